Source: an optimization exercise on an open RTL-to-GDS flow (aim: small area). Production flows keep margins and buffers that such runs may drop. Where RTL was checked, it was by simulation tests only, not by an equivalence proof against the original. The runs stand in the order in which they began. Some may have run side by side, so a run need not build on the results above it, and the first need not be the original design. Some runs may be left out. An edit can pass the tests and still lose a function that they never use. For run 1, only the layout was checked, not whether the RTL still works. Power figures rest on the tool's default switching activity, not on a simulated workload.

[flow/config.mk]
export PLATFORM = sky130hd
export DESIGN_NAME = data_mem_responder
export DESIGN_NICKNAME = data_mem_responder
export VERILOG_FILES = /design/flow/design.v
export SDC_FILE = /design/flow/constraint.sdc
export NUM_CORES = 4
export LEC_CHECK = 0
export CAP_MARGIN = 20
export CORE_MARGIN = 2
export CORE_UTILIZATION = 40
export SLEW_MARGIN = 20
export SYNTH_HIERARCHICAL = 1
export SYNTH_MINIMUM_KEEP_SIZE = 0
[flow/constraint.sdc]
create_clock -name core_clock -period 6.5 [get_ports {clk}]
set_input_delay 1.3000 -clock core_clock [delete_from_list [all_inputs] [get_ports {clk}]]
set_output_delay 1.3000 -clock core_clock [all_outputs]
set_load 0.01 [all_outputs]
[flow/design.v]
module data_mem_responder #(
  parameter int DEPTH   = 64,
  parameter int LATENCY = 2
) (
  input  logic        clk,
  input  logic        reset,
  input  logic        MemReq,
  input  logic        MemWriteM,
  input  logic [31:0] ALUOutM,
  input  logic [31:0] WriteDataM,
  output logic [31:0] ReadData,
  output logic        MemStall,
  output logic        MemDone,
  output logic        AddrErr
);
  localparam int AW = $clog2(DEPTH);
  logic            wait_q, done_q;
  logic            idle_s, accept_s;
  logic            phase_q;
  logic [AW-1:0]   idx_q;
  logic            ok_q, ld_q;
  logic [31:0]     rdata_q;
  logic            err_q;
  logic            addr_ok_s;
  logic [AW-1:0]   widx_s;
  logic            wr_s;
  logic [31:0]     c_s;
  logic [DEPTH-1:0] set_s, keep_s, rsel_s;
  logic [DEPTH-1:0][31:0] mem_q;
  logic [31:0]     rd_s;
  assign idle_s    = !wait_q && !done_q;
  assign accept_s  = idle_s && MemReq && !reset;
  assign addr_ok_s = (ALUOutM[1:0] == 2'b00) && (ALUOutM[31:AW+2] == '0);
  assign widx_s    = ALUOutM[AW+1:2];
  assign wr_s      = accept_s && MemWriteM && addr_ok_s;
  assign c_s       = WriteDataM ^ {32{phase_q}};
  always_ff @(posedge clk) begin
    if (reset) begin
      wait_q  <= 1'b0;
      done_q  <= 1'b0;
      phase_q <= 1'b0;
    end else begin
      wait_q  <= idle_s && MemReq;
      done_q  <= wait_q;
      phase_q <= !phase_q;
    end
  end
  always_ff @(posedge clk) begin
    idx_q <= widx_s;
    ok_q  <= addr_ok_s;
    ld_q  <= !MemWriteM;
  end
  for (genvar i = 0; i < DEPTH; i++) begin : g_row
    assign set_s[i]  = reset || (wr_s && (widx_s == AW'(i)));
    assign keep_s[i] = reset || !(wr_s && (widx_s == AW'(i)));
    assign rsel_s[i] = ok_q && (idx_q == AW'(i));
    dmr_row u_row (.clk(clk), .set(set_s[i]), .keep(keep_s[i]), .c(c_s), .q(mem_q[i]));
  end
  for (genvar j = 0; j < 32; j++) begin : g_col
    logic [DEPTH-1:0] qcol;
    for (genvar i = 0; i < DEPTH; i++) begin : g_bit
      assign qcol[i] = mem_q[i][j];
    end
    dmr_rdcol #(.N(DEPTH)) u_rd (.q(qcol), .sn(~rsel_s), .r(rd_s[j]));
  end
  always_ff @(posedge clk) begin
    if (reset) begin
      rdata_q <= 32'd0;
      err_q   <= 1'b0;
    end else if (wait_q) begin
      if (ld_q) rdata_q <= ok_q ? (rd_s ^ {32{phase_q}}) : 32'd0;
      if (!ok_q) err_q <= 1'b1;
    end
  end
  assign MemStall = !reset && ((idle_s && MemReq) || wait_q);
  assign MemDone  = done_q;
  assign ReadData = rdata_q;
  assign AddrErr  = err_q;
endmodule
module dmr_row (
  input  logic        clk,
  input  logic        set,
  input  logic        keep,
  input  logic [31:0] c,
  output logic [31:0] q
);
  always_ff @(posedge clk) begin
    q <= ~((q | {32{set}}) & ({32{keep}} | c));
  end
endmodule
module dmr_rdcol #(
  parameter int N = 64
) (
  input  logic [N-1:0] q,
  input  logic [N-1:0] sn,
  output logic         r
);
  assign r = &(q | sn);
endmodule
[flow/run.sh]
#!/bin/bash
# synth_recipe.tcl (not shown) runs the flow's synth.tcl, then flattens the netlist and writes it again
# the make line also repeats each setting of config.mk as NAME=value (left out here)
make -C /OpenROAD-flow-scripts/flow DESIGN_CONFIG=/design/flow/config.mk WORK_HOME=/design/flow/orfs CLKGATE_MAP_FILE= SYNTH_SCRIPT=/design/flow/synth_recipe.tcl finish
==> run summary, run 1 <==
- The run finished with no timing, DRC or antenna violations.
- The synthesized netlist devotes 6.21% of its cell area to simple gates.
- Yosys mapped the design onto 33 distinct sky130hd cell types.
- The setup TNS is 0 ns.
- By area, the combinational part of the netlist is dominated by compound AO/OA/AOI/OAI gates.
- The worst register-to-register path has a depth of 11.
- Setup repair after global routing left no endpoint under its margin.
- The fraction of the core area covered by cells at the end of the flow is 45.9%.
- TritonCTS built the clock tree.
- After Yosys synthesis, full adders, half adders and majority gates account for 0% of the synthesized area.
- The worst-case headroom to the max-slew limit is 18.1%.
- The initial detailed-routing violation count is 7702.
- Compared with the post-synthesis result, the final layout area differs by 14.0%.
- The compound-cell area share of the yosys netlist is 28.5%.
- The final critical path takes up 74.3% of the cycle.
- The site row count is 153.
- The count of nets left with antenna violations once routing finished came out at 0.
- The sequential element share of the synthesized area is 59.6%.
- The placer's final routability congestion estimate is 0.970.
- In the routed layout, each cell is associated on average with a via count of 6.82.
- Counting instances, the worst hold path has a depth of 1.
- The total count of max-transition violations in the final report is 0.
- For this design the ratio of total power to cell area is 354 mW/mm2.
- The number of maximum-capacitance violations is 0.
- On the final layout, the worst clock skew is 0.0478 ns.
- The wire length of the first global-routing pass is 405000 um.
- The number of gates resized after CTS is 0.
- The number of antenna violations at the first check in global routing is 8.
- The total instance count after detailed placement is 8826.
- The cell sitting at the root of the clock tree is a clkbuf_16.
- The die outline area is 0.179 mm2.
- Entering global routing, the biggest net connects 70 pins.
- The xor and xnor area share after synthesis is 0.798%.
- Across the VDD grid, the largest voltage drop is 0.285 mV.
- Global routing used 30.2% of the available tracks.
- The tightest min-delay check is of the flop to flop type.
- Based on the critical path, the design can be clocked at up to 207 MHz.
- The number of CTS-inserted buffers is 205.
- The pre-CTS worst setup slack is 1.54 ns.
- The number of failing hold endpoints at the final stage was 0.
- The number of nets handed over by synthesis was 6714.
- Of all nets on the critical path, the largest fanout is 23.
- The nature of the critical path endpoint is a flop.
- The post-route non-filler standard cell count is 9212.
- For the pin with the worst max-slew slack, the measured transition is 1.22 ns.
- After clock tree synthesis, the clock-pin slew on the worst setup and hold paths is 0.06 ns.
- The clock tree synthesis step divided the H-tree into 4 levels.
- The top cell types in the final layout, fill and taps aside, are o22ai_1 (3072), dfxtp_1 (2091), nor2_1 (493).
- For this run, the number of Yosys warnings is 8.
- The library cell used most frequently in the layout, excluding fill and tap cells, is o22ai_1.
- The number of iterations in the first detailed-routing pass is 8.
- The floorplan step set the die height to 423 um.
- The aggregate global routing overflow is 0.
- The routed length per placed instance is 30.8 um.
- The post-synthesis register bit count is 2092.
- The residual DRC count is 0.
- The gate count after technology mapping is 6646.
- The buffer count from post-CTS setup fixing is 0.
- The required time at the worst-slack endpoint is 7.31 ns.
- Subtracting the final worst setup slack from the clock period gives 4.83 ns.
- The routed layout has 62786 vias.
- No sink is reached through more buffers than the 3 on the longest clock path.
- The total number of nets in the final design is 6779.
- The synthesized area is 0.0702 mm2.
- The worst setup path category is flop to flop.
- STA classifies the critical path startpoint as a flop.
- The leakage power total is 29.4 nW.
- The mean instance size in the synthesized netlist is 10.6 um2.
- The later-pin clock latency in the skew report is 0.88 ns.
- The share of final-layout standard cells stronger than drive strength 1 is 10.1%.
- The die extent in x is 423 um.
- The mux share of post-synthesis cell area is 0%.
- The tightest hold margin is 0.442 ns.
- The data arrival at the endpoint of the critical path is 5.63 ns.
- The initial cell density of the core is 40.3%.
- The number of primary I/O pins is 103.
- The final setup violation count is 0.
- The total area inside the core boundary comes to 0.174 mm2.
- The quantity of hold-fixing buffers added after cts is 0.
- The final setup slack of the worst path is 1.67 ns.
- The total routed wirelength is 283000 um.
- The number of global-route vias before repair is 57951.
- Detailed placement finished with a half-perimeter wire length of 170000 um.
- During placement, the flow inserted port buffers numbering 102.
- The number of clock sinks is 2092.
==> Yosys stat by module, one instance, submodules excluded, a selection <==
module	cell area, um2	copies in the design
data_mem_responder	3850	1
dmr_row	890	64
==> through the flow <==
step           cell area, um2  total power [W]
2_1_floorplan           70200           0.0157
3_3_place_gp            73000           0.0163
5_1_grt                 80000           0.0291
6_report                80000           0.0283
3_5_place_dp            73000           0.0164
4_1_cts                 79900           0.0283
==> flip-flops by register name, indices dropped and copies added (netlist names) <==
register       flops
err_q              1
g_row.u_row.q   2048
ld_q               1
idx_q              6
ok_q               1
rdata_q           32
wait_q             1
phase_q            1
done_q             1
==> path summary, 6_finish.rpt <==
kind                                  from                       endpoint  slack [ns]
max                       idx_q[3]$_DFF_P_        rdata_q[6]$_SDFFE_PP0P_        1.67
min          g_row[47].u_row.q[12]$_DFF_P_  g_row[47].u_row.q[12]$_DFF_P_        0.44
max reg2reg               idx_q[3]$_DFF_P_        rdata_q[6]$_SDFFE_PP0P_        1.67
min reg2reg  g_row[47].u_row.q[12]$_DFF_P_  g_row[47].u_row.q[12]$_DFF_P_        0.44
==> layer usage <==
layer  up-vias  global-route usage [%]  routed length [um]
li1      26991                       -                   -
met1     31359                    38.0              109000
met2      3583                    44.6              123000
met3       845                    7.36               27700
met4         8                    22.9               24200
met5         -                       0                  50
==> logic make-up (layout without fill, tap and decap cells) <==
family / count (synthesis) / count (layout)
other cells: 0 / 4
xor+xnor: 64 / 64
buf+inv: 449 / 686
simple gates: 872 / 872
flops: 2092 / 2092
compound gates: 3169 / 3169
==> Yosys cell counts <==
cell / instances / area [um2]
a22oi_1: 32 / 240
nand3_1: 97 / 485
inv_1: 5 / 18.8
or4b_4: 1 / 13.8
a31o_1: 3 / 26.3
and3_1: 2 / 12.5
and4_1: 1 / 8.76
buf_8: 1 / 15.0
or2_2: 2 / 12.5
or3b_2: 1 / 8.76
a31o_2: 61 / 534
nand2_1: 69 / 259
nor4_2: 42 / 526
nand3b_1: 2 / 15.0
o22ai_1: 3072 / 19200
nor4_1: 36 / 225
and2_1: 1 / 6.26
or4_1: 1 / 7.51
nand2b_1: 6 / 37.5
buf_2: 205 / 1030
xor2_1: 64 / 561
nor4_4: 10 / 213
nor2b_1: 1 / 6.26
buf_6: 194 / 2180
nor3_1: 8 / 40.0
buf_1: 3 / 11.3
a21oi_1: 1 / 5.00
nor2_1: 493 / 1850
nand4_1: 96 / 601
clkbuf_1: 41 / 154
nor3b_1: 1 / 7.51
or4_4: 2 / 22.5
dfxtp_1: 2092 / 41900
==> worst max-delay path, stage by stage, from the launching register on <==
cell and delay [ns]:
dfxtp_1 0.53, nand2b_1 0.21, nor3_2 0.95, nand2_1 0.99, buf_4 0.49, o22ai_1 0.19
nor2_1 0.11, nand4_1 0.35, nor4_2 0.12, xor2_1 0.54, a22oi_1 0.14, nor2_1 0.11
==> layout make-up <==
class | count | area (um2)
Inverter | 5 | 18.8
Sequential cell | 2092 | 41900
Multi-Input combinational cell | 4105 | 25700
Timing Repair Buffer | 302 | 2610
Tap cell | 2325 | 2910
Clock inverter | 62 | 850
Antenna cell | 4 | 10.0
Fill cell | 16079 | 94200
Clock buffer | 317 | 6070
==> power by group <==
part	internal [W]	switching [W]
Sequential	0.0137	0.000477
Clock	0.00687	0.00521
Combinational	0.000698	0.00133
Total	0.0213	0.00702
==> inputs of run 2 (changes only) <==
==> flow/design.v (replaced) <==
module data_mem_responder #(
  parameter int DEPTH   = 64,
  parameter int LATENCY = 2
) (
  input  logic        clk,
  input  logic        reset,
  input  logic        MemReq,
  input  logic        MemWriteM,
  input  logic [31:0] ALUOutM,
  input  logic [31:0] WriteDataM,
  output logic [31:0] ReadData,
  output logic        MemStall,
  output logic        MemDone,
  output logic        AddrErr
);
  localparam int AW = $clog2(DEPTH);
  localparam int NR = DEPTH / 2;
  localparam int RW = AW - 1;
  logic            wait_q, done_q, clr_q;
  logic            pa_q, pb_q, rho_s;
  logic [AW-1:0]   idx_q;
  logic            ok_q, ld_q;
  logic [31:0]     w_q;
  logic [31:0]     rdata_q;
  logic            err_q;
  logic            idle_s, accept_s, addr_ok_s;
  logic [RW-1:0]   ring_s;
  logic            inj_s;
  logic [31:0]     c_s, ra_s, rav_s;
  logic [NR-1:0]   dec_s, set_s, keep_s;
  logic [NR-1:0][31:0] qa_s;
  assign idle_s    = !wait_q && !done_q;
  assign accept_s  = idle_s && MemReq && !reset;
  assign addr_ok_s = (ALUOutM[1:0] == 2'b00) && (ALUOutM[31:AW+2] == '0);
  assign rho_s     = pa_q ^ pb_q;
  assign ring_s = wait_q ? idx_q[AW-1:1] : ALUOutM[AW+1:3];
  assign inj_s  = wait_q ? (!ld_q && ok_q && (idx_q[0] != rho_s))
                         : (accept_s && MemWriteM && addr_ok_s && (ALUOutM[2] != rho_s));
  assign c_s    = (wait_q ? w_q : WriteDataM) ^ {32{pb_q}};
  always_ff @(posedge clk) begin
    if (reset) begin
      wait_q <= 1'b0;
      done_q <= 1'b0;
      pa_q   <= 1'b0;
      pb_q   <= 1'b1;
    end else begin
      wait_q <= idle_s && MemReq;
      done_q <= wait_q;
      pa_q   <= !pb_q;
      pb_q   <= pa_q;
    end
  end
  always_ff @(posedge clk) begin
    clr_q <= reset;
    idx_q <= ALUOutM[AW+1:2];
    ok_q  <= addr_ok_s;
    ld_q  <= !MemWriteM;
    w_q   <= MemWriteM ? WriteDataM : rav_s;
  end
  for (genvar r = 0; r < NR; r++) begin : g_ring
    assign dec_s[r]  = (ring_s == RW'(r));
    assign set_s[r]  = reset || clr_q || (inj_s && dec_s[r]);
    assign keep_s[r] = reset || !(inj_s && dec_s[r]);
    dmr_ring u_ring (.clk(clk), .set(set_s[r]), .keep(keep_s[r]), .c(c_s), .qa(qa_s[r]));
  end
  for (genvar j = 0; j < 32; j++) begin : g_col
    logic [NR-1:0] qcol;
    for (genvar r = 0; r < NR; r++) begin : g_bit
      assign qcol[r] = qa_s[r][j];
    end
    dmr_rdcol #(.N(NR)) u_rd (.q(qcol), .sn(~dec_s), .r(ra_s[j]));
  end
  assign rav_s = ra_s ^ {32{pa_q}};
  always_ff @(posedge clk) begin
    if (reset) begin
      rdata_q <= 32'd0;
      err_q   <= 1'b0;
    end else if (wait_q) begin
      if (ld_q) rdata_q <= !ok_q ? 32'd0 : (idx_q[0] == rho_s) ? rav_s : w_q;
      if (!ok_q) err_q <= 1'b1;
    end
  end
  assign MemStall = !reset && ((idle_s && MemReq) || wait_q);
  assign MemDone  = done_q;
  assign ReadData = rdata_q;
  assign AddrErr  = err_q;
endmodule
module dmr_ring (
  input  logic        clk,
  input  logic        set,
  input  logic        keep,
  input  logic [31:0] c,
  output logic [31:0] qa
);
  logic [31:0] qb;
  always_ff @(posedge clk) begin
    qa <= ~((qb | {32{set}}) & ({32{keep}} | c));
    qb <= qa;
  end
endmodule
module dmr_rdcol #(
  parameter int N = 32
) (
  input  logic [N-1:0] q,
  input  logic [N-1:0] sn,
  output logic         r
);
  assign r = &(q | sn);
endmodule
==> run 2 against run 1 <==
Compared with the run above:
- sequential share of layout area rose by 9.4 points
- count of clock-buffer cells in the layout fell by 31
- register-to-register slack improved by 0.07 ns
- synthesized area fell by 16%
- global-route usage fell by 5.9 points
- via count fell by 34%
- sequential power barely moved
- critical path depth fell by 7
- critical endpoint is now MemStall
- largest power group unchanged
- highest routed layer unchanged
==> run summary, run 2 <==
- The run finished with no timing, DRC or antenna violations.
- The site row count came to 140 (-8.5%).
- The area growth from synthesis to layout is 17.5%.
- The half-perimeter wire length after placement is 114000 um (-33%).
- The post-place instance area was 0.0622 mm2 (-15%).
- The largest registers in the layout are g_ring.u_ring.qa (1024), g_ring.u_ring.qb (1024).
- Counting stages on the worst path, the most repeated cell is clkdlybuf4s50_1.
- The total count of max-transition violations in the final report is 0 (unchanged).
- The aggregate global routing overflow is 0 (unchanged).
- The largest stage delay on the critical path is 0.80 ns (-0.19 ns).
- The placer's final routability congestion estimate is 0.905 (-6.8%).
- The relative contribution of sequential cells to total power was 50.2% (about the same).
- Among all stages on the critical path, the largest delay is contributed by clkdlybuf4s50_1.
- The number of antenna violations at the first check in global routing is 10 (+2).
- The placeable core region is 0.146 mm2 (-16%).
- The number of failing hold endpoints at the final stage was 0 (unchanged).
- The number of global-route vias before repair is 40843 (-30%).
- The initial cell density of the core was 40.3% (about the same).
- The post-synthesis register bit count was 2126 (+1.6%).
- The buffer count from post-CTS setup fixing is 0 (unchanged).
- The gate count after technology mapping is 4677 (-30%).
- The later-pin clock latency in the skew report is 0.83 ns (-0.05 ns).
- The worst clock skew came to 0.0222 ns (-0.0256 ns).
- The via total after detailed routing was 41296 (-34%).
- The final setup violation count is 0 (unchanged).
- The net switching component of the power is 0.00676 W (-3.7%).
- The fraction of post-synthesis cell area in the top cell type by area came to 72.6% (+13 points).
- The count of input and output buffers came to 102 (unchanged).
- The internal power component was 0.0214 W (+0.55%).
- The worst-case headroom to the max-slew limit is 24.5% (+6.5 points).
- The total number of nets in the final design is 4979 (-27%).
- The clock transition at the registers of the reported paths is 0.06 ns (about the same).
- The all-layer global routing usage is 24.3% (-5.9 points).
- The maximum frequency from static timing analysis was 203 MHz (-1.8%).
- The maximum number of pins on one net before global-route repair is 36 (-49%).
- The residual DRC count is 0 (unchanged).
- The setup TNS was 0 ns (unchanged).
- The number of gates resized after CTS is 0 (unchanged).
- The total routed wirelength is 189000 um (-33%).
- The critical path is of the input pin to primary output type.
- The critical path's top delay family is buffers and inverters.
- The signal on the critical path passes through clkdlybuf4s50_1 > nor2b_1 > or2_2 > clkdlybuf4s50_1.
- The wire length of the first global-routing pass was 277000 um (-32%).
- The largest area contributor in the synthesized netlist is dfxtp_1.
- The number of iterations in the first detailed-routing pass was 6 (-2).
- The number of H-tree branching levels is 4 (unchanged).
- The path class of the tightest hold or removal check is flop to flop.
- The number of primary I/O pins is 103 (unchanged).
- The synthesized area is 0.0587 mm2 (-16%).
- In the post-synthesis netlist, the biggest area contributors are dfxtp_1 (73%), o22ai_1 (16%), buf_6 (2.0%).
- The type of element launching the critical path is an input pin.
- The fraction of power consumed by the clock network is 42.4% (-0.2 points).
- The number of clock sinks is 2126 (+1.6%).
- In the layout the commonest cells are dfxtp_1 (2123), o22ai_1 (1536), nor2_1 (293).
- The height of the chip was 387 um (-8.5%).
- The quantity of hold-fixing buffers added after cts is 0 (unchanged).
- The final non-filler cell area is 0.0689 mm2 (-14%).
- The clock period minus final worst setup slack is 4.92 ns (+0.0888 ns).
- The commonest register cell after synthesis is dfxtp_1.
- The combinational share of power is 7.4% (+0.2 points).
- The actual transition at the worst max-transition pin is 1.13 ns (-0.0946 ns).
- The mean instance size in the synthesized netlist is 12.5 um2 (+19%).
- The worst-case clock buffer depth was 3 (unchanged).
- The number of distinct standard cells referenced by the synthesized netlist is 43 (+30%).
- The peak supply drop was 0.290 mV (+1.6%).
- Sorting the synthesized cells by how often they occur yields dfxtp_1 (2126), o22ai_1 (1536), nor2_1 (296).
- The number of warning messages in the yosys log is 8 (unchanged).
- The remaining antenna violation count was 0 (unchanged).
- The total power density per cell area came to 409 mW/mm2 (+16%).
- The sequential element share of the synthesized area is 72.6% (+13 points).
- The total of fill cells in the finished design was 12736 (-21%).
- The number of maximum-capacitance violations is 0 (unchanged).
- The share of final-layout standard cells stronger than drive strength 1 is 12.4% (+2.4 points).
- The total power consumption of the routed design was 0.0282 W (-0.50%).
- The fraction of power spent switching nets was 24.0% (-0.79 points).
- The post-synthesis net count came to 4745 (-29%).
- The routed via count divided by cell count is 5.91 (-13%).
- The register area is 0.0426 mm2 (+1.6%).
- Setup repair after global routing left no endpoint under its margin.
- The required time at the worst-slack endpoint is 5.20 ns (-2.11 ns).
- The routed length per placed instance was 27.0 um (-12%).
- The data arrival at the endpoint of the critical path is 3.62 ns (-2.01 ns).
- The number of CTS-inserted buffers came to 195 (-4.9%).
- The portion of the clock cycle consumed by the worst path in the final layout came to 75.6% (+1.4 points).
- The area of the multi-input gates is 0.0148 mm2 (-42%).
- The buffer and inverter count on the worst path is 2 (+1).
- The share of synthesized registers carrying an async set or reset was 0% (unchanged).
- The die extent in x came to 387 um (-8.5%).
- The clock tree from TritonCTS is built.
- The largest driver fanout on the critical path came to 10 (-57%).
- The worst setup path is captured at a primary output.
- The most instantiated library cell after synthesis is dfxtp_1.
- The number of enable flip-flop cells after synthesis is 0 (unchanged).
- The die outline area is 0.150 mm2 (-16%).
- The library cell used as clock root buffer is clkbuf_16.
- The most common library cell in the layout ignoring fill and taps is dfxtp_1.
- The initial detailed-routing violation count came to 3623 (-53%).
- The leakage power total is 26.9 nW (-8.4%).
==> run 2: worst paths after layout <==
check                                                startpoint                         endpoint  slack [ns]  cells after the start
worst min-delay path            g_ring[28].u_ring.qa[9]$_DFF_P_  g_ring[28].u_ring.qb[9]$_DFF_P_        0.34                      0
worst min register to register  g_ring[28].u_ring.qa[9]$_DFF_P_  g_ring[28].u_ring.qb[9]$_DFF_P_        0.34                      0
worst max-delay path                                      reset                         MemStall        1.58                      4
worst max register to register                wait_q$_SDFF_PP0_                  w_q[29]$_DFF_P_        1.74                     11
==> run 2: power groups by stage <==
| stage | clock network, W | registers (W) | logic, W |
|---|---|---|---|
| 2_1_floorplan | 0 | 0.0143 | 0.00119 |
| 3_3_place_gp | 0 | 0.0144 | 0.00200 |
| 3_5_place_dp | 0 | 0.0144 | 0.00203 |
| 4_1_cts | 0.0120 | 0.0141 | 0.00204 |
| 5_1_grt | 0.0125 | 0.0142 | 0.00216 |
| 6_report | 0.0120 | 0.0141 | 0.00209 |
==> run 2: per-module statistics from Yosys (local to each module, per instance), excerpt <==
module              cell area, um2  cells  copies in the design  flops+latches
data_mem_responder            5010    549                     1             78
dmr_ring                      1530    102                    32             64
==> run 2: cell type report <==
| class | instances | share of cell area [%] |
|---|---|---|
| diodes | 2 | 0.00726 |
| clock buffers | 286 | 8.49 |
| clock inverters | 69 | 1.30 |
| inverters | 2 | 0.0109 |
| multi-input cells | 2307 | 21.5 |
| flip-flops and latches | 2126 | 61.8 |
| well taps | 1917 | 3.48 |
| repair buffers | 279 | 3.49 |
==> run 2: kinds of logic (layout without fill, tap and decap cells) <==
group / count (synthesis) / in the layout / share of synthesized area [%]
simple gates: 459 / 459 / 3.46
flops: 2126 / 2126 / 72.6
buf+inv: 244 / 636 / 3.15
xor+xnor: 68 / 68 / 1.08
mux: 98 / 98 / 1.76
other cells: 0 / 2 / 0
compound gates: 1682 / 1682 / 18.0
==> run 2: routing by layer <==
| layer | track usage, % | wire [um] |
|---|---|---|
| met4 | 7.81 | 4970 |
| met5 | 0 | 48 |
| met1 | 34.2 | 84200 |
| met3 | 5.32 | 15300 |
| met2 | 37.1 | 84100 |
==> run 2: through the flow <==
stage               util [%]  std cells  hold WS, ns  setup WS (ns)
floorplan                  -       4677        0.332           2.93
global placement        42.7       6628        0.333           1.30
detailed placement      42.7       6629        0.337           1.27
CTS                     47.3       6984        0.332           1.65
global route            47.4       6986        0.338           1.60
finish                  47.4       6988        0.340           1.58
==> run 2: worst reg2reg max path, stage by stage, from the launching register on <==
cell	delay [ns]
dfxtp_4	0.73
buf_4	0.64
nand3b_1	0.34
a22oi_1	0.67
nand2_1	0.63
buf_4	0.43
o22ai_1	0.25
nor2_1	0.12
nand4_1	0.29
nor2_1	0.09
xor2_1	0.17
mux2_2	0.30
==> inputs of run 3 (changes only) <==
--- a/flow/config.mk
+++ b/flow/config.mk
@@ -7,7 +7,8 @@
 export LEC_CHECK = 0
 export CAP_MARGIN = 20
 export CORE_MARGIN = 2
-export CORE_UTILIZATION = 40
+export CORE_UTILIZATION = 65
+export CTS_BUF_LIST = sky130_fd_sc_hd__clkbuf_8
 export SLEW_MARGIN = 20
 export SYNTH_HIERARCHICAL = 1
 export SYNTH_MINIMUM_KEEP_SIZE = 0
==> run 3 against run 2 <==
Compared with the run above:
- non-clock buffer count rose by 1
- via count increased by 1.9%
- maximum frequency grew 8.6%
- utilization grew 28 points
- hold slack worse by 0.021 ns
- count of clock-buffer cells in the layout grew 109
- register-to-register slack improved by 0.69 ns
- cell area decreased by 2.3%
- largest power group unchanged
- wire length fell by 5.7%
- largest cell class unchanged
- final cell count down 7.8%
- critical path type is now flop to primary output
- synthesized cell count is the same
- sequential share of layout area up 1.5 points
==> run summary, run 3 <==
- The total power consumption of the routed design is 0.0265 W (-5.9%).
- The worst register-to-register path begins at pb_q$_SDFF_PP1_.
- The met3 routing resource usage after global routing came to 9.83% (+4.5 points).
- The site row count is 110 (-21%).
- The number of H-tree branching levels was 5 (+1).
- The met1 track demand over resource in global routing is 51.2% (+17 points).
- The height of the chip is 304 um (-21%).
- The number of cells traversed by the worst register-to-register path is 7 (-4).
- The launching element of the worst setup path is wait_q$_SDFF_PP0_.
- The sequential element share of the synthesized area is 72.6% (unchanged).
- The total power density per cell area is 394 mW/mm2 (-3.6%).
- The largest driver fanout on the critical path is 36 (+26).
- The clock transition at the registers of the reported paths is 0.07 ns (about the same).
- The number of enable flip-flop cells after synthesis is 0 (unchanged).
- The residual DRC count was 0 (unchanged).
- The initial detailed-routing violation count is 4146 (+14%).
- The count of input and output buffers was 102 (unchanged).
- The number of CTS-inserted buffers came to 322 (+65%).
- The later-pin clock latency in the skew report is 0.98 ns (+0.15 ns).
- The worst-case clock buffer depth is 4 (+1).
- The library cell used as clock root buffer is clkbuf_8.
- The synthesized area is 0.0587 mm2 (unchanged).
- In this run the worst setup path terminates at MemStall.
- From synthesis to final layout, the design area changed by 14.8%.
- The number of warning messages in the yosys log is 8 (unchanged).
- The die outline area is 0.0927 mm2 (-38%).
- The die extent in x is 304 um (-21%).
- The total routed wirelength came to 178000 um (-5.7%).
- The largest area contributor in the synthesized netlist is dfxtp_1.
- The library cell used most frequently in the layout, excluding fill and tap cells, is dfxtp_1.
- The quantity of hold-fixing buffers added after cts is 0 (unchanged).
- The number of failing hold endpoints at the final stage came to 0 (unchanged).
- The number of antenna violations at the first check in global routing is 3 (-7).
- The number of maximum-capacitance violations is 0 (unchanged).
- Yosys attributes the largest share of cell area to dfxtp_1 (73%), o22ai_1 (16%), buf_6 (2.0%).
- The maximum number of pins on one net before global-route repair came to 37 (+2.8%).
- The worst setup path category is flop to primary output.
- The endpoint of the lowest-slack register-to-register path is g_ring[12].u_ring.qa[30]$_DFF_P_.
- The placer's final routability congestion estimate was 0.874 (-3.3%).
- The leakage power total is 27.1 nW (+0.92%).
- The placeable core region was 0.0897 mm2 (-38%).
- The total count of max-transition violations in the final report is 0 (unchanged).
- The number of gates resized after CTS is 0 (unchanged).
- The number of iterations in the first detailed-routing pass is 7 (+1).
- The flow ran to the end and the layout has no timing, DRC or antenna violations.
- The clock tree from TritonCTS is built.
- The share of synthesized registers carrying an async set or reset came to 0% (unchanged).
- The worst clock skew is 0.0649 ns (+0.0427 ns).
- The actual transition at the worst max-transition pin is 1.16 ns (+0.0281 ns).
- The peak supply drop is 0.295 mV (+2.0%).
- The clock period minus final worst setup slack is 4.53 ns (-0.390 ns).
- The fraction of post-synthesis cell area in the top cell type by area is 72.6% (unchanged).
- By count the netlist is led by dfxtp_1 (2126), o22ai_1 (1536), nor2_1 (296).
- The mean instance size in the synthesized netlist is 12.5 um2 (unchanged).
- The gate count after technology mapping is 4677 (unchanged).
- The routed via count divided by cell count came to 6.53 (+11%).
- The all-layer global routing usage is 37.6% (+13 points).
- STA classifies the critical path endpoint as a primary output.
- The initial cell density of the core is 65.4% (+25 points).
- The share of final-layout standard cells stronger than drive strength 1 was 14.0% (+1.6 points).
- The post-synthesis net count is 4745 (unchanged).
- Setup repair after global routing left no endpoint under its margin.
- The total number of nets in the final design came to 5107 (+2.6%).
- The tightest min-delay check is of the flop to flop type.
- The buffer count from post-CTS setup fixing is 0 (unchanged).
- The number of clock sinks is 2126 (unchanged).
- The global-route met2 utilization is 57.6% (+20 points).
- The post-synthesis register bit count was 2126 (unchanged).
- The most instantiated library cell after synthesis is dfxtp_1.
- The aggregate global routing overflow was 0 (unchanged).
- The setup slack of the worst register-to-register path is 2.43 ns (+0.69 ns).
- STA classifies the critical path startpoint as a flop.
- The commonest register cell after synthesis is dfxtp_1.
- The data arrival at the endpoint of the critical path is 3.23 ns (-0.39 ns).
- The required time at the worst-slack endpoint is 5.20 ns (about the same).
- The setup TNS came to 0 ns (unchanged).
- The remaining antenna violation count is 0 (unchanged).
- The number of primary I/O pins is 103 (unchanged).
- The half-perimeter wire length after placement is 103000 um (-9.4%).
- The maximum frequency from static timing analysis is 221 MHz (+8.6%).
- The final setup violation count came to 0 (unchanged).
- The via total after detailed routing is 42073 (+1.9%).
- The worst-case headroom to the max-slew limit is 22.6% (-2.0 points).
- The wire length of the first global-routing pass is 265000 um (-4.4%).
- The largest registers in the layout are g_ring.u_ring.qa (1024), g_ring.u_ring.qb (1024).
- The number of distinct standard cells referenced by the synthesized netlist is 43 (unchanged).
- The library cells used most frequently in the layout, excluding fill and tap cells, are dfxtp_1 (2123), o22ai_1 (1536), clkbuf_8 (395).
- The number of global-route vias before repair was 42292 (+3.5%).
- The routed length per placed instance is 27.6 um (+2.2%).
- In this run the most used layer during global routing was met2.
- The portion of the clock cycle consumed by the worst path in the final layout was 69.7% (-6.0 points).
==> run 3: cell count changes in the layout (fill, tap and decap cells not counted), sizes merged <==
cell and change:
bufinv -17, inv +112, clkbuf +110, diode +1, clkinvlp +3, clkinv -14
==> run 3: worst min-delay path by stage <==
| stage | from | to | slack [ns] | cells past startpoint |
|---|---|---|---|---|
| 3_5_place_dp | g_ring[21].u_ring.qa[17]$_DFF_P_ | g_ring[21].u_ring.qb[17]$_DFF_P_ | 0.34 | 0 |
| 3_3_place_gp | g_ring[23].u_ring.qa[25]$_DFF_P_ | g_ring[23].u_ring.qb[25]$_DFF_P_ | 0.33 | 0 |
| 4_1_cts | g_ring[19].u_ring.qa[17]$_DFF_P_ | g_ring[19].u_ring.qb[17]$_DFF_P_ | 0.31 | 0 |
| 5_1_grt | g_ring[11].u_ring.qa[17]$_DFF_P_ | g_ring[11].u_ring.qb[17]$_DFF_P_ | 0.33 | 0 |
| 6_report | g_ring[24].u_ring.qa[28]$_DFF_P_ | g_ring[24].u_ring.qb[28]$_DFF_P_ | 0.32 | 0 |
| 2_1_floorplan | g_ring[15].u_ring.qa[0]$_DFF_P_ | g_ring[15].u_ring.qb[0]$_DFF_P_ | 0.33 | 0 |
==> run 3: report_power, final <==
group / leakage (nW) / internal (W) / switching, W
sequential: 17.6 / 0.0138 / 0.000328
clock: 3.58 / 0.00545 / 0.00489
combinational: 5.92 / 0.000699 / 0.00135
==> run 3: layout make-up <==
type                            instances  area, um2
Tap cell                             1176       1470
Inverter                                2       7.51
Multi-Input combinational cell       2307      14800
Fill cell                            6143      22400
Clock inverter                        153        644
Antenna cell                            3       7.51
Clock buffer                          395       5440
Sequential cell                      2126      42600
Timing Repair Buffer                  280       2380
==> run 3: logic make-up after synthesis <==
kind of cell / synth area share, %
AND/OR/NAND/NOR: 3.46
XOR/XNOR: 1.08
flip-flops: 72.6
AO/OA/AOI/OAI: 18.0
multiplexers: 1.76
buffers and inverters: 3.15
==> run 3: worst max-delay path, cell delays in order, from the launching register on <==
cell             delay (ns)
dfxtp_4                0.50
buf_4                  0.65
nor2b_1                0.29
or2_2                  0.23
clkdlybuf4s50_1        0.57
==> run 3: Yosys stat by module (local to each module, per instance), excerpt <==
module	cells	flip-flops and latches
dmr_ring	102	64
data_mem_responder	549	78
==> run 3: metal layers <==
metal,wire length (um),vias up
li1,-,18512
met1,74300,20951
met2,79900,2167
met3,17600,439
met4,6020,4
met5,80,-
==> run 3: per-stage QoR <==
| step | hold WS [ns] | instances | area, um2 | setup WS [ns] | utilization [%] |
|---|---|---|---|---|---|
| floorplan | 0.332 | 4677 | 58700 | 2.93 | - |
| global placement | 0.333 | 5884 | 61000 | 1.49 | 68.0 |
| detailed placement | 0.337 | 5888 | 61200 | 1.52 | 68.1 |
| CTS | 0.309 | 6436 | 67200 | 1.98 | 74.9 |
| global route | 0.327 | 6440 | 67300 | 1.90 | 75.0 |
| finish | 0.319 | 6442 | 67300 | 1.97 | 75.0 |
==> inputs of run 4 (changes only) <==
--- a/flow/config.mk
+++ b/flow/config.mk
@@ -8,7 +8,8 @@
 export CAP_MARGIN = 20
 export CORE_MARGIN = 2
 export CORE_UTILIZATION = 65
-export CTS_BUF_LIST = sky130_fd_sc_hd__clkbuf_8
+export CTS_CLUSTER_DIAMETER = 100
+export CTS_CLUSTER_SIZE = 30
 export SLEW_MARGIN = 20
 export SYNTH_HIERARCHICAL = 1
 export SYNTH_MINIMUM_KEEP_SIZE = 0
==> run 4 against run 3 <==
Compared with the run above:
- clock power fell by about 40%
- register-to-register slack got worse by 0.16 ns
- count of clock-buffer cells in the layout fell by 310
- sequential share of layout area rose by 3.9 points
- cell area fell by 5.9%
- combinational power barely moved
- total power fell by 16%
- non-clock buffer count fell by 2
- via count fell by 5.0%
- die area did not move
==> run summary, run 4 <==
- The portion of the clock cycle consumed by the worst path in the final layout came to 67.5% (-2.1 points).
- The clock period minus final worst setup slack is 4.39 ns (-0.138 ns).
- The number of warning messages in the yosys log was 8 (unchanged).
- The share of synthesized registers carrying an async set or reset is 0% (unchanged).
- The critical register-to-register path startpoint is pb_q$_SDFF_PP1_.
- The die outline area is 0.0927 mm2 (unchanged).
- The number of primary I/O pins is 103 (unchanged).
- Compared with the post-synthesis result, the final layout area differs by 8.03%.
- The peak supply drop is 0.224 mV (-24%).
- The total number of nets in the final design is 4863 (-4.8%).
- In the synthesized netlist the dominant register cell turns out to be dfxtp_1.
- The height of the chip is 304 um (unchanged).
- The number of gates resized after CTS is 0 (unchanged).
- The initial detailed-routing violation count came to 3891 (-6.2%).
- The clock tree from TritonCTS is built.
- The placeable core region is 0.0897 mm2 (unchanged).
- The setup TNS is 0 ns (unchanged).
- The routed length per placed instance is 28.7 um (+3.9%).
- The library cell used most frequently in the layout, excluding fill and tap cells, is dfxtp_1.
- The number of antenna violations at the first check in global routing is 2 (-1).
- The number of failing hold endpoints at the final stage came to 0 (unchanged).
- The number of maximum-capacitance violations is 0 (unchanged).
- The number of distinct standard cells referenced by the synthesized netlist was 43 (unchanged).
- The buffer count from post-CTS setup fixing is 0 (unchanged).
- The gate count after technology mapping is 4677 (unchanged).
- The die extent in x is 304 um (unchanged).
- The setup slack of the worst register-to-register path is 2.27 ns (-0.16 ns).
- The post-synthesis net count is 4745 (unchanged).
- The count of input and output buffers is 102 (unchanged).
- The xor and xnor area share after synthesis is 1.08% (unchanged).
- The final setup violation count came to 0 (unchanged).
- The fraction of the core area covered by cells at the end of the flow is 70.6% (-4.4 points).
- The number of global-route vias before repair is 39607 (-6.3%).
- The all-layer global routing usage is 36.3% (-1.3 points).
- The number of H-tree branching levels is 3 (-2).
- The synthesized area is 0.0587 mm2 (unchanged).
- The clock transition at the registers of the reported paths is 0.12 ns (+0.05 ns).
- The total power density per cell area is 352 mW/mm2 (-11%).
- The maximum number of pins on one net before global-route repair is 37 (unchanged).
- Setup repair after global routing left no endpoint under its margin.
- The nature of the critical path endpoint is a flop.
- The actual transition at the worst max-transition pin is 1.20 ns (+0.0468 ns).
- The run finished with no timing, DRC or antenna violations.
- The largest area contributor in the synthesized netlist is dfxtp_1.
- The worst-case clock buffer depth is 3 (-1).
- The simple-gate area share of the yosys netlist is 3.46% (unchanged).
- The critical path is of the input pin to flop type.
- The routed via count divided by cell count came to 6.69 (+2.4%).
- The placer's final routability congestion estimate is 0.874 (unchanged).
- The later-pin clock latency in the skew report came to 0.70 ns (-0.28 ns).
- The commonest cells after synthesis are dfxtp_1 (2126), o22ai_1 (1536), nor2_1 (296).
- In the final layout, the registers with the most flip-flops are g_ring.u_ring.qa (1024), g_ring.u_ring.qb (1024).
- The mux share of post-synthesis cell area was 1.76% (unchanged).
- The post-synthesis register bit count was 2126 (unchanged).
- The remaining antenna violation count was 0 (unchanged).
- The mean instance size in the synthesized netlist is 12.5 um2 (unchanged).
- The half-perimeter wire length after placement is 103000 um (unchanged).
- The total of fill cells in the finished design is 6545 (+6.5%).
- The sequential element share of the synthesized area is 72.6% (unchanged).
- The via total after detailed routing is 39969 (-5.0%).
- The fraction of post-synthesis cell area in the top cell type by area came to 72.6% (unchanged).
- The aggregate global routing overflow is 0 (unchanged).
- The number of clock sinks came to 2126 (unchanged).
- The most instantiated library cell after synthesis is dfxtp_1.
- The total count of max-transition violations in the final report came to 0 (unchanged).
- The most critical setup path has its startpoint at ALUOutM[5].
- The wire length of the first global-routing pass is 256000 um (-3.3%).
- The number of CTS-inserted buffers is 80 (-75%).
- The arithmetic-cell share of the synthesized area counting full adders, half adders and majority gates is 0% (unchanged).
- The maximum frequency from static timing analysis is 228 MHz (+3.1%).
- The post-route non-filler standard cell count is 5978 (-7.2%).
- The required time at the worst-slack endpoint is 7.10 ns (+1.90 ns).
- The path class of the lowest-slack min-delay path is flop to flop.
- The total routed wirelength is 172000 um (-3.6%).
- The compound-cell area share of the yosys netlist is 18.0% (unchanged).
- The worst-case headroom to the max-slew limit was 19.5% (-3.1 points).
- In the post-synthesis netlist, the biggest area contributors are dfxtp_1 (73%), o22ai_1 (16%), buf_6 (2.0%).
- The worst setup path is launched from an input pin.
- The largest driver fanout on the critical path came to 21 (-42%).
- The share of final-layout standard cells stronger than drive strength 1 came to 8.21% (-5.8 points).
- The worst clock skew is 0.0354 ns (-0.0295 ns).
- The initial cell density of the core is 65.4% (unchanged).
- The number of enable flip-flop cells after synthesis is 0 (unchanged).
- The data arrival at the endpoint of the critical path is 4.99 ns (+1.76 ns).
- The leakage power total is 24.6 nW (-9.3%).
- The top cell types in the final layout, fill and taps aside, are dfxtp_1 (2123), o22ai_1 (1536), nor2_1 (295).
- The total instance count after detailed placement came to 5888 (unchanged).
- The tree is rooted in a clkbuf_16.
- The main combinational cell family by area after synthesis is compound AO/OA/AOI/OAI gates.
- The residual DRC count is 0 (unchanged).
- The number of iterations in the first detailed-routing pass is 6 (-1).
- The site row count came to 110 (unchanged).
- The origin of the worst min-delay path is g_ring[14].u_ring.qa[23]$_DFF_P_.
- The quantity of hold-fixing buffers added after cts was 0 (unchanged).
==> run 4: cells by family after synthesis <==
logic type,after synthesis
and+or+nand+nor,459
buffers and inverters,244
DFF,2126
AOI/OAI and AO/OA,1682
muxes,98
xor gates and xnor gates,68
==> run 4: worst paths after layout <==
kind | end | cells after the start
worst max-delay path | w_q[6]$_DFF_P_ | 12
worst min-delay path | g_ring[14].u_ring.qb[23]$_DFF_P_ | 0
worst max register to register | g_ring[15].u_ring.qa[3]$_DFF_P_ | 8
worst min register to register | g_ring[14].u_ring.qb[23]$_DFF_P_ | 0
==> run 4: per-stage QoR <==
stage	area (um2)	hold slack [ns]	power, W	worst slack [ns]
floorplan	58700	0.332	0.0155	2.93
global placement	61000	0.333	0.0163	1.49
detailed placement	61200	0.337	0.0164	1.52
CTS	63300	0.323	0.0223	2.21
global route	63400	0.330	0.0229	1.98
finish	63400	0.328	0.0223	2.11
==> run 4: worst max-delay path, stage by stage <==
cell	delay (ns)
clkdlybuf4s50_1	0.59
or3b_1	0.48
a22oi_2	0.30
buf_4	0.23
nand2_1	0.44
buf_4	0.44
o22ai_1	0.25
nor2_1	0.14
nand4_1	0.23
nor2_1	0.09
xor2_1	0.17
mux2_2	0.29
==> run 4: area by class of cell <==
| type | count | area [um2] | share of cell area (%) |
|---|---|---|---|
| diodes | 1 | 2.50 | 0.00395 |
| clock buffers | 85 | 2110 | 3.32 |
| clock inverters | 3 | 55.1 | 0.0869 |
| inverters | 2 | 7.51 | 0.0118 |
| multi-input cells | 2307 | 14800 | 23.4 |
| flip-flops and latches | 2126 | 42600 | 67.2 |
| well taps | 1176 | 1470 | 2.32 |
| repair buffers | 278 | 2360 | 3.73 |
==> run 4: metal layers <==
metal / part of all wire [%] / routed length, um / vias up / GRT usage, %
met4: 3.2 / 5570 / 2 / 11.8
li1: - / - / 17817 / -
met3: 9.1 / 15600 / 355 / 7.60
met5: 0.0064 / 11 / - / 0.258
met2: 45 / 76800 / 1802 / 56.1
met1: 43 / 73500 / 19993 / 51.3
==> run 4: per-module statistics from Yosys (local to each module, per instance), excerpt <==
module              flops+latches  times used
dmr_ring                       64          32
data_mem_responder             78           1
==> run 4: power breakdown <==
part	leakage [nW]	internal (W)	switching (W)
logic	5.91	0.000697	0.00134
registers	17.6	0.0138	0.000324
clock network	1.06	0.00239	0.00377
==> inputs of run 5 (changes only) <==
--- a/flow/design.v
+++ b/flow/design.v
@@ -71,13 +71,19 @@
     dmr_rdcol #(.N(NR)) u_rd (.q(qcol), .sn(~dec_s), .r(ra_s[j]));
   end
   assign rav_s = ra_s ^ {32{pa_q}};
+  logic upd_s, rd_keep_s, rd_late_s, rd_early_s;
+  assign upd_s      = !reset && wait_q && ld_q;
+  assign rd_keep_s  = !reset && !(wait_q && ld_q);
+  assign rd_late_s  = upd_s && ok_q && (idx_q[0] == rho_s);
+  assign rd_early_s = upd_s && ok_q && (idx_q[0] != rho_s);
+  always_ff @(posedge clk) begin
+    rdata_q <= (rdata_q & {32{rd_keep_s}}) | (rav_s & {32{rd_late_s}}) | (w_q & {32{rd_early_s}});
+  end
   always_ff @(posedge clk) begin
     if (reset) begin
-      rdata_q <= 32'd0;
-      err_q   <= 1'b0;
-    end else if (wait_q) begin
-      if (ld_q) rdata_q <= !ok_q ? 32'd0 : (idx_q[0] == rho_s) ? rav_s : w_q;
-      if (!ok_q) err_q <= 1'b1;
+      err_q <= 1'b0;
+    end else if (wait_q && !ok_q) begin
+      err_q <= 1'b1;
     end
   end
   assign MemStall = !reset && ((idle_s && MemReq) || wait_q);
==> flow/flow/run.sh (new file) <==
#!/bin/bash
set -euo pipefail
bash standard.sh \
  "CTS_ARGS=-sink_clustering_enable -repair_clock_nets -buf_list sky130_fd_sc_hd__clkbuf_16 -sink_clustering_size 24 -sink_clustering_max_diameter 100 -dont_use_dummy_load" \
  "BUFFER_PORTS_ARGS=-buffer_cell sky130_fd_sc_hd__buf_1" \
  "RECOVER_POWER=100" \
  finish > standard_flow.log 2>&1
==> flow/standard.sh (new file) <==
#!/bin/bash
# synth_recipe.tcl (not shown) runs the flow's synth.tcl, then flattens the netlist and writes it again
# the make line also repeats each setting of config.mk as NAME=value (left out here)
make -C /OpenROAD-flow-scripts/flow DESIGN_CONFIG=/design/flow/config.mk WORK_HOME=/design/flow/orfs CLKGATE_MAP_FILE= SYNTH_SCRIPT=/design/flow/synth_recipe.tcl "${@:-finish}"
--- a/flow/config.mk
+++ b/flow/config.mk
@@ -9,7 +9,7 @@
 export CORE_MARGIN = 2
 export CORE_UTILIZATION = 65
 export CTS_CLUSTER_DIAMETER = 100
-export CTS_CLUSTER_SIZE = 30
+export CTS_CLUSTER_SIZE = 24
 export SLEW_MARGIN = 20
 export SYNTH_HIERARCHICAL = 1
 export SYNTH_MINIMUM_KEEP_SIZE = 0
removed: flow/run.sh
==> run 5 against run 4 <==
Compared with the run above:
- the layout now fails its checks (max-capacitance violations, max-slew violations)
- sequential cell count is the same
- total power grew 1.4%
- wire length grew 0.47%
- clock power grew 6.0%
- sequential power is essentially flat
- register-to-register slack lost 1.1 ns
- hold slack lost 0.0091 ns
- worst setup slack lost 0.95 ns
- non-clock buffer count shrank 28
- critical path type is now flop to flop
- largest cell class unchanged
- highest routed layer unchanged
==> run summary, run 5 <==
- The placeable core region is 0.0896 mm2 (-0.15%).
- The die extent in x is 304 um (-0.14%).
- The number of enable flip-flop cells after synthesis is 0 (unchanged).
- The peak supply drop was 0.293 mV (+31%).
- The actual transition at the worst max-transition pin came to 3.23 ns (+2.03 ns).
- Ranked by instance count, the synthesized netlist is headed by dfxtp_1 (2126), o22ai_1 (1536), nor2_1 (328).
- The worst-case headroom to the max-slew limit came to -115% (-130 points).
- The clock period minus final worst setup slack is 5.34 ns (+0.947 ns).
- The path class of the lowest-slack min-delay path is flop to flop.
- The number of warning messages in the yosys log is 8 (unchanged).
- The fraction of power consumed by the clock network is 28.9% (+1.3 points).
- The buffer count from post-CTS setup fixing is 0 (unchanged).
- The routed via count divided by cell count is 6.72 (+0.58%).
- The slowest cell on the critical path is clkbuf_1.
- The clock transition at the registers of the reported paths came to 0.09 ns (-0.03 ns).
- The residual DRC count is 0 (unchanged).
- The flow ran to the end, but the layout failed its checks.
- The number of global-route vias before repair is 39431 (-0.44%).
- The number of antenna violations at the first check in global routing is 4 (+2).
- The number of maximum-capacitance violations came to 22 (+22).
- The number of distinct standard cells referenced by the synthesized netlist is 40 (-7.0%).
- The mean instance size in the synthesized netlist came to 12.3 um2 (-1.8%).
- In this run the worst setup path begins at pb_q$_SDFF_PP1_.
- The data arrival at the endpoint of the critical path was 5.95 ns (+0.96 ns).
- The quantity of hold-fixing buffers added after cts is 0 (unchanged).
- The critical path's most frequent cell is clkbuf_1.
- In the layout the commonest cells are dfxtp_1 (2123), o22ai_1 (1536), nor2_1 (325).
- The tightest hold margin is 0.319 ns (-0.00907 ns).
- The number of cells traversed by the worst register-to-register path came to 4 (-4).
- The fraction of power spent switching nets was 24.3% (-0.029 points).
- The share of final-layout standard cells stronger than drive strength 1 is 6.04% (-2.2 points).
- The final setup violation count came to 0 (unchanged).
- The setup slack of the worst register-to-register path is 1.16 ns (-1.11 ns).
- The post-synthesis register bit count was 2126 (unchanged).
- The sequential element share of the synthesized area is 72.8% (+0.21 points).
- The initial cell density of the core is 65.3% (-0.091 points).
- The total power density per cell area is 361 mW/mm2 (+2.6%).
- The final non-filler cell area is 0.0626 mm2 (-1.2%).
- The checks that failed: max-capacitance violations, max-slew violations.
- The share of synthesized registers carrying an async set or reset is 0% (unchanged).
- The all-layer global routing usage is 36.4% (+0.13 points).
- The total routed wirelength is 172000 um (+0.47%).
- In the final layout, the registers with the most flip-flops are g_ring.u_ring.qa (1024), g_ring.u_ring.qb (1024).
- STA classifies the critical path startpoint as a flop.
- The aggregate global routing overflow is 0 (unchanged).
- The hold path depth is 0 (unchanged).
- The later-pin clock latency in the skew report is 0.72 ns (+0.02 ns).
- The relative contribution of sequential cells to total power was 62.4% (-0.9 points).
- The library cell used most frequently in the layout, excluding fill and tap cells, is dfxtp_1.
- The initial detailed-routing violation count is 3857 (-0.87%).
- The worst setup path endpoint is g_ring[7].u_ring.qa[4]$_DFF_P_.
- The synthesized design spends more area on one cell type than any other, namely dfxtp_1.
- The wire length of the first global-routing pass is 257000 um (+0.18%).
- The number of CTS-inserted buffers is 98 (+23%).
- The gate count after technology mapping is 4750 (+1.6%).
- The synthesis-to-finish area growth is 7.01%.
- After synthesis, the cell types taking the most area are dfxtp_1 (73%), o22ai_1 (16%), nor2_1 (2.1%).
- The height of the chip is 304 um (-0.14%).
- The die outline area is 0.0924 mm2 (-0.29%).
- Walking the worst path, the cells encountered are clkbuf_1 > xnor2_1 > clkbuf_1 > o22ai_1.
- The commonest register cell after synthesis is dfxtp_1.
- The number of primary I/O pins is 103 (unchanged).
- The fraction of post-synthesis cell area in the top cell type by area is 72.8% (+0.21 points).
- The post-place instance area is 0.0602 mm2 (-1.5%).
- The combinational share of power was 8.7% (-0.4 points).
- The leakage power total is 24.1 nW (-2.1%).
- The maximum frequency from static timing analysis is 187 MHz (-18%).
- The total count of max-transition violations in the final report is 631 (+631).
- The half-perimeter wire length after placement is 102000 um (-1.0%).
- TritonCTS built the clock tree.
- The worst setup path is of the flop to flop kind.
- The internal power component is 0.0171 W (+1.4%).
- The largest driver fanout on the critical path is 21 (unchanged).
- The number of iterations in the first detailed-routing pass was 5 (-1).
- By instance count, the leading cell after synthesis is dfxtp_1.
- The number of gates resized after CTS was 0 (unchanged).
- The number of clock sinks is 2126 (unchanged).
- The library cell used as clock root buffer is clkbuf_16.
- The largest stage delay on the critical path is 2.07 ns (+1.48 ns).
- The setup TNS came to 0 ns (unchanged).
- The worst register-to-register path begins at pb_q$_SDFF_PP1_.
- The site row count is 110 (unchanged).
- The count of input and output buffers came to 102 (unchanged).
- The worst-case clock buffer depth was 3 (unchanged).
- The required time at the worst-slack endpoint is 7.11 ns (about the same).
- The post-synthesis net count is 4818 (+1.5%).
- The routed length per placed instance was 28.6 um (-0.35%).
- The portion of the clock cycle consumed by the worst path in the final layout was 82.1% (+15 points).
- The number of failing hold endpoints at the final stage is 0 (unchanged).
- The synthesized area came to 0.0585 mm2 (-0.29%).
- The net switching component of the power came to 0.00550 W (+1.2%).
- The total number of nets in the final design is 4918 (+1.1%).
- The worst clock skew was 0.0508 ns (+0.0154 ns).
- The nature of the critical path endpoint is a flop.
- The remaining antenna violation count is 0 (unchanged).
- The endpoint identified for the worst register-to-register timing path is g_ring[7].u_ring.qa[4]$_DFF_P_.
- The via total after detailed routing is 40530 (+1.4%).
- Setup repair after global routing left no endpoint under its margin.
- The number of H-tree branching levels was 3 (unchanged).
- The maximum number of pins on one net before global-route repair came to 66 (+78%).
- The placer's final routability congestion estimate was 0.853 (-2.5%).
## run 5: per-layer routing
layer / vias to the layer above / share of wire, % / track usage [%]
li1: 17987 / - / -
met1: 20387 / 43 / 52.7
met2: 1815 / 45 / 56.0
met3: 339 / 8.8 / 6.12
met4: 2 / 3.6 / 11.9
met5: - / 0.0058 / 0
## run 5: how the worst min path moves through the flow
stage	start	slack, ns	endpoint
global placement	g_ring[9].u_ring.qa[13]$_DFF_P_	0.33	g_ring[9].u_ring.qb[13]$_DFF_P_
detailed placement	g_ring[12].u_ring.qa[21]$_DFF_P_	0.34	g_ring[12].u_ring.qb[21]$_DFF_P_
global route	g_ring[4].u_ring.qa[31]$_DFF_P_	0.32	g_ring[4].u_ring.qb[31]$_DFF_P_
CTS	g_ring[28].u_ring.qa[24]$_DFF_P_	0.31	g_ring[28].u_ring.qb[24]$_DFF_P_
finish	g_ring[15].u_ring.qa[26]$_DFF_P_	0.32	g_ring[15].u_ring.qb[26]$_DFF_P_
floorplan	g_ring[15].u_ring.qa[0]$_DFF_P_	0.33	g_ring[15].u_ring.qb[0]$_DFF_P_
## run 5: power by group through the flow
stage,sequential [W],clock [W],combinational [W]
final,0.0141,0.00653,0.00197
after global routing,0.0142,0.00702,0.00205
after global placement,0.0144,0,0.00187
after floorplan,0.0143,0,0.00116
after detailed placement,0.0144,0,0.00190
after CTS,0.0141,0.00655,0.00191
## run 5: worst max-delay path, delay by kind of cell (launching register included)
family          cells  cell delay (ns)
xor+xnor            1             1.25
compound gates      1             0.35
flops               1             0.73
buf+inv             2             2.87
## run 5: cells by family after synthesis
group	synth area share [%]
xor gates and xnor gates	1.07
and+or+nand+nor	3.85
AOI/OAI and AO/OA	18.5
DFF	72.8
buffers and inverters	3.20
muxes	0.584
## run 5: layout make-up
type	count	area, um2
fillers	6661	27000
multi-input cells	2371	14500
inverters	3	11.3
diodes	3	7.51
flip-flops and latches	2126	42600
repair buffers	250	1540
well taps	1176	1470
clock buffers	98	2450
## run 5: Yosys stat by module, one instance, submodules excluded, excerpt
module,cells,flops+latches,times used
data_mem_responder,622,78,1
dmr_ring,102,64,32
## run 5: metrics by stage
stage | power (W) | cells | util [%] | worst slack (ns)
floorplan | 0.0154 | 4750 | - | 2.72
global placement | 0.0162 | 5914 | 67.1 | 1.70
detailed placement | 0.0163 | 5916 | 67.2 | 1.62
CTS | 0.0226 | 6014 | 69.9 | 2.15
global route | 0.0233 | 6024 | 69.8 | 1.05
finish | 0.0226 | 6027 | 69.9 | 1.16
==> inputs of run 6 (changes only) <==
==> flow/run.sh (new file) <==
#!/bin/bash
# synth_recipe.tcl (not shown) runs the flow's synth.tcl, then flattens the netlist and writes it again
# the make line also repeats each setting of config.mk as NAME=value (left out here)
make -C /OpenROAD-flow-scripts/flow DESIGN_CONFIG=/design/flow/config.mk WORK_HOME=/design/flow/orfs CLKGATE_MAP_FILE= SYNTH_SCRIPT=/design/flow/synth_recipe.tcl finish
removed: flow/flow/run.sh
removed: flow/standard.sh
==> run 6 against run 5 <==
Compared with the run above:
- now clean on timing, DRC and antenna
- sequential power hardly changed
- critical path depth is 9 higher
- largest power group unchanged
- clock skew is 0.025 ns lower
- critical endpoint is now rdata_q[31]$_DFF_P_
==> run summary, run 6 <==
- The run finished with no timing, DRC or antenna violations.
- The setup slack of the worst register-to-register path is 1.80 ns (+0.64 ns).
- The relative contribution of sequential cells to total power is 61.9% (-0.5 points).
- The share of final-layout standard cells stronger than drive strength 1 is 7.67% (+1.6 points).
- The slowest cell on the critical path is nand2_1.
- The synthesized design spends more area on one cell type than any other, namely dfxtp_1.
- Setup repair after global routing left no endpoint under its margin.
- The number of primary I/O pins is 103 (unchanged).
- In the final layout, the registers with the most flip-flops are g_ring.u_ring.qa (1024), g_ring.u_ring.qb (1024).
- The worst-case headroom to the max-slew limit is 11.9% (+130 points).
- The number of failing hold endpoints at the final stage is 0 (unchanged).
- The synthesized area came to 0.0585 mm2 (unchanged).
- The buffer and inverter count on the worst path is 2 (unchanged).
- The actual transition at the worst max-transition pin is 1.32 ns (-1.91 ns).
- The critical register-to-register path startpoint is wait_q$_SDFF_PP0_.
- The count of input and output buffers is 102 (unchanged).
- The number of cells traversed by the worst register-to-register path was 12 (+8).
- The clock transition at the registers of the reported paths was 0.09 ns (about the same).
- The site row count was 110 (unchanged).
- The worst setup path is of the input pin to flop kind.
- The die extent in x is 304 um (unchanged).
- The aggregate global routing overflow is 0 (unchanged).
- The total power consumption of the routed design came to 0.0228 W (+0.74%).
- The number of antenna violations at the first check in global routing is 2 (-2).
- The worst clock skew is 0.0261 ns (-0.0247 ns).
- In this run the critical register-to-register path is captured at rdata_q[31]$_DFF_P_.
- The total power density per cell area was 358 mW/mm2 (-1.0%).
- The commonest cells after synthesis are dfxtp_1 (2126), o22ai_1 (1536), nor2_1 (328).
- In this run the most critical hold path is launched from g_ring[3].u_ring.qa[25]$_DFF_P_.
- The most used flip-flop cell after synthesis is dfxtp_1.
- The synthesis-to-finish area growth is 8.89%.
- The gate count after technology mapping is 4750 (unchanged).
- The post-synthesis register bit count is 2126 (unchanged).
- The total of fill cells in the finished design is 6437 (-3.4%).
- The height of the chip was 304 um (unchanged).
- The initial cell density of the core came to 65.3% (unchanged).
- The clock tree from TritonCTS is built.
- The hold path depth was 0 (unchanged).
- The leakage power total came to 24.6 nW (+2.3%).
- The all-layer global routing usage is 37.3% (+0.85 points).
- The routed length per placed instance is 29.0 um (+1.5%).
- The number of distinct standard cells referenced by the synthesized netlist is 40 (unchanged).
- The path class of the tightest hold or removal check is flop to flop.
- The register area is 0.0426 mm2 (unchanged).
- The post-route non-filler standard cell count is 6066 (+0.65%).
- The largest stage delay on the critical path is 0.87 ns (-1.20 ns).
- STA classifies the critical path endpoint as a flop.
- The pre-CTS worst setup slack is 1.13 ns (-0.489 ns).
- The initial detailed-routing violation count is 4203 (+9.0%).
- The routed via count divided by cell count came to 6.76 (+0.55%).
- The sequential element share of the synthesized area is 72.8% (unchanged).
- The most common library cell in the layout ignoring fill and taps is dfxtp_1.
- The total routed wirelength is 176000 um (+2.2%).
- The library cells used most frequently in the layout, excluding fill and tap cells, are dfxtp_1 (2123), o22ai_1 (1536), nor2_1 (327).
- The number of warning messages in the yosys log is 8 (unchanged).
- The maximum number of pins on one net before global-route repair is 66 (unchanged).
- The data arrival at the endpoint of the critical path is 5.60 ns (-0.35 ns).
- The maximum frequency from static timing analysis is 200 MHz (+6.5%).
- The number of global-route vias before repair is 40635 (+3.1%).
- The hold-critical path endpoint is g_ring[3].u_ring.qb[25]$_DFF_P_.
- The die outline area is 0.0924 mm2 (unchanged).
- The library cell used as clock root buffer is clkbuf_16.
- The total count of max-transition violations in the final report is 0 (-100%).
- The number of CTS-inserted buffers is 98 (unchanged).
- The worst-case clock buffer depth came to 3 (unchanged).
- The final setup slack of the worst path was 1.49 ns (+0.326 ns).
- The placeable core region was 0.0896 mm2 (unchanged).
- The number of enable flip-flop cells after synthesis is 0 (unchanged).
- The mean instance size in the synthesized netlist is 12.3 um2 (unchanged).
- The number of clock sinks came to 2126 (unchanged).
- The total number of nets in the final design is 4950 (+0.65%).
- The required time at the worst-slack endpoint is 7.09 ns (-0.02 ns).
- The peak supply drop is 0.232 mV (-21%).
- The type of element launching the critical path is an input pin.
- The wire length of the first global-routing pass is 263000 um (+2.4%).
- The final setup violation count came to 0 (unchanged).
- The remaining antenna violation count was 0 (unchanged).
- The internal power component is 0.0172 W (+0.73%).
- The residual DRC count is 0 (unchanged).
- The fraction of post-synthesis cell area in the top cell type by area is 72.8% (unchanged).
- The area of the multi-input gates is 0.0146 mm2 (+0.38%).
- The half-perimeter wire length after placement is 107000 um (+4.8%).
- The number of iterations in the first detailed-routing pass was 6 (+1).
- The portion of the clock cycle consumed by the worst path in the final layout came to 77.1% (-5.0 points).
- The number of H-tree branching levels is 3 (unchanged).
- By instance count, the leading cell after synthesis is dfxtp_1.
- The critical path's top delay family is simple AND/OR/NAND/NOR gates.
- The share of synthesized registers carrying an async set or reset came to 0% (unchanged).
- The later-pin clock latency in the skew report came to 0.72 ns (about the same).
- The buffer count from post-CTS setup fixing is 0 (unchanged).
- The quantity of hold-fixing buffers added after cts is 0 (unchanged).
- The total instance count after detailed placement was 5954 (+0.64%).
- The number of gates resized after CTS is 0 (unchanged).
- After synthesis, the cell types taking the most area are dfxtp_1 (73%), o22ai_1 (16%), nor2_1 (2.1%).
- The fraction of power spent switching nets is 24.3% (about the same).
- Walking the worst path, the cells encountered are clkdlybuf4s50_1 > or3b_2 > a22oi_1 > nand2_1 > buf_4 > o22ai_1 > nor2_1 > nand4_1 > nor2_1 > xnor2_1 > nand2_1 > o21ai_0 > o21ai_0.
- The placer's final routability congestion estimate is 0.924 (+8.4%).
- The setup TNS is 0 ns (unchanged).
- The via total after detailed routing is 41018 (+1.2%).
- The post-synthesis net count came to 4818 (unchanged).
- The combinational share of power is 8.8% (about the same).
- The fraction of power consumed by the clock network is 29.3% (+0.4 points).
- The number of maximum-capacitance violations came to 0 (-100%).
- The largest driver fanout on the critical path is 17 (-19%).
- The total number of cells along the worst setup path is 13 (+9).
- The clock period minus final worst setup slack came to 5.01 ns (-0.326 ns).
- The net switching component of the power is 0.00554 W (+0.75%).
run 6: cell types whose count changed in the layout (fill, tap and decap cells not counted), sizes merged:
cell | previous run | this run
clkdlybuf4s50 | 0 | 102
buf | 216 | 180
clkbuf | 132 | 103
inv | 3 | 6
diode | 3 | 2
run 6: cells by family (layout without fill, tap and decap cells):
| family | count (synthesis) | count (layout) | synth area share (%) |
|---|---|---|---|
| AOI/OAI and AO/OA | 1746 | 1746 | 18.5 |
| xor gates and xnor gates | 68 | 68 | 1.07 |
| buffers and inverters | 253 | 391 | 3.20 |
| DFF | 2126 | 2126 | 72.8 |
| muxes | 34 | 34 | 0.584 |
| other | 0 | 2 | 0 |
| and+or+nand+nor | 523 | 523 | 3.85 |
run 6: Yosys stat by module, one instance, submodules excluded, a selection:
module              cell area, um2  cells  flops+latches
data_mem_responder            4840    622             78
dmr_ring                      1530    102             64
run 6: final cells by class:
class	instances	share of cell area, %
diodes	2	0.00786
clock buffers	103	3.98
clock inverters	3	0.0452
inverters	3	0.0177
multi-input cells	2371	22.9
flip-flops and latches	2126	66.8
well taps	1176	2.31
repair buffers	282	3.89
run 6: routing by layer:
metal / track usage, % / routed length, um
met3: 8.33 / 17500
met2: 57.0 / 77800
met5: 0.465 / 73
met1: 52.6 / 75100
met4: 12.7 / 5620
run 6: stage by stage:
step | utilization [%] | hold WS (ns) | area (um2)
final | 71.1 | 0.342 | 63700
after global routing | 71.1 | 0.351 | 63700
after CTS | 71.0 | 0.344 | 63600
after detailed placement | 68.1 | 0.337 | 61000
after global placement | 68.1 | 0.332 | 61000
after floorplan | - | 0.332 | 58500
run 6: worst max-delay path by stage:
stage                          start                                to  slack (ns)
after global routing      ALUOutM[4]               rdata_q[31]$_DFF_P_        1.42
after CTS                 ALUOutM[4]               rdata_q[31]$_DFF_P_        1.88
after global placement    ALUOutM[4]               rdata_q[31]$_DFF_P_        1.19
after detailed placement  ALUOutM[4]               rdata_q[31]$_DFF_P_        1.13
final                     ALUOutM[4]               rdata_q[31]$_DFF_P_        1.49
after floorplan           ALUOutM[3]  g_ring[30].u_ring.qa[21]$_DFF_P_        2.72
run 6: power by group through the flow:
stage	clock network, W	registers [W]	logic, W
finish	0.00668	0.0141	0.00199
global placement	0	0.0144	0.00189
global route	0.00712	0.0142	0.00208
detailed placement	0	0.0144	0.00191
floorplan	0	0.0143	0.00116
CTS	0.00666	0.0141	0.00192
==> inputs of run 7 (changes only) <==
==> flow/flow/run.sh (new file) <==
#!/bin/bash
set -euo pipefail
bash standard.sh \
  "CTS_ARGS=-sink_clustering_enable -repair_clock_nets -buf_list sky130_fd_sc_hd__clkbuf_16 -sink_clustering_size 24 -sink_clustering_max_diameter 100 -dont_use_dummy_load" \
  "BUFFER_PORTS_ARGS=-buffer_cell sky130_fd_sc_hd__buf_1" \
  finish > standard_flow.log 2>&1
==> flow/standard.sh (new file) <==
#!/bin/bash
# synth_recipe.tcl (not shown) runs the flow's synth.tcl, then flattens the netlist and writes it again
# the make line also repeats each setting of config.mk as NAME=value (left out here)
make -C /OpenROAD-flow-scripts/flow DESIGN_CONFIG=/design/flow/config.mk WORK_HOME=/design/flow/orfs CLKGATE_MAP_FILE= SYNTH_SCRIPT=/design/flow/synth_recipe.tcl "${@:-finish}"
removed: flow/run.sh
==> run 7 against run 6 <==
Compared with the run above:
- worst setup slack gained 0.55 ns
- clock power shrank 2%
- combinational power is essentially flat
- first-iteration DRC count shrank 4.8%
- highest routed layer unchanged
- critical path type is now flop to flop
- die area is the same
==> run summary, run 7 <==
- The all-layer global routing usage is 36.4% (-0.85 points).
- The final setup slack of the worst path is 2.04 ns (+0.553 ns).
- The number of global-route vias before repair is 39431 (-3.0%).
- The post-synthesis net count came to 4818 (unchanged).
- The number of iterations in the first detailed-routing pass came to 6 (unchanged).
- The residual DRC count came to 0 (unchanged).
- The share of final-layout standard cells stronger than drive strength 1 is 6.97% (-0.70 points).
- The actual transition at the worst max-transition pin came to 1.17 ns (-0.154 ns).
- The via total after detailed routing was 40505 (-1.3%).
- The setup TNS was 0 ns (unchanged).
- The total number of nets in the final design came to 4918 (-0.65%).
- For this run, the leading register cell type out of synthesis is dfxtp_1.
- The routed via count divided by cell count is 6.72 (-0.61%).
- The final setup violation count was 0 (unchanged).
- The number of distinct standard cells referenced by the synthesized netlist is 40 (unchanged).
- The die outline area is 0.0924 mm2 (unchanged).
- The required time at the worst-slack endpoint is 7.09 ns (about the same).
- The largest driver fanout on the critical path is 55 (+38).
- The site row count is 110 (unchanged).
- The leakage power total is 24.2 nW (-1.7%).
- The total instance count after detailed placement is 5916 (-0.64%).
- The number of antenna violations at the first check in global routing is 4 (+2).
- The worst-case headroom to the max-slew limit is 21.8% (+9.9 points).
- The synthesis-to-finish area growth is 7.57%.
- dfxtp_1 is the most common cell in the netlist.
- The aggregate global routing overflow is 0 (unchanged).
- The pre-CTS worst setup slack is 1.62 ns (+0.489 ns).
- The gate count after technology mapping is 4750 (unchanged).
- The largest registers in the layout are g_ring.u_ring.qa (1024), g_ring.u_ring.qb (1024).
- The peak supply drop is 0.293 mV (+26%).
- The total routed wirelength is 172000 um (-2.1%).
- The portion of the clock cycle consumed by the worst path in the final layout is 68.6% (-8.5 points).
- The fraction of post-synthesis cell area in the top cell type by area came to 72.8% (unchanged).
- TritonCTS built the clock tree.
- The commonest cells after synthesis are dfxtp_1 (2126), o22ai_1 (1536), nor2_1 (328).
- The number of warning messages in the yosys log was 8 (unchanged).
- The total count of max-transition violations in the final report came to 0 (unchanged).
- The worst setup path category is flop to flop.
- The wire length of the first global-routing pass is 257000 um (-2.4%).
- The count of input and output buffers is 102 (unchanged).
- In the post-synthesis netlist, the biggest area contributors are dfxtp_1 (73%), o22ai_1 (16%), nor2_1 (2.1%).
- The clock period minus final worst setup slack is 4.46 ns (-0.553 ns).
- The remaining antenna violation count was 0 (unchanged).
- The half-perimeter wire length after placement is 102000 um (-4.6%).
- The nature of the critical path endpoint is a flop.
- The share of synthesized registers carrying an async set or reset is 0% (unchanged).
- The synthesized design spends more area on one cell type than any other, namely dfxtp_1.
- The clock transition at the registers of the reported paths is 0.10 ns (about the same).
- The mean instance size in the synthesized netlist is 12.3 um2 (unchanged).
- The number of CTS-inserted buffers was 98 (unchanged).
- The sequential element share of the synthesized area came to 72.8% (unchanged).
- The path class of the lowest-slack min-delay path is flop to flop.
- The placer's final routability congestion estimate was 0.853 (-7.7%).
- The buffer count from post-CTS setup fixing came to 0 (unchanged).
- The maximum frequency from static timing analysis is 224 MHz (+12%).
- The worst-case clock buffer depth is 3 (unchanged).
- In the layout the commonest cells are dfxtp_1 (2123), o22ai_1 (1536), nor2_1 (325).
- The placeable core region came to 0.0896 mm2 (unchanged).
- The quantity of hold-fixing buffers added after cts came to 0 (unchanged).
- The height of the chip is 304 um (unchanged).
- The flow ran to the end and the layout has no timing, DRC or antenna violations.
- CTS placed an instance of clkbuf_16 at the clock tree root.
- The initial detailed-routing violation count is 4001 (-4.8%).
- The die extent in x was 304 um (unchanged).
- The number of enable flip-flop cells after synthesis is 0 (unchanged).
- The maximum number of pins on one net before global-route repair came to 66 (unchanged).
- Setup repair after global routing left no endpoint under its margin.
- The number of clock sinks is 2126 (unchanged).
- The post-synthesis register bit count is 2126 (unchanged).
- The number of H-tree branching levels is 3 (unchanged).
- The synthesized area is 0.0585 mm2 (unchanged).
- The data arrival at the endpoint of the critical path was 5.05 ns (-0.55 ns).
- The number of gates resized after CTS is 0 (unchanged).
- The initial cell density of the core is 65.3% (unchanged).
- The number of primary I/O pins was 103 (unchanged).
- The post-route non-filler standard cell count is 6027 (-0.64%).
- The total power density per cell area is 360 mW/mm2 (+0.60%).
- The worst clock skew is 0.0527 ns (+0.0266 ns).
- The type of element launching the critical path is a flop.
- The routed length per placed instance is 28.6 um (-1.5%).
- The number of failing hold endpoints at the final stage is 0 (unchanged).
- The later-pin clock latency in the skew report was 0.73 ns (about the same).
- The most common library cell in the layout ignoring fill and taps is dfxtp_1.
- The number of maximum-capacitance violations came to 0 (unchanged).
run 7: cell counts after synthesis:
No cell type changed its count.
run 7: critical path, cell delays in order (launching register included):
cell and delay [ns]:
dfxtp_4 0.95, or3b_2 0.57, a22oi_2 0.50, nand2_1 0.70
buf_4 0.49, o22ai_1 0.22, nor2_1 0.13, nand4_1 0.20
nor2_1 0.08, xnor2_1 0.20, nand2_1 0.08, o21ai_0 0.10
o21ai_0 0.09
run 7: through the flow:
stage	utilization [%]	hold slack [ns]	total power, W	cell area, um2
floorplan	-	0.332	0.0154	58500
global placement	67.1	0.332	0.0162	60100
detailed placement	67.2	0.337	0.0163	60200
CTS	69.9	0.312	0.0226	62700
global route	70.2	0.323	0.0233	62900
finish	70.2	0.315	0.0226	62900
run 7: layout make-up:
class                           instances  area, um2
Timing Repair Buffer                  250       1690
Clock buffer                           98       2450
Inverter                                3       11.3
Sequential cell                      2126      42600
Multi-Input combinational cell       2371      14700
Tap cell                             1176       1470
Antenna cell                            3       7.51
Fill cell                            6589      26700
run 7: power by group:
part	internal (W)	leakage [nW]	switching [W]	total (W)
combinational	0.000645	5.40	0.00135	0.00199
sequential	0.0138	17.6	0.000326	0.0141
clock	0.00270	1.21	0.00384	0.00654
total	0.0171	24.2	0.00551	0.0226
run 7: modules after synthesis, one instance, submodules excluded, a selection:
module / times used / cells / flops+latches
data_mem_responder: 1 / 622 / 78
dmr_ring: 32 / 102 / 64
run 7: logic make-up (layout without fill, tap and decap cells):
family | Yosys count | after routing | synth area share [%]
AOI/OAI and AO/OA | 1746 | 1746 | 18.5
and+or+nand+nor | 523 | 523 | 3.85
xor gates and xnor gates | 68 | 68 | 1.07
muxes | 34 | 34 | 0.584
DFF | 2126 | 2126 | 72.8
other | 0 | 3 | 0
buffers and inverters | 253 | 351 | 3.20
run 7: final timing paths:
kind                                         start                               end  slack [ns]  cells past startpoint
setup / recovery                 wait_q$_SDFF_PP0_               rdata_q[20]$_DFF_P_        2.04                     12
hold / removal    g_ring[28].u_ring.qa[24]$_DFF_P_  g_ring[28].u_ring.qb[24]$_DFF_P_        0.31                      0
setup reg to reg                 wait_q$_SDFF_PP0_               rdata_q[20]$_DFF_P_        2.04                     12
hold reg to reg   g_ring[28].u_ring.qa[24]$_DFF_P_  g_ring[28].u_ring.qb[24]$_DFF_P_        0.31                      0
run 7: routing by layer:
layer | vias to the layer above | wire [um] | GRT usage [%]
met5 | - | 10 | 0
met4 | 2 | 5990 | 11.9
met3 | 325 | 14600 | 6.12
met2 | 1832 | 76900 | 56.0
met1 | 20368 | 74900 | 52.7
li1 | 17978 | - | -
==> inputs of run 8 (changes only) <==
--- a/flow/config.mk
+++ b/flow/config.mk
@@ -7,7 +7,7 @@
 export LEC_CHECK = 0
 export CAP_MARGIN = 20
 export CORE_MARGIN = 2
-export CORE_UTILIZATION = 65
+export CORE_UTILIZATION = 75
 export CTS_CLUSTER_DIAMETER = 100
 export CTS_CLUSTER_SIZE = 24
 export SLEW_MARGIN = 20
==> run 8 against run 7 <==
Compared with the run above:
- via count up 2.9%
- critical endpoint is now g_ring[29].u_ring.qa[6]$_DFF_P_
- largest cell class unchanged
- critical path type unchanged
- still clean on timing, DRC and antenna
- utilization is 10 points higher
- first-iteration DRC count rose by 12%
==> run summary, run 8 <==
- The total count of max-transition violations in the final report is 0 (unchanged).
- The final setup violation count is 0 (unchanged).
- The portion of the clock cycle consumed by the worst path in the final layout came to 70.9% (+2.3 points).
- The height of the chip came to 283 um (-6.8%).
- The half-perimeter wire length after placement was 101000 um (-0.70%).
- The final antenna diode count is 0 (-3).
- The setup TNS came to 0 ns (unchanged).
- The total power density per cell area came to 362 mW/mm2 (+0.61%).
- The share of synthesized registers carrying an async set or reset was 0% (unchanged).
- In the final layout, the registers with the most flip-flops are g_ring.u_ring.qa (1024), g_ring.u_ring.qb (1024).
- The largest area contributor in the synthesized netlist is dfxtp_1.
- The routed via count divided by cell count is 7.08 (+5.4%).
- The remaining antenna violation count is 0 (unchanged).
- The buffer count from post-CTS setup fixing came to 0 (unchanged).
- The library cell used as clock root buffer is clkbuf_16.
- The final setup slack of the worst path is 1.89 ns (-0.152 ns).
- The actual transition at the worst max-transition pin is 1.17 ns (+0.00515 ns).
- Among all cell types in the netlist, the one instantiated most often is dfxtp_1.
- The initial detailed-routing violation count was 4491 (+12%).
- The post-synthesis register bit count is 2126 (unchanged).
- The commonest register cell after synthesis is dfxtp_1.
- The leakage power total came to 24.1 nW (-0.47%).
- The flow ran to the end and the layout has no timing, DRC or antenna violations.
- The placer's final routability congestion estimate came to 0.898 (+5.3%).
- The via total after detailed routing is 41689 (+2.9%).
- The number of distinct standard cells referenced by the synthesized netlist came to 40 (unchanged).
- The clock transition at the registers of the reported paths was 0.09 ns (about the same).
- The die outline area is 0.0802 mm2 (-13%).
- The number of gates resized after CTS was 0 (unchanged).
- After synthesis, the cell types taking the most area are dfxtp_1 (73%), o22ai_1 (16%), nor2_1 (2.1%).
- Ranked by instance count, the synthesized netlist is headed by dfxtp_1 (2126), o22ai_1 (1536), nor2_1 (328).
- The number of antenna violations at the first check in global routing came to 2 (-2).
- The clock tree from TritonCTS is built.
- The worst-case headroom to the max-slew limit is 21.4% (-0.43 points).
- The maximum number of pins on one net before global-route repair is 66 (unchanged).
- The sequential element share of the synthesized area is 72.8% (unchanged).
- The pre-CTS worst setup slack is 1.63 ns (+0.00768 ns).
- The aggregate global routing overflow is 0 (unchanged).
- The die extent in x is 283 um (-6.8%).
- The gate count after technology mapping came to 4750 (unchanged).
- The worst hold path belongs to the class flop to flop.
- The mean instance size in the synthesized netlist is 12.3 um2 (unchanged).
- Setup repair after global routing left no endpoint under its margin.
- The worst setup path is launched from a flop.
- The largest driver fanout on the critical path is 30 (-45%).
- The total routed wirelength is 169000 um (-2.2%).
- The worst setup path category is flop to flop.
- The share of final-layout standard cells stronger than drive strength 1 came to 6.89% (-0.080 points).
- The synthesized area was 0.0585 mm2 (unchanged).
- The quantity of hold-fixing buffers added after cts is 0 (unchanged).
- The total number of nets in the final design is 4916 (-0.041%).
- The wire length of the first global-routing pass is 254000 um (-1.2%).
- The data arrival at the endpoint of the critical path is 5.13 ns (+0.08 ns).
- The number of warning messages in the yosys log is 8 (unchanged).
- The site row count was 102 (-7.3%).
- The peak supply drop is 0.313 mV (+6.8%).
- The maximum frequency from static timing analysis is 217 MHz (-3.3%).
- The required time at the worst-slack endpoint is 7.01 ns (-0.08 ns).
- The later-pin clock latency in the skew report is 0.70 ns (-0.03 ns).
- The number of primary I/O pins was 103 (unchanged).
- The number of global-route vias before repair is 40878 (+3.7%).
- The residual DRC count is 0 (unchanged).
- The number of clock sinks was 2126 (unchanged).
- The routed length per placed instance is 28.6 um (+0.17%).
- The synthesis-to-finish area growth is 6.62%.
- The all-layer global routing usage is 41.0% (+4.6 points).
- The number of CTS-inserted buffers is 98 (unchanged).
- STA classifies the critical path endpoint as a flop.
- The count of input and output buffers was 102 (unchanged).
- The total of fill cells in the finished design is 4750 (-28%).
- The number of iterations in the first detailed-routing pass is 5 (-1).
- The number of maximum-capacitance violations is 0 (unchanged).
- Leaving out fill and tap cells, the most frequent cell in the layout is dfxtp_1.
- The number of failing hold endpoints at the final stage was 0 (unchanged).
- The initial cell density of the core is 75.6% (+10 points).
- The post-synthesis net count is 4818 (unchanged).
- The fraction of post-synthesis cell area in the top cell type by area is 72.8% (unchanged).
- The worst clock skew is 0.0655 ns (+0.0128 ns).
- The fraction of the core area covered by cells at the end of the flow was 80.6% (+10 points).
- In the layout the commonest cells are dfxtp_1 (2123), o22ai_1 (1536), nor2_1 (326).
- The clock period minus final worst setup slack is 4.61 ns (+0.152 ns).
- The number of enable flip-flop cells after synthesis was 0 (unchanged).
- The number of H-tree branching levels is 3 (unchanged).
- The placeable core region is 0.0773 mm2 (-14%).
- The worst-case clock buffer depth is 3 (unchanged).
-- run 8: area by class of cell --
| type | count | area (um2) | area share [%] |
|---|---|---|---|
| Sequential cell | 2126 | 42600 | 68.3 |
| Tap cell | 1040 | 1300 | 2.09 |
| Inverter | 3 | 11.3 | 0.0181 |
| Timing Repair Buffer | 248 | 1490 | 2.39 |
| Clock buffer | 98 | 2450 | 3.93 |
| Multi-Input combinational cell | 2371 | 14500 | 23.3 |
-- run 8: cell families after synthesis --
group	Yosys count	synth area share, %
flip-flops	2126	72.8
AO/OA/AOI/OAI	1746	18.5
AND/OR/NAND/NOR	523	3.85
buffers and inverters	253	3.20
XOR/XNOR	68	1.07
multiplexers	34	0.584
-- run 8: worst paths after layout --
check | endpoint | slack (ns) | startpoint | cells after the start
max | g_ring[29].u_ring.qa[6]$_DFF_P_ | 1.89 | wait_q$_SDFF_PP0_ | 8
min | g_ring[10].u_ring.qb[31]$_DFF_P_ | 0.30 | g_ring[10].u_ring.qa[31]$_DFF_P_ | 0
max reg2reg | g_ring[29].u_ring.qa[6]$_DFF_P_ | 1.89 | wait_q$_SDFF_PP0_ | 8
min reg2reg | g_ring[10].u_ring.qb[31]$_DFF_P_ | 0.30 | g_ring[10].u_ring.qa[31]$_DFF_P_ | 0
-- run 8: per-module statistics from Yosys, one instance, submodules excluded, excerpt --
| module | cell area [um2] | cells inside | flip-flops and latches |
|---|---|---|---|
| data_mem_responder | 4840 | 622 | 78 |
| dmr_ring | 1530 | 102 | 64 |
-- run 8: worst max-delay path, cell delays in order, from the launching register on --
cell and delay [ns]:
dfxtp_2 0.79, buf_4 0.55, nand3_1 0.25, a22oi_1 0.62, nand2_1 0.60, buf_4 0.42, o21ai_2 0.68, buf_4 0.39
o22ai_1 0.16
-- run 8: report_power, final --
group          leakage, nW  switching (W)  total [W]  internal [W]
Sequential            17.6       0.000331     0.0141        0.0138
Combinational         5.29        0.00135    0.00198      0.000630
Clock                 1.21        0.00378    0.00647       0.00269
-- run 8: layer usage --
metal  GRT usage (%)  share of wire [%]
met5               0             0.0077
met4            19.2                5.4
met3            7.00                 11
met2            62.7                 44
met1            57.6                 39
-- run 8: per-stage QoR --
step | power, W | std cells | instance area, um2 | hold WS [ns]
6_report | 0.0226 | 5886 | 62400 | 0.297
5_1_grt | 0.0231 | 5886 | 62400 | 0.294
4_1_cts | 0.0225 | 5883 | 62300 | 0.294
3_5_place_dp | 0.0163 | 5785 | 59800 | 0.337
3_3_place_gp | 0.0162 | 5785 | 59800 | 0.332
2_1_floorplan | 0.0154 | 4750 | 58500 | 0.332
==> inputs of run 9 (changes only) <==
==> flow/flow/run.sh (replaced) <==
#!/bin/bash
set -euo pipefail
bash standard.sh \
  "CTS_ARGS=-sink_clustering_enable -repair_clock_nets -buf_list sky130_fd_sc_hd__clkbuf_8 -sink_clustering_size 16 -sink_clustering_max_diameter 50 -dont_use_dummy_load" \
  "BUFFER_PORTS_ARGS=-buffer_cell sky130_fd_sc_hd__buf_1" \
  finish > standard_flow.log 2>&1
--- a/flow/config.mk
+++ b/flow/config.mk
@@ -7,7 +7,7 @@
 export LEC_CHECK = 0
 export CAP_MARGIN = 20
 export CORE_MARGIN = 2
-export CORE_UTILIZATION = 75
+export CORE_UTILIZATION = 70
 export CTS_CLUSTER_DIAMETER = 100
 export CTS_CLUSTER_SIZE = 24
 export SLEW_MARGIN = 20
==> run 9 against run 8 <==
Compared with the run above:
- utilization fell by 5.8 points
- sequential power barely moved
- die area rose by 7.0%
- first-iteration DRC count fell by 9.1%
- maximum frequency rose by 9.7%
- worst setup slack improved by 0.41 ns
- register-to-register slack improved by 0.41 ns
- final cell count rose by 1.9%
- hold slack improved by 0.019 ns
- critical endpoint is now rdata_q[11]$_DFF_P_
- largest power group unchanged
==> run summary, run 9 <==
- The flow ran to the end and the layout has no timing, DRC or antenna violations.
- Setup repair after global routing left no endpoint under its margin.
- The worst-case headroom to the max-slew limit came to 24.5% (+3.1 points).
- The routed via count divided by cell count is 6.82 (-3.8%).
- The fraction of post-synthesis cell area in the top cell type by area came to 72.8% (unchanged).
- The buffer and inverter count on the worst path was 1 (-2).
- The die outline area is 0.0859 mm2 (+7.0%).
- The number of enable flip-flop cells after synthesis is 0 (unchanged).
- The sequential element share of the synthesized area is 72.8% (unchanged).
- The total count of max-transition violations in the final report is 0 (unchanged).
- The number of distinct standard cells referenced by the synthesized netlist is 40 (unchanged).
- The xor and xnor area share after synthesis is 1.07% (unchanged).
- The number of antenna violations at the first check in global routing is 4 (+2).
- The largest area contributor in the synthesized netlist is dfxtp_1.
- Clock tree synthesis selected as its root buffer the cell clkbuf_8.
- The number of failing hold endpoints at the final stage is 0 (unchanged).
- The number of maximum-capacitance violations came to 0 (unchanged).
- The origin of the worst min-delay path is g_ring[19].u_ring.qa[21]$_DFF_P_.
- The routed length per placed instance came to 28.1 um (-2.0%).
- The required time at the worst-slack endpoint is 7.21 ns (+0.20 ns).
- The launching element of the worst setup path is wait_q$_SDFF_PP0_.
- dfxtp_1 is the most common cell in the netlist.
- The number of clock sinks is 2126 (unchanged).
- The number of iterations in the first detailed-routing pass was 6 (+1).
- The register area was 0.0426 mm2 (unchanged).
- The clock transition at the registers of the reported paths came to 0.09 ns (about the same).
- The number of CTS-inserted buffers is 156 (+59%).
- The setup slack of the worst register-to-register path is 2.30 ns (+0.41 ns).
- The worst setup path is captured at a flop.
- The number of primary I/O pins was 103 (unchanged).
- The die extent in x is 293 um (+3.5%).
- The final setup violation count was 0 (unchanged).
- The post-synthesis net count was 4818 (unchanged).
- The mean instance size in the synthesized netlist was 12.3 um2 (unchanged).
- In the synthesized netlist the dominant register cell turns out to be dfxtp_1.
- The slowest cell on the critical path is dfxtp_2.
- The worst clock skew is 0.0492 ns (-0.0163 ns).
- The portion of the clock cycle consumed by the worst path in the final layout is 64.7% (-6.3 points).
- The half-perimeter wire length after placement is 103000 um (+1.9%).
- The aggregate global routing overflow came to 0 (unchanged).
- The pre-CTS worst setup slack was 1.76 ns (+0.128 ns).
- The buffer count from post-CTS setup fixing is 0 (unchanged).
- The main combinational cell family by area after synthesis is compound AO/OA/AOI/OAI gates.
- The placer's final routability congestion estimate is 0.938 (+4.4%).
- The share of synthesized registers carrying an async set or reset is 0% (unchanged).
- The residual DRC count came to 0 (unchanged).
- The total instance count after detailed placement is 5832 (+0.81%).
- TritonCTS built the clock tree.
- The later-pin clock latency in the skew report was 0.86 ns (+0.16 ns).
- The number of warning messages in the yosys log is 8 (unchanged).
- The total of fill cells in the finished design came to 5831 (+23%).
- In the post-synthesis netlist, the biggest area contributors are dfxtp_1 (73%), o22ai_1 (16%), nor2_1 (2.1%).
- In the layout the commonest cells are dfxtp_1 (2123), o22ai_1 (1536), nor2_1 (325).
- The share of final-layout standard cells stronger than drive strength 1 is 8.13% (+1.2 points).
- The number of cells traversed by the worst register-to-register path is 11 (+3).
- The largest driver fanout on the critical path is 36 (+20%).
- The placeable core region is 0.0832 mm2 (+7.5%).
- The fraction of the core area covered by cells at the end of the flow came to 74.9% (-5.8 points).
- The total routed wirelength is 168000 um (-0.12%).
- Walking the worst path, the cells encountered are mux2_2 > nand2_1 > buf_4 > o22ai_1 > nor2_1 > nand4_1 > nor2_1 > xnor2_1 > nand2_1 > o21ai_0 > o21ai_0.
- The number of global-route vias before repair was 40139 (-1.8%).
- The height of the chip is 293 um (+3.5%).
- The peak supply drop was 0.291 mV (-6.9%).
- The number of H-tree branching levels came to 4 (+1).
- The clock period minus final worst setup slack was 4.20 ns (-0.408 ns).
- The actual transition at the worst max-transition pin is 1.13 ns (-0.0425 ns).
- The initial detailed-routing violation count is 4082 (-9.1%).
- The largest stage delay on the critical path is 0.92 ns (+0.13 ns).
- The count of input and output buffers is 102 (unchanged).
- The number of gates resized after CTS is 0 (unchanged).
- The mux share of post-synthesis cell area came to 0.584% (unchanged).
- The wire length of the first global-routing pass was 251000 um (-1.1%).
- The simple-gate area share of the yosys netlist is 3.85% (unchanged).
- The worst-case clock buffer depth came to 3 (unchanged).
- The post-route non-filler standard cell count was 5997 (+1.9%).
- The arithmetic-cell share of the synthesized area counting full adders, half adders and majority gates is 0% (unchanged).
- The path class of the lowest-slack min-delay path is flop to flop.
- The area of the multi-input gates is 0.0146 mm2 (+0.46%).
- The setup TNS came to 0 ns (unchanged).
- The compound-cell area share of the yosys netlist is 18.5% (unchanged).
- The synthesized area was 0.0585 mm2 (unchanged).
- The maximum frequency from static timing analysis is 238 MHz (+9.7%).
- The synthesis-to-finish area growth is 6.44%.
- The via total after detailed routing is 40872 (-2.0%).
- The initial cell density of the core came to 70.3% (-5.3 points).
- The worst setup path is launched from a flop.
- The endpoint of the lowest-slack register-to-register path is rdata_q[11]$_DFF_P_.
- The total number of cells along the worst setup path came to 11 (+3).
- The total power consumption of the routed design is 0.0221 W (-2.2%).
- The post-synthesis register bit count is 2126 (unchanged).
- The remaining antenna violation count is 0 (unchanged).
- The commonest cells after synthesis are dfxtp_1 (2126), o22ai_1 (1536), nor2_1 (328).
- The data arrival at the endpoint of the critical path is 4.91 ns (-0.22 ns).
- The critical path's top delay family is simple AND/OR/NAND/NOR gates.
- The total number of nets in the final design came to 4980 (+1.3%).
- The total power density per cell area is 355 mW/mm2 (-2.1%).
- The maximum number of pins on one net before global-route repair is 66 (unchanged).
- The final setup slack of the worst path is 2.30 ns (+0.408 ns).
- The most common library cell in the layout ignoring fill and taps is dfxtp_1.
- The site row count is 106 (+3.9%).
- The largest registers in the layout are g_ring.u_ring.qa (1024), g_ring.u_ring.qb (1024).
- The all-layer global routing usage came to 38.6% (-2.4 points).
- The quantity of hold-fixing buffers added after cts was 0 (unchanged).
- By startpoint and endpoint, the worst setup path is classified as flop to flop.
- The critical register-to-register path startpoint is wait_q$_SDFF_PP0_.
- The gate count after technology mapping was 4750 (unchanged).
- The leakage power total is 24.1 nW (-0.15%).
- The worst setup path endpoint is rdata_q[11]$_DFF_P_.
run 9: cell count changes in the layout (fill, tap and decap cells not counted), sizes merged:
cell and change:
clkbuf +58, buf +6, diode +7
run 9: report_power, final:
group | switching [W] | leakage [nW] | total, W | internal, W
clock network | 0.00381 | 1.12 | 0.00596 | 0.00216
registers | 0.000326 | 17.6 | 0.0141 | 0.0138
logic | 0.00136 | 5.34 | 0.00200 | 0.000638
run 9: worst min path at each step:
| stage | to | slack (ns) | depth (start not counted) |
|---|---|---|---|
| finish | g_ring[19].u_ring.qb[21]$_DFF_P_ | 0.32 | 0 |
| CTS | g_ring[19].u_ring.qb[0]$_DFF_P_ | 0.32 | 0 |
| global route | g_ring[9].u_ring.qb[23]$_DFF_P_ | 0.33 | 0 |
| detailed placement | g_ring[11].u_ring.qb[23]$_DFF_P_ | 0.34 | 0 |
| global placement | g_ring[19].u_ring.qb[21]$_DFF_P_ | 0.33 | 0 |
| floorplan | g_ring[15].u_ring.qb[0]$_DFF_P_ | 0.33 | 0 |
run 9: through the flow:
step	area (um2)	hold WS (ns)
floorplan	58500	0.332
global placement	59900	0.332
detailed placement	60000	0.337
CTS	62200	0.322
global route	62200	0.334
finish	62300	0.317
run 9: cell families (layout without fill, tap and decap cells):
group / after synthesis / count (layout)
AO/OA/AOI/OAI: 1746 / 1746
buffers and inverters: 253 / 413
flip-flops: 2126 / 2126
other: 0 / 7
AND/OR/NAND/NOR: 523 / 523
XOR/XNOR: 68 / 68
multiplexers: 34 / 34
run 9: cell type report:
cell class,instances,share of cell area (%)
repair buffers,254,2.50
inverters,3,0.0181
well taps,1080,2.17
clock buffers,156,3.45
diodes,7,0.0281
flip-flops and latches,2126,68.4
multi-input cells,2371,23.5
run 9: routing by layer:
layer / track usage, % / wire, um / vias up
li1: - / - / 18091
met1: 53.0 / 69800 / 20300
met2: 60.1 / 76800 / 2032
met3: 7.98 / 14900 / 443
met4: 15.8 / 6900 / 6
met5: 0 / 46 / -
run 9: per-module statistics from Yosys (local to each module, per instance), a selection:
module	cells inside	flip-flops and latches	cell area, um2
dmr_ring	102	64	1530
data_mem_responder	622	78	4840
==> inputs of run 10 (changes only) <==
--- a/flow/config.mk
+++ b/flow/config.mk
@@ -7,7 +7,7 @@
 export LEC_CHECK = 0
 export CAP_MARGIN = 20
 export CORE_MARGIN = 2
-export CORE_UTILIZATION = 70
+export CORE_UTILIZATION = 75
 export CTS_CLUSTER_DIAMETER = 100
 export CTS_CLUSTER_SIZE = 24
 export SLEW_MARGIN = 20
==> run 10 against run 9 <==
Compared with the run above:
- critical path depth fell by 3
- clock skew is 0.038 ns higher
- critical path type unchanged
- largest power group unchanged
- cell area fell by 0.36%
- worst setup slack worse by 0.40 ns
- utilization up 5.3 points
- critical endpoint is now g_ring[29].u_ring.qa[6]$_DFF_P_
- synthesized cell count unchanged
- clock power about the same
- total power is 0.13% lower
- highest routed layer unchanged
==> run summary, run 10 <==
- The slowest cell on the critical path is dfxtp_2.
- The share of synthesized registers carrying an async set or reset is 0% (unchanged).
- The net switching component of the power is 0.00550 W (+0.17%).
- The relative contribution of sequential cells to total power is 64.0% (about the same).
- The required time at the worst-slack endpoint was 7.18 ns (-0.03 ns).
- The arithmetic-cell share of the synthesized area counting full adders, half adders and majority gates is 0% (unchanged).
- The combinational share of power came to 9.0% (about the same).
- The number of maximum-capacitance violations is 0 (unchanged).
- The count of input and output buffers came to 102 (unchanged).
- The peak supply drop is 0.331 mV (+14%).
- The number of distinct standard cells referenced by the synthesized netlist is 40 (unchanged).
- The largest stage delay on the critical path is 0.79 ns (-0.13 ns).
- The clock transition at the registers of the reported paths was 0.10 ns (about the same).
- The die outline area was 0.0802 mm2 (-6.6%).
- The leakage power total is 24.0 nW (-0.30%).
- The maximum number of pins on one net before global-route repair came to 66 (unchanged).
- Setup repair after global routing left no endpoint under its margin.
- The total routed wirelength is 168000 um (-0.28%).
- The number of antenna violations at the first check in global routing is 5 (+1).
- The clock tree from TritonCTS is built.
- The worst clock skew is 0.0874 ns (+0.0381 ns).
- The total power consumption of the routed design is 0.0220 W (-0.13%).
- STA classifies the critical path startpoint as a flop.
- The fraction of power consumed by the clock network came to 27.0% (about the same).
- The largest registers in the layout are g_ring.u_ring.qa (1024), g_ring.u_ring.qb (1024).
- The die extent in x was 283 um (-3.3%).
- The placeable core region was 0.0773 mm2 (-7.0%).
- The via total after detailed routing is 41723 (+2.1%).
- The actual transition at the worst max-transition pin is 1.16 ns (+0.0330 ns).
- The initial cell density of the core is 75.6% (+5.3 points).
- The portion of the clock cycle consumed by the worst path in the final layout is 70.7% (+6.1 points).
- After synthesis, the most frequently instantiated cells are dfxtp_1 (2126), o22ai_1 (1536), nor2_1 (328).
- The gate count after technology mapping is 4750 (unchanged).
- The height of the chip is 283 um (-3.3%).
- The setup TNS is 0 ns (unchanged).
- The mean instance size in the synthesized netlist is 12.3 um2 (unchanged).
- The final non-filler cell area came to 0.0620 mm2 (-0.36%).
- The number of failing hold endpoints at the final stage is 0 (unchanged).
- Relative to the synthesized area, the layout overhead comes to 6.05%.
- The xor and xnor area share after synthesis is 1.07% (unchanged).
- The later-pin clock latency in the skew report was 0.88 ns (+0.02 ns).
- The critical path's most frequent cell is buf_4.
- The simple-gate area share of the yosys netlist was 3.85% (unchanged).
- The flow ran to the end and the layout has no timing, DRC or antenna violations.
- The sequential element share of the synthesized area is 72.8% (unchanged).
- The number of gates resized after CTS is 0 (unchanged).
- The routed length per placed instance came to 28.3 um (+0.66%).
- The routed via count divided by cell count is 7.02 (+3.0%).
- Walking the worst path, the cells encountered are buf_4 > nand3_1 > a22oi_1 > nand2_1 > buf_4 > o21ai_2 > buf_4 > o22ai_1.
- Sorting the synthesized cells by area gives the leading types as dfxtp_1 (73%), o22ai_1 (16%), nor2_1 (2.1%).
- The number of clock sinks came to 2126 (unchanged).
- Of all cell types, the one taking the most synthesized area is dfxtp_1.
- The total number of nets in the final design is 4970 (-0.20%).
- The mux share of post-synthesis cell area is 0.584% (unchanged).
- The clock period minus final worst setup slack is 4.60 ns (+0.396 ns).
- The residual DRC count is 0 (unchanged).
- The site row count came to 102 (-3.8%).
- The post-synthesis net count is 4818 (unchanged).
- The half-perimeter wire length after placement is 101000 um (-1.8%).
- The synthesized area is 0.0585 mm2 (unchanged).
- The quantity of hold-fixing buffers added after cts came to 0 (unchanged).
- The library cell used as clock root buffer is clkbuf_8.
- The number of primary I/O pins is 103 (unchanged).
- The total count of max-transition violations in the final report was 0 (unchanged).
- The total of fill cells in the finished design is 4801 (-18%).
- The post-place instance area is 0.0598 mm2 (-0.31%).
- The maximum frequency from static timing analysis was 217 MHz (-8.6%).
- The remaining antenna violation count is 0 (unchanged).
- The fraction of power spent switching nets is 25.0% (+0.075 points).
- In the layout the commonest cells are dfxtp_1 (2123), o22ai_1 (1536), nor2_1 (326).
- The number of enable flip-flop cells after synthesis is 0 (unchanged).
- The total instance count after detailed placement was 5785 (-0.81%).
- The buffer count from post-CTS setup fixing is 0 (unchanged).
- The number of CTS-inserted buffers was 154 (-1.3%).
- The most common library cell in the layout ignoring fill and taps is dfxtp_1.
- The fraction of the core area covered by cells at the end of the flow is 80.2% (+5.3 points).
- The all-layer global routing usage is 40.9% (+2.4 points).
- The critical path is of the flop to flop type.
- The initial detailed-routing violation count was 4646 (+14%).
- The post-route non-filler standard cell count came to 5941 (-0.93%).
- The wire length of the first global-routing pass is 252000 um (+0.49%).
- The largest driver fanout on the critical path was 30 (-17%).
- The number of iterations in the first detailed-routing pass is 6 (unchanged).
- The post-synthesis register bit count is 2126 (unchanged).
- The most instantiated library cell after synthesis is dfxtp_1.
- The share of final-layout standard cells stronger than drive strength 1 is 7.92% (-0.21 points).
- The placer's final routability congestion estimate is 0.898 (-4.2%).
- The compound-cell area share of the yosys netlist is 18.5% (unchanged).
- The path class of the lowest-slack min-delay path is flop to flop.
- The final setup violation count is 0 (unchanged).
- After synthesis, the largest family of logic cells by area is compound AO/OA/AOI/OAI gates.
- The total power density per cell area is 355 mW/mm2 (+0.23%).
- The number of global-route vias before repair was 41056 (+2.3%).
- The aggregate global routing overflow was 0 (unchanged).
- The data arrival at the endpoint of the critical path was 5.28 ns (+0.37 ns).
- The worst-case clock buffer depth was 3 (unchanged).
- The number of H-tree branching levels is 4 (unchanged).
- STA classifies the critical path endpoint as a flop.
- The fraction of post-synthesis cell area in the top cell type by area came to 72.8% (unchanged).
- The most used flip-flop cell after synthesis is dfxtp_1.
- The internal power component is 0.0165 W (-0.23%).
- The number of warning messages in the yosys log is 8 (unchanged).
- The worst-case headroom to the max-slew limit is 22.0% (-2.5 points).
-- run 10: cell counts after synthesis --
Identical to the previous run, type by type.
-- run 10: final timing paths --
check                                                       from                                to  slack [ns]  cells after the start
worst min-delay path            g_ring[27].u_ring.qa[21]$_DFF_P_  g_ring[27].u_ring.qb[21]$_DFF_P_        0.29                      0
worst max register to register                 wait_q$_SDFF_PP0_   g_ring[29].u_ring.qa[6]$_DFF_P_        1.90                      8
worst min register to register  g_ring[27].u_ring.qa[21]$_DFF_P_  g_ring[27].u_ring.qb[21]$_DFF_P_        0.29                      0
worst max-delay path                           wait_q$_SDFF_PP0_   g_ring[29].u_ring.qa[6]$_DFF_P_        1.90                      8
-- run 10: cell families after synthesis --
family / after synthesis
buffers and inverters: 253
DFF: 2126
AOI/OAI and AO/OA: 1746
xor gates and xnor gates: 68
and+or+nand+nor: 523
muxes: 34
-- run 10: power groups by stage --
stage               clock [W]  sequential (W)  combinational [W]
finish                0.00595          0.0141            0.00198
global route          0.00638          0.0142            0.00205
CTS                   0.00594          0.0141            0.00189
global placement            0          0.0144            0.00184
floorplan                   0          0.0143            0.00116
detailed placement          0          0.0144            0.00188
-- run 10: through the flow --
step                worst slack, ns  hold slack (ns)
floorplan                      2.72            0.332
global placement               1.77            0.332
detailed placement             1.63            0.337
CTS                            2.06            0.282
global route                   1.71            0.289
finish                         1.90            0.290
-- run 10: modules after synthesis (local to each module, per instance), excerpt --
module,times used,cells,flops+latches,cell area [um2]
data_mem_responder,1,622,78,4840
dmr_ring,32,102,64,1530
-- run 10: worst max-delay path, delay by kind of cell (launching register included) --
family / cells / cell delay (ns)
and+or+nand+nor: 2 / 0.85
DFF: 1 / 0.79
AOI/OAI and AO/OA: 3 / 1.42
buffers and inverters: 3 / 1.36
-- run 10: area by class of cell --
cell class                      count  area, um2  area share (%)
Antenna cell                        1       2.50         0.00403
Clock buffer                      154       2120            3.42
Inverter                            3       11.3          0.0182
Multi-Input combinational cell   2371      14600            23.5
Sequential cell                  2126      42600            68.6
Tap cell                         1040       1300            2.10
Timing Repair Buffer              246       1470            2.37
-- run 10: routing by layer --
| metal | track usage (%) | part of all wire (%) | vias to the layer above |
|---|---|---|---|
| li1 | - | - | 18057 |
| met2 | 62.3 | 45 | 2572 |
| met5 | 0 | 0.024 | - |
| met4 | 18.6 | 4.9 | 6 |
| met1 | 56.5 | 40 | 20573 |
| met3 | 9.02 | 11 | 515 |
==> inputs of run 11 (changes only) <==
==> flow/flow/run.sh (replaced) <==
#!/bin/bash
set -euo pipefail
bash standard.sh \
  "CTS_ARGS=-sink_clustering_enable -repair_clock_nets -buf_list sky130_fd_sc_hd__clkbuf_4 -sink_clustering_size 10 -sink_clustering_max_diameter 35 -dont_use_dummy_load" \
  "BUFFER_PORTS_ARGS=-buffer_cell sky130_fd_sc_hd__buf_1" \
  finish > standard_flow.log 2>&1
==> run 11 against run 10 <==
Compared with the run above:
- clock skew increased by 0.070 ns
- non-clock buffer count shrank 1
- critical path type unchanged
- utilization fell by 0.43 points
- largest power group unchanged
==> run summary, run 11 <==
- The aggregate global routing overflow came to 0 (unchanged).
- The worst-case headroom to the max-slew limit is 21.1% (-0.93 points).
- The most common library cell in the layout ignoring fill and taps is dfxtp_1.
- In the synthesized netlist, the cells that appear most often are dfxtp_1 (2126), o22ai_1 (1536), nor2_1 (328).
- The actual transition at the worst max-transition pin is 1.18 ns (+0.0139 ns).
- The met3 routing resource usage after global routing was 9.59% (+0.57 points).
- The total routed wirelength is 168000 um (about the same).
- The largest registers in the layout are g_ring.u_ring.qa (1024), g_ring.u_ring.qb (1024).
- The number of antenna violations at the first check in global routing is 5 (unchanged).
- The data arrival at the endpoint of the critical path is 5.56 ns (+0.28 ns).
- The portion of the clock cycle consumed by the worst path in the final layout is 71.5% (+0.77 points).
- In the layout the commonest cells are dfxtp_1 (2123), o22ai_1 (1536), nor2_1 (326).
- The maximum number of pins on one net before global-route repair was 66 (unchanged).
- The clock transition at the registers of the reported paths was 0.11 ns (about the same).
- The die extent in x is 283 um (unchanged).
- The sequential element share of the synthesized area is 72.8% (unchanged).
- The setup TNS is 0 ns (unchanged).
- The site row count is 102 (unchanged).
- The most used flip-flop cell after synthesis is dfxtp_1.
- The total count of max-transition violations in the final report came to 0 (unchanged).
- The number of distinct standard cells referenced by the synthesized netlist is 40 (unchanged).
- The number of clock sinks was 2126 (unchanged).
- The total power density per cell area is 350 mW/mm2 (-1.4%).
- The largest individual stage delay along the critical path comes from the cell dfxtp_2.
- The global-route met2 utilization is 62.4% (+0.067 points).
- The half-perimeter wire length after placement is 101000 um (unchanged).
- The wire length of the first global-routing pass came to 254000 um (+0.66%).
- The worst hold path belongs to the class flop to flop.
- The placeable core region is 0.0773 mm2 (unchanged).
- Setup repair after global routing left no endpoint under its margin.
- The height of the chip is 283 um (unchanged).
- The number of primary I/O pins is 103 (unchanged).
- TritonCTS built the clock tree.
- The remaining antenna violation count is 0 (unchanged).
- The number of H-tree branching levels was 4 (unchanged).
- The worst setup path is captured at a flop.
- The peak supply drop is 0.230 mV (-31%).
- The number of maximum-capacitance violations is 0 (unchanged).
- The total number of nets in the final design came to 5054 (+1.7%).
- The residual DRC count came to 0 (unchanged).
- The die outline area is 0.0802 mm2 (unchanged).
- The number of iterations in the first detailed-routing pass is 8 (+2).
- The count of input and output buffers is 102 (unchanged).
- By instance count, the leading cell after synthesis is dfxtp_1.
- Relative to the synthesized area, the layout overhead comes to 5.48%.
- The number of global-route vias before repair came to 41618 (+1.4%).
- The gate count after technology mapping came to 4750 (unchanged).
- The final setup violation count is 0 (unchanged).
- STA classifies the critical path startpoint as a flop.
- The number of gates resized after CTS is 0 (unchanged).
- The all-layer global routing usage is 41.2% (+0.23 points).
- The share of synthesized registers carrying an async set or reset is 0% (unchanged).
- The post-synthesis net count came to 4818 (unchanged).
- The initial detailed-routing violation count is 4424 (-4.8%).
- The clock period minus final worst setup slack is 4.65 ns (+0.0499 ns).
- Sorting the synthesized cells by area gives the leading types as dfxtp_1 (73%), o22ai_1 (16%), nor2_1 (2.1%).
- The number of failing hold endpoints at the final stage was 0 (unchanged).
- The later-pin clock latency in the skew report is 1.18 ns (+0.30 ns).
- The placer's final routability congestion estimate is 0.898 (unchanged).
- In this run the most used layer during global routing was met2.
- The maximum frequency from static timing analysis is 215 MHz (-1.1%).
- The flow ran to the end and the layout has no timing, DRC or antenna violations.
- The routed length per placed instance was 27.9 um (-1.5%).
- The required time at the worst-slack endpoint is 7.41 ns (+0.23 ns).
- By instance count, the cell type seen most on the critical path is buf_4.
- The post-synthesis register bit count is 2126 (unchanged).
- The routed via count divided by cell count came to 6.97 (-0.72%).
- The final setup slack of the worst path came to 1.85 ns (-0.0499 ns).
- The pre-CTS worst setup slack came to 1.63 ns (unchanged).
- The mean instance size in the synthesized netlist is 12.3 um2 (unchanged).
- The share of final-layout standard cells stronger than drive strength 1 is 9.47% (+1.6 points).
- The quantity of hold-fixing buffers added after cts is 0 (unchanged).
- The worst-case clock buffer depth came to 3 (unchanged).
- The library cell used as clock root buffer is clkbuf_4.
- Walking the worst path, the cells encountered are buf_4 > nand3_1 > a22oi_1 > nand2_1 > buf_4 > o21ai_2 > buf_4 > o22ai_1.
- The critical path is of the flop to flop type.
- The leakage power total is 24.0 nW (about the same).
- The worst clock skew was 0.157 ns (+0.0698 ns).
- The largest stage delay on the critical path is 0.79 ns (about the same).
- The buffer count from post-CTS setup fixing is 0 (unchanged).
- The largest driver fanout on the critical path came to 30 (unchanged).
- The largest total area in the synthesized netlist belongs to dfxtp_1.
- The synthesized area is 0.0585 mm2 (unchanged).
- The met1 track demand over resource in global routing is 56.4% (-0.14 points).
- The number of enable flip-flop cells after synthesis is 0 (unchanged).
- The number of CTS-inserted buffers was 239 (+55%).
- The via total after detailed routing is 42014 (+0.70%).
- The initial cell density of the core was 75.6% (unchanged).
- The number of warning messages in the yosys log is 8 (unchanged).
- The fraction of post-synthesis cell area in the top cell type by area is 72.8% (unchanged).
run 11: cell count changes in the layout (fill, tap and decap cells not counted), sizes merged:
cell and change:
clkbuf +85, buf -1, diode +1
run 11: final cells by class:
class                   count  area (um2)
inverters                   3        11.3
multi-input cells        2371       14600
well taps                1040        1300
clock buffers             239        1790
flip-flops and latches   2126       42600
diodes                      2        5.00
repair buffers            245        1460
fillers                  4958       15600
run 11: metrics by stage:
step	hold slack, ns	instances	cell area, um2	util [%]	total power, W
3_3_place_gp	0.332	5785	59800	77.3	0.0162
4_1_cts	0.254	6024	61600	79.7	0.0215
2_1_floorplan	0.332	4750	58500	-	0.0154
6_report	0.271	6026	61700	79.8	0.0216
5_1_grt	0.261	6025	61700	79.8	0.0223
3_5_place_dp	0.337	5785	59800	77.4	0.0163
run 11: path summary, 6_finish.rpt:
kind / from / to / slack, ns / cells past startpoint
setup reg to reg: wait_q$_SDFF_PP0_ / g_ring[29].u_ring.qa[6]$_DFF_P_ / 1.85 / 8
hold reg to reg: g_ring[31].u_ring.qa[8]$_DFF_P_ / g_ring[31].u_ring.qb[8]$_DFF_P_ / 0.27 / 0
hold / removal: g_ring[31].u_ring.qa[8]$_DFF_P_ / g_ring[31].u_ring.qb[8]$_DFF_P_ / 0.27 / 0
setup / recovery: wait_q$_SDFF_PP0_ / g_ring[29].u_ring.qa[6]$_DFF_P_ / 1.85 / 8
run 11: per-layer routing:
metal / vias up / wire length (um)
met3: 529 / 18100
li1: 18304 / -
met5: - / 32
met2: 2578 / 74300
met4: 6 / 8260
met1: 20597 / 67100
run 11: power breakdown:
group / switching (W) / internal [W] / total, W
clock network: 0.00386 / 0.00168 / 0.00554
registers: 0.000326 / 0.0138 / 0.0141
logic: 0.00135 / 0.000626 / 0.00197
run 11: Yosys stat by module (local to each module, per instance), excerpt:
module,area (um2),cells
dmr_ring,1530,102
data_mem_responder,4840,622
run 11: logic make-up after synthesis:
kind of cell | after synthesis | share of synthesized area (%)
flip-flops | 2126 | 72.8
AO/OA/AOI/OAI | 1746 | 18.5
AND/OR/NAND/NOR | 523 | 3.85
buffers and inverters | 253 | 3.20
XOR/XNOR | 68 | 1.07
multiplexers | 34 | 0.584
run 11: worst max-delay path: cells and delay by family, from the launching register on:
| kind | cells | cell delay, ns |
|---|---|---|
| AO/OA/AOI/OAI | 3 | 1.41 |
| flip-flops | 1 | 0.79 |
| AND/OR/NAND/NOR | 2 | 0.86 |
| buffers and inverters | 3 | 1.36 |
==> inputs of run 12 (changes only) <==
--- a/flow/config.mk
+++ b/flow/config.mk
@@ -7,7 +7,7 @@
 export LEC_CHECK = 0
 export CAP_MARGIN = 20
 export CORE_MARGIN = 2
-export CORE_UTILIZATION = 75
+export CORE_UTILIZATION = 70
 export CTS_CLUSTER_DIAMETER = 100
 export CTS_CLUSTER_SIZE = 24
 export SLEW_MARGIN = 20
==> run 12 against run 11 <==
Compared with the run above:
- sequential cell count unchanged
- sequential power about the same
- synthesized area unchanged
- combinational power about the same
- worst setup slack improved by 0.48 ns
- register-to-register slack improved by 0.48 ns
- maximum frequency increased by 12%
- critical path type unchanged
- largest power group unchanged
==> run summary, run 12 <==
- The run finished with no timing, DRC or antenna violations.
- The total count of max-transition violations in the final report came to 0 (unchanged).
- The quantity of hold-fixing buffers added after cts is 0 (unchanged).
- The number of CTS-inserted buffers is 239 (unchanged).
- The clock transition at the registers of the reported paths is 0.10 ns (about the same).
- The routed length per placed instance came to 27.8 um (about the same).
- The initial cell density of the core is 70.3% (-5.3 points).
- The routed via count divided by cell count is 6.80 (-2.5%).
- The number of iterations in the first detailed-routing pass is 6 (-2).
- The aggregate global routing overflow is 0 (unchanged).
- The half-perimeter wire length after placement is 103000 um (+1.9%).
- The simple-gate area share of the yosys netlist came to 3.85% (unchanged).
- The placeable core region came to 0.0832 mm2 (+7.5%).
- The met3 routing resource usage after global routing is 8.72% (-0.87 points).
- The largest registers in the layout are g_ring.u_ring.qa (1024), g_ring.u_ring.qb (1024).
- The total of fill cells in the finished design is 5863 (+18%).
- The critical path's top delay family is simple AND/OR/NAND/NOR gates.
- The mux share of post-synthesis cell area came to 0.584% (unchanged).
- The actual transition at the worst max-transition pin is 1.16 ns (-0.0203 ns).
- The xor and xnor area share after synthesis came to 1.07% (unchanged).
- The largest driver fanout on the critical path is 36 (+20%).
- The worst clock skew was 0.104 ns (-0.0534 ns).
- The height of the chip is 293 um (+3.5%).
- The site row count came to 106 (+3.9%).
- The gate count after technology mapping is 4750 (unchanged).
- The maximum number of pins on one net before global-route repair is 66 (unchanged).
- The number of maximum-capacitance violations was 0 (unchanged).
- The pre-CTS worst setup slack is 1.76 ns (+0.128 ns).
- The placer's final routability congestion estimate is 0.938 (+4.4%).
- In the post-synthesis netlist, the biggest area contributors are dfxtp_1 (73%), o22ai_1 (16%), nor2_1 (2.1%).
- The path class of the lowest-slack min-delay path is flop to flop.
- The commonest register cell after synthesis is dfxtp_1.
- By count the netlist is led by dfxtp_1 (2126), o22ai_1 (1536), nor2_1 (328).
- The initial detailed-routing violation count is 4042 (-8.6%).
- The post-synthesis net count came to 4818 (unchanged).
- The setup slack of the worst register-to-register path is 2.33 ns (+0.48 ns).
- The most instantiated library cell after synthesis is dfxtp_1.
- The busiest layer in global routing is met2.
- The sequential element share of the synthesized area is 72.8% (unchanged).
- The maximum frequency from static timing analysis was 240 MHz (+12%).
- The fraction of post-synthesis cell area in the top cell type by area is 72.8% (unchanged).
- The largest area contributor in the synthesized netlist is dfxtp_1.
- The post-synthesis register bit count was 2126 (unchanged).
- The worst-case clock buffer depth is 3 (unchanged).
- The library cell used most frequently in the layout, excluding fill and tap cells, is dfxtp_1.
- The share of synthesized registers carrying an async set or reset is 0% (unchanged).
- The total power density per cell area was 350 mW/mm2 (-0.12%).
- The die extent in x is 293 um (+3.5%).
- The synthesized area was 0.0585 mm2 (unchanged).
- The final setup slack of the worst path was 2.33 ns (+0.482 ns).
- The total power consumption of the routed design is 0.0217 W (+0.22%).
- The tree is rooted in a clkbuf_4.
- The data arrival at the endpoint of the critical path is 5.21 ns (-0.35 ns).
- The buffer and inverter count on the worst path is 1 (-2).
- The share of final-layout standard cells stronger than drive strength 1 is 9.65% (+0.18 points).
- The register area is 0.0426 mm2 (unchanged).
- The area of the multi-input gates is 0.0146 mm2 (+0.30%).
- The area growth from synthesis to layout is 5.84%.
- The final setup violation count is 0 (unchanged).
- The all-layer global routing usage is 38.8% (-2.4 points).
- The number of clock sinks was 2126 (unchanged).
- The total number of nets in the final design was 5063 (+0.18%).
- The number of warning messages in the yosys log is 8 (unchanged).
- The total instance count after detailed placement is 5832 (+0.81%).
- The die outline area is 0.0859 mm2 (+7.0%).
- The worst-case headroom to the max-slew limit is 22.5% (+1.4 points).
- The remaining antenna violation count came to 0 (unchanged).
- The residual DRC count is 0 (unchanged).
- The global-route met2 utilization is 59.8% (-2.6 points).
- The critical path is of the flop to flop type.
- The leakage power total is 24.1 nW (+0.27%).
- The number of distinct standard cells referenced by the synthesized netlist is 40 (unchanged).
- The signal on the critical path passes through mux2_2 > nand2_1 > buf_4 > o22ai_1 > nor2_1 > nand4_1 > nor2_1 > xnor2_1 > nand2_1 > o21ai_0 > o21ai_0.
- The slowest stage of the critical path is the dfxtp_2 cell.
- The clock tree from TritonCTS is built.
- The compound-cell area share of the yosys netlist is 18.5% (unchanged).
- The arithmetic-cell share of the synthesized area counting full adders, half adders and majority gates is 0% (unchanged).
- The number of H-tree branching levels was 4 (unchanged).
- The main combinational cell family by area after synthesis is compound AO/OA/AOI/OAI gates.
- The worst setup path is captured at a flop.
- Setup repair after global routing left no endpoint under its margin.
- The number of primary I/O pins is 103 (unchanged).
- The number of antenna violations at the first check in global routing is 4 (-1).
- The wire length of the first global-routing pass is 252000 um (-0.52%).
- The total routed wirelength is 169000 um (+0.89%).
- The clock period minus final worst setup slack is 4.17 ns (-0.482 ns).
- The via total after detailed routing is 41350 (-1.6%).
- The top cell types in the final layout, fill and taps aside, are dfxtp_1 (2123), o22ai_1 (1536), nor2_1 (325).
- The number of gates resized after CTS is 0 (unchanged).
- The buffer count from post-CTS setup fixing is 0 (unchanged).
- The met1 track demand over resource in global routing is 53.2% (-3.2 points).
- The count of input and output buffers came to 102 (unchanged).
- The largest stage delay on the critical path is 0.92 ns (+0.13 ns).
- The peak supply drop is 0.221 mV (-3.9%).
- The mean instance size in the synthesized netlist is 12.3 um2 (unchanged).
- The number of enable flip-flop cells after synthesis is 0 (unchanged).
- The setup TNS came to 0 ns (unchanged).
- The type of element launching the critical path is a flop.
- The later-pin clock latency in the skew report is 1.22 ns (+0.04 ns).
- The required time at the worst-slack endpoint is 7.54 ns (+0.13 ns).
- The portion of the clock cycle consumed by the worst path in the final layout came to 64.1% (-7.4 points).
- The post-route non-filler standard cell count is 6081 (+0.91%).
- The number of global-route vias before repair is 40834 (-1.9%).
- The number of failing hold endpoints at the final stage is 0 (unchanged).
-- run 12: cell counts after synthesis --
Identical to the previous run, type by type.
-- run 12: area by class of cell --
class                   instances  area share, %
diodes                          8         0.0323
clock buffers                 239           2.90
inverters                       3         0.0182
multi-input cells            2371           23.6
flip-flops and latches       2126           68.8
well taps                    1080           2.18
repair buffers                254           2.51
-- run 12: where the power goes --
| part | leakage (nW) | switching (W) | total (W) | internal (W) |
|---|---|---|---|---|
| combinational | 5.34 | 0.00136 | 0.00200 | 0.000638 |
| clock | 1.10 | 0.00388 | 0.00556 | 0.00168 |
| sequential | 17.6 | 0.000326 | 0.0141 | 0.0138 |
| total | 24.1 | 0.00557 | 0.0217 | 0.0161 |
-- run 12: cell families (layout without fill, tap and decap cells) --
| logic type | Yosys count | count (layout) |
|---|---|---|
| compound gates | 1746 | 1746 |
| xor+xnor | 68 | 68 |
| buf+inv | 253 | 496 |
| flops | 2126 | 2126 |
| mux | 34 | 34 |
| other cells | 0 | 8 |
| simple gates | 523 | 523 |
-- run 12: path summary, 6_finish.rpt --
check | startpoint | to | cells after the start
worst max-delay path | wait_q$_SDFF_PP0_ | rdata_q[11]$_DFF_P_ | 11
worst min-delay path | g_ring[25].u_ring.qa[19]$_DFF_P_ | g_ring[25].u_ring.qb[19]$_DFF_P_ | 0
worst max register to register | wait_q$_SDFF_PP0_ | rdata_q[11]$_DFF_P_ | 11
worst min register to register | g_ring[25].u_ring.qa[19]$_DFF_P_ | g_ring[25].u_ring.qb[19]$_DFF_P_ | 0
-- run 12: per-module statistics from Yosys (local to each module, per instance), excerpt --
| module | area, um2 | cells inside |
|---|---|---|
| dmr_ring | 1530 | 102 |
| data_mem_responder | 4840 | 622 |
-- run 12: metal layers --
metal / part of all wire, % / routed length (um)
met5: 0.0077 / 13
met1: 42 / 70300
met3: 9.1 / 15400
met2: 46 / 77100
met4: 3.9 / 6520
-- run 12: through the flow --
| step | cell area, um2 | hold slack [ns] | util (%) |
|---|---|---|---|
| after floorplan | 58500 | 0.332 | - |
| after global placement | 59900 | 0.332 | 72.1 |
| after detailed placement | 60000 | 0.337 | 72.2 |
| after CTS | 61800 | 0.237 | 74.3 |
| after global routing | 61900 | 0.266 | 74.4 |
| final | 61900 | 0.294 | 74.4 |
==> inputs of run 13 (changes only) <==
==> flow/flow/run.sh (replaced) <==
#!/bin/bash
set -euo pipefail
bash standard.sh \
  "CTS_ARGS=-sink_clustering_enable -repair_clock_nets -buf_list sky130_fd_sc_hd__clkbuf_8 -sink_clustering_size 20 -sink_clustering_max_diameter 60 -dont_use_dummy_load" \
  "BUFFER_PORTS_ARGS=-buffer_cell sky130_fd_sc_hd__buf_1" \
  finish > standard_flow.log 2>&1
--- a/flow/config.mk
+++ b/flow/config.mk
@@ -7,7 +7,7 @@
 export LEC_CHECK = 0
 export CAP_MARGIN = 20
 export CORE_MARGIN = 2
-export CORE_UTILIZATION = 70
+export CORE_UTILIZATION = 75
 export CTS_CLUSTER_DIAMETER = 100
 export CTS_CLUSTER_SIZE = 24
 export SLEW_MARGIN = 20
==> run 13 against run 12 <==
Compared with the run above:
- still clean on timing, DRC and antenna
- sequential cell count stayed put
- synthesized cell count did not move
- sequential share of layout area is 0.41 points higher
- count of clock-buffer cells in the layout fell by 122
- die area is 6.6% lower
- maximum frequency fell by 9.0%
- register-to-register slack worse by 0.41 ns
- final cell count is 2.9% lower
- critical endpoint is now g_ring[29].u_ring.qa[6]$_DFF_P_
==> run summary, run 13 <==
- The number of H-tree branching levels was 3 (-1).
- The slowest cell on the critical path is dfxtp_2.
- TritonCTS built the clock tree.
- The number of gates resized after CTS is 0 (unchanged).
- The final setup violation count is 0 (unchanged).
- In the final layout, the registers with the most flip-flops are g_ring.u_ring.qa (1024), g_ring.u_ring.qb (1024).
- The share of final-layout standard cells stronger than drive strength 1 is 7.22% (-2.4 points).
- The count of input and output buffers is 102 (unchanged).
- The mean instance size in the synthesized netlist is 12.3 um2 (unchanged).
- The post-synthesis register bit count is 2126 (unchanged).
- The worst-case headroom to the max-slew limit was 20.2% (-2.3 points).
- The largest driver fanout on the critical path came to 30 (-17%).
- The total number of cells along the worst setup path came to 8 (-3).
- The placer's final routability congestion estimate is 0.898 (-4.2%).
- Among all flip-flop cells after synthesis, the most frequent one is dfxtp_1.
- The number of distinct standard cells referenced by the synthesized netlist was 40 (unchanged).
- The largest stage delay on the critical path is 0.79 ns (-0.13 ns).
- The met3 routing resource usage after global routing is 8.62% (-0.11 points).
- The library cells used most frequently in the layout, excluding fill and tap cells, are dfxtp_1 (2123), o22ai_1 (1536), nor2_1 (326).
- The aggregate global routing overflow is 0 (unchanged).
- The total instance count after detailed placement is 5785 (-0.81%).
- The total routed wirelength is 167000 um (-1.6%).
- The sequential element share of the synthesized area was 72.8% (unchanged).
- The maximum frequency from static timing analysis was 218 MHz (-9.0%).
- The number of clock sinks is 2126 (unchanged).
- The number of iterations in the first detailed-routing pass is 6 (unchanged).
- The synthesized area is 0.0585 mm2 (unchanged).
- The tightest hold margin came to 0.326 ns (+0.0316 ns).
- The number of global-route vias before repair is 40600 (-0.57%).
- Relative to the synthesized area, the layout overhead comes to 5.22%.
- The total power density per cell area was 347 mW/mm2 (-0.79%).
- The min-delay analysis places its worst path in the category flop to flop.
- The cell sitting at the root of the clock tree is a clkbuf_8.
- The number of maximum-capacitance violations is 0 (unchanged).
- The global routing stage identified its most utilized layer as met2.
- The buffer count from post-CTS setup fixing came to 0 (unchanged).
- The actual transition at the worst max-transition pin is 1.19 ns (+0.0334 ns).
- The total number of nets in the final design is 4933 (-2.6%).
- The site row count is 102 (-3.8%).
- The routed via count divided by cell count came to 7.01 (+3.1%).
- The data arrival at the endpoint of the critical path is 5.21 ns (about the same).
- The peak supply drop came to 0.294 mV (+33%).
- The die extent in x is 283 um (-3.3%).
- The most common library cell in the layout ignoring fill and taps is dfxtp_1.
- The signal on the critical path passes through buf_4 > nand3_1 > a22oi_1 > nand2_1 > buf_4 > o21ai_2 > buf_4 > o22ai_1.
- The share of synthesized registers carrying an async set or reset is 0% (unchanged).
- The remaining antenna violation count is 0 (unchanged).
- The number of antenna violations at the first check in global routing is 6 (+2).
- The type of element launching the critical path is a flop.
- The residual DRC count came to 0 (unchanged).
- The required time at the worst-slack endpoint came to 7.13 ns (-0.41 ns).
- The via total after detailed routing came to 41407 (+0.14%).
- Counting stages on the worst path, the most repeated cell is buf_4.
- After synthesis, the most frequently instantiated cells are dfxtp_1 (2126), o22ai_1 (1536), nor2_1 (328).
- The number of cells traversed by the worst register-to-register path is 8 (-3).
- The die outline area is 0.0802 mm2 (-6.6%).
- The routed length per placed instance was 28.2 um (+1.4%).
- The number of primary I/O pins is 103 (unchanged).
- The later-pin clock latency in the skew report is 0.80 ns (-0.42 ns).
- The placeable core region is 0.0773 mm2 (-7.0%).
- The leakage power total was 23.8 nW (-1.3%).
- The buffer and inverter count on the worst path came to 3 (+2).
- The worst-case clock buffer depth is 3 (unchanged).
- The total count of max-transition violations in the final report came to 0 (unchanged).
- The all-layer global routing usage is 40.5% (+1.7 points).
- The gate count after technology mapping was 4750 (unchanged).
- The clock transition at the registers of the reported paths came to 0.12 ns (+0.02 ns).
- The total of fill cells in the finished design is 4878 (-17%).
- The setup TNS came to 0 ns (unchanged).
- The hold path depth was 0 (unchanged).
- The setup path with the least slack is of type flop to flop.
- The worst setup path is captured at a flop.
- The maximum number of pins on one net before global-route repair is 66 (unchanged).
- The initial detailed-routing violation count is 4463 (+10%).
- Sorting the synthesized cells by area gives the leading types as dfxtp_1 (73%), o22ai_1 (16%), nor2_1 (2.1%).
- Summed over all instances, the cell type with the most area after synthesis is dfxtp_1.
- The critical path's top delay family is compound AO/OA/AOI/OAI gates.
- The number of enable flip-flop cells after synthesis is 0 (unchanged).
- The met1 track demand over resource in global routing came to 56.3% (+3.1 points).
- The number of warning messages in the yosys log is 8 (unchanged).
- The flow ran to the end and the layout has no timing, DRC or antenna violations.
- The height of the chip was 283 um (-3.3%).
- The half-perimeter wire length after placement was 101000 um (-1.8%).
- The number of CTS-inserted buffers is 117 (-51%).
- Setup repair after global routing left no endpoint under its margin.
- The worst clock skew is 0.0547 ns (-0.0490 ns).
- The wire length of the first global-routing pass was 250000 um (-0.77%).
- The clock period minus final worst setup slack is 4.58 ns (+0.412 ns).
- The global-route met2 utilization is 62.1% (+2.3 points).
- The quantity of hold-fixing buffers added after cts is 0 (unchanged).
- The post-route non-filler standard cell count came to 5905 (-2.9%).
- The fraction of post-synthesis cell area in the top cell type by area is 72.8% (unchanged).
- The number of failing hold endpoints at the final stage is 0 (unchanged).
- The post-synthesis net count is 4818 (unchanged).
- The portion of the clock cycle consumed by the worst path in the final layout is 70.4% (+6.3 points).
- The initial cell density of the core is 75.6% (+5.3 points).
- In the post-synthesis netlist, the cell with the most instances is dfxtp_1.
## run 13: cell counts after synthesis
No cell type changed its count.
## run 13: area by class of cell
class                   count  area [um2]  share of cell area, %
inverters                   3        11.3                 0.0183
clock buffers             117        1610                   2.62
diodes                      2        5.00                0.00813
well taps                1040        1300                   2.11
multi-input cells        2371       14600                   23.7
repair buffers            246        1480                   2.41
flip-flops and latches   2126       42600                   69.2
## run 13: per-module statistics from Yosys (local to each module, per instance), a selection
module,flops+latches,area [um2]
dmr_ring,64,1530
data_mem_responder,78,4840
## run 13: worst paths after layout
path | endpoint | slack [ns] | from
hold / removal | g_ring[20].u_ring.qb[28]$_DFF_P_ | 0.33 | g_ring[20].u_ring.qa[28]$_DFF_P_
setup reg to reg | g_ring[29].u_ring.qa[6]$_DFF_P_ | 1.92 | wait_q$_SDFF_PP0_
setup / recovery | g_ring[29].u_ring.qa[6]$_DFF_P_ | 1.92 | wait_q$_SDFF_PP0_
hold reg to reg | g_ring[20].u_ring.qb[28]$_DFF_P_ | 0.33 | g_ring[20].u_ring.qa[28]$_DFF_P_
## run 13: metrics by stage
stage | power [W] | setup WS, ns | cell area, um2 | utilization (%)
finish | 0.0214 | 1.92 | 61500 | 79.6
global route | 0.0219 | 1.79 | 61500 | 79.6
detailed placement | 0.0163 | 1.63 | 59800 | 77.4
CTS | 0.0213 | 2.08 | 61400 | 79.5
global placement | 0.0162 | 1.77 | 59800 | 77.3
floorplan | 0.0154 | 2.72 | 58500 | -
## run 13: per-layer routing
metal,wire length [um],part of all wire (%)
met1,66600,40
met4,7850,4.7
met3,18200,11
met2,74000,44
met5,46,0.028
## run 13: cells by family after synthesis
kind of cell,synth area share [%]
buffers and inverters,3.20
and+or+nand+nor,3.85
xor gates and xnor gates,1.07
muxes,0.584
AOI/OAI and AO/OA,18.5
DFF,72.8
## run 13: power by group
group,internal (W),switching [W]
Combinational,0.000628,0.00135
Clock,0.00162,0.00366
Sequential,0.0138,0.000327
==> inputs of run 14 (changes only) <==
--- a/flow/config.mk
+++ b/flow/config.mk
@@ -8,8 +8,6 @@
 export CAP_MARGIN = 20
 export CORE_MARGIN = 2
 export CORE_UTILIZATION = 75
-export CTS_CLUSTER_DIAMETER = 100
-export CTS_CLUSTER_SIZE = 24
 export SLEW_MARGIN = 20
 export SYNTH_HIERARCHICAL = 1
 export SYNTH_MINIMUM_KEEP_SIZE = 0
==> run 14 against run 13 <==
Compared with the run above:
- critical path depth unchanged
- final cell count unchanged
- sequential power is essentially flat
- synthesized area did not move
- via count stayed put
- critical path type unchanged
- highest routed layer unchanged
==> run summary, run 14 <==
- The flow ran to the end and the layout has no timing, DRC or antenna violations.
- The simple-gate area share of the yosys netlist is 3.85% (unchanged).
- After synthesis, the largest family of logic cells by area is compound AO/OA/AOI/OAI gates.
- The half-perimeter wire length after placement is 101000 um (unchanged).
- The sequential element share of the synthesized area is 72.8% (unchanged).
- The mux share of post-synthesis cell area came to 0.584% (unchanged).
- The total count of max-transition violations in the final report came to 0 (unchanged).
- The xor and xnor area share after synthesis is 1.07% (unchanged).
- The total power density per cell area came to 347 mW/mm2 (unchanged).
- The type of element launching the critical path is a flop.
- The arithmetic-cell share of the synthesized area counting full adders, half adders and majority gates is 0% (unchanged).
- The register area is 0.0426 mm2 (unchanged).
- The number of warning messages in the yosys log is 8 (unchanged).
- The fraction of the core area covered by cells at the end of the flow was 79.6% (unchanged).
- The peak supply drop came to 0.294 mV (unchanged).
- The worst clock skew was 0.0547 ns (unchanged).
- The mean instance size in the synthesized netlist was 12.3 um2 (unchanged).
- The total routed wirelength is 167000 um (unchanged).
- The nature of the critical path endpoint is a flop.
- The leakage power total is 23.8 nW (unchanged).
- The number of antenna violations at the first check in global routing was 6 (unchanged).
- The die outline area is 0.0802 mm2 (unchanged).
- The most common library cell in the layout ignoring fill and taps is dfxtp_1.
- The initial detailed-routing violation count is 4463 (unchanged).
- The number of global-route vias before repair was 40600 (unchanged).
- The placeable core region came to 0.0773 mm2 (unchanged).
- The required time at the worst-slack endpoint is 7.13 ns (about the same).
- The number of gates resized after CTS is 0 (unchanged).
- The maximum frequency from static timing analysis is 218 MHz (unchanged).
- The quantity of hold-fixing buffers added after cts is 0 (unchanged).
- The placer's final routability congestion estimate is 0.898 (unchanged).
- In the synthesized netlist the dominant register cell turns out to be dfxtp_1.
- The number of failing hold endpoints at the final stage is 0 (unchanged).
- The actual transition at the worst max-transition pin came to 1.19 ns (unchanged).
- The origin of the worst min-delay path is g_ring[20].u_ring.qa[28]$_DFF_P_.
- The number of maximum-capacitance violations is 0 (unchanged).
- The maximum number of pins on one net before global-route repair is 66 (unchanged).
- The routed length per placed instance was 28.2 um (unchanged).
- After synthesis, the most frequently instantiated cells are dfxtp_1 (2126), o22ai_1 (1536), nor2_1 (328).
- The critical register-to-register path startpoint is wait_q$_SDFF_PP0_.
- The buffer count from post-CTS setup fixing is 0 (unchanged).
- The post-synthesis register bit count came to 2126 (unchanged).
- The most instantiated library cell after synthesis is dfxtp_1.
- The worst-case clock buffer depth is 3 (unchanged).
- The gate count after technology mapping came to 4750 (unchanged).
- The site row count came to 102 (unchanged).
- The critical path is of the flop to flop type.
- The tree is rooted in a clkbuf_8.
- By area the synthesized netlist is led by dfxtp_1 (73%), o22ai_1 (16%), nor2_1 (2.1%).
- The compound-cell area share of the yosys netlist is 18.5% (unchanged).
- The largest registers in the layout are g_ring.u_ring.qa (1024), g_ring.u_ring.qb (1024).
- The wire length of the first global-routing pass is 250000 um (unchanged).
- The number of iterations in the first detailed-routing pass is 6 (unchanged).
- The worst-case headroom to the max-slew limit was 20.2% (unchanged).
- The number of H-tree branching levels came to 3 (unchanged).
- The synthesized area is 0.0585 mm2 (unchanged).
- The number of primary I/O pins is 103 (unchanged).
- The initial cell density of the core is 75.6% (unchanged).
- The number of CTS-inserted buffers is 117 (unchanged).
- The share of final-layout standard cells stronger than drive strength 1 was 7.22% (unchanged).
- Setup repair after global routing left no endpoint under its margin.
- The height of the chip was 283 um (unchanged).
- The final setup violation count came to 0 (unchanged).
- The total instance count after detailed placement came to 5785 (unchanged).
- The data arrival at the endpoint of the critical path is 5.21 ns (about the same).
- The aggregate global routing overflow is 0 (unchanged).
- The clock period minus final worst setup slack is 4.58 ns (unchanged).
- The fraction of post-synthesis cell area in the top cell type by area is 72.8% (unchanged).
- The synthesis-to-finish area growth is 5.22% (unchanged).
- The total number of nets in the final design is 4933 (unchanged).
- The setup TNS came to 0 ns (unchanged).
- The portion of the clock cycle consumed by the worst path in the final layout came to 70.4% (unchanged).
- The die extent in x was 283 um (unchanged).
- The count of input and output buffers is 102 (unchanged).
- The later-pin clock latency in the skew report is 0.80 ns (about the same).
- The via total after detailed routing came to 41407 (unchanged).
- The launching element of the worst setup path is wait_q$_SDFF_PP0_.
- The total power consumption of the routed design is 0.0214 W (unchanged).
- The routed via count divided by cell count is 7.01 (unchanged).
- The library cells used most frequently in the layout, excluding fill and tap cells, are dfxtp_1 (2123), o22ai_1 (1536), nor2_1 (326).
- The post-synthesis net count is 4818 (unchanged).
- The clock transition at the registers of the reported paths was 0.12 ns (about the same).
- The number of enable flip-flop cells after synthesis is 0 (unchanged).
- The all-layer global routing usage was 40.5% (unchanged).
- The number of clock sinks is 2126 (unchanged).
- The area of the multi-input gates is 0.0146 mm2 (unchanged).
- The largest driver fanout on the critical path is 30 (unchanged).
- The share of synthesized registers carrying an async set or reset came to 0% (unchanged).
- The synthesized design spends more area on one cell type than any other, namely dfxtp_1.
- The post-route non-filler standard cell count is 5905 (unchanged).
- The total of fill cells in the finished design is 4878 (unchanged).
- The remaining antenna violation count is 0 (unchanged).
- TritonCTS built the clock tree.
- The number of distinct standard cells referenced by the synthesized netlist came to 40 (unchanged).
- The residual DRC count came to 0 (unchanged).
- The path class of the lowest-slack min-delay path is flop to flop.
run 14: path summary, 6_finish.rpt:
| kind | end | slack [ns] | cells past startpoint |
|---|---|---|---|
| worst max-delay path | g_ring[29].u_ring.qa[6]$_DFF_P_ | 1.92 | 8 |
| worst min-delay path | g_ring[20].u_ring.qb[28]$_DFF_P_ | 0.33 | 0 |
| worst max register to register | g_ring[29].u_ring.qa[6]$_DFF_P_ | 1.92 | 8 |
| worst min register to register | g_ring[20].u_ring.qb[28]$_DFF_P_ | 0.33 | 0 |
run 14: critical path: stages, from the launching register on:
cell	delay (ns)
dfxtp_2	0.79
buf_4	0.54
nand3_1	0.25
a22oi_1	0.59
nand2_1	0.60
buf_4	0.42
o21ai_2	0.70
buf_4	0.39
o22ai_1	0.15
run 14: power by group:
group          internal, W  switching, W  leakage [nW]  total (W)
Clock              0.00162       0.00366         0.841    0.00528
Combinational     0.000628       0.00135          5.28    0.00197
Sequential          0.0138      0.000327          17.6     0.0141
run 14: modules after synthesis, one instance, submodules excluded, a selection:
module / cells / flops+latches / cell area (um2) / copies in the design
data_mem_responder: 622 / 78 / 4840 / 1
dmr_ring: 102 / 64 / 1530 / 32
run 14: kinds of logic after synthesis:
group,count (synthesis)
flip-flops,2126
AO/OA/AOI/OAI,1746
AND/OR/NAND/NOR,523
buffers and inverters,253
XOR/XNOR,68
multiplexers,34
run 14: area by class of cell:
class	instances	area share, %
Antenna cell	2	0.00813
Clock buffer	117	2.62
Inverter	3	0.0183
Multi-Input combinational cell	2371	23.7
Sequential cell	2126	69.2
Tap cell	1040	2.11
Timing Repair Buffer	246	2.41
run 14: metal layers:
layer  up-vias  GRT usage [%]  wire, um  part of all wire [%]
li1      17972              -         -                     -
met1     20405           56.3     66600                    40
met2      2511           62.1     74000                    44
met3       511           8.62     18200                    11
met4         8           17.2      7850                   4.7
met5         -              0        46                 0.028
run 14: per-stage QoR:
stage	hold slack [ns]	worst slack [ns]	cell area, um2
3_3_place_gp	0.332	1.77	59800
5_1_grt	0.321	1.79	61500
2_1_floorplan	0.332	2.72	58500
4_1_cts	0.312	2.08	61400
6_report	0.326	1.92	61500
3_5_place_dp	0.337	1.63	59800
==> inputs of run 15 (changes only) <==
--- a/flow/config.mk
+++ b/flow/config.mk
@@ -5,9 +5,9 @@
 export SDC_FILE = /design/flow/constraint.sdc
 export NUM_CORES = 4
 export LEC_CHECK = 0
-export CAP_MARGIN = 20
+export CAP_MARGIN = 10
 export CORE_MARGIN = 2
 export CORE_UTILIZATION = 75
-export SLEW_MARGIN = 20
+export SLEW_MARGIN = 10
 export SYNTH_HIERARCHICAL = 1
 export SYNTH_MINIMUM_KEEP_SIZE = 0
==> run 15 against run 14 <==
Compared with the run above:
- highest routed layer unchanged
- clock skew rose by 0.021 ns
- final cell count unchanged
- wire length increased by 0.21%
- critical endpoint is now g_ring[29].u_ring.qa[12]$_DFF_P_
- largest cell class unchanged
- total power up 0.11%
- sequential share of layout area rose by 0.085 points
- critical path type unchanged
- largest power group unchanged
- synthesized area is the same
- still clean
==> run summary, run 15 <==
- The largest area contributor in the synthesized netlist is dfxtp_1.
- The share of final-layout standard cells stronger than drive strength 1 is 7.22% (about the same).
- The pre-CTS worst setup slack is 1.65 ns (+0.0193 ns).
- The worst setup path endpoint is g_ring[29].u_ring.qa[12]$_DFF_P_.
- The leakage power total is 23.7 nW (about the same).
- The number of cells traversed by the worst register-to-register path came to 8 (unchanged).
- The initial detailed-routing violation count is 4595 (+3.0%).
- The critical path starts at wait_q$_SDFF_PP0_.
- The die extent in x came to 283 um (unchanged).
- The peak supply drop is 0.286 mV (-2.8%).
- The residual DRC count is 0 (unchanged).
- The routed via count divided by cell count is 7.01 (about the same).
- The gate count after technology mapping came to 4750 (unchanged).
- The maximum frequency from static timing analysis is 218 MHz (about the same).
- The number of maximum-capacitance violations was 0 (unchanged).
- dfxtp_1 is the most common cell in the netlist.
- The largest stage delay on the critical path is 0.81 ns (+0.02 ns).
- The number of global-route vias before repair was 40729 (+0.32%).
- The total of fill cells in the finished design is 4902 (+0.49%).
- The clock period minus final worst setup slack was 4.58 ns (+0.00406 ns).
- The post-synthesis register bit count came to 2126 (unchanged).
- The total number of cells along the worst setup path is 8 (unchanged).
- The register area came to 0.0426 mm2 (unchanged).
- The total number of nets in the final design is 4934 (+0.020%).
- By area the synthesized netlist is led by dfxtp_1 (73%), o22ai_1 (16%), nor2_1 (2.1%).
- The data arrival at the endpoint of the critical path is 5.21 ns (about the same).
- The post-synthesis net count was 4818 (unchanged).
- The required time at the worst-slack endpoint was 7.13 ns (about the same).
- The number of antenna violations at the first check in global routing came to 4 (-2).
- The buffer count from post-CTS setup fixing is 0 (unchanged).
- The actual transition at the worst max-transition pin was 1.29 ns (+0.0967 ns).
- The height of the chip is 283 um (unchanged).
- The fraction of the core area covered by cells at the end of the flow came to 79.5% (-0.097 points).
- The clock transition at the registers of the reported paths is 0.12 ns (about the same).
- The number of enable flip-flop cells after synthesis is 0 (unchanged).
- The half-perimeter wire length after placement is 101000 um (about the same).
- The mean instance size in the synthesized netlist is 12.3 um2 (unchanged).
- The routed length per placed instance is 28.3 um (+0.21%).
- The number of distinct standard cells referenced by the synthesized netlist came to 40 (unchanged).
- Among all flip-flop cells after synthesis, the most frequent one is dfxtp_1.
- The number of H-tree branching levels is 3 (unchanged).
- Among all stages on the critical path, the largest delay is contributed by dfxtp_2.
- The largest registers in the layout are g_ring.u_ring.qa (1024), g_ring.u_ring.qb (1024).
- The critical path's top delay family is compound AO/OA/AOI/OAI gates.
- The number of gates resized after CTS is 0 (unchanged).
- The via total after detailed routing is 41372 (-0.085%).
- The quantity of hold-fixing buffers added after cts was 0 (unchanged).
- The library cell used most frequently in the layout, excluding fill and tap cells, is dfxtp_1.
- The all-layer global routing usage is 40.6% (+0.070 points).
- The total count of max-transition violations in the final report is 0 (unchanged).
- The critical register-to-register path startpoint is wait_q$_SDFF_PP0_.
- Walking the worst path, the cells encountered are buf_4 > nand3_1 > a22oi_1 > nand2_1 > buf_4 > o21ai_2 > buf_4 > o22ai_1.
- The number of warning messages in the yosys log is 8 (unchanged).
- The total routed wirelength is 167000 um (+0.21%).
- The worst-case clock buffer depth is 3 (unchanged).
- The setup slack of the worst register-to-register path is 1.92 ns (about the same).
- The area of the multi-input gates is 0.0145 mm2 (-0.48%).
- The post-place instance area is 0.0598 mm2 (about the same).
- The site row count is 102 (unchanged).
- The count of input and output buffers is 102 (unchanged).
- In this run the worst hold path is classified as flop to flop.
- Setup repair after global routing left no endpoint under its margin.
- The placer's final routability congestion estimate is 0.898 (unchanged).
- The worst-case headroom to the max-slew limit is 13.7% (-6.5 points).
- The synthesized area is 0.0585 mm2 (unchanged).
- The number of CTS-inserted buffers was 118 (+0.85%).
- The number of iterations in the first detailed-routing pass is 8 (+2).
- The number of clock sinks is 2126 (unchanged).
- Leaving out fill and tap cells, the most frequent cells in the layout are dfxtp_1 (2123), o22ai_1 (1536), nor2_1 (327).
- The number of failing hold endpoints at the final stage is 0 (unchanged).
- The total power consumption of the routed design is 0.0214 W (+0.11%).
- The share of synthesized registers carrying an async set or reset was 0% (unchanged).
- The portion of the clock cycle consumed by the worst path in the final layout was 70.5% (about the same).
- The fraction of post-synthesis cell area in the top cell type by area is 72.8% (unchanged).
- The final non-filler cell area is 0.0615 mm2 (-0.12%).
- The total power density per cell area is 348 mW/mm2 (+0.24%).
- The largest driver fanout on the critical path is 30 (unchanged).
- By instance count, the cell type seen most on the critical path is buf_4.
- STA classifies the critical path startpoint as a flop.
- The commonest cells after synthesis are dfxtp_1 (2126), o22ai_1 (1536), nor2_1 (328).
- The synthesis-to-finish area growth is 5.09%.
- The remaining antenna violation count is 0 (unchanged).
- The maximum number of pins on one net before global-route repair is 66 (unchanged).
- The final setup slack of the worst path came to 1.92 ns (-0.00406 ns).
- The critical path is of the flop to flop type.
- The flow ran to the end and the layout has no timing, DRC or antenna violations.
- The cell sitting at the root of the clock tree is a clkbuf_8.
- TritonCTS built the clock tree.
- The later-pin clock latency in the skew report was 0.80 ns (about the same).
- The number of primary I/O pins came to 103 (unchanged).
- The buffer and inverter count on the worst path is 3 (unchanged).
- STA classifies the critical path endpoint as a flop.
- The die outline area was 0.0802 mm2 (unchanged).
- The worst clock skew is 0.0754 ns (+0.0207 ns).
- The sequential element share of the synthesized area is 72.8% (unchanged).
- The placeable core region is 0.0773 mm2 (unchanged).
- The final setup violation count came to 0 (unchanged).
- The aggregate global routing overflow is 0 (unchanged).
- The initial cell density of the core is 75.6% (unchanged).
- The wire length of the first global-routing pass is 251000 um (+0.24%).
- The endpoint identified for the worst register-to-register timing path is g_ring[29].u_ring.qa[12]$_DFF_P_.
- The setup TNS came to 0 ns (unchanged).
==> run 15: how the worst min path moves through the flow <==
stage                                           from                               end  cells after the start
floorplan            g_ring[15].u_ring.qa[0]$_DFF_P_   g_ring[15].u_ring.qb[0]$_DFF_P_                      0
global placement     g_ring[30].u_ring.qa[2]$_DFF_P_   g_ring[30].u_ring.qb[2]$_DFF_P_                      0
detailed placement  g_ring[10].u_ring.qa[31]$_DFF_P_  g_ring[10].u_ring.qb[31]$_DFF_P_                      0
CTS                 g_ring[24].u_ring.qa[24]$_DFF_P_  g_ring[24].u_ring.qb[24]$_DFF_P_                      0
global route        g_ring[24].u_ring.qa[24]$_DFF_P_  g_ring[24].u_ring.qb[24]$_DFF_P_                      0
finish              g_ring[24].u_ring.qa[24]$_DFF_P_  g_ring[24].u_ring.qb[24]$_DFF_P_                      0
==> run 15: metal layers <==
metal  wire [um]  share of wire, %  vias to the layer above  GRT usage (%)
met3       18100                11                      491           7.73
met4        7790               4.7                        4           17.4
met5          27             0.016                        -              0
met2       74400                45                     2541           62.5
li1            -                 -                    17985              -
met1       66700                40                    20351           56.7
==> run 15: cell type report <==
class / count / area share [%]
sequential: 2126 / 69.3
multi-input combinational: 2371 / 23.6
clock buffer: 118 / 2.64
timing repair buffer: 246 / 2.39
tap: 1040 / 2.12
inverter: 3 / 0.0183
antenna: 1 / 0.00407
==> run 15: modules after synthesis, one instance, submodules excluded, a selection <==
module | flops+latches | times used | cells
data_mem_responder | 78 | 1 | 622
dmr_ring | 64 | 32 | 102
==> run 15: kinds of logic (layout without fill, tap and decap cells) <==
| group | count (synthesis) | in the layout | synth area share, % |
|---|---|---|---|
| buffers and inverters | 253 | 367 | 3.20 |
| and+or+nand+nor | 523 | 523 | 3.85 |
| xor gates and xnor gates | 68 | 68 | 1.07 |
| DFF | 2126 | 2126 | 72.8 |
| AOI/OAI and AO/OA | 1746 | 1746 | 18.5 |
| muxes | 34 | 34 | 0.584 |
| other | 0 | 1 | 0 |
==> run 15: where the power goes <==
group | internal [W] | leakage (nW) | switching [W]
logic | 0.000620 | 5.27 | 0.00135
registers | 0.0138 | 17.6 | 0.000327
clock network | 0.00163 | 0.848 | 0.00368
==> run 15: stage by stage <==
step	std cells	hold WS, ns
after floorplan	4750	0.332
after global placement	5785	0.332
after detailed placement	5785	0.337
after CTS	5903	0.303
after global routing	5905	0.306
final	5905	0.306

what the ideal ports hide:
Ports are ideal in the flow. The routed layouts listed here were re-timed in OpenROAD. Step 1: set_driving_cell puts a clkbuf_16 on clk and a buf_2 on each other input, an assumption about the parent block. Step 2 times the ports against the registers' clock, not the clock port: input delays grow and output delays shrink by t, the midpoint of the rising clock arrivals with the driver on. Three values: ideal ports, drivers, drivers and shift; two values: the first two.
run | t (ns) | setup WS [ns] | worst setup path at the end
run 1 | 0.941 | 1.672 / 1.672 / 1.332 | input to register
run 2 | 0.902 | 1.583 / 1.554 / 0.974 | input to register
run 3 | 1.015 | 1.973 / 1.903 / 1.359 | input to register
run 4 | 0.760 | 2.111 / 2.014 / 1.396 | input to register
run 5 | 0.774 | 1.163 / 1.163 / 0.575 | input to register
run 6 | 0.780 | 1.489 / 1.537 / 0.757 | input to register
run 7 | 0.775 | 2.042 / 2.042 / 1.545 | input to register
run 8 | 0.736 | 1.889 / 1.889 / 1.306 | input to register
run 9 | 0.901 | 2.297 / 2.297 / 1.610 | input to register
run 10 | 0.900 | 1.901 / 1.901 / 1.344 | input to register
run 11 | 1.163 | 1.851 / 1.851 / 1.303 | input to register
run 12 | 1.240 | 2.334 / 2.280 / 1.569 | input to register
run 13 | 0.839 | 1.921 / 1.921 / 1.358 | input to register
run 14 | 0.839 | 1.921 / 1.921 / 1.358 | input to register
run 15 | 0.832 | 1.917 / 1.917 / 1.414 | input to register
The setup slack of run 12, which loses most, moves by -0.054 ns with the drivers and by -0.765 ns with both steps.
